This design comes from an exercise in tuning for small area, a short achievable clock period and few clock cycles per item on the open sky130 flow, not from production work.
RTL that was checked went through simulation tests only; none was proved equivalent to the original.
The runs stand in the order in which they began. Some may have run side by side, so a run need not build on the results above it, and the first need not be the original design.
The series may have gaps, and a smaller design here may also do less where the tests do not look.
Only the layout flow was run in runs 2 to 8, 12 to 14, 19 and 24; the RTL was not checked for function there.

--- design/flow/design.v ---
package smf_pkg;
    localparam int MAX_WINDOW   = 15;
    localparam int SAMPLE_WIDTH = 16;
    localparam int CFG_WIDTH    = 4;
    localparam logic [CFG_WIDTH-1:0] WINDOW_LEN_RESET = CFG_WIDTH'(3);
endpackage
import smf_pkg::*;
module smf_front (
    input  logic        clk,
    input  logic        rst_n,
    input  logic [3:0]  window_len,
    input  logic        adv,
    input  logic        samples_valid,
    output logic        samples_ready,
    input  logic [15:0] samples_sample,
    input  logic        samples_end_of_seq,
    output logic        a_v,
    output logic        a_fill,
    output logic        a_emit,
    output logic        a_last,
    output logic [3:0]  a_ws,
    output logic [15:0] a_y
);
    logic [2:0] h;
    logic [3:0] w_m1;
    logic       in_seq_q;
    logic [2:0] k_q;
    logic [2:0] fl_q;
    logic [3:0] wp_q;
    logic       take;
    logic       flush_ent;
    logic       new_ent;
    logic       ent_fill;
    logic [2:0] k_inc;
    logic [2:0] k_new;
    assign h    = window_len[3:1];
    assign w_m1 = {window_len[3:1], 1'b0};
    assign samples_ready = adv && (fl_q == 3'd0);
    assign take          = samples_valid && samples_ready;
    assign flush_ent     = adv && (fl_q != 3'd0);
    assign new_ent       = take || flush_ent;
    assign ent_fill      = take && !in_seq_q;
    assign k_inc         = (k_q == 3'd7) ? 3'd7 : k_q + 3'd1;
    assign k_new         = ent_fill ? 3'd0 : k_inc;
    always_ff @(posedge clk or negedge rst_n)
    begin
        if (!rst_n)
        begin
            in_seq_q <= 1'b0;
            k_q      <= '0;
            fl_q     <= '0;
            wp_q     <= '0;
            a_v      <= 1'b0;
            a_fill   <= 1'b0;
            a_emit   <= 1'b0;
            a_last   <= 1'b0;
            a_ws     <= '0;
        end
        else if (adv)
        begin
            a_v <= new_ent;
            if (new_ent)
            begin
                k_q    <= k_new;
                a_fill <= ent_fill;
                a_emit <= (k_new >= h);
                a_ws   <= wp_q;
                if (ent_fill)
                    wp_q <= '0;
                else
                    wp_q <= (wp_q == w_m1) ? 4'd0 : wp_q + 4'd1;
            end
            if (take)
            begin
                in_seq_q <= !samples_end_of_seq;
                fl_q     <= samples_end_of_seq ? h : 3'd0;
                a_last   <= samples_end_of_seq && (h == 3'd0);
            end
            else if (flush_ent)
            begin
                fl_q   <= fl_q - 3'd1;
                a_last <= (fl_q == 3'd1);
            end
        end
    end
    always_ff @(posedge clk)
    begin
        if (take)
            a_y <= samples_sample;
    end
endmodule
import smf_pkg::*;
module smf_queue (
    input  logic        clk,
    input  logic        rst_n,
    input  logic        push,
    input  logic [15:0] push_median,
    input  logic        push_last,
    output logic        adv,
    output logic        medians_valid,
    input  logic        medians_ready,
    output logic [15:0] medians_median,
    output logic        medians_last_out
);
    logic        skid_v_q;
    logic [15:0] skid_med_q;
    logic        skid_last_q;
    logic        pop;
    logic        head_load;
    assign adv       = !skid_v_q;
    assign pop       = medians_valid && medians_ready;
    assign head_load = !medians_valid || pop;
    always_ff @(posedge clk or negedge rst_n)
    begin
        if (!rst_n)
        begin
            medians_valid <= 1'b0;
            skid_v_q      <= 1'b0;
        end
        else
        begin
            if (head_load)
                medians_valid <= skid_v_q || push;
            if (skid_v_q)
                skid_v_q <= !head_load;
            else
                skid_v_q <= push && !head_load;
        end
    end
    always_ff @(posedge clk)
    begin
        if (head_load)
        begin
            medians_median   <= skid_v_q ? skid_med_q  : push_median;
            medians_last_out <= skid_v_q ? skid_last_q : push_last;
        end
        if (!skid_v_q)
        begin
            skid_med_q  <= push_median;
            skid_last_q <= push_last;
        end
    end
endmodule
import smf_pkg::*;
module smf_back (
    input  logic        clk,
    input  logic        rst_n,
    input  logic [3:0]  window_len,
    input  logic        adv,
    input  logic        a_v,
    input  logic        a_fill,
    input  logic        a_emit,
    input  logic        a_last,
    input  logic [3:0]  a_ws,
    input  logic [15:0] a_y,
    output logic        push,
    output logic [15:0] push_median,
    output logic        push_last
);
    localparam int N = MAX_WINDOW;
    logic [15:0] x_q [N];
    logic [3:0]  r_q [N];
    logic        b_v, b_fill, b_emit, b_last;
    logic [3:0]  b_ws;
    logic [15:0] b_y;
    logic [N-1:0] b_c;
    logic        c_v, c_last;
    logic [2:0]   h;
    logic [3:0]   w_m1;
    logic [N-1:0] act;
    logic [N-1:0] b_sel;
    logic [N-1:0] a_c;
    logic         a_cb;
    logic [3:0]   r_old;
    logic [3:0]   r_new;
    logic [N-1:0] le_vec;
    logic [15:0]  med;
    assign h    = window_len[3:1];
    assign w_m1 = {window_len[3:1], 1'b0};
    function automatic logic slt(input logic [15:0] a, input logic [15:0] b);
        slt = {~a[15], a[14:0]} < {~b[15], b[14:0]};
    endfunction
    assign a_cb = slt(a_y, b_y);
    always_comb
    begin
        for (int i = 0; i < N; i++)
        begin
            act[i]   = (4'(i) <= w_m1);
            b_sel[i] = (b_ws == 4'(i));
            a_c[i]   = (b_v && (b_fill || b_sel[i])) ? a_cb : slt(a_y, x_q[i]);
        end
    end
    always_comb
    begin
        r_old = '0;
        for (int i = 0; i < N; i++)
            if (b_sel[i])
                r_old = r_old | r_q[i];
        le_vec = ~b_c & act & ~b_sel;
        r_new = '0;
        for (int i = 0; i < N; i++)
            r_new = r_new + 4'(le_vec[i]);
    end
    always_ff @(posedge clk or negedge rst_n)
    begin
        if (!rst_n)
        begin
            b_v <= 1'b0;
            c_v <= 1'b0;
        end
        else if (adv)
        begin
            b_v <= a_v;
            c_v <= b_v && b_emit;
        end
    end
    always_ff @(posedge clk)
    begin
        if (adv)
        begin
            b_fill <= a_fill;
            b_emit <= a_emit;
            b_last <= a_last;
            b_ws   <= a_ws;
            b_y    <= a_y;
            b_c    <= a_c;
            c_last <= b_last;
        end
    end
    always_ff @(posedge clk)
    begin
        for (int i = 0; i < N; i++)
        begin
            if (adv && b_v)
            begin
                if (b_fill)
                begin
                    x_q[i] <= b_y;
                    r_q[i] <= 4'(i);
                end
                else if (b_sel[i])
                begin
                    x_q[i] <= b_y;
                    r_q[i] <= r_new;
                end
                else
                begin
                    r_q[i] <= r_q[i] + 4'(b_c[i]) - 4'(r_q[i] > r_old);
                end
            end
        end
    end
    always_comb
    begin
        med = '0;
        for (int i = 0; i < N; i++)
            if (act[i] && (r_q[i] == {1'b0, h}))
                med = med | x_q[i];
    end
    assign push        = adv && c_v;
    assign push_median = med;
    assign push_last   = c_last;
endmodule
import smf_pkg::*;
module sliding_median_filter (
    input  logic                 clk,
    input  logic                 rst_n,
    input  logic                 samples_valid,
    output logic                 samples_ready,
    input  logic [15:0]          samples_sample,
    input  logic                 samples_end_of_seq,
    output logic                 medians_valid,
    input  logic                 medians_ready,
    output logic [15:0]          medians_median,
    output logic                 medians_last_out,
    input  logic                 cfg_valid,
    output logic                 cfg_ready,
    input  logic [3:0]           cfg_window_len
);
    logic [CFG_WIDTH-1:0] window_len_reg;
    logic        adv;
    logic        a_v, a_fill, a_emit, a_last;
    logic [3:0]  a_ws;
    logic [15:0] a_y;
    logic        push;
    logic [15:0] push_median;
    logic        push_last;
    assign cfg_ready = 1'b1;
    always_ff @(posedge clk or negedge rst_n)
    begin
        if (!rst_n)
            window_len_reg <= WINDOW_LEN_RESET;
        else if (cfg_valid)
            window_len_reg <= cfg_window_len;
    end
    smf_front u_front (
        .clk                (clk),
        .rst_n              (rst_n),
        .window_len         (window_len_reg),
        .adv                (adv),
        .samples_valid      (samples_valid),
        .samples_ready      (samples_ready),
        .samples_sample     (samples_sample),
        .samples_end_of_seq (samples_end_of_seq),
        .a_v                (a_v),
        .a_fill             (a_fill),
        .a_emit             (a_emit),
        .a_last             (a_last),
        .a_ws               (a_ws),
        .a_y                (a_y)
    );
    smf_back u_back (
        .clk         (clk),
        .rst_n       (rst_n),
        .window_len  (window_len_reg),
        .adv         (adv),
        .a_v         (a_v),
        .a_fill      (a_fill),
        .a_emit      (a_emit),
        .a_last      (a_last),
        .a_ws        (a_ws),
        .a_y         (a_y),
        .push        (push),
        .push_median (push_median),
        .push_last   (push_last)
    );
    smf_queue u_queue (
        .clk              (clk),
        .rst_n            (rst_n),
        .push             (push),
        .push_median      (push_median),
        .push_last        (push_last),
        .adv              (adv),
        .medians_valid    (medians_valid),
        .medians_ready    (medians_ready),
        .medians_median   (medians_median),
        .medians_last_out (medians_last_out)
    );
endmodule
--- design/flow/run.sh ---
#!/bin/bash
# synth_recipe.tcl (not shown) runs the flow's synth.tcl, then flattens the netlist and writes it again
# the make line also repeats each setting of config.mk as NAME=value (left out here)
make -C /OpenROAD-flow-scripts/flow DESIGN_CONFIG=/design/flow/config.mk WORK_HOME=/design/flow/orfs CLKGATE_MAP_FILE= SYNTH_SCRIPT=/design/flow/synth_recipe.tcl finish
--- design/flow/config.mk ---
export PLATFORM = sky130hd
export DESIGN_NAME = sliding_median_filter
export DESIGN_NICKNAME = sliding_median_filter
export VERILOG_FILES = /design/flow/design.v
export SDC_FILE = /design/flow/constraint.sdc
export NUM_CORES = 4
export LEC_CHECK = 0
export CAP_MARGIN = 20
export CORE_MARGIN = 2
export CORE_UTILIZATION = 40
export SLEW_MARGIN = 20
--- design/flow/constraint.sdc ---
create_clock -name core_clock -period 10.0 [get_ports {clk}]
set_input_delay 2.0000 -clock core_clock [delete_from_list [all_inputs] [get_ports {clk}]]
set_output_delay 2.0000 -clock core_clock [all_outputs]
set_load 0.01 [all_outputs]
==> results.toml, run 1 <==
[final_layout]
drive_above_1_share_pct = 7.53
area_growth_pct = 12.7
diodes = 0
top_regs = "u_back.x_q x240, u_back.r_q x60"
fillCellCount = 5935
nets = 2897
regArea_um2 = 12200
multi_input_area_um2 = 12400
regMostFlops = "u_back.x_q"
largest_register_ff_count = 240

[floorplan]
die_h_um = 260
ios = 46
rows = 93
coreArea_um2 = 64600
dieArea_um2 = 67500
start_util_pct = 40.5
die_w_um = 260

[detailed_routing]
routed_wl_um = 73100
dr.first_iter.drc_count = 1618
drc_errors = 0
viasPerCell = 5.62
wl_per_cell_um = 21.7
detail-route-antenna-nets = 0
vias = 18900
drt-pass1-iter-count = 6

[timing]
layout_min_cycle_time_ns = 5.93
relSlewSlack_pct = 28.0
fin_setup_tns_ns = 0
setup_viol = 0
fmax_mhz = 169
hold_violations = 0
fin_crit_sh_pct = 59.3
clock_skew_ns = 0.0294
rsz0062_at_grt = "no"
maxSlewViolCount = 0
worstMarginPinSlew_ns = 1.08

[place]
place.gp.congestion = 0.900
dp_hpwl_um = 52700
portBuffers = 43

[logic_synthesis]
synth.cells.most_frequent = "374 x ha_1, 372 x edfxtp_1, 367 x inv_1, 154 x nor2_1, 119 x a21oi_1"
synth_edf_count = 372
synthMostInstantiatedCell = "ha_1"
synth.area.top_cells = "edfxtp_1 43%, ha_1 18%, inv_1 5.3%, dfrtp_1 2.4%, a21oi_1 2.3%"
async_flop_share_pct = 6.27
synth-main-ff-cell = "edfxtp_1"
syn_area_um2 = 26200
synth-seq-area-share_pct = 46.5
yosysTopAreaCellShare_pct = 42.7
yosysTopAreaCell = "edfxtp_1"
synth_cells = 2382
synth.distinct_cells = 73
synth_seq_cells = 415
avgSynthCellArea_um2 = 11.0
syn-num-nets = 2806
synth_warnings = 6

[clock_tree]
cts.repair.resized = 0
insertion_delay_ns = 0.60
cts_buffers = 45
cts_root_buf = "clkbuf_16"
clk_path_buf_depth = 3
postCtsSetupRepairBufs = 0
clk_pin_slew_worst_paths_ns = 0.06
holdBufCountCts = 0
cts_sinks = 415
cts_tree = "built"
htreeDepth = 2

[grt]
grt_max_degree = 62
grt_pass1_vias = 19200
grt_antenna_before_repair = 0
grt_pass1_wl_um = 113000
track_usage_pct = 21.8
overflow = 0

[critical_path]
critical_path_class = "reg2reg"
cp-end-kind = "flop"
cp_max_fo = 15
crit_arrival_ns = 6.27
cp-start-kind = "flop"
worstPathRequired_ns = 10.34

[worst_hold_path]
worst_hold_path_type = "reg2reg"

[flow_run]
max_cap_violations = 0

[outcome]
status = "timing/DRC/antenna clean"
## area by class of cell
cell class,instances,share of cell area (%)
inverters,367,4.67
flip-flops and latches,415,41.3
clock buffers,52,4.05
clock inverters,32,1.16
multi-input cells,1528,41.9
repair buffers,116,3.32
well taps,855,3.63
## placed cells by master (no fill, tap or decap), types with 7 or more instances in the layout
master	netlist	routed
o22a_1	13	13
nor3_1	17	13
a222oi_1	21	21
a21o_1	57	57
o2111ai_1	15	15
clkdlybuf4s50_1	0	43
xor2_1	50	50
o22ai_1	8	8
a221o_1	8	8
nand4_1	56	56
inv_1	367	365
clkinv_1	0	7
buf_4	4	73
a22oi_1	54	54
nor2b_1	48	48
or3_1	9	9
a221oi_1	29	29
nand3_1	27	27
xnor2_1	22	22
ha_1	374	374
nand2b_1	40	39
clkinv_2	0	12
nand2_1	107	107
o31a_1	8	8
a41oi_1	16	16
edfxtp_1	372	372
dfrtp_1	25	25
o21ai_1	8	7
a21oi_1	119	119
a31oi_1	9	9
dfxtp_1	17	17
fa_1	24	24
a211oi_1	22	22
nor2_1	154	152
nor3_2	5	9
a211o_1	35	35
clkbuf_16	0	46
o21ai_0	87	87
mux2i_1	15	15
## worst max-delay path, stage by stage (launching register included)
cell      delay [ns]
edfxtp_1        0.62
nand2b_1        0.34
nor2_2          0.60
or3_1           0.22
fa_1            0.43
fa_1            0.49
fa_1            0.54
fa_1            0.50
inv_1           0.07
ha_1            0.16
inv_1           0.06
fa_1            1.17
mux2i_1         0.16
or2_2           0.31
## path summary, 6_finish.rpt
check,start,to,slack [ns],cells after the start
max in group asynchronous,rst_n,window_len_reg[1],7.91,2
hold / removal,u_back.b_last,u_back.c_last,0.44,0
min in group asynchronous,rst_n,u_front.wp_q[0],1.79,2
setup reg to reg,u_back.b_ws[2],u_back.r_q[14][1],4.07,13
hold reg to reg,u_back.b_last,u_back.c_last,0.44,0
setup / recovery,u_back.b_ws[2],u_back.r_q[14][1],4.07,13
## per-layer routing
| metal | vias to the layer above | GRT usage, % | wire (um) | share of wire (%) |
|---|---|---|---|---|
| met1 | 9301 | 28.3 | 31300 | 43 |
| li1 | 8876 | - | - | - |
| met3 | 142 | 2.39 | 3810 | 5.2 |
| met2 | 583 | 37.9 | 35600 | 49 |
| met4 | 0 | 7.68 | 2370 | 3.2 |
| met5 | - | 0 | 0 | 0 |
## per-stage QoR
| step | area, um2 | setup WS, ns | util [%] | hold slack, ns | instances |
|---|---|---|---|---|---|
| CTS | 29500 | 3.86 | 45.6 | 0.446 | 3365 |
| global placement | 27900 | 4.00 | 43.3 | 0.413 | 3281 |
| floorplan | 26200 | 4.56 | - | 0.400 | 2382 |
| finish | 29500 | 4.07 | 45.7 | 0.444 | 3365 |
| global route | 29500 | 3.85 | 45.7 | 0.458 | 3365 |
| detailed placement | 27900 | 3.89 | 43.3 | 0.431 | 3281 |
## cell families after synthesis
| family | synth area share [%] |
|---|---|
| AO/OA/AOI/OAI | 14.6 |
| AND/OR/NAND/NOR | 9.51 |
| buffers and inverters | 6.50 |
| flip-flops | 46.5 |
| adder cells (fa/ha/maj) | 19.7 |
| XOR/XNOR | 2.41 |
| multiplexers | 0.703 |
| other | 0.0143 |
Testbench counts, summed over its fixed seeds: cycles 12,155, items 11,227.
Power of run 1 is not shown: the default activity estimate is doubtful for this run.
==> inputs of run 2 (changes only) <==
--- a/design/flow/design.v
+++ b/design/flow/design.v
@@ -4,4 +4,73 @@
     localparam int CFG_WIDTH    = 4;
     localparam logic [CFG_WIDTH-1:0] WINDOW_LEN_RESET = CFG_WIDTH'(3);
+    function automatic logic slt16(input logic [15:0] a, input logic [15:0] b);
+        logic [15:0] lt0, gt0;
+        logic [7:0]  lt1, gt1;
+        logic [3:0]  lt2, gt2;
+        logic [1:0]  lt3, gt3;
+        for (int i = 0; i < 16; i++)
+        begin
+            lt0[i] = (i == 15) ? (a[i] & ~b[i]) : (~a[i] & b[i]);
+            gt0[i] = (i == 15) ? (~a[i] & b[i]) : (a[i] & ~b[i]);
+        end
+        for (int i = 0; i < 8; i++)
+        begin
+            lt1[i] = lt0[2*i+1] | (~gt0[2*i+1] & lt0[2*i]);
+            gt1[i] = gt0[2*i+1] | (~lt0[2*i+1] & gt0[2*i]);
+        end
+        for (int i = 0; i < 4; i++)
+        begin
+            lt2[i] = lt1[2*i+1] | (~gt1[2*i+1] & lt1[2*i]);
+            gt2[i] = gt1[2*i+1] | (~lt1[2*i+1] & gt1[2*i]);
+        end
+        for (int i = 0; i < 2; i++)
+        begin
+            lt3[i] = lt2[2*i+1] | (~gt2[2*i+1] & lt2[2*i]);
+            gt3[i] = gt2[2*i+1] | (~lt2[2*i+1] & gt2[2*i]);
+        end
+        slt16 = lt3[1] | (~gt3[1] & lt3[0]);
+    endfunction
+    function automatic logic ugt4(input logic [3:0] a, input logic [3:0] b);
+        logic [3:0] gt0, lt0;
+        logic [1:0] gt1, lt1;
+        gt0 = a & ~b;
+        lt0 = ~a & b;
+        gt1[0] = gt0[1] | (~lt0[1] & gt0[0]);
+        gt1[1] = gt0[3] | (~lt0[3] & gt0[2]);
+        lt1[1] = lt0[3] | (~gt0[3] & lt0[2]);
+        ugt4 = gt1[1] | (~lt1[1] & gt1[0]);
+    endfunction
+    function automatic logic [3:0] updn4(input logic [3:0] r, input logic up, input logic dn);
+        logic [3:0] t;
+        t[0] = up | dn;
+        t[1] = (up & r[0]) | (dn & ~r[0]);
+        t[2] = (up & r[0] & r[1]) | (dn & ~r[0] & ~r[1]);
+        t[3] = (up & r[0] & r[1] & r[2]) | (dn & ~r[0] & ~r[1] & ~r[2]);
+        updn4 = r ^ t;
+    endfunction
+    function automatic logic [3:0] pop15(input logic [14:0] v);
+        logic [4:0] s1, c1;
+        logic       s2a, c2a, s2b, c2b;
+        logic       s3a, c3a, s3b, c3b, s3c, c3c;
+        logic       s4, c4;
+        for (int i = 0; i < 5; i++)
+        begin
+            s1[i] = v[3*i] ^ v[3*i+1] ^ v[3*i+2];
+            c1[i] = (v[3*i] & v[3*i+1]) | (v[3*i] & v[3*i+2]) | (v[3*i+1] & v[3*i+2]);
+        end
+        s2a = s1[0] ^ s1[1] ^ s1[2];
+        c2a = (s1[0] & s1[1]) | (s1[0] & s1[2]) | (s1[1] & s1[2]);
+        s2b = s2a ^ s1[3] ^ s1[4];
+        c2b = (s2a & s1[3]) | (s2a & s1[4]) | (s1[3] & s1[4]);
+        s3a = c1[0] ^ c1[1] ^ c1[2];
+        c3a = (c1[0] & c1[1]) | (c1[0] & c1[2]) | (c1[1] & c1[2]);
+        s3b = c1[3] ^ c1[4] ^ c2a;
+        c3b = (c1[3] & c1[4]) | (c1[3] & c2a) | (c1[4] & c2a);
+        s3c = s3a ^ s3b ^ c2b;
+        c3c = (s3a & s3b) | (s3a & c2b) | (s3b & c2b);
+        s4 = c3a ^ c3b ^ c3c;
+        c4 = (c3a & c3b) | (c3a & c3c) | (c3b & c3c);
+        pop15 = {c4, s4, s3c, s2b};
+    endfunction
 endpackage
 import smf_pkg::*;
@@ -176,10 +245,8 @@
     logic [N-1:0] le_vec;
     logic [15:0]  med;
+    logic [N-1:0] dec;
     assign h    = window_len[3:1];
     assign w_m1 = {window_len[3:1], 1'b0};
-    function automatic logic slt(input logic [15:0] a, input logic [15:0] b);
-        slt = {~a[15], a[14:0]} < {~b[15], b[14:0]};
-    endfunction
-    assign a_cb = slt(a_y, b_y);
+    assign a_cb = smf_pkg::slt16(a_y, b_y);
     always_comb
     begin
@@ -188,5 +255,5 @@
             act[i]   = (4'(i) <= w_m1);
             b_sel[i] = (b_ws == 4'(i));
-            a_c[i]   = (b_v && (b_fill || b_sel[i])) ? a_cb : slt(a_y, x_q[i]);
+            a_c[i]   = (b_v && (b_fill || b_sel[i])) ? a_cb : smf_pkg::slt16(a_y, x_q[i]);
         end
     end
@@ -198,7 +265,7 @@
                 r_old = r_old | r_q[i];
         le_vec = ~b_c & act & ~b_sel;
-        r_new = '0;
         for (int i = 0; i < N; i++)
-            r_new = r_new + 4'(le_vec[i]);
+            dec[i] = smf_pkg::ugt4(r_q[i], r_old);
+        r_new  = smf_pkg::pop15(le_vec);
     end
     always_ff @(posedge clk or negedge rst_n)
@@ -246,5 +313,5 @@
                 else
                 begin
-                    r_q[i] <= r_q[i] + 4'(b_c[i]) - 4'(r_q[i] > r_old);
+                    r_q[i] <= smf_pkg::updn4(r_q[i], b_c[i] & ~dec[i], dec[i] & ~b_c[i]);
                 end
             end
--- a/design/flow/config.mk
+++ b/design/flow/config.mk
@@ -6,6 +6,8 @@
 export NUM_CORES = 4
 export LEC_CHECK = 0
+export ABC_CLOCK_PERIOD_IN_PS = 3000
 export CAP_MARGIN = 20
 export CORE_MARGIN = 2
 export CORE_UTILIZATION = 40
+export SETUP_SLACK_MARGIN = 5
 export SLEW_MARGIN = 20
==> results.toml, run 2 <==
[detailed_routing]
viasPerCell = 6.27
dr.first_iter.drc_count = 2584
drt-pass1-iter-count = 6
routed_wl_um = 79100
detail-route-antenna-nets = 0
drc_errors = 0
wl_per_cell_um = 25.7
vias = 19300

[worst_hold_path]
worstHoldStart = "u_back.b_last"
holdPathEnd = "u_back.c_last"
holdPathStages = 0
worst_hold_path_type = "reg2reg"

[floorplan]
start_util_pct = 40.6
rows = 89
die_h_um = 249
coreArea_um2 = 59200
ios = 46
dieArea_um2 = 62100
die_w_um = 249

[final_layout]
final_cell_mix = "372 x edfxtp_1, 158 x nor2_1, 152 x a21oi_1, 127 x inv_1, 117 x o21ai_0"
area_growth_pct = 12.8
drive_above_1_share_pct = 10.9
largest_register_ff_count = 240
regMostFlops = "u_back.x_q"
top_regs = "u_back.x_q x240, u_back.r_q x60"
mostFrequentLayoutCell = "edfxtp_1"
diodes = 0
nets = 2343

[critical_path]
crit_arrival_ns = 5.12
worstPathRequired_ns = 10.33
r2r_slack_ns = 5.22
cp_max_fo = 16
cp-end-kind = "flop"
cp-start-kind = "flop"
rr_startpoint = "u_back.b_ws[2]"
critical_path_class = "reg2reg"
reg2reg_to = "u_back.r_q[9][3]"
worstRegToRegCells = 11

[timing]
fin_setup_tns_ns = 0
maxSlewViolCount = 0
relSlewSlack_pct = 20.2
hold_violations = 0
clock_skew_ns = 0.0322
fin_crit_sh_pct = 47.8
layout_min_cycle_time_ns = 4.78
rsz0062_at_grt = "no"
worstMarginPinSlew_ns = 1.19
fmax_mhz = 209
setup_viol = 0

[logic_synthesis]
synth_seq_cells = 415
syn_area_um2 = 24100
avgSynthCellArea_um2 = 10.6
synth_warnings = 6
synth_edf_count = 372
synth.distinct_cells = 85
async_flop_share_pct = 6.27
synth-seq-area-share_pct = 50.5
synth.area.top_cells = "edfxtp_1 46%, maj3_1 3.6%, a21oi_1 3.2%, a22oi_1 2.7%, nor2_1 2.7%"
yosysTopAreaCell = "edfxtp_1"
yosysTopAreaCellShare_pct = 46.4
synth.cells.most_frequent = "372 x edfxtp_1, 170 x nor2_1, 152 x a21oi_1, 129 x inv_1, 118 x o21ai_0"
syn-num-nets = 2345
synth-main-ff-cell = "edfxtp_1"
synthMostInstantiatedCell = "edfxtp_1"
synth_cells = 2270

[place]
place.gp.congestion = 0.975
portBuffers = 43
dp_hpwl_um = 52800

[clock_tree]
insertion_delay_ns = 0.61
clk_pin_slew_worst_paths_ns = 0.06
cts_root_buf = "clkbuf_16"
cts_sinks = 415
htreeDepth = 2
clk_path_buf_depth = 3
cts_tree = "built"
holdBufCountCts = 0
cts_buffers = 47

[grt]
grt_max_degree = 66
grt_pass1_wl_um = 118000
grt_antenna_before_repair = 0
grt_pass1_vias = 18300
track_usage_pct = 24.9
overflow = 0

[outcome]
status = "timing/DRC/antenna clean"

[flow_run]
max_cap_violations = 0
[run 2: changes by cell type after synthesis, moves of 34 or more]
cell	change
clkbuf_1	+64
maj3_1	+86
a22oi_1	+34
inv_1	-238
nand4_1	-50
ha_1	-336
a21o_1	-41
[run 2: cell families (layout without fill, tap and decap cells)]
logic type / after synthesis / in the layout / share of synthesized area (%)
AO/OA/AOI/OAI: 687 / 687 / 19.5
XOR/XNOR: 84 / 84 / 3.06
adder cells (fa/ha/maj): 158 / 158 / 7.54
buffers and inverters: 294 / 330 / 5.06
flip-flops: 415 / 415 / 50.5
multiplexers: 31 / 31 / 1.38
other: 1 / 1 / 0.0156
AND/OR/NAND/NOR: 600 / 600 / 12.9
[run 2: timing repair]
item,4_1_cts,5_1_grt
pin swaps,0,1
gates resized for setup,6,3
setup buffers,2,4
endpoints found under the setup margin,45,31
[run 2: per-stage QoR]
stage / area, um2 / hold slack, ns / utilization [%] / worst slack [ns] / instances
2_1_floorplan: 24100 / 0.400 / - / 5.19 / 2270
3_3_place_gp: 25300 / 0.414 / 42.7 / 4.35 / 2984
3_5_place_dp: 25300 / 0.419 / 42.7 / 4.29 / 2984
4_1_cts: 27100 / 0.433 / 45.7 / 5.03 / 3073
5_1_grt: 27100 / 0.447 / 45.8 / 5.08 / 3079
6_report: 27100 / 0.427 / 45.8 / 5.22 / 3079
[run 2: worst max path at each step]
stage / start / endpoint / slack, ns
6_report: u_back.b_ws[2] / u_back.r_q[9][3] / 5.22
5_1_grt: u_back.b_ws[2] / u_back.r_q[13][3] / 5.08
4_1_cts: u_back.b_ws[3] / u_back.r_q[11][2] / 5.03
3_5_place_dp: u_back.b_ws[0] / u_back.r_q[11][2] / 4.29
3_3_place_gp: u_back.b_ws[0] / u_back.r_q[0][2] / 4.35
2_1_floorplan: u_back.b_ws[2] / u_back.r_q[7][2] / 5.19
[run 2: routing by layer]
| layer | vias up | part of all wire [%] | track usage (%) |
|---|---|---|---|
| met5 | - | 0 | 0 |
| met4 | 0 | 4.5 | 11.5 |
| met3 | 168 | 9.4 | 4.39 |
| met2 | 1072 | 44 | 37.8 |
| met1 | 9489 | 42 | 34.6 |
| li1 | 8570 | - | - |
[run 2: worst max-delay path: stages (launching register included)]
cell and delay (ns):
edfxtp_1 0.69, or2_1 0.36, nor3_1 0.08, buf_4 0.21, or2_2 0.30, fa_1 0.53, fa_1 0.55, inv_1 0.05
fa_1 0.43, fa_2 0.36, fa_2 0.63, a211o_1 0.33
[run 2: layout make-up]
type | count | area (um2)
tap | 773 | 967
clock inverter | 27 | 423
inverter | 137 | 514
clock buffer | 60 | 1320
fill | 5465 | 32100
timing repair buffer | 106 | 915
sequential | 415 | 12200
multi-input combinational | 1561 | 10800
Power of run 2 is not shown: the default activity estimate is doubtful for this run.
==> inputs of run 3 (changes only) <==
--- a/design/flow/config.mk
+++ b/design/flow/config.mk
@@ -6,8 +6,6 @@
 export NUM_CORES = 4
 export LEC_CHECK = 0
-export ABC_CLOCK_PERIOD_IN_PS = 3000
 export CAP_MARGIN = 20
 export CORE_MARGIN = 2
 export CORE_UTILIZATION = 40
-export SETUP_SLACK_MARGIN = 5
 export SLEW_MARGIN = 20
==> results.toml, run 3 <==
[clock_tree]
clk_path_buf_depth = 3
clk_pin_slew_worst_paths_ns = 0.06
cts.repair.resized = 0
cts_buffers = 47
htreeDepth = 2
cts_tree = "built"
cts_sinks = 415
postCtsSetupRepairBufs = 0
insertion_delay_ns = 0.61
cts_root_buf = "clkbuf_16"
holdBufCountCts = 0

[floorplan]
ios = 46
die_w_um = 249
coreArea_um2 = 59200
rows = 89
start_util_pct = 40.6
dieArea_um2 = 62100
die_h_um = 249

[place]
dp_hpwl_um = 52800
placed_area_um2 = 25300
place.gp.congestion = 0.975
portBuffers = 43
pre_cts_slack_ns = 4.29

[logic_synthesis]
synth.cells.most_frequent = "372 x edfxtp_1, 170 x nor2_1, 152 x a21oi_1, 129 x inv_1, 118 x o21ai_0"
synthMostInstantiatedCell = "edfxtp_1"
async_flop_share_pct = 6.27
synth-main-ff-cell = "edfxtp_1"
synth_seq_cells = 415
yosysTopAreaCellShare_pct = 46.4
syn-num-nets = 2345
synth_cells = 2270
synth_warnings = 6
synth.distinct_cells = 85
syn_area_um2 = 24100
avgSynthCellArea_um2 = 10.6
synth.area.top_cells = "edfxtp_1 46%, maj3_1 3.6%, a21oi_1 3.2%, a22oi_1 2.7%, nor2_1 2.7%"
synth_edf_count = 372
yosysTopAreaCell = "edfxtp_1"
synth-seq-area-share_pct = 50.5

[critical_path]
critical_path_class = "reg2reg"
r2r_slack_ns = 4.22
worstRegToRegCells = 12
rr_startpoint = "u_back.b_ws[0]"
crit_arrival_ns = 6.22
reg2reg_to = "u_back.r_q[11][2]"
cp_max_fo = 31
worstPathRequired_ns = 10.43
cp-end-kind = "flop"
cp-start-kind = "flop"

[timing]
rsz0062_at_grt = "no"
hold_violations = 0
setup_viol = 0
worstMarginPinSlew_ns = 1.15
layout_min_cycle_time_ns = 5.78
fin_ws_ns = 4.22
holdWs_ns = 0.427
fmax_mhz = 173
clock_skew_ns = 0.0354
fin_crit_sh_pct = 57.8
fin_setup_tns_ns = 0
maxSlewViolCount = 0
relSlewSlack_pct = 23.6

[detailed_routing]
drc_errors = 0
viasPerCell = 6.23
dr.first_iter.drc_count = 2576
vias = 19200
routed_wl_um = 78700
drt-pass1-iter-count = 8
detail-route-antenna-nets = 0
wl_per_cell_um = 25.6

[final_layout]
drive_above_1_share_pct = 10.4
area_growth_pct = 12.5
largest_register_ff_count = 240
nets = 2337
mostFrequentLayoutCell = "edfxtp_1"
diodes = 0
finish.instance_area_um2 = 27100
top_regs = "u_back.x_q x240, u_back.r_q x60"
regMostFlops = "u_back.x_q"
final_cell_mix = "372 x edfxtp_1, 163 x nor2_1, 152 x a21oi_1, 127 x inv_1, 117 x o21ai_0"

[grt]
overflow = 0
grt_pass1_wl_um = 117000
grt_max_degree = 66
grt_pass1_vias = 18300
track_usage_pct = 24.8
grt_antenna_before_repair = 0

[worst_hold_path]
holdPathEnd = "u_back.c_last"
worstHoldStart = "u_back.b_last"
holdPathStages = 0
worst_hold_path_type = "reg2reg"

[outcome]
status = "timing/DRC/antenna clean"

[flow_run]
max_cap_violations = 0
run 3: cell counts after synthesis:
Identical to the previous run, type by type.
run 3: kinds of logic after synthesis:
| kind of cell | after synthesis | synth area share [%] |
|---|---|---|
| multiplexers | 31 | 1.38 |
| other | 1 | 0.0156 |
| AO/OA/AOI/OAI | 687 | 19.5 |
| adder cells (fa/ha/maj) | 158 | 7.54 |
| AND/OR/NAND/NOR | 600 | 12.9 |
| buffers and inverters | 294 | 5.06 |
| flip-flops | 415 | 50.5 |
| XOR/XNOR | 84 | 3.06 |
run 3: cell type report:
| class | instances | area [um2] |
|---|---|---|
| inverters | 137 | 514 |
| clock buffers | 60 | 1320 |
| fillers | 5475 | 32200 |
| flip-flops and latches | 415 | 12200 |
| multi-input cells | 1561 | 10800 |
| clock inverters | 27 | 423 |
| repair buffers | 100 | 870 |
| well taps | 773 | 967 |
run 3: layer usage:
metal / vias up / GRT usage, % / routed length, um
met5: - / 0 / 0
met4: 0 / 11.4 / 3510
met3: 167 / 4.38 / 7460
met2: 1055 / 37.7 / 34700
met1: 9385 / 34.5 / 33100
li1: 8548 / - / -
run 3: per-stage QoR:
step                cells  utilization [%]
global placement     2984             42.7
global route         3073             45.7
floorplan            2270                -
detailed placement   2984             42.7
CTS                  3071             45.6
finish               3073             45.7
run 3: critical path: stages, from the launching register on:
cell	delay (ns)
edfxtp_1	0.94
nand2_1	0.33
nor2_1	0.74
nor3_1	0.16
fa_1	0.57
inv_1	0.05
fa_1	0.49
inv_1	0.06
fa_1	0.43
fa_1	0.38
fa_1	1.17
a21oi_1	0.14
nor2_1	0.15
run 3: worst max path at each step:
stage,endpoint,startpoint,cells after the start
after floorplan,u_back.r_q[7][2],u_back.b_ws[2],14
after CTS,u_back.r_q[11][2],u_back.b_ws[0],12
after global routing,u_back.r_q[2][2],u_back.b_ws[0],12
after detailed placement,u_back.r_q[11][2],u_back.b_ws[0],12
after global placement,u_back.r_q[0][2],u_back.b_ws[0],12
final,u_back.r_q[11][2],u_back.b_ws[0],12
Power of run 3 is not shown: the default activity estimate is doubtful for this run.
==> inputs of run 4 (changes only) <==
--- a/design/flow/design.v
+++ b/design/flow/design.v
@@ -80,4 +80,5 @@
     input  logic [3:0]  window_len,
     input  logic        adv,
+    input  logic        adv_next,
     input  logic        samples_valid,
     output logic        samples_ready,
@@ -93,4 +94,5 @@
     logic [2:0] h;
     logic [3:0] w_m1;
+    logic       rdy_q;
     logic       in_seq_q;
     logic [2:0] k_q;
@@ -99,21 +101,33 @@
     logic       take;
     logic       flush_ent;
-    logic       new_ent;
     logic       ent_fill;
     logic [2:0] k_inc;
-    logic [2:0] k_new;
+    logic       emit_c;
+    logic       emit_f;
+    logic [3:0] wp_inc;
+    logic [2:0] fl_next;
     assign h    = window_len[3:1];
     assign w_m1 = {window_len[3:1], 1'b0};
-    assign samples_ready = adv && (fl_q == 3'd0);
-    assign take          = samples_valid && samples_ready;
+    assign samples_ready = rdy_q;
+    assign take          = samples_valid && rdy_q;
     assign flush_ent     = adv && (fl_q != 3'd0);
-    assign new_ent       = take || flush_ent;
-    assign ent_fill      = take && !in_seq_q;
+    assign ent_fill      = !in_seq_q;
     assign k_inc         = (k_q == 3'd7) ? 3'd7 : k_q + 3'd1;
-    assign k_new         = ent_fill ? 3'd0 : k_inc;
+    assign emit_c        = (k_inc >= h);
+    assign emit_f        = (h == 3'd0);
+    assign wp_inc        = (wp_q == w_m1) ? 4'd0 : wp_q + 4'd1;
+    always_comb
+    begin
+        fl_next = fl_q;
+        if (take)
+            fl_next = samples_end_of_seq ? h : 3'd0;
+        else if (flush_ent)
+            fl_next = fl_q - 3'd1;
+    end
     always_ff @(posedge clk or negedge rst_n)
     begin
         if (!rst_n)
         begin
+            rdy_q    <= 1'b0;
             in_seq_q <= 1'b0;
             k_q      <= '0;
@@ -126,28 +140,29 @@
             a_ws     <= '0;
         end
-        else if (adv)
+        else
         begin
-            a_v <= new_ent;
-            if (new_ent)
+            rdy_q <= adv_next && (fl_next == 3'd0);
+            fl_q  <= fl_next;
+            if (adv)
             begin
-                k_q    <= k_new;
-                a_fill <= ent_fill;
-                a_emit <= (k_new >= h);
-                a_ws   <= wp_q;
-                if (ent_fill)
-                    wp_q <= '0;
-                else
-                    wp_q <= (wp_q == w_m1) ? 4'd0 : wp_q + 4'd1;
-            end
-            if (take)
-            begin
-                in_seq_q <= !samples_end_of_seq;
-                fl_q     <= samples_end_of_seq ? h : 3'd0;
-                a_last   <= samples_end_of_seq && (h == 3'd0);
-            end
-            else if (flush_ent)
-            begin
-                fl_q   <= fl_q - 3'd1;
-                a_last <= (fl_q == 3'd1);
+                a_v  <= take || flush_ent;
+                a_ws <= wp_q;
+                if (take)
+                begin
+                    in_seq_q <= !samples_end_of_seq;
+                    k_q      <= ent_fill ? 3'd0 : k_inc;
+                    wp_q     <= ent_fill ? 4'd0 : wp_inc;
+                    a_fill   <= ent_fill;
+                    a_emit   <= ent_fill ? emit_f : emit_c;
+                    a_last   <= samples_end_of_seq && (h == 3'd0);
+                end
+                else if (flush_ent)
+                begin
+                    k_q    <= k_inc;
+                    wp_q   <= wp_inc;
+                    a_fill <= 1'b0;
+                    a_emit <= emit_c;
+                    a_last <= (fl_q == 3'd1);
+                end
             end
         end
@@ -167,4 +182,5 @@
     input  logic        push_last,
     output logic        adv,
+    output logic        adv_next,
     output logic        medians_valid,
     input  logic        medians_ready,
@@ -180,4 +196,5 @@
     assign pop       = medians_valid && medians_ready;
     assign head_load = !medians_valid || pop;
+    assign adv_next  = skid_v_q ? head_load : !(push && !head_load);
     always_ff @(posedge clk or negedge rst_n)
     begin
@@ -230,20 +247,19 @@
     logic [15:0] x_q [N];
     logic [3:0]  r_q [N];
-    logic        b_v, b_fill, b_emit, b_last;
-    logic [3:0]  b_ws;
-    logic [15:0] b_y;
-    logic [N-1:0] b_c;
-    logic        c_v, c_last;
+    logic         b_v, b_fill, b_emit, b_last;
+    logic [N-1:0] b_sel;
+    logic [15:0]  b_y;
+    logic [N-1:0] b_le;
+    logic         c_v, c_last;
     logic [2:0]   h;
     logic [3:0]   w_m1;
     logic [N-1:0] act;
-    logic [N-1:0] b_sel;
+    logic [N-1:0] a_sel;
     logic [N-1:0] a_c;
     logic         a_cb;
     logic [3:0]   r_old;
     logic [3:0]   r_new;
-    logic [N-1:0] le_vec;
-    logic [15:0]  med;
     logic [N-1:0] dec;
+    logic [15:0]  med;
     assign h    = window_len[3:1];
     assign w_m1 = {window_len[3:1], 1'b0};
@@ -254,5 +270,5 @@
         begin
             act[i]   = (4'(i) <= w_m1);
-            b_sel[i] = (b_ws == 4'(i));
+            a_sel[i] = (a_ws == 4'(i));
             a_c[i]   = (b_v && (b_fill || b_sel[i])) ? a_cb : smf_pkg::slt16(a_y, x_q[i]);
         end
@@ -264,8 +280,7 @@
             if (b_sel[i])
                 r_old = r_old | r_q[i];
-        le_vec = ~b_c & act & ~b_sel;
         for (int i = 0; i < N; i++)
             dec[i] = smf_pkg::ugt4(r_q[i], r_old);
-        r_new  = smf_pkg::pop15(le_vec);
+        r_new = smf_pkg::pop15(b_le);
     end
     always_ff @(posedge clk or negedge rst_n)
@@ -289,7 +304,7 @@
             b_emit <= a_emit;
             b_last <= a_last;
-            b_ws   <= a_ws;
+            b_sel  <= a_sel;
             b_y    <= a_y;
-            b_c    <= a_c;
+            b_le   <= ~a_c & act & ~a_sel;
             c_last <= b_last;
         end
@@ -313,5 +328,5 @@
                 else
                 begin
-                    r_q[i] <= smf_pkg::updn4(r_q[i], b_c[i] & ~dec[i], dec[i] & ~b_c[i]);
+                    r_q[i] <= smf_pkg::updn4(r_q[i], ~b_le[i] & ~dec[i], dec[i] & b_le[i]);
                 end
             end
@@ -347,4 +362,5 @@
     logic [CFG_WIDTH-1:0] window_len_reg;
     logic        adv;
+    logic        adv_next;
     logic        a_v, a_fill, a_emit, a_last;
     logic [3:0]  a_ws;
@@ -366,4 +382,5 @@
         .window_len         (window_len_reg),
         .adv                (adv),
+        .adv_next           (adv_next),
         .samples_valid      (samples_valid),
         .samples_ready      (samples_ready),
@@ -399,4 +416,5 @@
         .push_last        (push_last),
         .adv              (adv),
+        .adv_next         (adv_next),
         .medians_valid    (medians_valid),
         .medians_ready    (medians_ready),
--- a/design/flow/config.mk
+++ b/design/flow/config.mk
@@ -6,6 +6,8 @@
 export NUM_CORES = 4
 export LEC_CHECK = 0
+export ABC_CLOCK_PERIOD_IN_PS = 3000
 export CAP_MARGIN = 20
 export CORE_MARGIN = 2
 export CORE_UTILIZATION = 40
+export SETUP_SLACK_MARGIN = 5
 export SLEW_MARGIN = 20
==> results.toml, run 4 <==
[outcome]
status = "timing/DRC/antenna clean"

[critical_path]
cp_max_fo = 15
critical_path_class = "reg2reg"
startpoint = "u_back.b_le[3]"
cp-start-kind = "flop"
cp-end-kind = "flop"
worstPathRequired_ns = 10.44
crit_arrival_ns = 4.59
worstRegToRegCells = 9
rr_startpoint = "u_back.b_le[3]"

[clock_tree]
htreeDepth = 2
holdBufCountCts = 0
cts_buffers = 46
clk_path_buf_depth = 3
clk_pin_slew_worst_paths_ns = 0.06
insertion_delay_ns = 0.62
cts.repair.resized = 0
postCtsSetupRepairBufs = 0
cts_tree = "built"
cts_root_buf = "clkbuf_16"
cts_sinks = 427

[logic_synthesis]
synthSimpleGateAreaFrac_pct = 12.4
synth_edf_count = 383
synth_warnings = 6
synth_compound_area_share_pct = 18.5
avgSynthCellArea_um2 = 10.8
synthXorXnorAreaFrac_pct = 3.13
yosysTopAreaCell = "edfxtp_1"
syn_area_um2 = 24400
synthMuxAreaShare_pct = 1.11
yosysTopAreaCellShare_pct = 47.2
synthMostInstantiatedCell = "edfxtp_1"
syn-num-nets = 2333
synth.area.top_cells = "edfxtp_1 47%, maj3_1 5.9%, nor2_1 3.3%, a22oi_1 2.9%, dfrtp_1 2.7%"
synth-seq-area-share_pct = 51.4
synth.distinct_cells = 83
synth_fa_ha_area_share_pct = 9.10
async_flop_share_pct = 6.32
synth_seq_cells = 427
synth_cells = 2258
synth.cells.most_frequent = "383 x edfxtp_1, 213 x nor2_1, 144 x maj3_1, 119 x o21ai_0, 118 x clkbuf_1"
synth_comb_area_leader = "compound AO/OA/AOI/OAI gates"
synth-main-ff-cell = "edfxtp_1"

[final_layout]
mostFrequentLayoutCell = "edfxtp_1"
fillCellCount = 5546
top_regs = "u_back.x_q x240, u_back.r_q x60"
nets = 2317
final_cell_mix = "383 x edfxtp_1, 211 x nor2_1, 144 x maj3_1, 119 x o21ai_0, 115 x a21oi_1"
diodes = 0
area_growth_pct = 11.2
regMostFlops = "u_back.x_q"
drive_above_1_share_pct = 8.38
largest_register_ff_count = 240

[floorplan]
ios = 46
rows = 90
die_w_um = 251
die_h_um = 251
start_util_pct = 40.4
dieArea_um2 = 62900
coreArea_um2 = 60200

[timing]
worstMarginPinSlew_ns = 1.11
setup_viol = 0
fmax_mhz = 241
fin_setup_tns_ns = 0
rsz0062_at_grt = "no"
maxSlewViolCount = 0
layout_min_cycle_time_ns = 4.15
fin_crit_sh_pct = 41.5
clock_skew_ns = 0.0416
hold_violations = 0
relSlewSlack_pct = 24.4

[grt]
track_usage_pct = 22.8
overflow = 0
grt_pass1_vias = 17800
grt_max_degree = 76
grt_pass1_wl_um = 110000
grt_antenna_before_repair = 1

[detailed_routing]
wl_per_cell_um = 23.8
dr.first_iter.drc_count = 2225
detail-route-antenna-nets = 0
vias = 18500
viasPerCell = 6.05
routed_wl_um = 72800
drt-pass1-iter-count = 6
drc_errors = 0

[worst_hold_path]
worst_hold_path_type = "reg2reg"
holdPathStages = 0
worstHoldStart = "u_back.b_last"

[flow_run]
max_cap_violations = 0

[place]
portBuffers = 43
dp_hpwl_um = 50700
place.gp.congestion = 0.901
==> run 4: cell count changes in the layout (fill, tap and decap cells not counted), moves of 14 or more <==
cell      previous run  this run
a21oi_1            152       115
a221oi_1            19         5
inv_1              127       102
maj3_1              86       144
maj3_2              23         7
nand2_1            104        87
nand2b_1            55        75
nor2_1             163       211
o21ai_1             18         0
o32a_1              16         1
==> run 4: final timing paths <==
path	to	slack [ns]
setup / recovery	u_back.r_q[8][2]	5.85
hold / removal	u_back.c_last	0.44
setup reg to reg	u_back.r_q[8][2]	5.85
hold reg to reg	u_back.c_last	0.44
max in group asynchronous	window_len_reg[1]	7.92
min in group asynchronous	window_len_reg[3]	1.78
==> run 4: layout make-up <==
type | instances | area [um2] | share of cell area [%]
clock buffers | 62 | 1250 | 4.62
well taps | 782 | 978 | 3.61
multi-input cells | 1563 | 10900 | 40.2
inverters | 110 | 413 | 1.52
clock inverters | 23 | 231 | 0.854
flip-flops and latches | 427 | 12500 | 46.2
repair buffers | 94 | 813 | 3.00
==> run 4: critical path, cell delays in order (launching register included) <==
cell and delay (ns):
edfxtp_1 0.48, fa_1 0.57, inv_1 0.08, fa_1 0.50
inv_1 0.05, fa_1 0.44, fa_1 0.41, fa_1 1.16
a21oi_1 0.17, nor2_1 0.12
==> run 4: metrics by stage <==
stage / util, % / setup slack, ns / cell area [um2] / instances / hold WS (ns)
6_report: 45.0 / 5.85 / 27100 / 3061 / 0.438
5_1_grt: 45.0 / 5.68 / 27100 / 3061 / 0.437
4_1_cts: 45.0 / 5.80 / 27100 / 3061 / 0.439
3_5_place_dp: 42.5 / 5.84 / 25600 / 2976 / 0.419
3_3_place_gp: 42.5 / 5.89 / 25600 / 2976 / 0.409
2_1_floorplan: - / 6.38 / 24400 / 2258 / 0.400
==> run 4: layer usage <==
layer	GRT usage [%]	share of wire, %	wire (um)
met3	2.99	6.3	4600
met1	29.7	42	30300
met5	0	0.014	10
met4	9.96	4.1	2960
met2	38.3	48	34900
==> run 4: cell families after synthesis <==
family	count (synthesis)
AND/OR/NAND/NOR	612
AO/OA/AOI/OAI	637
XOR/XNOR	87
flip-flops	427
multiplexers	26
buffers and inverters	268
other	1
adder cells (fa/ha/maj)	200
Power of run 4 is not shown: the default activity estimate is doubtful for this run.
==> inputs of run 5 (changes only) <==
--- a/design/flow/config.mk
+++ b/design/flow/config.mk
@@ -6,8 +6,6 @@
 export NUM_CORES = 4
 export LEC_CHECK = 0
-export ABC_CLOCK_PERIOD_IN_PS = 3000
 export CAP_MARGIN = 20
 export CORE_MARGIN = 2
 export CORE_UTILIZATION = 40
-export SETUP_SLACK_MARGIN = 5
 export SLEW_MARGIN = 20
==> results.toml, run 5 <==
[outcome]
status = "timing/DRC/antenna clean"

[logic_synthesis]
synthMostInstantiatedCell = "edfxtp_1"
synth.area.top_cells = "edfxtp_1 47%, maj3_1 5.9%, nor2_1 3.3%, a22oi_1 2.9%, dfrtp_1 2.7%"
synth.cells.most_frequent = "383 x edfxtp_1, 213 x nor2_1, 144 x maj3_1, 119 x o21ai_0, 118 x clkbuf_1"
synth-seq-area-share_pct = 51.4
yosysTopAreaCell = "edfxtp_1"
synth_seq_cells = 427
synth.distinct_cells = 83
avgSynthCellArea_um2 = 10.8
synth-main-ff-cell = "edfxtp_1"
synth_edf_count = 383
syn_area_um2 = 24400
synth_warnings = 6
yosysTopAreaCellShare_pct = 47.2
synth_cells = 2258
syn-num-nets = 2333
async_flop_share_pct = 6.32

[place]
dp_hpwl_um = 50700
dp_cells = 2976
place.gp.congestion = 0.901
portBuffers = 43

[critical_path]
cp-start-kind = "flop"
critical_path_class = "reg2reg"
slowest_stage = "fa_1"
cp-end-kind = "flop"
cp_common_cell = "fa_1"
cp_max_fo = 15
worstPathRequired_ns = 10.44
crit_chain = "fa_1 -> inv_1 -> fa_1 -> inv_1 -> fa_1 -> fa_1 -> fa_1 -> a21oi_1 -> nor2_1"
max_stage_delay_ns = 1.16
crit_arrival_ns = 4.59

[floorplan]
die_h_um = 251
ios = 46
start_util_pct = 40.4
rows = 90
dieArea_um2 = 62900
die_w_um = 251
coreArea_um2 = 60200

[timing]
rsz0062_at_grt = "no"
worstMarginPinSlew_ns = 1.11
fin_setup_tns_ns = 0
hold_violations = 0
relSlewSlack_pct = 24.4
fin_crit_sh_pct = 41.5
maxSlewViolCount = 0
setup_viol = 0
clock_skew_ns = 0.0416
fmax_mhz = 241
layout_min_cycle_time_ns = 4.15

[clock_tree]
clk_pin_slew_worst_paths_ns = 0.06
cts_buffers = 46
htreeDepth = 2
postCtsSetupRepairBufs = 0
cts_root_buf = "clkbuf_16"
holdBufCountCts = 0
clk_path_buf_depth = 3
cts_sinks = 427
cts_tree = "built"
insertion_delay_ns = 0.62
cts.repair.resized = 0

[final_layout]
largest_register_ff_count = 240
top_regs = "u_back.x_q x240, u_back.r_q x60"
drive_above_1_share_pct = 8.38
diodes = 0
mostFrequentLayoutCell = "edfxtp_1"
nets = 2317
regMostFlops = "u_back.x_q"
area_growth_pct = 11.2
stdcell_count = 3061
final_cell_mix = "383 x edfxtp_1, 211 x nor2_1, 144 x maj3_1, 119 x o21ai_0, 115 x a21oi_1"

[detailed_routing]
dr.first_iter.drc_count = 2225
routed_wl_um = 72800
detail-route-antenna-nets = 0
viasPerCell = 6.05
drc_errors = 0
drt-pass1-iter-count = 6
wl_per_cell_um = 23.8
vias = 18500

[grt]
track_usage_pct = 22.8
grtUsageMet3_pct = 2.99
overflow = 0
grt-busiest-layer = "met2"
met2_usage_pct = 38.3
grt_antenna_before_repair = 1
gr-usage-met1_pct = 29.7
grt_pass1_wl_um = 110000
grt_pass1_vias = 17800
grt_max_degree = 76

[worst_hold_path]
worst_hold_path_type = "reg2reg"

[flow_run]
max_cap_violations = 0
run 5: logic make-up (layout without fill, tap and decap cells):
logic type | after synthesis | count (layout) | share of synthesized area [%]
compound gates | 637 | 637 | 18.5
xor+xnor | 87 | 87 | 3.13
fa+ha+maj | 200 | 200 | 9.10
buf+inv | 268 | 289 | 4.35
flops | 427 | 427 | 51.4
mux | 26 | 26 | 1.11
other cells | 1 | 1 | 0.0154
simple gates | 612 | 612 | 12.4
run 5: final cells by class:
| cell class | instances | area [um2] |
|---|---|---|
| Sequential cell | 427 | 12500 |
| Inverter | 110 | 413 |
| Multi-Input combinational cell | 1563 | 10900 |
| Clock inverter | 23 | 231 |
| Timing Repair Buffer | 94 | 813 |
| Clock buffer | 62 | 1250 |
| Fill cell | 5546 | 33200 |
| Tap cell | 782 | 978 |
run 5: path summary, 6_finish.rpt:
| check | depth (start not counted) | endpoint | start | slack [ns] |
|---|---|---|---|---|
| max in group asynchronous | 2 | window_len_reg[1] | rst_n | 7.92 |
| hold / removal | 0 | u_back.c_last | u_back.b_last | 0.44 |
| hold reg to reg | 0 | u_back.c_last | u_back.b_last | 0.44 |
| setup / recovery | 9 | u_back.r_q[8][2] | u_back.b_le[3] | 5.85 |
| min in group asynchronous | 2 | window_len_reg[3] | rst_n | 1.78 |
| setup reg to reg | 9 | u_back.r_q[8][2] | u_back.b_le[3] | 5.85 |
run 5: metal layers:
metal	vias up	wire length (um)
met2	755	34900
met3	155	4600
met5	-	10
met1	9109	30300
li1	8485	-
met4	2	2960
run 5: through the flow:
step | setup slack (ns) | hold WS (ns) | area (um2) | util (%)
floorplan | 6.38 | 0.400 | 24400 | -
global placement | 5.89 | 0.409 | 25600 | 42.5
detailed placement | 5.84 | 0.419 | 25600 | 42.5
CTS | 5.80 | 0.439 | 27100 | 45.0
global route | 5.68 | 0.437 | 27100 | 45.0
finish | 5.85 | 0.438 | 27100 | 45.0
run 5: critical path: cells and delay by family (launching register included):
kind                     cells  cell delay (ns)
AND/OR/NAND/NOR              1             0.12
AO/OA/AOI/OAI                1             0.17
flip-flops                   1             0.48
buffers and inverters        2             0.13
adder cells (fa/ha/maj)      5             3.08
Power of run 5 is not shown: the default activity estimate is doubtful for this run.
==> inputs of run 6 (changes only) <==
==> design/flow/flow/run.sh (new file) <==
#!/bin/bash
# Standard ORFS layout, with the setup repair aimed at a tighter slack target.
# The clock, the constraints and every step are the standard flow's own (standard.sh); only
# the repair target differs. Each tool's output is kept in a log file here.
set -euo pipefail
cd "$(dirname "$0")/.."
bash standard.sh synth > flow_synth.log 2>&1
margin=$(cat flow/margin.txt)
echo "export SETUP_SLACK_MARGIN = ${margin}" >> config.mk
bash standard.sh > flow_layout.log 2>&1
==> design/flow/flow/margin.txt (new file) <==
6.8
==> design/flow/standard.sh (new file) <==
#!/bin/bash
# synth_recipe.tcl (not shown) runs the flow's synth.tcl, then flattens the netlist and writes it again
# the make line also repeats each setting of config.mk as NAME=value (left out here)
make -C /OpenROAD-flow-scripts/flow DESIGN_CONFIG=/design/flow/config.mk WORK_HOME=/design/flow/orfs CLKGATE_MAP_FILE= SYNTH_SCRIPT=/design/flow/synth_recipe.tcl "${@:-finish}"
--- a/design/flow/config.mk
+++ b/design/flow/config.mk
@@ -10,2 +10,3 @@
 export CORE_UTILIZATION = 40
 export SLEW_MARGIN = 20
+export SETUP_SLACK_MARGIN = 6.8
removed: design/flow/run.sh
==> results.toml, run 6 <==
[floorplan]
ios = 46
die_h_um = 251
start_util_pct = 40.4
die_w_um = 251
coreArea_um2 = 60200
dieArea_um2 = 62900
rows = 90

[clock_tree]
clk_path_buf_depth = 3
cts_sinks = 427
cts_root_buf = "clkbuf_16"
cts_tree = "built"
insertion_delay_ns = 0.62
cts_buffers = 48
holdBufCountCts = 0
clk_pin_slew_worst_paths_ns = 0.06
htreeDepth = 2

[timing]
hold_violations = 0
fmax_mhz = 279
clock_skew_ns = 0.0282
relSlewSlack_pct = 25.8
setup_viol = 0
maxSlewViolCount = 0
worstMarginPinSlew_ns = 1.11
holdWs_ns = 0.425
layout_min_cycle_time_ns = 3.59
fin_setup_tns_ns = 0
fin_crit_sh_pct = 35.9
rsz0062_at_grt = "yes"

[worst_hold_path]
worst_hold_path_type = "reg2reg"
holdPathStages = 0

[detailed_routing]
drc_errors = 0
wl_per_cell_um = 25.9
drt-pass1-iter-count = 7
viasPerCell = 6.16
routed_wl_um = 82700
dr.first_iter.drc_count = 2451
detail-route-antenna-nets = 0
vias = 19600

[critical_path]
cp_max_fo = 6
cp-start-kind = "flop"
crit_chain = "fa_1 -> inv_2 -> fa_2 -> inv_2 -> fa_2 -> fa_2 -> fa_2 -> buf_12 -> a211o_1"
slowest_stage = "fa_1"
cp-end-kind = "flop"
critical_path_class = "reg2reg"
worstRegToRegCells = 9
cp.depth = 9
worstPathRequired_ns = 10.35
cpLargestDelayFamily = "adder cells"
crit_arrival_ns = 3.93
cp_common_cell = "fa_2"
worst-path-buf-inv = 3
max_stage_delay_ns = 0.57

[final_layout]
drive_above_1_share_pct = 18.3
final_cell_mix = "383 x edfxtp_1, 198 x nor2_1, 151 x buf_4, 136 x maj3_1, 110 x o21ai_0"
largest_register_ff_count = 240
fillCellCount = 5402
mostFrequentLayoutCell = "edfxtp_1"
nets = 2448
area_growth_pct = 17.7
top_regs = "u_back.x_q x240, u_back.r_q x60"
finish.instance_area_um2 = 28700
diodes = 0
regMostFlops = "u_back.x_q"

[logic_synthesis]
synth_cells = 2258
synthMostInstantiatedCell = "edfxtp_1"
yosysTopAreaCellShare_pct = 47.2
synth.area.top_cells = "edfxtp_1 47%, maj3_1 5.9%, nor2_1 3.3%, a22oi_1 2.9%, dfrtp_1 2.7%"
synth-main-ff-cell = "edfxtp_1"
synth.cells.most_frequent = "383 x edfxtp_1, 213 x nor2_1, 144 x maj3_1, 119 x o21ai_0, 118 x clkbuf_1"
async_flop_share_pct = 6.32
synth-seq-area-share_pct = 51.4
syn-num-nets = 2333
avgSynthCellArea_um2 = 10.8
synth.distinct_cells = 83
synth_edf_count = 383
yosysTopAreaCell = "edfxtp_1"
synth_seq_cells = 427
syn_area_um2 = 24400
synth_warnings = 6

[outcome]
status = "timing/DRC/antenna clean"

[place]
dp_hpwl_um = 53400
place.gp.congestion = 0.926
portBuffers = 43
placed_area_um2 = 25600

[grt]
grt_max_degree = 76
grt_pass1_wl_um = 119000
grt_pass1_vias = 18400
grt_antenna_before_repair = 0
overflow = 0
track_usage_pct = 25.3

[flow_run]
max_cap_violations = 0
## run 6: cell counts after synthesis
No cell type changed its count.
## run 6: final timing paths
check,start,to,slack [ns]
max in group asynchronous,rst_n,window_len_reg[1],7.90
min in group asynchronous,rst_n,u_front.k_q[1],1.79
max,u_back.b_le[7],u_back.r_q[4][2],6.41
max reg2reg,u_back.b_le[7],u_back.r_q[4][2],6.41
min reg2reg,u_back.b_last,u_back.c_last,0.43
min,u_back.b_last,u_back.c_last,0.43
## run 6: cell families after synthesis
family / share of synthesized area [%]
XOR/XNOR: 3.13
buffers and inverters: 4.35
multiplexers: 1.11
flip-flops: 51.4
other: 0.0154
AND/OR/NAND/NOR: 12.4
AO/OA/AOI/OAI: 18.5
adder cells (fa/ha/maj): 9.10
## run 6: final cells by class
cell class / instances / area (um2) / share of cell area (%)
clock buffers: 56 / 1260 / 4.40
clock inverters: 31 / 312 / 1.09
inverters: 110 / 445 / 1.55
multi-input cells: 1563 / 11200 / 39.2
flip-flops and latches: 427 / 12500 / 43.7
well taps: 782 / 978 / 3.41
repair buffers: 219 / 1900 / 6.64
repair inverters: 4 / 20.0 / 0.0698
## run 6: layer usage
layer  track usage, %  part of all wire [%]  wire length, um  vias up
li1                 -                     -                -     8753
met1             35.1                    42            34700     9657
met2             39.7                    45            37200     1041
met3             4.94                   9.1             7540      196
met4             8.95                   3.9             3200        0
met5                0                     0                0        -
## run 6: stage by stage
stage | cells | worst slack [ns] | utilization [%]
2_1_floorplan | 2258 | 6.50 | -
3_3_place_gp | 2967 | 5.50 | 42.5
3_5_place_dp | 2967 | 5.48 | 42.6
4_1_cts | 3129 | 6.41 | 46.4
5_1_grt | 3192 | 6.33 | 47.6
6_report | 3192 | 6.41 | 47.6
## run 6: timing repair
| item | 4_1_cts | 5_1_grt |
|---|---|---|
| resized for setup | 122 | 68 |
| endpoints found under the setup margin | 124 | 130 |
| gates cloned | 4 | 5 |
| pin swaps | 19 | 60 |
| setup buffers | 71 | 57 |
## run 6: worst reg2reg max path, delay by kind of cell, from the launching register on
kind	cells	cell delay (ns)
AOI/OAI and AO/OA	1	0.25
adders and majority gates	5	2.38
buffers and inverters	3	0.27
DFF	1	0.42
Power of run 6 is not shown: the default activity estimate is doubtful for this run.
==> inputs of run 7 (changes only) <==
--- a/design/flow/design.v
+++ b/design/flow/design.v
@@ -252,4 +252,8 @@
     logic [N-1:0] b_le;
     logic         c_v, c_last;
+    logic         p_v;
+    logic [N-1:0] p_sel;
+    logic [3:0]   p_r;
+    logic [3:0]   ro_q;
     logic [2:0]   h;
     logic [3:0]   w_m1;
@@ -258,7 +262,12 @@
     logic [N-1:0] a_c;
     logic         a_cb;
-    logic [3:0]   r_old;
-    logic [3:0]   r_new;
+    logic [N-1:0] pend;
+    logic [3:0]   r_cur [N];
     logic [N-1:0] dec;
+    logic [N-1:0] up;
+    logic [N-1:0] dn;
+    logic [3:0]   r_upd [N];
+    logic [3:0]   r_new;
+    logic [3:0]   ro_next;
     logic [15:0]  med;
     assign h    = window_len[3:1];
@@ -276,11 +285,20 @@
     always_comb
     begin
-        r_old = '0;
-        for (int i = 0; i < N; i++)
-            if (b_sel[i])
-                r_old = r_old | r_q[i];
+        pend = p_v ? p_sel : '0;
         for (int i = 0; i < N; i++)
-            dec[i] = smf_pkg::ugt4(r_q[i], r_old);
+        begin
+            r_cur[i] = pend[i] ? p_r : r_q[i];
+            dec[i]   = smf_pkg::ugt4(r_cur[i], ro_q);
+            up[i]    = ~b_le[i] & ~dec[i];
+            dn[i]    = b_le[i] & dec[i];
+            r_upd[i] = (b_v && !b_fill) ? smf_pkg::updn4(r_cur[i], up[i], dn[i]) : r_cur[i];
+        end
         r_new = smf_pkg::pop15(b_le);
+        ro_next = '0;
+        for (int i = 0; i < N; i++)
+            if (a_sel[i])
+                ro_next = ro_next | r_upd[i];
+        if (b_v && b_fill)
+            ro_next = '0;
     end
     always_ff @(posedge clk or negedge rst_n)
@@ -290,4 +308,5 @@
             b_v <= 1'b0;
             c_v <= 1'b0;
+            p_v <= 1'b0;
         end
         else if (adv)
@@ -295,4 +314,8 @@
             b_v <= a_v;
             c_v <= b_v && b_emit;
+            if (b_v)
+                p_v <= !b_fill;
+            else
+                p_v <= 1'b0;
         end
     end
@@ -308,4 +331,7 @@
             b_le   <= ~a_c & act & ~a_sel;
             c_last <= b_last;
+            p_sel  <= b_sel;
+            p_r    <= r_new;
+            ro_q   <= ro_next;
         end
     end
@@ -314,20 +340,12 @@
         for (int i = 0; i < N; i++)
         begin
-            if (adv && b_v)
+            if (adv && b_v && (b_fill || b_sel[i]))
+                x_q[i] <= b_y;
+            if (adv)
             begin
-                if (b_fill)
-                begin
-                    x_q[i] <= b_y;
+                if (b_v && b_fill)
                     r_q[i] <= 4'(i);
-                end
-                else if (b_sel[i])
-                begin
-                    x_q[i] <= b_y;
-                    r_q[i] <= r_new;
-                end
-                else
-                begin
-                    r_q[i] <= smf_pkg::updn4(r_q[i], ~b_le[i] & ~dec[i], dec[i] & b_le[i]);
-                end
+                else if (!(b_v && b_sel[i]))
+                    r_q[i] <= r_upd[i];
             end
         end
@@ -337,5 +355,5 @@
         med = '0;
         for (int i = 0; i < N; i++)
-            if (act[i] && (r_q[i] == {1'b0, h}))
+            if (act[i] && (r_cur[i] == {1'b0, h}))
                 med = med | x_q[i];
     end
==> results.toml, run 7 <==
[outcome]
status = "timing/DRC/antenna clean"

[timing]
maxSlewViolCount = 0
fmax_mhz = 283
rsz0062_at_grt = "yes"
fin_ws_ns = 6.46
layout_min_cycle_time_ns = 3.54
fin_crit_sh_pct = 35.4
relSlewSlack_pct = 25.7
worstMarginPinSlew_ns = 1.11
hold_violations = 0
clock_skew_ns = 0.0418
fin_setup_tns_ns = 0
setup_viol = 0

[final_layout]
regMostFlops = "u_back.x_q"
diodes = 0
mostFrequentLayoutCell = "edfxtp_1"
nets = 2545
stdcell_count = 3348
top_regs = "u_back.x_q x240, u_back.r_q x60"
area_growth_pct = 24.4
fillCellCount = 5410
largest_register_ff_count = 240
drive_above_1_share_pct = 22.2
final_cell_mix = "406 x edfxtp_1, 178 x nand2_1, 178 x nor2_1, 176 x buf_4, 125 x inv_1"

[critical_path]
crit_chain = "buf_12 -> buf_16 -> nand2_4 -> mux2i_4 -> o22ai_1 -> a31oi_1 -> maj3_1 -> inv_1 -> ha_1 -> and3_1 -> o21ai_0 -> xnor2_1 -> o22ai_1 -> nor4_2 -> a21oi_1"
cp-end-kind = "flop"
worstRegToRegCells = 15
rr_startpoint = "u_back.p_v"
critical_path_class = "reg2reg"
cp-start-kind = "flop"
worst-path-buf-inv = 3
worstPathRequired_ns = 10.32
cpLargestDelayFamily = "compound AO/OA/AOI/OAI gates"
max_stage_delay_ns = 0.44
cp.depth = 15
startpoint = "u_back.p_v"
cp_max_fo = 8
slowest_stage = "dfrtp_2"
cp_common_cell = "o22ai_1"
crit_arrival_ns = 3.86

[place]
portBuffers = 43
pre_cts_slack_ns = 5.68
dp_cells = 3102
place.gp.congestion = 0.898
dp_hpwl_um = 52500

[detailed_routing]
dr.first_iter.drc_count = 2400
routed_wl_um = 79800
detail-route-antenna-nets = 0
viasPerCell = 5.99
wl_per_cell_um = 23.8
drc_errors = 0
vias = 20100
drt-pass1-iter-count = 10

[clock_tree]
cts_root_buf = "clkbuf_16"
htreeDepth = 2
cts_sinks = 451
holdBufCountCts = 0
cts_tree = "built"
clk_path_buf_depth = 3
cts_buffers = 50
clk_pin_slew_worst_paths_ns = 0.06
insertion_delay_ns = 0.62

[logic_synthesis]
async_flop_share_pct = 6.21
synth_warnings = 8
avgSynthCellArea_um2 = 10.9
synth_cells = 2284
synth-main-ff-cell = "edfxtp_1"
synth.distinct_cells = 84
synth_edf_count = 406
yosysTopAreaCell = "edfxtp_1"
synth.cells.most_frequent = "406 x edfxtp_1, 194 x nand2_1, 184 x nor2_1, 133 x inv_1, 123 x a21oi_1"
yosysTopAreaCellShare_pct = 48.8
synthMostInstantiatedCell = "edfxtp_1"
syn_area_um2 = 25000
syn-num-nets = 2359
synth.area.top_cells = "edfxtp_1 49%, maj3_1 4.7%, mux2i_1 2.9%, nand2_1 2.9%, nor2_1 2.8%"
synth-seq-area-share_pct = 52.9
synth_seq_cells = 451

[floorplan]
dieArea_um2 = 64500
start_util_pct = 40.5
ios = 46
rows = 91
coreArea_um2 = 61700
die_h_um = 254
die_w_um = 254

[worst_hold_path]
worst_hold_path_type = "reg2reg"
holdPathStages = 0
worstHoldStart = "u_back.b_last"

[flow_run]
max_cap_violations = 0

[grt]
track_usage_pct = 24.2
overflow = 0
grt_antenna_before_repair = 0
grt_pass1_wl_um = 119000
grt_pass1_vias = 19400
grt_max_degree = 55
## run 7: cell types whose count changed after synthesis, moves of 29 or more
cell	before	now
nand2_1	87	194
a22oi_1	93	37
mux2i_1	18	73
o22ai_1	27	71
a221oi_1	5	43
o21ai_0	119	85
clkbuf_1	118	85
inv_1	104	133
nor2_1	213	184
## run 7: cell families after synthesis
kind of cell	after synthesis	synth area share, %
XOR/XNOR	85	2.98
flip-flops	451	52.9
other	1	0.0150
buffers and inverters	260	4.05
multiplexers	104	4.48
AND/OR/NAND/NOR	645	12.2
adder cells (fa/ha/maj)	176	7.91
AO/OA/AOI/OAI	562	15.4
## run 7: cell type report
| type | instances | area, um2 | share of cell area [%] |
|---|---|---|---|
| multi-input cells | 1573 | 12400 | 40.0 |
| repair buffers | 249 | 2140 | 6.90 |
| clock buffers | 74 | 1400 | 4.51 |
| inverters | 143 | 566 | 1.82 |
| well taps | 837 | 1050 | 3.37 |
| repair inverters | 2 | 12.5 | 0.0402 |
| clock inverters | 19 | 260 | 0.837 |
| flip-flops and latches | 451 | 13200 | 42.6 |
## run 7: per-stage QoR
step / area (um2) / utilization [%] / hold slack (ns)
final: 31100 / 50.4 / 0.439
after CTS: 30000 / 48.7 / 0.446
after floorplan: 25100 / - / 0.400
after detailed placement: 26600 / 43.0 / 0.441
after global placement: 26600 / 43.0 / 0.403
after global routing: 31100 / 50.4 / 0.446
## run 7: path summary, 6_finish.rpt
path / endpoint / slack [ns]
worst max-delay path: u_back.ro_q[2] / 6.46
worst max register to register: u_back.ro_q[2] / 6.46
worst min-delay path: u_back.c_last / 0.44
worst min register to register: u_back.c_last / 0.44
max in group asynchronous: window_len_reg[1] / 7.92
min in group asynchronous: u_front.wp_q[3] / 1.77
## run 7: per-layer routing
layer,wire [um],vias up,track usage [%],share of wire [%]
met5,0,-,0,0
met4,3710,0,11.8,4.6
met3,5730,226,3.07,7.2
met2,38700,976,40.5,48
met1,31700,9847,30.9,40
li1,-,9006,-,-
## run 7: what timing repair did
action                                  in CTS  in global routing
cloned                                       3                  2
setup buffers                              103                 45
pin swaps                                   72                 89
hold endpoints to repair                     0                  0
resized for setup                          260                119
endpoints found under the setup margin     128                 62
Power of run 7 is not shown: the default activity estimate is doubtful for this run.
==> inputs of run 8 (changes only) <==
--- a/design/flow/design.v
+++ b/design/flow/design.v
@@ -49,9 +49,6 @@
         updn4 = r ^ t;
     endfunction
-    function automatic logic [3:0] pop15(input logic [14:0] v);
+    function automatic logic [9:0] pop15_l1(input logic [14:0] v);
         logic [4:0] s1, c1;
-        logic       s2a, c2a, s2b, c2b;
-        logic       s3a, c3a, s3b, c3b, s3c, c3c;
-        logic       s4, c4;
         for (int i = 0; i < 5; i++)
         begin
@@ -59,4 +56,13 @@
             c1[i] = (v[3*i] & v[3*i+1]) | (v[3*i] & v[3*i+2]) | (v[3*i+1] & v[3*i+2]);
         end
+        pop15_l1 = {c1, s1};
+    endfunction
+    function automatic logic [3:0] pop15_l2(input logic [9:0] sc);
+        logic [4:0] s1, c1;
+        logic       s2a, c2a, s2b, c2b;
+        logic       s3a, c3a, s3b, c3b, s3c, c3c;
+        logic       s4, c4;
+        s1 = sc[4:0];
+        c1 = sc[9:5];
         s2a = s1[0] ^ s1[1] ^ s1[2];
         c2a = (s1[0] & s1[1]) | (s1[0] & s1[2]) | (s1[1] & s1[2]);
@@ -71,5 +77,5 @@
         s4 = c3a ^ c3b ^ c3c;
         c4 = (c3a & c3b) | (c3a & c3c) | (c3b & c3c);
-        pop15 = {c4, s4, s3c, s2b};
+        pop15_l2 = {c4, s4, s3c, s2b};
     endfunction
 endpackage
@@ -251,9 +257,7 @@
     logic [15:0]  b_y;
     logic [N-1:0] b_le;
+    logic [9:0]   b_cnt;
+    logic [N-1:0] a_le;
     logic         c_v, c_last;
-    logic         p_v;
-    logic [N-1:0] p_sel;
-    logic [3:0]   p_r;
-    logic [3:0]   ro_q;
     logic [2:0]   h;
     logic [3:0]   w_m1;
@@ -262,12 +266,7 @@
     logic [N-1:0] a_c;
     logic         a_cb;
-    logic [N-1:0] pend;
-    logic [3:0]   r_cur [N];
-    logic [N-1:0] dec;
-    logic [N-1:0] up;
-    logic [N-1:0] dn;
-    logic [3:0]   r_upd [N];
+    logic [3:0]   r_old;
     logic [3:0]   r_new;
-    logic [3:0]   ro_next;
+    logic [N-1:0] dec;
     logic [15:0]  med;
     assign h    = window_len[3:1];
@@ -282,23 +281,15 @@
             a_c[i]   = (b_v && (b_fill || b_sel[i])) ? a_cb : smf_pkg::slt16(a_y, x_q[i]);
         end
+        a_le = ~a_c & act & ~a_sel;
     end
     always_comb
     begin
-        pend = p_v ? p_sel : '0;
+        r_old = '0;
         for (int i = 0; i < N; i++)
-        begin
-            r_cur[i] = pend[i] ? p_r : r_q[i];
-            dec[i]   = smf_pkg::ugt4(r_cur[i], ro_q);
-            up[i]    = ~b_le[i] & ~dec[i];
-            dn[i]    = b_le[i] & dec[i];
-            r_upd[i] = (b_v && !b_fill) ? smf_pkg::updn4(r_cur[i], up[i], dn[i]) : r_cur[i];
-        end
-        r_new = smf_pkg::pop15(b_le);
-        ro_next = '0;
+            if (b_sel[i])
+                r_old = r_old | r_q[i];
         for (int i = 0; i < N; i++)
-            if (a_sel[i])
-                ro_next = ro_next | r_upd[i];
-        if (b_v && b_fill)
-            ro_next = '0;
+            dec[i] = smf_pkg::ugt4(r_q[i], r_old);
+        r_new = smf_pkg::pop15_l2(b_cnt);
     end
     always_ff @(posedge clk or negedge rst_n)
@@ -308,5 +299,4 @@
             b_v <= 1'b0;
             c_v <= 1'b0;
-            p_v <= 1'b0;
         end
         else if (adv)
@@ -314,8 +304,4 @@
             b_v <= a_v;
             c_v <= b_v && b_emit;
-            if (b_v)
-                p_v <= !b_fill;
-            else
-                p_v <= 1'b0;
         end
     end
@@ -329,9 +315,7 @@
             b_sel  <= a_sel;
             b_y    <= a_y;
-            b_le   <= ~a_c & act & ~a_sel;
+            b_le   <= a_le;
+            b_cnt  <= smf_pkg::pop15_l1(a_le);
             c_last <= b_last;
-            p_sel  <= b_sel;
-            p_r    <= r_new;
-            ro_q   <= ro_next;
         end
     end
@@ -340,12 +324,20 @@
         for (int i = 0; i < N; i++)
         begin
-            if (adv && b_v && (b_fill || b_sel[i]))
-                x_q[i] <= b_y;
-            if (adv)
+            if (adv && b_v)
             begin
-                if (b_v && b_fill)
+                if (b_fill)
+                begin
+                    x_q[i] <= b_y;
                     r_q[i] <= 4'(i);
-                else if (!(b_v && b_sel[i]))
-                    r_q[i] <= r_upd[i];
+                end
+                else if (b_sel[i])
+                begin
+                    x_q[i] <= b_y;
+                    r_q[i] <= r_new;
+                end
+                else
+                begin
+                    r_q[i] <= smf_pkg::updn4(r_q[i], ~b_le[i] & ~dec[i], dec[i] & b_le[i]);
+                end
             end
         end
@@ -355,5 +347,5 @@
         med = '0;
         for (int i = 0; i < N; i++)
-            if (act[i] && (r_cur[i] == {1'b0, h}))
+            if (act[i] && (r_q[i] == {1'b0, h}))
                 med = med | x_q[i];
     end
==> results.toml, run 8 <==
[outcome]
status = "timing/DRC/antenna clean"

[grt]
track_usage_pct = 22.9
grt_max_degree = 64
grt_pass1_vias = 18400
grt_antenna_before_repair = 0
grt_pass1_wl_um = 112000
overflow = 0

[timing]
hold_violations = 0
fin_crit_sh_pct = 35.8
fmax_mhz = 279
relSlewSlack_pct = 30.7
rsz0062_at_grt = "yes"
fin_setup_tns_ns = 0
worstMarginPinSlew_ns = 1.04
layout_min_cycle_time_ns = 3.58
setup_viol = 0
clock_skew_ns = 0.0298
maxSlewViolCount = 0

[logic_synthesis]
synth_comb_area_leader = "compound AO/OA/AOI/OAI gates"
synthMuxAreaShare_pct = 1.57
synth.cells.most_frequent = "393 x edfxtp_1, 246 x nor2_1, 149 x maj3_1, 135 x a21oi_1"
synthXorXnorAreaFrac_pct = 3.11
synth_seq_cells = 437
synth_compound_area_share_pct = 16.7
synth.area.top_cells = "edfxtp_1 48%, maj3_1 6.0%, nor2_1 3.7%, xor2_1 2.8%, a21oi_1 2.7%"
async_flop_share_pct = 6.18
yosysTopAreaCellShare_pct = 47.6
synthMostInstantiatedCell = "edfxtp_1"
synth_cells = 2270
yosysTopAreaCell = "edfxtp_1"
synth-main-ff-cell = "edfxtp_1"
syn_area_um2 = 24800
synth-seq-area-share_pct = 51.7
synthSimpleGateAreaFrac_pct = 13.3
synth_warnings = 6
syn-num-nets = 2345
synth.distinct_cells = 85
avgSynthCellArea_um2 = 10.9
synth_edf_count = 393
synth_fa_ha_area_share_pct = 9.45

[worst_hold_path]
worst_hold_path_type = "reg2reg"
worstHoldStart = "u_back.b_last"

[critical_path]
critical_path_class = "reg2reg"
r2r_slack_ns = 6.42
crit_arrival_ns = 3.90
crit_chain = "a222oi_1 -> nand3_1 -> nor3_4 -> buf_6 -> buf_8 -> buf_4 -> a31oi_1 -> nor2_1 -> maj3_2 -> o21a_1 -> ha_1 -> nor3b_4 -> mux2i_1 -> xor2_1 -> nor2_1 -> a21oi_1 -> nor2_1"
startpoint = "u_back.b_sel[0]"
max_stage_delay_ns = 0.63
rr_startpoint = "u_back.b_sel[0]"
cp_max_fo = 7
cp_common_cell = "nor2_1"
cp-end-kind = "flop"
cp-start-kind = "flop"
worstPathRequired_ns = 10.32
slowest_stage = "a222oi_1"

[final_layout]
finish.instance_area_um2 = 29500
stdcell_count = 3211
fillCellCount = 5464
diodes = 0
regMostFlops = "u_back.x_q"
fin_util_pct = 48.0
largest_register_ff_count = 240
area_growth_pct = 18.9
final_cell_mix = "393 x edfxtp_1, 227 x nor2_1, 145 x buf_4, 132 x maj3_1, 126 x a21oi_1"
mostFrequentLayoutCell = "edfxtp_1"
top_regs = "u_back.x_q x240, u_back.r_q x60"
nets = 2457
drive_above_1_share_pct = 20.3

[floorplan]
die_w_um = 253
ios = 46
dieArea_um2 = 64000
die_h_um = 253
start_util_pct = 40.3
rows = 91
coreArea_um2 = 61500

[clock_tree]
cts_buffers = 48
htreeDepth = 2
cts_sinks = 437
cts_root_buf = "clkbuf_16"
clk_pin_slew_worst_paths_ns = 0.07
cts_tree = "built"
clk_path_buf_depth = 3
insertion_delay_ns = 0.60

[detailed_routing]
wl_per_cell_um = 23.4
drt-pass1-iter-count = 10
dr.first_iter.drc_count = 1992
drc_errors = 0
vias = 19100
detail-route-antenna-nets = 0
routed_wl_um = 75100
viasPerCell = 5.94

[place]
placed_area_um2 = 26100
portBuffers = 43
place.gp.congestion = 0.907
dp_cells = 3011
dp_hpwl_um = 50200

[flow_run]
max_cap_violations = 0
[run 8: changes by cell type in the layout (fill, tap and decap cells not counted), moves of 34 or more]
cell     delta
inv_1      -34
mux2i_4    -42
nand2_1    -88
nor2_1     +49
o22ai_1    -52
xor2_1     +46
[run 8: cell families (layout without fill, tap and decap cells)]
family | count (synthesis) | count (layout)
AOI/OAI and AO/OA | 592 | 592
xor gates and xnor gates | 88 | 88
adders and majority gates | 212 | 212
buffers and inverters | 258 | 409
DFF | 437 | 437
muxes | 38 | 38
other | 1 | 1
and+or+nand+nor | 644 | 644
[run 8: timing repair]
item | 4_1_cts | 5_1_grt
setup buffers | 64 | 41
resized for setup | 236 | 95
pin swaps | 88 | 84
endpoints found under the setup margin | 115 | 73
hold buffers | 0 | 0
endpoints found under the hold margin | 0 | 0
cloned | 6 | 0
[run 8: worst paths after layout]
path,endpoint,depth (start not counted)
max,u_back.r_q[2][3],17
min,u_back.c_last,0
max reg2reg,u_back.r_q[2][3],17
min reg2reg,u_back.c_last,0
max in group asynchronous,window_len_reg[1],2
min in group asynchronous,u_front.a_last,2
[run 8: cell type report]
cell class	count	area [um2]	share of cell area, %
Clock buffer	61	1290	4.38
Clock inverter	28	298	1.01
Inverter	109	460	1.56
Multi-Input combinational cell	1575	11900	40.4
Sequential cell	437	12800	43.5
Tap cell	790	988	3.35
Timing Repair Buffer	207	1710	5.79
Timing Repair inverter	4	27.5	0.0933
[run 8: through the flow]
step	hold slack, ns	setup slack (ns)
5_1_grt	0.434	6.19
3_5_place_dp	0.418	5.37
2_1_floorplan	0.400	6.79
6_report	0.428	6.42
4_1_cts	0.431	6.43
3_3_place_gp	0.404	5.40
[run 8: layer usage]
| metal | up-vias | wire [um] | global-route usage, % |
|---|---|---|---|
| met4 | 0 | 3150 | 9.86 |
| met1 | 9348 | 30700 | 29.6 |
| met3 | 171 | 4900 | 2.92 |
| met2 | 771 | 36400 | 38.7 |
| li1 | 8777 | - | - |
| met5 | - | 0 | 0 |
[run 8: critical path, delay by kind of cell, from the launching register on]
| family | cells | cell delay (ns) |
|---|---|---|
| AO/OA/AOI/OAI | 4 | 0.94 |
| AND/OR/NAND/NOR | 6 | 0.89 |
| flip-flops | 1 | 0.47 |
| buffers and inverters | 3 | 0.39 |
| adder cells (fa/ha/maj) | 2 | 0.37 |
| XOR/XNOR | 1 | 0.14 |
| multiplexers | 1 | 0.11 |
Power of run 8 is not shown: the default activity estimate is doubtful for this run.
==> inputs of run 9 (changes only) <==
--- a/design/flow/design.v
+++ b/design/flow/design.v
@@ -49,6 +49,9 @@
         updn4 = r ^ t;
     endfunction
-    function automatic logic [9:0] pop15_l1(input logic [14:0] v);
+    function automatic logic [3:0] pop15(input logic [14:0] v);
         logic [4:0] s1, c1;
+        logic       s2a, c2a, s2b, c2b;
+        logic       s3a, c3a, s3b, c3b, s3c, c3c;
+        logic       s4, c4;
         for (int i = 0; i < 5; i++)
         begin
@@ -56,13 +59,4 @@
             c1[i] = (v[3*i] & v[3*i+1]) | (v[3*i] & v[3*i+2]) | (v[3*i+1] & v[3*i+2]);
         end
-        pop15_l1 = {c1, s1};
-    endfunction
-    function automatic logic [3:0] pop15_l2(input logic [9:0] sc);
-        logic [4:0] s1, c1;
-        logic       s2a, c2a, s2b, c2b;
-        logic       s3a, c3a, s3b, c3b, s3c, c3c;
-        logic       s4, c4;
-        s1 = sc[4:0];
-        c1 = sc[9:5];
         s2a = s1[0] ^ s1[1] ^ s1[2];
         c2a = (s1[0] & s1[1]) | (s1[0] & s1[2]) | (s1[1] & s1[2]);
@@ -77,5 +71,5 @@
         s4 = c3a ^ c3b ^ c3c;
         c4 = (c3a & c3b) | (c3a & c3c) | (c3b & c3c);
-        pop15_l2 = {c4, s4, s3c, s2b};
+        pop15 = {c4, s4, s3c, s2b};
     endfunction
 endpackage
@@ -257,7 +251,9 @@
     logic [15:0]  b_y;
     logic [N-1:0] b_le;
-    logic [9:0]   b_cnt;
-    logic [N-1:0] a_le;
     logic         c_v, c_last;
+    logic         p_v;
+    logic [N-1:0] p_sel;
+    logic [3:0]   p_r;
+    logic [3:0]   ro_q;
     logic [2:0]   h;
     logic [3:0]   w_m1;
@@ -266,7 +262,15 @@
     logic [N-1:0] a_c;
     logic         a_cb;
-    logic [3:0]   r_old;
-    logic [3:0]   r_new;
+    logic [N-1:0] pend;
+    logic [3:0]   p_upd;
+    logic         p_up, p_dn;
+    logic [3:0]   ro_r;
+    logic         ro_le, ro_dn;
     logic [N-1:0] dec;
+    logic [N-1:0] up;
+    logic [N-1:0] dn;
+    logic [3:0]   r_upd [N];
+    logic [3:0]   r_new;
+    logic [3:0]   ro_next;
     logic [15:0]  med;
     assign h    = window_len[3:1];
@@ -281,15 +285,34 @@
             a_c[i]   = (b_v && (b_fill || b_sel[i])) ? a_cb : smf_pkg::slt16(a_y, x_q[i]);
         end
-        a_le = ~a_c & act & ~a_sel;
     end
     always_comb
     begin
-        r_old = '0;
+        pend = p_v ? p_sel : '0;
         for (int i = 0; i < N; i++)
-            if (b_sel[i])
-                r_old = r_old | r_q[i];
+        begin
+            dec[i]   = smf_pkg::ugt4(r_q[i], ro_q);
+            up[i]    = ~b_le[i] & ~dec[i];
+            dn[i]    = b_le[i] & dec[i];
+            r_upd[i] = smf_pkg::updn4(r_q[i], up[i], dn[i]);
+        end
+        p_up  = |(pend & ~b_le);
+        p_dn  = smf_pkg::ugt4(p_r, ro_q);
+        p_upd = smf_pkg::updn4(p_r, p_up & ~p_dn, p_dn & ~p_up);
+        r_new = smf_pkg::pop15(b_le);
+        ro_r  = '0;
+        ro_le = 1'b0;
         for (int i = 0; i < N; i++)
-            dec[i] = smf_pkg::ugt4(r_q[i], r_old);
-        r_new = smf_pkg::pop15_l2(b_cnt);
+            if (a_sel[i])
+            begin
+                ro_r  = ro_r | r_q[i];
+                ro_le = ro_le | b_le[i];
+            end
+        ro_dn = smf_pkg::ugt4(ro_r, ro_q);
+        if (b_v && b_fill)
+            ro_next = '0;
+        else if (b_v)
+            ro_next = smf_pkg::updn4(ro_r, ~ro_le & ~ro_dn, ro_le & ro_dn);
+        else
+            ro_next = ro_r;
     end
     always_ff @(posedge clk or negedge rst_n)
@@ -299,4 +322,5 @@
             b_v <= 1'b0;
             c_v <= 1'b0;
+            p_v <= 1'b0;
         end
         else if (adv)
@@ -304,4 +328,8 @@
             b_v <= a_v;
             c_v <= b_v && b_emit;
+            if (b_v)
+                p_v <= !b_fill;
+            else
+                p_v <= 1'b0;
         end
     end
@@ -315,7 +343,9 @@
             b_sel  <= a_sel;
             b_y    <= a_y;
-            b_le   <= a_le;
-            b_cnt  <= smf_pkg::pop15_l1(a_le);
+            b_le   <= ~a_c & act & ~a_sel;
             c_last <= b_last;
+            p_sel  <= b_sel;
+            p_r    <= r_new;
+            ro_q   <= ro_next;
         end
     end
@@ -324,20 +354,16 @@
         for (int i = 0; i < N; i++)
         begin
-            if (adv && b_v)
+            if (adv && b_v && (b_fill || b_sel[i]))
+                x_q[i] <= b_y;
+            if (adv)
             begin
-                if (b_fill)
-                begin
-                    x_q[i] <= b_y;
+                if (b_v && b_fill)
                     r_q[i] <= 4'(i);
-                end
-                else if (b_sel[i])
-                begin
-                    x_q[i] <= b_y;
-                    r_q[i] <= r_new;
-                end
-                else
-                begin
-                    r_q[i] <= smf_pkg::updn4(r_q[i], ~b_le[i] & ~dec[i], dec[i] & b_le[i]);
-                end
+                else if (b_v && b_sel[i])
+                    r_q[i] <= r_q[i];
+                else if (pend[i])
+                    r_q[i] <= b_v ? p_upd : p_r;
+                else if (b_v)
+                    r_q[i] <= r_upd[i];
             end
         end
@@ -347,5 +373,5 @@
         med = '0;
         for (int i = 0; i < N; i++)
-            if (act[i] && (r_q[i] == {1'b0, h}))
+            if (act[i] && (pend[i] ? (p_r == {1'b0, h}) : (r_q[i] == {1'b0, h})))
                 med = med | x_q[i];
     end
--- a/design/flow/config.mk
+++ b/design/flow/config.mk
@@ -9,4 +9,5 @@
 export CORE_MARGIN = 2
 export CORE_UTILIZATION = 40
+export CTS_BUF_LIST = sky130_fd_sc_hd__clkbuf_8
 export SLEW_MARGIN = 20
 export SETUP_SLACK_MARGIN = 6.8
==> results.toml, run 9 <==
[clock_tree]
holdBufCountCts = 0
insertion_delay_ns = 0.72
cts_tree = "built"
cts_root_buf = "clkbuf_8"
clk_path_buf_depth = 3
htreeDepth = 3
cts_buffers = 81
cts_sinks = 451
clk_pin_slew_worst_paths_ns = 0.06

[final_layout]
largest_register_ff_count = 240
regArea_um2 = 13200
nets = 2571
area_growth_pct = 16.4
drive_above_1_share_pct = 17.7
final_cell_mix = "406 x edfxtp_1, 171 x nand2_1, 151 x a21oi_1, 143 x maj3_1, 141 x nor2_1"
diodes = 0
multi_input_area_um2 = 11700
fillCellCount = 5832
stdcell_count = 3405
top_regs = "u_back.x_q x240, u_back.r_q x60"
mostFrequentLayoutCell = "edfxtp_1"
regMostFlops = "u_back.x_q"

[logic_synthesis]
synth.cells.most_frequent = "406 x edfxtp_1, 173 x a21oi_1, 172 x nand2_1, 168 x nor2_1, 144 x maj3_1"
syn-num-nets = 2448
synth-seq-area-share_pct = 51.5
syn_area_um2 = 25700
yosysTopAreaCellShare_pct = 47.4
avgSynthCellArea_um2 = 10.9
synth.area.top_cells = "edfxtp_1 47%, maj3_1 5.6%, a21oi_1 3.4%, a22oi_1 3.1%, dfrtp_1 2.6%"
synth_cells = 2369
synthMostInstantiatedCell = "edfxtp_1"
synth_warnings = 7
synth-main-ff-cell = "edfxtp_1"
synth_seq_cells = 451
async_flop_share_pct = 6.21
yosysTopAreaCell = "edfxtp_1"
synth_edf_count = 406
synth.distinct_cells = 94

[timing]
maxSlewViolCount = 0
setup_viol = 0
fin_setup_tns_ns = 0
clock_skew_ns = 0.0693
layout_min_cycle_time_ns = 3.35
holdWs_ns = 0.413
relSlewSlack_pct = 25.2
hold_violations = 0
fin_crit_sh_pct = 33.5
worstMarginPinSlew_ns = 1.11
fin_ws_ns = 6.65
fmax_mhz = 299
rsz0062_at_grt = "yes"

[floorplan]
rows = 92
coreArea_um2 = 63300
ios = 46
start_util_pct = 40.6
dieArea_um2 = 66300
die_w_um = 258
die_h_um = 258

[worst_hold_path]
worst_hold_path_type = "reg2reg"
holdPathEnd = "u_back.c_last"
holdPathStages = 0
worstHoldStart = "u_back.b_last"

[grt]
grt_antenna_before_repair = 0
grt_pass1_wl_um = 132000
grt_max_degree = 61
grt_pass1_vias = 20200
overflow = 0
track_usage_pct = 26.6

[critical_path]
cp-end-kind = "flop"
cp_max_fo = 7
worstRegToRegCells = 14
critical_path_class = "reg2reg"
reg2reg_to = "u_back.ro_q[3]"
r2r_slack_ns = 6.65
crit_arrival_ns = 3.78
worstPathRequired_ns = 10.43
cp-start-kind = "flop"
rr_startpoint = "u_front.a_ws[2]"

[detailed_routing]
wl_per_cell_um = 26.6
viasPerCell = 6.14
routed_wl_um = 90700
detail-route-antenna-nets = 0
vias = 20900
drc_errors = 0
drt-pass1-iter-count = 6
dr.first_iter.drc_count = 2672

[place]
dp_hpwl_um = 58200
pre_cts_slack_ns = 5.68
place.gp.congestion = 0.960
dp_cells = 3156
portBuffers = 43

[outcome]
status = "timing/DRC/antenna clean"

[flow_run]
max_cap_violations = 0
==> run 9: cell types whose count changed after synthesis, sizes merged, moves of 38 or more <==
cell   change
nand3     +38
nand2     +79
xnor2     +59
nor2      -78
a21oi     +38
a22oi     +45
==> run 9: critical path, cell delays in order, from the launching register on <==
cell and delay (ns):
dfrtp_4 0.53, buf_4 0.17, nor4bb_4 0.48, a22oi_2 0.16, o311ai_4 0.14, a211oi_4 0.09, o22a_2 0.25, a221oi_2 0.19
o21ai_1 0.13, inv_1 0.07, ha_2 0.18, nand3_2 0.07, mux2i_1 0.20, nor3_1 0.09, a311o_1 0.33
==> run 9: metrics by stage <==
| stage | utilization (%) | instance area, um2 |
|---|---|---|
| after CTS | 46.6 | 29500 |
| final | 47.2 | 29900 |
| after global routing | 47.2 | 29900 |
| after global placement | 42.4 | 26800 |
| after detailed placement | 42.4 | 26800 |
| after floorplan | - | 25700 |
==> run 9: final cells by class <==
cell class | count | share of cell area (%)
inverters | 143 | 1.88
repair buffers | 193 | 5.55
well taps | 846 | 3.54
clock inverters | 48 | 1.10
multi-input cells | 1622 | 39.0
clock buffers | 102 | 4.69
flip-flops and latches | 451 | 44.3
==> run 9: kinds of logic (layout without fill, tap and decap cells) <==
group | count (synthesis) | count (layout) | share of synthesized area [%]
mux | 34 | 34 | 1.39
simple gates | 608 | 608 | 11.6
fa+ha+maj | 205 | 205 | 8.86
buf+inv | 296 | 486 | 5.40
xor+xnor | 111 | 111 | 3.78
other cells | 1 | 1 | 0.0146
compound gates | 663 | 663 | 17.5
flops | 451 | 451 | 51.5
==> run 9: metal layers <==
| metal | up-vias | track usage, % | wire length, um |
|---|---|---|---|
| met2 | 1161 | 42.6 | 42000 |
| li1 | 9157 | - | - |
| met4 | 0 | 13.0 | 4790 |
| met5 | - | 0 | 0 |
| met1 | 10300 | 34.8 | 35700 |
| met3 | 288 | 4.93 | 8160 |
==> run 9: worst max path at each step <==
stage | from | end | slack, ns | cells after the start
2_1_floorplan | u_back.p_v | u_back.r_q[10][2] | 6.85 | 13
3_3_place_gp | u_back.b_le[1] | u_back.r_q[5][3] | 5.61 | 16
3_5_place_dp | u_front.a_ws[0] | u_back.ro_q[3] | 5.68 | 14
4_1_cts | u_queue.medians_median[11] | medians_median[11] | 6.74 | 1
5_1_grt | u_front.a_ws[2] | u_back.ro_q[3] | 6.58 | 14
6_report | u_front.a_ws[2] | u_back.ro_q[3] | 6.65 | 14
==> run 9: timing repair <==
| item | 4_1_cts | 5_1_grt |
|---|---|---|
| resized for setup | 169 | 51 |
| gates cloned | 1 | 0 |
| setup buffers | 73 | 25 |
| setup endpoints to repair | 114 | 73 |
| pin swaps | 30 | 19 |
Testbench counts for the RTL of run 9, summed over its fixed seeds: cycles 12,155, items 11,227.
Power of run 9 is not shown: the default activity estimate is doubtful for this run.
==> inputs of run 10 (changes only) <==
==> design/flow/run.sh (new file) <==
#!/bin/bash
# synth_recipe.tcl (not shown) runs the flow's synth.tcl, then flattens the netlist and writes it again
# the make line also repeats each setting of config.mk as NAME=value (left out here)
make -C /OpenROAD-flow-scripts/flow DESIGN_CONFIG=/design/flow/config.mk WORK_HOME=/design/flow/orfs CLKGATE_MAP_FILE= SYNTH_SCRIPT=/design/flow/synth_recipe.tcl finish
--- a/design/flow/config.mk
+++ b/design/flow/config.mk
@@ -9,5 +9,3 @@
 export CORE_MARGIN = 2
 export CORE_UTILIZATION = 40
-export CTS_BUF_LIST = sky130_fd_sc_hd__clkbuf_8
 export SLEW_MARGIN = 20
-export SETUP_SLACK_MARGIN = 6.8
removed: design/flow/flow/run.sh
removed: design/flow/flow/margin.txt
removed: design/flow/standard.sh
==> results.toml, run 10 <==
[floorplan]
ios = 46
die_w_um = 258
rows = 92
dieArea_um2 = 66300
coreArea_um2 = 63300
die_h_um = 258
start_util_pct = 40.6

[clock_tree]
clk_path_buf_depth = 3
holdBufCountCts = 0
htreeDepth = 2
clk_pin_slew_worst_paths_ns = 0.06
cts_buffers = 50
cts_root_buf = "clkbuf_16"
postCtsSetupRepairBufs = 0
cts.repair.resized = 0
cts_sinks = 451
insertion_delay_ns = 0.62
cts_tree = "built"

[flow_run]
max_cap_violations = 0

[timing]
maxSlewViolCount = 0
relSlewSlack_pct = 22.6
clock_skew_ns = 0.0287
worstMarginPinSlew_ns = 1.15
fin_setup_tns_ns = 0
rsz0062_at_grt = "no"
setup_viol = 0
fmax_mhz = 221
layout_min_cycle_time_ns = 4.53
hold_violations = 0
fin_crit_sh_pct = 45.3

[final_layout]
area_growth_pct = 11.1
regMostFlops = "u_back.x_q"
final_cell_mix = "406 x edfxtp_1, 172 x nand2_1, 161 x a21oi_1, 155 x nor2_1, 144 x maj3_1"
fin_util_pct = 45.1
nets = 2443
fillCellCount = 5890
drive_above_1_share_pct = 9.02
largest_register_ff_count = 240
top_regs = "u_back.x_q x240, u_back.r_q x60"
mostFrequentLayoutCell = "edfxtp_1"
finish.instance_area_um2 = 28600

[critical_path]
cp_max_fo = 9
crit_arrival_ns = 4.85
cp-start-kind = "flop"
worstPathRequired_ns = 10.32
startpoint = "u_back.b_le[1]"
rr_startpoint = "u_back.b_le[1]"
critical_path_class = "reg2reg"
cp-end-kind = "flop"

[grt]
grt_max_degree = 52
grt_pass1_wl_um = 127000
overflow = 0
grt_pass1_vias = 19500
track_usage_pct = 25.6
grt_antenna_before_repair = 0

[detailed_routing]
routed_wl_um = 86800
dr.first_iter.drc_count = 2570
wl_per_cell_um = 26.7
vias = 20200
drc_errors = 0
viasPerCell = 6.20
drt-pass1-iter-count = 7
detail-route-antenna-nets = 0

[logic_synthesis]
yosysTopAreaCell = "edfxtp_1"
synth_edf_count = 406
synth.cells.most_frequent = "406 x edfxtp_1, 173 x a21oi_1, 172 x nand2_1, 168 x nor2_1, 144 x maj3_1"
syn-num-nets = 2448
avgSynthCellArea_um2 = 10.9
synth_cells = 2369
async_flop_share_pct = 6.21
synthMostInstantiatedCell = "edfxtp_1"
synth_warnings = 7
synth.distinct_cells = 94
synth.area.top_cells = "edfxtp_1 47%, maj3_1 5.6%, a21oi_1 3.4%, a22oi_1 3.1%, dfrtp_1 2.6%"
synth-main-ff-cell = "edfxtp_1"
yosysTopAreaCellShare_pct = 47.4
syn_area_um2 = 25700
synth_seq_cells = 451
synth-seq-area-share_pct = 51.5

[place]
dp_hpwl_um = 57900
portBuffers = 43
place.gp.congestion = 0.960
placed_area_um2 = 26800

[worst_hold_path]
worst_hold_path_type = "reg2reg"
worstHoldStart = "u_back.b_last"

[outcome]
status = "timing/DRC/antenna clean"
[run 10: final timing paths]
| check | endpoint | cells past startpoint | slack [ns] |
|---|---|---|---|
| setup reg to reg | u_back.r_q[10][2] | 15 | 5.47 |
| min in group asynchronous | window_len_reg[2] | 2 | 1.79 |
| hold / removal | u_back.c_last | 0 | 0.44 |
| max in group asynchronous | window_len_reg[1] | 2 | 7.91 |
| setup / recovery | u_back.r_q[10][2] | 15 | 5.47 |
| hold reg to reg | u_back.c_last | 0 | 0.44 |
[run 10: logic make-up after synthesis]
kind of cell	after synthesis	synth area share, %
compound gates	663	17.5
simple gates	608	11.6
mux	34	1.39
xor+xnor	111	3.78
fa+ha+maj	205	8.86
flops	451	51.5
other cells	1	0.0146
buf+inv	296	5.40
[run 10: stage by stage]
step / hold slack, ns / setup slack [ns] / std cells
after global placement: 0.420 / 5.61 / 3157
final: 0.437 / 5.47 / 3253
after detailed placement: 0.422 / 5.58 / 3157
after CTS: 0.436 / 5.56 / 3251
after floorplan: 0.400 / 6.20 / 2369
after global routing: 0.452 / 5.40 / 3252
[run 10: final cells by class]
| class | count | area [um2] | area share [%] |
|---|---|---|---|
| clock buffers | 70 | 1420 | 4.97 |
| diodes | 1 | 2.50 | 0.00876 |
| well taps | 846 | 1060 | 3.71 |
| repair buffers | 96 | 832 | 2.91 |
| multi-input cells | 1622 | 11200 | 39.2 |
| inverters | 143 | 541 | 1.89 |
| clock inverters | 24 | 278 | 0.973 |
| flip-flops and latches | 451 | 13200 | 46.3 |
[run 10: critical path, stage by stage (launching register included)]
cell      delay (ns)
edfxtp_1        0.53
inv_1           0.22
a22o_1          0.29
a221oi_1        0.47
and2_1          0.26
a21bo_2         0.14
and2_1          0.18
inv_1           0.06
ha_1            0.20
and3_1          0.19
o21ai_0         0.22
xor2_1          0.84
buf_4           0.36
nor2_1          0.07
a21oi_1         0.15
nor2_1          0.06
[run 10: routing by layer]
| layer | vias up | global-route usage [%] | routed length [um] |
|---|---|---|---|
| li1 | 8878 | - | - |
| met1 | 9954 | 33.5 | 34600 |
| met2 | 1161 | 41.4 | 40400 |
| met3 | 191 | 4.51 | 7890 |
| met4 | 0 | 11.4 | 3880 |
| met5 | - | 0 | 0 |
Power of run 10 is not shown: the default activity estimate is doubtful for this run.
==> inputs of run 11 (changes only) <==
==> design/flow/flow/run.sh (new file) <==
#!/bin/bash
# Standard ORFS layout, with the setup repair aimed at a tighter slack target.
# The clock, the constraints and every step are the standard flow's own (standard.sh); only
# the repair target differs. Each tool's output is kept in a log file here.
set -euo pipefail
cd "$(dirname "$0")/.."
bash standard.sh synth > flow_synth.log 2>&1
margin=$(cat flow/margin.txt)
echo "export SETUP_SLACK_MARGIN = ${margin}" >> config.mk
bash standard.sh > flow_layout.log 2>&1
==> design/flow/flow/margin.txt (new file) <==
6.8
==> design/flow/standard.sh (new file) <==
#!/bin/bash
# synth_recipe.tcl (not shown) runs the flow's synth.tcl, then flattens the netlist and writes it again
# the make line also repeats each setting of config.mk as NAME=value (left out here)
make -C /OpenROAD-flow-scripts/flow DESIGN_CONFIG=/design/flow/config.mk WORK_HOME=/design/flow/orfs CLKGATE_MAP_FILE= SYNTH_SCRIPT=/design/flow/synth_recipe.tcl "${@:-finish}"
--- a/design/flow/config.mk
+++ b/design/flow/config.mk
@@ -10,2 +10,3 @@
 export CORE_UTILIZATION = 40
 export SLEW_MARGIN = 20
+export SETUP_SLACK_MARGIN = 6.8
removed: design/flow/run.sh
==> results.toml, run 11 <==
[outcome]
status = "timing/DRC/antenna clean"

[clock_tree]
cts_sinks = 451
cts_root_buf = "clkbuf_16"
clk_pin_slew_worst_paths_ns = 0.06
insertion_delay_ns = 0.64
clk_path_buf_depth = 3
htreeDepth = 2
cts_tree = "built"
holdBufCountCts = 0
cts_buffers = 51

[critical_path]
worstPathRequired_ns = 10.34
rr_startpoint = "u_front.a_ws[2]"
reg2reg_to = "u_back.ro_q[1]"
crit_arrival_ns = 3.69
max_stage_delay_ns = 0.52
worstRegToRegCells = 14
worst-path-buf-inv = 2
cp_max_fo = 5
cp-start-kind = "flop"
crit_chain = "buf_12 -> and4b_4 -> a222oi_1 -> nand3_2 -> a211oi_4 -> o22a_2 -> a221oi_2 -> o21ai_1 -> inv_1 -> ha_4 -> mux2_4 -> nand3_2 -> o21a_1 -> o22ai_1"
cp_common_cell = "nand3_2"
r2r_slack_ns = 6.64
critical_path_class = "reg2reg"
cp-end-kind = "flop"
slowest_stage = "dfrtp_4"
cpLargestDelayFamily = "compound AO/OA/AOI/OAI gates"

[logic_synthesis]
syn-num-nets = 2448
synth_comb_area_leader = "compound AO/OA/AOI/OAI gates"
synth-seq-area-share_pct = 51.5
synth_warnings = 7
synth_edf_count = 406
yosysTopAreaCell = "edfxtp_1"
synth_seq_cells = 451
syn_area_um2 = 25700
yosysTopAreaCellShare_pct = 47.4
synthMuxAreaShare_pct = 1.39
synth_fa_ha_area_share_pct = 8.86
synth.distinct_cells = 94
synth_cells = 2369
synth.area.top_cells = "edfxtp_1 47%, maj3_1 5.6%, a21oi_1 3.4%, a22oi_1 3.1%, dfrtp_1 2.6%"
synth-main-ff-cell = "edfxtp_1"
synthSimpleGateAreaFrac_pct = 11.6
avgSynthCellArea_um2 = 10.9
synth_compound_area_share_pct = 17.5
async_flop_share_pct = 6.21
synth.cells.most_frequent = "406 x edfxtp_1, 173 x a21oi_1, 172 x nand2_1, 168 x nor2_1, 144 x maj3_1"
synthXorXnorAreaFrac_pct = 3.78
synthMostInstantiatedCell = "edfxtp_1"

[final_layout]
regMostFlops = "u_back.x_q"
drive_above_1_share_pct = 17.4
top_regs = "u_back.x_q x240, u_back.r_q x60"
largest_register_ff_count = 240
mostFrequentLayoutCell = "edfxtp_1"
nets = 2536
final_cell_mix = "406 x edfxtp_1, 167 x nand2_1, 144 x a21oi_1, 143 x maj3_1, 136 x nor2_1"
finish.instance_area_um2 = 30000
area_growth_pct = 16.7

[worst_hold_path]
worstHoldStart = "u_back.b_last"
holdPathStages = 0
worst_hold_path_type = "reg2reg"
holdPathEnd = "u_back.c_last"

[timing]
hold_violations = 0
fin_setup_tns_ns = 0
fmax_mhz = 298
clock_skew_ns = 0.0434
rsz0062_at_grt = "yes"
relSlewSlack_pct = 24.6
layout_min_cycle_time_ns = 3.36
fin_crit_sh_pct = 33.6
maxSlewViolCount = 0
worstMarginPinSlew_ns = 1.12
setup_viol = 0

[detailed_routing]
dr.first_iter.drc_count = 2506
routed_wl_um = 90100
drc_errors = 0
drt-pass1-iter-count = 6
vias = 20700
wl_per_cell_um = 26.9
viasPerCell = 6.20
detail-route-antenna-nets = 0

[floorplan]
start_util_pct = 40.6
rows = 92
die_w_um = 258
dieArea_um2 = 66300
die_h_um = 258
coreArea_um2 = 63300
ios = 46

[place]
placed_area_um2 = 26800
portBuffers = 43
dp_hpwl_um = 58200
place.gp.congestion = 0.960

[grt]
grt_pass1_wl_um = 130000
track_usage_pct = 26.4
grt_max_degree = 61
overflow = 0
grt_pass1_vias = 19900
grt_antenna_before_repair = 0

[flow_run]
max_cap_violations = 0
==> run 11: cell counts after synthesis <==
No cell type changed its count.
==> run 11: stage by stage <==
stage	hold slack, ns	utilization, %	setup WS, ns	instances
2_1_floorplan	0.400	-	6.85	2369
3_3_place_gp	0.401	42.4	5.61	3156
3_5_place_dp	0.406	42.4	5.68	3156
4_1_cts	0.420	46.4	6.72	3311
5_1_grt	0.425	47.4	6.58	3346
6_report	0.420	47.4	6.64	3347
==> run 11: layout make-up <==
cell class / count / area [um2]
multi-input combinational: 1623 / 11800
antenna: 1 / 2.50
sequential: 451 / 13200
timing repair buffer: 187 / 1550
inverter: 143 / 563
tap: 846 / 1060
clock buffer: 68 / 1430
clock inverter: 28 / 347
fill: 5807 / 33300
==> run 11: cell families after synthesis <==
group / count (synthesis)
multiplexers: 34
other: 1
AO/OA/AOI/OAI: 663
AND/OR/NAND/NOR: 608
flip-flops: 451
buffers and inverters: 296
adder cells (fa/ha/maj): 205
XOR/XNOR: 111
==> run 11: what timing repair did <==
action / 4_1_cts / 5_1_grt
cloned: 1 / 1
setup buffers: 58 / 34
endpoints found under the hold margin: 0 / 0
endpoints found under the setup margin: 114 / 65
gates resized for setup: 169 / 78
pin swaps: 33 / 23
==> run 11: how the worst max path moves through the flow <==
stage,startpoint,to,depth (start not counted)
final,u_front.a_ws[2],u_back.ro_q[1],14
after global routing,u_front.a_ws[2],u_back.ro_q[1],14
after CTS,u_back.b_le[4],u_back.p_r[2],8
after detailed placement,u_front.a_ws[0],u_back.ro_q[3],14
after global placement,u_back.b_le[1],u_back.r_q[5][3],16
after floorplan,u_back.p_v,u_back.r_q[10][2],13
==> run 11: layer usage <==
layer	vias to the layer above	wire length, um	GRT usage [%]
met2	1213	41400	42.2
met5	-	0	0
li1	9077	-	-
met3	255	8160	3.81
met1	10200	35500	34.8
met4	0	5070	14.1
Power of run 11 is not shown: the default activity estimate is doubtful for this run.
==> inputs of run 12 (changes only) <==
--- a/design/flow/design.v
+++ b/design/flow/design.v
@@ -251,4 +251,5 @@
     logic [15:0]  b_y;
     logic [N-1:0] b_le;
+    logic         b_cb;
     logic         c_v, c_last;
     logic         p_v;
@@ -288,4 +289,6 @@
     always_comb
     begin
+        for (int i = 0; i < N; i++)
+            p_sel[i] = (4'(i) == w_m1) ? b_sel[0] : ((i < N - 1) ? b_sel[(i + 1) % N] : 1'b0);
         pend = p_v ? p_sel : '0;
         for (int i = 0; i < N; i++)
@@ -296,5 +299,5 @@
             r_upd[i] = smf_pkg::updn4(r_q[i], up[i], dn[i]);
         end
-        p_up  = |(pend & ~b_le);
+        p_up  = b_cb;
         p_dn  = smf_pkg::ugt4(p_r, ro_q);
         p_upd = smf_pkg::updn4(p_r, p_up & ~p_dn, p_dn & ~p_up);
@@ -343,7 +346,7 @@
             b_sel  <= a_sel;
             b_y    <= a_y;
+            b_cb   <= a_cb;
             b_le   <= ~a_c & act & ~a_sel;
             c_last <= b_last;
-            p_sel  <= b_sel;
             p_r    <= r_new;
             ro_q   <= ro_next;
==> design/flow/flow/margin.txt (replaced) <==
6.3
--- a/design/flow/config.mk
+++ b/design/flow/config.mk
@@ -10,3 +10,3 @@
 export CORE_UTILIZATION = 40
 export SLEW_MARGIN = 20
-export SETUP_SLACK_MARGIN = 6.8
+export SETUP_SLACK_MARGIN = 6.3
==> results.toml, run 12 <==
[final_layout]
diodes = 0
drive_above_1_share_pct = 12.5
nets = 2448
largest_register_ff_count = 240
regMostFlops = "u_back.x_q"
final_cell_mix = "392 x edfxtp_1, 180 x nor2_1, 176 x nand2_1, 141 x o21ai_0, 136 x inv_1"
top_regs = "u_back.x_q x240, u_back.r_q x60"
area_growth_pct = 14.9
mostFrequentLayoutCell = "edfxtp_1"

[logic_synthesis]
synth_warnings = 7
synth_seq_cells = 437
avgSynthCellArea_um2 = 10.6
synth.distinct_cells = 76
synthMostInstantiatedCell = "edfxtp_1"
yosysTopAreaCell = "edfxtp_1"
yosysTopAreaCellShare_pct = 47.4
synth-main-ff-cell = "edfxtp_1"
synth-seq-area-share_pct = 51.6
syn_area_um2 = 24800
syn-num-nets = 2412
synth.area.top_cells = "edfxtp_1 47%, maj3_1 5.3%, nor2_1 3.0%, o21ai_0 2.9%, dfrtp_1 2.7%"
synth.cells.most_frequent = "392 x edfxtp_1, 198 x nor2_1, 177 x nand2_1, 142 x o21ai_0, 140 x inv_1"
synth_cells = 2333
async_flop_share_pct = 6.41
synth_edf_count = 392

[clock_tree]
clk_pin_slew_worst_paths_ns = 0.06
cts_root_buf = "clkbuf_16"
holdBufCountCts = 0
cts_sinks = 437
cts_tree = "built"
htreeDepth = 2
insertion_delay_ns = 0.64
cts_buffers = 50
clk_path_buf_depth = 3

[critical_path]
cp_max_fo = 18
cp-start-kind = "flop"
cp-end-kind = "flop"
worstPathRequired_ns = 10.44
crit_arrival_ns = 4.04
critical_path_class = "reg2reg"

[timing]
fin_crit_sh_pct = 36.0
hold_violations = 0
setup_viol = 0
clock_skew_ns = 0.0551
maxSlewViolCount = 0
worstMarginPinSlew_ns = 1.19
relSlewSlack_pct = 20.5
fin_setup_tns_ns = 0
rsz0062_at_grt = "no"
fmax_mhz = 277
layout_min_cycle_time_ns = 3.60

[floorplan]
die_h_um = 253
die_w_um = 253
rows = 91
dieArea_um2 = 64000
ios = 46
start_util_pct = 40.4
coreArea_um2 = 61500

[place]
place.gp.congestion = 0.971
portBuffers = 43
dp_hpwl_um = 54700

[detailed_routing]
wl_per_cell_um = 25.7
routed_wl_um = 82300
vias = 19800
drt-pass1-iter-count = 6
drc_errors = 0
detail-route-antenna-nets = 0
dr.first_iter.drc_count = 2467
viasPerCell = 6.17

[outcome]
status = "timing/DRC/antenna clean"

[grt]
grt_pass1_wl_um = 121000
grt_pass1_vias = 19000
track_usage_pct = 25.2
overflow = 0
grt_antenna_before_repair = 0
grt_max_degree = 59

[flow_run]
max_cap_violations = 0

[worst_hold_path]
worst_hold_path_type = "reg2reg"
-- run 12: path summary, 6_finish.rpt --
| kind | startpoint | endpoint | slack, ns | cells after the start |
|---|---|---|---|---|
| max | u_front.a_ws[0] | u_back.ro_q[3] | 6.40 | 13 |
| min | u_back.b_last | u_back.c_last | 0.43 | 0 |
| max reg2reg | u_front.a_ws[0] | u_back.ro_q[3] | 6.40 | 13 |
| min reg2reg | u_back.b_last | u_back.c_last | 0.43 | 0 |
| max in group asynchronous | rst_n | window_len_reg[1] | 7.92 | 2 |
| min in group asynchronous | rst_n | u_back.c_v | 1.75 | 2 |
-- run 12: metrics by stage --
| stage | setup WS (ns) | util [%] | instance area [um2] | cells | hold slack, ns |
|---|---|---|---|---|---|
| 6_report | 6.40 | 46.4 | 28500 | 3201 | 0.429 |
| 5_1_grt | 6.22 | 46.4 | 28500 | 3201 | 0.438 |
| 4_1_cts | 6.27 | 45.9 | 28200 | 3180 | 0.431 |
| 3_5_place_dp | 5.60 | 42.6 | 26200 | 3071 | 0.414 |
| 3_3_place_gp | 5.73 | 42.5 | 26100 | 3071 | 0.410 |
| 2_1_floorplan | 6.32 | - | 24800 | 2333 | 0.400 |
-- run 12: cell type report --
cell class	instances	area (um2)
Sequential cell	437	12800
Inverter	146	571
Clock inverter	32	415
Fill cell	5610	33000
Timing Repair inverter	1	5.00
Tap cell	790	988
Timing Repair Buffer	127	1090
Multi-Input combinational cell	1606	11200
Clock buffer	62	1400
-- run 12: metal layers --
layer,wire [um],track usage [%],part of all wire (%)
met5,0,0,0
met4,3970,12.5,4.8
met3,7340,4.29,8.9
met2,37700,40.2,46
met1,33300,33.2,40
-- run 12: critical path, stage by stage, from the launching register on --
cell      delay [ns]
dfrtp_4         0.57
or2_2           0.33
nor2_2          0.12
a222oi_1        0.51
o2111a_2        0.37
nand2_1         0.07
a31oi_1         0.15
maj3_1          0.22
inv_1           0.06
ha_1            0.19
and3_1          0.18
mux2i_1         0.17
mux2_2          0.35
o22ai_1         0.11
-- run 12: cells by family (layout without fill, tap and decap cells) --
family                     Yosys count  in the layout  synth area share (%)
xor gates and xnor gates           114            114                  4.02
AOI/OAI and AO/OA                  617            617                  16.9
muxes                               44             44                  1.85
buffers and inverters              290            368                  4.47
adders and majority gates          212            212                  9.56
DFF                                437            437                  51.6
and+or+nand+nor                    618            618                  11.6
other                                1              1                0.0151
-- run 12: what timing repair did --
item                                    CTS  global route
setup buffers                            14            20
endpoints found under the setup margin   47            71
pin swaps                                 0             3
cloned                                    1             0
resized for setup                        30            38
Power of run 12 is not shown: the default activity estimate is doubtful for this run.
==> inputs of run 13 (changes only) <==
==> design/flow/flow/margin.txt (replaced) <==
6.6
--- a/design/flow/config.mk
+++ b/design/flow/config.mk
@@ -10,3 +10,3 @@
 export CORE_UTILIZATION = 40
 export SLEW_MARGIN = 20
-export SETUP_SLACK_MARGIN = 6.3
+export SETUP_SLACK_MARGIN = 6.6
==> results.toml, run 13 <==
[grt]
grt_antenna_before_repair = 2
grt_pass1_vias = 19100
overflow = 0
grt_pass1_wl_um = 123000
track_usage_pct = 25.8
grt_max_degree = 61

[logic_synthesis]
synthMostInstantiatedCell = "edfxtp_1"
yosysTopAreaCell = "edfxtp_1"
synth-seq-area-share_pct = 51.6
async_flop_share_pct = 6.41
yosysTopAreaCellShare_pct = 47.4
synth_seq_cells = 437
synth_cells = 2333
avgSynthCellArea_um2 = 10.6
syn_area_um2 = 24800
synth.cells.most_frequent = "392 x edfxtp_1, 198 x nor2_1, 177 x nand2_1, 142 x o21ai_0, 140 x inv_1"
synth.distinct_cells = 76
synth.area.top_cells = "edfxtp_1 47%, maj3_1 5.3%, nor2_1 3.0%, o21ai_0 2.9%, dfrtp_1 2.7%"
syn-num-nets = 2412
synth_warnings = 7
synth_edf_count = 392
synth-main-ff-cell = "edfxtp_1"

[timing]
holdWs_ns = 0.430
fmax_mhz = 286
maxSlewViolCount = 0
setup_viol = 0
clock_skew_ns = 0.0300
layout_min_cycle_time_ns = 3.50
worstMarginPinSlew_ns = 1.22
fin_crit_sh_pct = 35.0
hold_violations = 0
rsz0062_at_grt = "yes"
relSlewSlack_pct = 18.7
fin_setup_tns_ns = 0

[final_layout]
nets = 2481
mostFrequentLayoutCell = "edfxtp_1"
final_cell_mix = "392 x edfxtp_1, 177 x nor2_1, 176 x nand2_1, 140 x o21ai_0, 134 x inv_1"
fin_util_pct = 47.4
drive_above_1_share_pct = 16.2
regArea_um2 = 12800
area_growth_pct = 17.4
diodes = 0
regMostFlops = "u_back.x_q"
top_regs = "u_back.x_q x240, u_back.r_q x60"
fillCellCount = 5554
multi_input_area_um2 = 11600
largest_register_ff_count = 240

[place]
dp_hpwl_um = 54700
portBuffers = 43
place.gp.congestion = 0.966

[floorplan]
die_w_um = 253
dieArea_um2 = 64000
ios = 46
coreArea_um2 = 61500
start_util_pct = 40.4
rows = 91
die_h_um = 253

[clock_tree]
insertion_delay_ns = 0.61
holdBufCountCts = 0
cts_root_buf = "clkbuf_16"
cts_tree = "built"
clk_pin_slew_worst_paths_ns = 0.06
cts_sinks = 437
cts_buffers = 49
clk_path_buf_depth = 3
htreeDepth = 2

[detailed_routing]
wl_per_cell_um = 25.9
dr.first_iter.drc_count = 2464
routed_wl_um = 83900
viasPerCell = 6.19
vias = 20000
drc_errors = 0
detail-route-antenna-nets = 0
drt-pass1-iter-count = 9

[critical_path]
cp_max_fo = 7
timing.critical_path.to = "u_back.ro_q[3]"
cp-start-kind = "flop"
cp-end-kind = "flop"
startpoint = "u_front.a_ws[2]"
critical_path_class = "reg2reg"
crit_arrival_ns = 3.96
worstPathRequired_ns = 10.46
reg2reg_to = "u_back.ro_q[3]"
rr_startpoint = "u_front.a_ws[2]"
worstRegToRegCells = 14
r2r_slack_ns = 6.50

[worst_hold_path]
worstHoldStart = "u_back.b_last"
holdPathStages = 0
worst_hold_path_type = "reg2reg"

[flow_run]
max_cap_violations = 0

[outcome]
status = "timing/DRC/antenna clean"
[run 13: cell counts after synthesis]
No cell type changed its count.
[run 13: how the worst min path moves through the flow]
stage               endpoint  slack, ns
2_1_floorplan  u_back.c_last       0.40
3_3_place_gp   u_back.c_last       0.41
3_5_place_dp   u_back.c_last       0.42
4_1_cts        u_back.c_last       0.42
5_1_grt        u_back.c_last       0.43
6_report       u_back.c_last       0.43
[run 13: logic make-up after synthesis]
kind of cell    count (synthesis)  share of synthesized area, %
simple gates                  618                          11.6
compound gates                617                          16.9
flops                         437                          51.6
buf+inv                       290                          4.47
fa+ha+maj                     212                          9.56
xor+xnor                      114                          4.02
mux                            44                          1.85
other cells                     1                        0.0151
[run 13: cell type report]
type	count	area share, %
tap	790	3.39
sequential	437	44.0
timing repair buffer	159	4.93
multi-input combinational	1607	39.9
clock buffer	75	5.07
timing repair inverter	2	0.0387
clock inverter	17	0.623
inverter	146	2.00
[run 13: layer usage]
layer,up-vias,global-route usage (%),share of wire (%)
met5,-,0,0.019
met4,2,12.8,5.4
met3,214,4.09,8.6
met2,1043,41.2,46
met1,9920,34.2,41
li1,8822,-,-
[run 13: metrics by stage]
stage / worst slack, ns / cells / area, um2
2_1_floorplan: 6.62 / 2333 / 24800
3_3_place_gp: 5.83 / 3078 / 26200
3_5_place_dp: 5.75 / 3079 / 26200
4_1_cts: 6.47 / 3210 / 28500
5_1_grt: 6.46 / 3233 / 29100
6_report: 6.50 / 3233 / 29100
[run 13: timing repair]
item	in CTS	in global routing
gates cloned	2	3
pin swaps	14	59
setup buffers	37	20
resized for setup	116	92
setup endpoints to repair	107	70
hold endpoints to repair	0	0
[run 13: critical path, cell delays in order, from the launching register on]
cell	delay (ns)
dfrtp_2	0.51
buf_12	0.16
nand2b_4	0.16
nor2_4	0.06
a222oi_1	0.60
o2111a_2	0.35
nand2_1	0.07
a31oi_1	0.23
maj3_2	0.23
inv_1	0.04
ha_2	0.16
and3_4	0.15
mux2i_1	0.14
mux2_2	0.36
o22ai_2	0.12
Power of run 13 is not shown: the default activity estimate is doubtful for this run.
==> inputs of run 14 (changes only) <==
--- a/design/flow/config.mk
+++ b/design/flow/config.mk
@@ -8,5 +8,6 @@
 export CAP_MARGIN = 20
 export CORE_MARGIN = 2
-export CORE_UTILIZATION = 40
+export CORE_UTILIZATION = 55
+export PLACE_DENSITY = 0.72
 export SLEW_MARGIN = 20
 export SETUP_SLACK_MARGIN = 6.6
==> results.toml, run 14 <==
[floorplan]
dieArea_um2 = 46800
die_w_um = 216
ios = 46
rows = 77
die_h_um = 216
coreArea_um2 = 44400
start_util_pct = 55.9

[place]
placed_area_um2 = 25900
place.gp.congestion = 0.962
portBuffers = 43
dp_hpwl_um = 52400

[timing]
fmax_mhz = 283
maxSlewViolCount = 0
layout_min_cycle_time_ns = 3.53
fin_crit_sh_pct = 35.3
fin_setup_tns_ns = 0
rsz0062_at_grt = "yes"
relSlewSlack_pct = 26.1
worstMarginPinSlew_ns = 1.11
setup_viol = 0
hold_violations = 0
clock_skew_ns = 0.0269

[outcome]
status = "timing/DRC/antenna clean"

[logic_synthesis]
synth_compound_area_share_pct = 16.9
async_flop_share_pct = 6.41
synth_fa_ha_area_share_pct = 9.56
synthSimpleGateAreaFrac_pct = 11.6
synth_seq_cells = 437
synth.area.top_cells = "edfxtp_1 47%, maj3_1 5.3%, nor2_1 3.0%, o21ai_0 2.9%, dfrtp_1 2.7%"
avgSynthCellArea_um2 = 10.6
synth-main-ff-cell = "edfxtp_1"
yosysTopAreaCell = "edfxtp_1"
synth_edf_count = 392
synth_cells = 2333
synth-seq-area-share_pct = 51.6
synthMuxAreaShare_pct = 1.85
syn-num-nets = 2412
synth_warnings = 7
syn_area_um2 = 24800
synth.distinct_cells = 76
synth_comb_area_leader = "compound AO/OA/AOI/OAI gates"
synth.cells.most_frequent = "392 x edfxtp_1, 198 x nor2_1, 177 x nand2_1, 142 x o21ai_0, 140 x inv_1"
yosysTopAreaCellShare_pct = 47.4
synthMostInstantiatedCell = "edfxtp_1"
synthXorXnorAreaFrac_pct = 4.02

[detailed_routing]
drc_errors = 0
drt-pass1-iter-count = 9
routed_wl_um = 80900
dr.first_iter.drc_count = 2989
viasPerCell = 6.68
vias = 20300
wl_per_cell_um = 26.7
detail-route-antenna-nets = 0

[critical_path]
critical_path_class = "reg2reg"
max_stage_delay_ns = 0.57
cp-end-kind = "flop"
slowest_stage = "a222oi_1"
worstPathRequired_ns = 10.31
worstRegToRegCells = 14
cp_max_fo = 5
r2r_slack_ns = 6.47
crit_arrival_ns = 3.84
crit_chain = "buf_12 -> and2_4 -> a22o_1 -> a222oi_1 -> o2111a_2 -> nand2_1 -> a31oi_1 -> maj3_2 -> inv_2 -> ha_4 -> and3_4 -> o211ai_1 -> o31a_1 -> o22ai_1"
cp-start-kind = "flop"

[clock_tree]
cts_buffers = 47
insertion_delay_ns = 0.60
cts_sinks = 437
holdBufCountCts = 0
clk_path_buf_depth = 3
cts_tree = "built"
clk_pin_slew_worst_paths_ns = 0.06
htreeDepth = 2
cts_root_buf = "clkbuf_16"

[final_layout]
diodes = 0
regArea_um2 = 12800
multi_input_area_um2 = 11500
regMostFlops = "u_back.x_q"
fillCellCount = 3358
largest_register_ff_count = 240
top_regs = "u_back.x_q x240, u_back.r_q x60"
drive_above_1_share_pct = 15.2
mostFrequentLayoutCell = "edfxtp_1"
nets = 2481
final_cell_mix = "392 x edfxtp_1, 181 x nor2_1, 175 x nand2_1, 141 x o21ai_0, 135 x inv_1"
finish.instance_area_um2 = 28700
area_growth_pct = 15.8

[grt]
grt_antenna_before_repair = 0
overflow = 0
grt_pass1_vias = 19400
grt_pass1_wl_um = 119000
grt_max_degree = 62
track_usage_pct = 33.8

[flow_run]
max_cap_violations = 0

[worst_hold_path]
holdPathStages = 0
worst_hold_path_type = "reg2reg"
-- run 14: cell counts after synthesis --
Identical to the previous run, type by type.
-- run 14: timing repair --
action | in CTS | in global routing
setup buffers | 41 | 24
setup endpoints to repair | 139 | 88
gates resized for setup | 106 | 58
gates cloned | 1 | 2
pin swaps | 23 | 32
-- run 14: critical path, delay by kind of cell, from the launching register on --
kind | cells | cell delay, ns
AND/OR/NAND/NOR | 3 | 0.40
buffers and inverters | 2 | 0.19
flip-flops | 1 | 0.44
AO/OA/AOI/OAI | 7 | 1.82
adder cells (fa/ha/maj) | 2 | 0.41
-- run 14: cell families (layout without fill, tap and decap cells) --
| logic type | Yosys count | after routing |
|---|---|---|
| and+or+nand+nor | 618 | 618 |
| xor gates and xnor gates | 114 | 114 |
| DFF | 437 | 437 |
| adders and majority gates | 212 | 212 |
| muxes | 44 | 44 |
| other | 1 | 1 |
| buffers and inverters | 290 | 397 |
| AOI/OAI and AO/OA | 617 | 617 |
-- run 14: final timing paths --
path / endpoint / from
min in group asynchronous: u_front.a_ws[1] / rst_n
worst max-delay path: u_back.ro_q[2] / u_front.a_ws[2]
worst min-delay path: u_back.c_last / u_back.b_last
worst min register to register: u_back.c_last / u_back.b_last
max in group asynchronous: window_len_reg[1] / rst_n
worst max register to register: u_back.ro_q[2] / u_front.a_ws[2]
-- run 14: stage by stage --
step	util, %	hold slack [ns]	worst slack, ns	instances
floorplan	-	0.400	6.62	2333
global placement	58.3	0.403	5.40	2876
detailed placement	58.3	0.418	5.39	2876
CTS	63.5	0.431	6.48	3005
global route	64.7	0.434	6.31	3032
finish	64.7	0.427	6.47	3032
-- run 14: metal layers --
| layer | share of wire [%] | up-vias | wire length, um | GRT usage [%] |
|---|---|---|---|---|
| met5 | 0 | - | 0 | 0 |
| met4 | 7.2 | 0 | 5800 | 19.6 |
| met3 | 11 | 315 | 8680 | 6.20 |
| met2 | 44 | 1366 | 36000 | 52.6 |
| met1 | 38 | 9774 | 30500 | 44.5 |
| li1 | - | 8811 | - | - |
-- run 14: final cells by class --
| cell class | count | share of cell area, % |
|---|---|---|
| Sequential cell | 437 | 44.7 |
| Multi-Input combinational cell | 1606 | 39.9 |
| Timing Repair Buffer | 163 | 5.09 |
| Clock buffer | 63 | 4.70 |
| Tap cell | 592 | 2.58 |
| Inverter | 146 | 1.98 |
| Clock inverter | 24 | 1.10 |
| Timing Repair inverter | 1 | 0.0174 |
Power of run 14 is not shown: the default activity estimate is doubtful for this run.
==> inputs of run 15 (changes only) <==
--- a/design/flow/design.v
+++ b/design/flow/design.v
@@ -251,5 +251,4 @@
     logic [15:0]  b_y;
     logic [N-1:0] b_le;
-    logic         b_cb;
     logic         c_v, c_last;
     logic         p_v;
@@ -289,6 +288,4 @@
     always_comb
     begin
-        for (int i = 0; i < N; i++)
-            p_sel[i] = (4'(i) == w_m1) ? b_sel[0] : ((i < N - 1) ? b_sel[(i + 1) % N] : 1'b0);
         pend = p_v ? p_sel : '0;
         for (int i = 0; i < N; i++)
@@ -299,5 +296,5 @@
             r_upd[i] = smf_pkg::updn4(r_q[i], up[i], dn[i]);
         end
-        p_up  = b_cb;
+        p_up  = |(pend & ~b_le);
         p_dn  = smf_pkg::ugt4(p_r, ro_q);
         p_upd = smf_pkg::updn4(p_r, p_up & ~p_dn, p_dn & ~p_up);
@@ -346,7 +343,7 @@
             b_sel  <= a_sel;
             b_y    <= a_y;
-            b_cb   <= a_cb;
             b_le   <= ~a_c & act & ~a_sel;
             c_last <= b_last;
+            p_sel  <= b_sel;
             p_r    <= r_new;
             ro_q   <= ro_next;
==> results.toml, run 15 <==
[floorplan]
coreArea_um2 = 46400
start_util_pct = 55.5
die_h_um = 220
dieArea_um2 = 48500
die_w_um = 220
rows = 79
ios = 46

[place]
dp_cells = 2911
dp_hpwl_um = 54200
portBuffers = 43
place.gp.congestion = 0.983
placed_area_um2 = 26500

[logic_synthesis]
synth_cells = 2369
synth_warnings = 7
avgSynthCellArea_um2 = 10.9
synth.distinct_cells = 94
yosysTopAreaCell = "edfxtp_1"
synth.cells.most_frequent = "406 x edfxtp_1, 173 x a21oi_1, 172 x nand2_1, 168 x nor2_1, 144 x maj3_1"
syn_area_um2 = 25700
yosysTopAreaCellShare_pct = 47.4
synthMostInstantiatedCell = "edfxtp_1"
synth.area.top_cells = "edfxtp_1 47%, maj3_1 5.6%, a21oi_1 3.4%, a22oi_1 3.1%, dfrtp_1 2.6%"
async_flop_share_pct = 6.21
synth_edf_count = 406
syn-num-nets = 2448
synth-seq-area-share_pct = 51.5
synth-main-ff-cell = "edfxtp_1"
synth_seq_cells = 451

[detailed_routing]
drc_errors = 0
routed_wl_um = 84100
dr.first_iter.drc_count = 2871
wl_per_cell_um = 27.5
vias = 20800
detail-route-antenna-nets = 0
drt-pass1-iter-count = 6
viasPerCell = 6.80

[final_layout]
regMostFlops = "u_back.x_q"
drive_above_1_share_pct = 11.8
top_regs = "u_back.x_q x240, u_back.r_q x60"
largest_register_ff_count = 240
fin_util_pct = 61.8
finish.instance_area_um2 = 28700
mostFrequentLayoutCell = "edfxtp_1"
nets = 2491
final_cell_mix = "406 x edfxtp_1, 172 x nand2_1, 163 x a21oi_1, 153 x nor2_1, 143 x maj3_1"
stdcell_count = 3057
diodes = 0
area_growth_pct = 11.5

[grt]
grt_pass1_vias = 20000
grt_pass1_wl_um = 123000
grt_max_degree = 60
overflow = 0
grt_antenna_before_repair = 0
track_usage_pct = 34.2

[critical_path]
worstPathRequired_ns = 10.34
cp_max_fo = 7
crit_chain = "buf_12 -> buf_6 -> buf_4 -> nor4_4 -> a222oi_1 -> nand3_1 -> a211oi_4 -> o22a_2 -> a221oi_2 -> o21ai_2 -> inv_2 -> ha_4 -> nand3_2 -> mux2i_1 -> nor3_1 -> a311o_1"
rr_startpoint = "u_front.a_ws[3]"
r2r_slack_ns = 6.51
startpoint = "u_front.a_ws[3]"
max_stage_delay_ns = 0.49
slowest_stage = "dfrtp_4"
cp-end-kind = "flop"
crit_arrival_ns = 3.83
critical_path_class = "reg2reg"
reg2reg_to = "u_back.ro_q[3]"
worstRegToRegCells = 16
cpLargestDelayFamily = "compound AO/OA/AOI/OAI gates"
worst-path-buf-inv = 4
cp-start-kind = "flop"

[timing]
worstMarginPinSlew_ns = 1.12
relSlewSlack_pct = 25.6
layout_min_cycle_time_ns = 3.49
fmax_mhz = 286
fin_setup_tns_ns = 0
clock_skew_ns = 0.0419
fin_crit_sh_pct = 34.9
hold_violations = 0
maxSlewViolCount = 0
setup_viol = 0
rsz0062_at_grt = "yes"

[clock_tree]
cts_tree = "built"
clk_path_buf_depth = 3
clk_pin_slew_worst_paths_ns = 0.06
htreeDepth = 2
cts_root_buf = "clkbuf_16"
insertion_delay_ns = 0.63
cts_buffers = 47
cts_sinks = 451

[worst_hold_path]
worstHoldStart = "u_back.b_last"
holdPathStages = 0
holdPathEnd = "u_back.c_last"
worst_hold_path_type = "reg2reg"

[outcome]
status = "timing/DRC/antenna clean"

[flow_run]
max_cap_violations = 0
==> run 15: stage by stage <==
stage / hold WS [ns] / setup slack [ns]
floorplan: 0.400 / 6.72
global placement: 0.406 / 5.68
detailed placement: 0.430 / 5.89
CTS: 0.455 / 6.56
global route: 0.453 / 6.46
finish: 0.447 / 6.51
==> run 15: worst max-delay path by stage <==
stage,to,slack [ns],cells after the start
2_1_floorplan,u_front.wp_q[0],6.72,5
3_3_place_gp,u_back.ro_q[3],5.68,13
3_5_place_dp,u_back.ro_q[3],5.89,13
4_1_cts,u_back.ro_q[3],6.56,14
5_1_grt,u_back.ro_q[3],6.46,16
6_report,u_back.ro_q[3],6.51,16
==> run 15: area by class of cell <==
cell class	count	area, um2
Clock buffer	67	1300
Fill cell	3658	17700
Inverter	143	552
Timing Repair Buffer	147	1230
Clock inverter	20	209
Multi-Input combinational cell	1622	11400
Sequential cell	451	13300
Tap cell	607	759
==> run 15: metal layers <==
metal  vias to the layer above  track usage, %  wire length [um]
met4                         0            22.1              6010
met1                      9978            43.9             31200
li1                       8972               -                 -
met3                       358            6.56              9100
met5                         -               0                 0
met2                      1465            53.3             37800
==> run 15: cells by family after synthesis <==
| group | Yosys count | share of synthesized area, % |
|---|---|---|
| buffers and inverters | 296 | 5.40 |
| AO/OA/AOI/OAI | 663 | 17.5 |
| adder cells (fa/ha/maj) | 205 | 8.86 |
| other | 1 | 0.0146 |
| XOR/XNOR | 111 | 3.78 |
| multiplexers | 34 | 1.39 |
| AND/OR/NAND/NOR | 608 | 11.6 |
| flip-flops | 451 | 51.5 |
==> run 15: repair_timing <==
action                     4_1_cts  5_1_grt
pin swaps                        9       18
cloned                           0        2
hold buffers                     0        0
setup buffers                   19       38
gates resized for setup         37       41
setup endpoints to repair       71       54
Testbench counts for the RTL of run 15, summed over its fixed seeds: cycles 12,155, items 11,227.
Power of run 15 is not shown: the default activity estimate is doubtful for this run.
==> inputs of run 16 (changes only) <==
==> design/flow/flow/margin.txt (replaced) <==
6.4
--- a/design/flow/config.mk
+++ b/design/flow/config.mk
@@ -8,6 +8,5 @@
 export CAP_MARGIN = 20
 export CORE_MARGIN = 2
-export CORE_UTILIZATION = 55
-export PLACE_DENSITY = 0.72
+export CORE_UTILIZATION = 40
 export SLEW_MARGIN = 20
-export SETUP_SLACK_MARGIN = 6.6
+export SETUP_SLACK_MARGIN = 6.4
==> results.toml, run 16 <==
[grt]
grt_antenna_before_repair = 0
grt_pass1_wl_um = 127000
grt_max_degree = 57
overflow = 0
track_usage_pct = 25.6
grt_pass1_vias = 19500

[logic_synthesis]
synthMuxAreaShare_pct = 1.39
synthMostInstantiatedCell = "edfxtp_1"
yosysTopAreaCell = "edfxtp_1"
synth-main-ff-cell = "edfxtp_1"
synth_edf_count = 406
syn-num-nets = 2448
avgSynthCellArea_um2 = 10.9
synth.distinct_cells = 94
synth_warnings = 7
synth.area.top_cells = "edfxtp_1 47%, maj3_1 5.6%, a21oi_1 3.4%, a22oi_1 3.1%, dfrtp_1 2.6%"
synth_cells = 2369
synth_fa_ha_area_share_pct = 8.86
synth_comb_area_leader = "compound AO/OA/AOI/OAI gates"
yosysTopAreaCellShare_pct = 47.4
synth_seq_cells = 451
synth_compound_area_share_pct = 17.5
synth.cells.most_frequent = "406 x edfxtp_1, 173 x a21oi_1, 172 x nand2_1, 168 x nor2_1, 144 x maj3_1"
synth-seq-area-share_pct = 51.5
synthXorXnorAreaFrac_pct = 3.78
async_flop_share_pct = 6.21
syn_area_um2 = 25700
synthSimpleGateAreaFrac_pct = 11.6

[critical_path]
crit_chain = "buf_12 -> and4b_2 -> a222oi_1 -> nand3_1 -> a211oi_4 -> o22a_2 -> a221oi_1 -> o21ai_1 -> ha_1 -> nand2_1 -> mux2i_1 -> nor3_1 -> a311o_1"
cpLargestDelayFamily = "compound AO/OA/AOI/OAI gates"
cp-start-kind = "flop"
worst-path-buf-inv = 1
max_stage_delay_ns = 0.49
slowest_stage = "dfrtp_4"
cp-end-kind = "flop"
crit_arrival_ns = 3.95
worstPathRequired_ns = 10.36
critical_path_class = "reg2reg"
cp_max_fo = 12

[timing]
maxSlewViolCount = 0
rsz0062_at_grt = "yes"
holdWs_ns = 0.420
fmax_mhz = 279
hold_violations = 0
clock_skew_ns = 0.0452
fin_setup_tns_ns = 0
worstMarginPinSlew_ns = 1.16
fin_crit_sh_pct = 35.9
relSlewSlack_pct = 22.8
layout_min_cycle_time_ns = 3.59
setup_viol = 0

[final_layout]
regMostFlops = "u_back.x_q"
top_regs = "u_back.x_q x240, u_back.r_q x60"
largest_register_ff_count = 240
finish.instance_area_um2 = 28800
nets = 2474
drive_above_1_share_pct = 10.7
final_cell_mix = "406 x edfxtp_1, 172 x nand2_1, 161 x a21oi_1, 153 x nor2_1, 143 x maj3_1"
area_growth_pct = 12.0
mostFrequentLayoutCell = "edfxtp_1"

[clock_tree]
holdBufCountCts = 0
clk_pin_slew_worst_paths_ns = 0.06
insertion_delay_ns = 0.65
cts_buffers = 51
cts_tree = "built"
cts_sinks = 451
htreeDepth = 2
cts_root_buf = "clkbuf_16"
clk_path_buf_depth = 3

[detailed_routing]
wl_per_cell_um = 26.6
drt-pass1-iter-count = 6
drc_errors = 0
detail-route-antenna-nets = 0
viasPerCell = 6.18
vias = 20300
dr.first_iter.drc_count = 2682
routed_wl_um = 87200

[floorplan]
start_util_pct = 40.6
rows = 92
die_h_um = 258
coreArea_um2 = 63300
die_w_um = 258
ios = 46
dieArea_um2 = 66300

[outcome]
status = "timing/DRC/antenna clean"

[place]
portBuffers = 43
placed_area_um2 = 26800
dp_hpwl_um = 57400
place.gp.congestion = 0.930

[flow_run]
max_cap_violations = 0

[worst_hold_path]
worst_hold_path_type = "reg2reg"
[run 16: cell counts after synthesis]
Identical to the previous run, type by type.
[run 16: through the flow]
stage / worst slack (ns) / instances / utilization, %
after floorplan: 6.72 / 2369 / -
after global placement: 5.75 / 3156 / 42.4
after detailed placement: 5.61 / 3156 / 42.4
after CTS: 6.40 / 3258 / 45.1
after global routing: 6.26 / 3281 / 45.5
final: 6.41 / 3282 / 45.5
[run 16: cell type report]
class	instances	area (um2)
Fill cell	5778	34500
Sequential cell	451	13200
Multi-Input combinational cell	1622	11300
Clock buffer	73	1450
Timing Repair Buffer	126	1080
Tap cell	846	1060
Inverter	143	546
Clock inverter	20	164
Antenna cell	1	2.50
[run 16: logic make-up (layout without fill, tap and decap cells)]
kind of cell | count (synthesis) | after routing
multiplexers | 34 | 34
XOR/XNOR | 111 | 111
AND/OR/NAND/NOR | 608 | 608
flip-flops | 451 | 451
buffers and inverters | 296 | 362
AO/OA/AOI/OAI | 663 | 663
adder cells (fa/ha/maj) | 205 | 205
other | 1 | 2
[run 16: final timing paths]
kind | startpoint | endpoint | slack (ns) | cells after the start
max | u_front.a_ws[3] | u_back.ro_q[3] | 6.41 | 13
min | u_back.b_last | u_back.c_last | 0.42 | 0
max reg2reg | u_front.a_ws[3] | u_back.ro_q[3] | 6.41 | 13
min reg2reg | u_back.b_last | u_back.c_last | 0.42 | 0
max in group asynchronous | rst_n | window_len_reg[1] | 7.91 | 2
min in group asynchronous | rst_n | u_back.b_v | 1.78 | 2
[run 16: repair_timing]
action	in CTS	in global routing
gates cloned	0	0
hold endpoints to repair	0	0
setup endpoints to repair	64	34
pin swaps	6	6
setup buffers	9	22
resized for setup	16	8
[run 16: layer usage]
| metal | vias up | wire, um | global-route usage [%] |
|---|---|---|---|
| met5 | - | 0 | 0 |
| li1 | 8931 | - | - |
| met3 | 234 | 8060 | 4.31 |
| met2 | 1181 | 40700 | 41.8 |
| met4 | 0 | 4120 | 11.5 |
| met1 | 9931 | 34300 | 33.5 |
Power of run 16 is not shown: the default activity estimate is doubtful for this run.
==> inputs of run 17 (changes only) <==
==> design/flow/flow/margin.txt (replaced) <==
6.5
--- a/design/flow/config.mk
+++ b/design/flow/config.mk
@@ -10,3 +10,3 @@
 export CORE_UTILIZATION = 40
 export SLEW_MARGIN = 20
-export SETUP_SLACK_MARGIN = 6.4
+export SETUP_SLACK_MARGIN = 6.5
==> results.toml, run 17 <==
[timing]
maxSlewViolCount = 0
layout_min_cycle_time_ns = 3.50
fin_setup_tns_ns = 0
rsz0062_at_grt = "yes"
fin_ws_ns = 6.50
worstMarginPinSlew_ns = 1.18
holdWs_ns = 0.420
relSlewSlack_pct = 21.7
fin_crit_sh_pct = 35.0
fmax_mhz = 285
hold_violations = 0
setup_viol = 0
clock_skew_ns = 0.0402

[detailed_routing]
drt-pass1-iter-count = 7
routed_wl_um = 88000
wl_per_cell_um = 26.6
vias = 20500
dr.first_iter.drc_count = 2790
drc_errors = 0
detail-route-antenna-nets = 0
viasPerCell = 6.18

[final_layout]
regMostFlops = "u_back.x_q"
fillCellCount = 5771
nets = 2502
diodes = 0
mostFrequentLayoutCell = "edfxtp_1"
area_growth_pct = 13.3
top_regs = "u_back.x_q x240, u_back.r_q x60"
largest_register_ff_count = 240
drive_above_1_share_pct = 12.1
fin_util_pct = 46.0
final_cell_mix = "406 x edfxtp_1, 172 x nand2_1, 161 x a21oi_1, 153 x nor2_1, 143 x maj3_1"

[floorplan]
rows = 92
die_w_um = 258
coreArea_um2 = 63300
die_h_um = 258
dieArea_um2 = 66300
ios = 46
start_util_pct = 40.6

[grt]
grt_pass1_vias = 19600
overflow = 0
grt_max_degree = 57
track_usage_pct = 25.8
grt_pass1_wl_um = 128000
grt_antenna_before_repair = 0

[critical_path]
cp_max_fo = 6
cpLargestDelayFamily = "compound AO/OA/AOI/OAI gates"
cp-end-kind = "flop"
crit_arrival_ns = 3.86
worstPathRequired_ns = 10.36
cp-start-kind = "flop"
slowest_stage = "dfrtp_4"
worst-path-buf-inv = 1
max_stage_delay_ns = 0.51
crit_chain = "buf_6 -> and4b_4 -> a222oi_1 -> nand3_1 -> a211oi_4 -> o22a_2 -> a221oi_2 -> o21ai_1 -> ha_2 -> nand2_1 -> mux2i_2 -> nor3_1 -> a311o_1"
critical_path_class = "reg2reg"

[worst_hold_path]
worst_hold_path_type = "reg2reg"

[place]
place.gp.congestion = 0.930
pre_cts_slack_ns = 5.61
portBuffers = 43
dp_hpwl_um = 57400

[clock_tree]
cts_tree = "built"
insertion_delay_ns = 0.64
cts_buffers = 51
clk_pin_slew_worst_paths_ns = 0.06
cts_sinks = 451
cts_root_buf = "clkbuf_16"
clk_path_buf_depth = 3
htreeDepth = 2

[logic_synthesis]
synthMostInstantiatedCell = "edfxtp_1"
synth-seq-area-share_pct = 51.5
synth_edf_count = 406
synth_cells = 2369
synth_seq_cells = 451
synth_warnings = 7
yosysTopAreaCell = "edfxtp_1"
synth.cells.most_frequent = "406 x edfxtp_1, 173 x a21oi_1, 172 x nand2_1, 168 x nor2_1, 144 x maj3_1"
syn_area_um2 = 25700
yosysTopAreaCellShare_pct = 47.4
synth.distinct_cells = 94
synth-main-ff-cell = "edfxtp_1"
avgSynthCellArea_um2 = 10.9
syn-num-nets = 2448
synth.area.top_cells = "edfxtp_1 47%, maj3_1 5.6%, a21oi_1 3.4%, a22oi_1 3.1%, dfrtp_1 2.6%"
async_flop_share_pct = 6.21

[flow_run]
max_cap_violations = 0

[outcome]
status = "timing/DRC/antenna clean"
==> run 17: cell counts after synthesis <==
No cell type changed its count.
==> run 17: cell families after synthesis <==
logic type	count (synthesis)	synth area share [%]
AOI/OAI and AO/OA	663	17.5
xor gates and xnor gates	111	3.78
adders and majority gates	205	8.86
buffers and inverters	296	5.40
DFF	451	51.5
muxes	34	1.39
other	1	0.0146
and+or+nand+nor	608	11.6
==> run 17: worst paths after layout <==
| kind | slack [ns] | start | endpoint | depth (start not counted) |
|---|---|---|---|---|
| min in group asynchronous | 1.78 | rst_n | u_front.a_v | 2 |
| max | 6.50 | u_front.a_ws[2] | u_back.ro_q[3] | 13 |
| max reg2reg | 6.50 | u_front.a_ws[2] | u_back.ro_q[3] | 13 |
| max in group asynchronous | 7.91 | rst_n | window_len_reg[1] | 2 |
| min reg2reg | 0.42 | u_back.b_last | u_back.c_last | 0 |
| min | 0.42 | u_back.b_last | u_back.c_last | 0 |
==> run 17: area by class of cell <==
| class | count | area [um2] | share of cell area (%) |
|---|---|---|---|
| inverters | 143 | 549 | 1.89 |
| well taps | 846 | 1060 | 3.63 |
| multi-input cells | 1622 | 11300 | 38.9 |
| repair buffers | 154 | 1330 | 4.57 |
| clock inverters | 20 | 164 | 0.563 |
| clock buffers | 73 | 1450 | 4.98 |
| flip-flops and latches | 451 | 13200 | 45.5 |
==> run 17: metrics by stage <==
step | instance area (um2) | std cells
floorplan | 25700 | 2369
finish | 29100 | 3309
CTS | 28700 | 3269
global placement | 26800 | 3156
detailed placement | 26800 | 3156
global route | 29100 | 3309
==> run 17: what timing repair did <==
item / CTS / global route
setup buffers: 20 / 39
setup endpoints to repair: 80 / 57
resized for setup: 33 / 40
hold endpoints to repair: 0 / 0
pin swaps: 8 / 12
hold buffers: 0 / 0
==> run 17: routing by layer <==
metal  share of wire (%)  wire length, um  global-route usage [%]  vias to the layer above
met5                   0                0                       0                        -
met4                 4.6             4050                    11.4                        0
met3                 9.4             8250                    4.43                      222
met2                  47            41200                    42.1                     1176
met1                  39            34400                    33.7                    10100
li1                    -                -                       -                     8985
Power of run 17 is not shown: the default activity estimate is doubtful for this run.
==> inputs of run 18 (changes only) <==
==> design/flow/flow/margin.txt (replaced) <==
6.6
--- a/design/flow/config.mk
+++ b/design/flow/config.mk
@@ -10,3 +10,3 @@
 export CORE_UTILIZATION = 40
 export SLEW_MARGIN = 20
-export SETUP_SLACK_MARGIN = 6.5
+export SETUP_SLACK_MARGIN = 6.6
==> results.toml, run 18 <==
[clock_tree]
htreeDepth = 2
cts_tree = "built"
cts_root_buf = "clkbuf_16"
cts_buffers = 51
cts_sinks = 451
insertion_delay_ns = 0.64
clk_path_buf_depth = 3
clk_pin_slew_worst_paths_ns = 0.06
holdBufCountCts = 0

[final_layout]
stdcell_count = 3305
diodes = 0
final_cell_mix = "406 x edfxtp_1, 172 x nand2_1, 161 x a21oi_1, 152 x nor2_1, 143 x maj3_1"
nets = 2498
area_growth_pct = 13.4
top_regs = "u_back.x_q x240, u_back.r_q x60"
regMostFlops = "u_back.x_q"
mostFrequentLayoutCell = "edfxtp_1"
drive_above_1_share_pct = 12.8
largest_register_ff_count = 240

[grt]
track_usage_pct = 25.9
grt_max_degree = 57
grt_antenna_before_repair = 0
overflow = 0
grt_pass1_wl_um = 129000
grt_pass1_vias = 19700

[detailed_routing]
viasPerCell = 6.23
dr.first_iter.drc_count = 2757
drt-pass1-iter-count = 7
wl_per_cell_um = 26.7
detail-route-antenna-nets = 0
drc_errors = 0
vias = 20600
routed_wl_um = 88200

[critical_path]
rr_startpoint = "u_front.a_ws[2]"
cp-end-kind = "flop"
reg2reg_to = "u_back.ro_q[3]"
worstPathRequired_ns = 10.36
cp-start-kind = "flop"
cp_max_fo = 7
crit_arrival_ns = 3.75
r2r_slack_ns = 6.61
critical_path_class = "reg2reg"
worstRegToRegCells = 13

[logic_synthesis]
synth_cells = 2369
synthMostInstantiatedCell = "edfxtp_1"
avgSynthCellArea_um2 = 10.9
async_flop_share_pct = 6.21
synth_edf_count = 406
synth_warnings = 7
synth.cells.most_frequent = "406 x edfxtp_1, 173 x a21oi_1, 172 x nand2_1, 168 x nor2_1, 144 x maj3_1"
synth.distinct_cells = 94
synth-seq-area-share_pct = 51.5
yosysTopAreaCell = "edfxtp_1"
syn-num-nets = 2448
syn_area_um2 = 25700
synth-main-ff-cell = "edfxtp_1"
yosysTopAreaCellShare_pct = 47.4
synth_seq_cells = 451
synth.area.top_cells = "edfxtp_1 47%, maj3_1 5.6%, a21oi_1 3.4%, a22oi_1 3.1%, dfrtp_1 2.6%"

[timing]
hold_violations = 0
setup_viol = 0
clock_skew_ns = 0.0393
rsz0062_at_grt = "yes"
layout_min_cycle_time_ns = 3.39
relSlewSlack_pct = 21.5
fmax_mhz = 295
fin_setup_tns_ns = 0
fin_crit_sh_pct = 33.9
worstMarginPinSlew_ns = 1.17
maxSlewViolCount = 0

[floorplan]
dieArea_um2 = 66300
rows = 92
start_util_pct = 40.6
coreArea_um2 = 63300
die_h_um = 258
ios = 46
die_w_um = 258

[outcome]
status = "timing/DRC/antenna clean"

[place]
dp_cells = 3156
portBuffers = 43
dp_hpwl_um = 57400
place.gp.congestion = 0.930

[flow_run]
max_cap_violations = 0

[worst_hold_path]
holdPathEnd = "u_back.c_last"
worst_hold_path_type = "reg2reg"
holdPathStages = 0
worstHoldStart = "u_back.b_last"
run 18: logic make-up (layout without fill, tap and decap cells):
kind of cell / count (synthesis) / count (layout) / share of synthesized area [%]
compound gates: 663 / 663 / 17.5
simple gates: 608 / 608 / 11.6
flops: 451 / 451 / 51.5
buf+inv: 296 / 386 / 5.40
fa+ha+maj: 205 / 205 / 8.86
xor+xnor: 111 / 111 / 3.78
mux: 34 / 34 / 1.39
other cells: 1 / 1 / 0.0146
run 18: worst max path at each step:
stage | start | end | slack (ns)
2_1_floorplan | samples_valid | u_front.wp_q[0] | 6.72
3_3_place_gp | u_back.b_le[1] | u_back.r_q[2][3] | 5.75
3_5_place_dp | u_back.b_le[1] | u_back.r_q[6][3] | 5.61
4_1_cts | u_front.a_ws[2] | u_back.ro_q[1] | 6.59
5_1_grt | u_front.a_ws[2] | u_back.ro_q[3] | 6.49
6_report | u_front.a_ws[2] | u_back.ro_q[3] | 6.61
run 18: final cells by class:
cell class                      count  area [um2]
Clock inverter                     20         164
Clock buffer                       73        1450
Fill cell                        5756       34200
Inverter                          143         554
Multi-Input combinational cell   1622       11400
Timing Repair Buffer              150        1250
Sequential cell                   451       13200
Tap cell                          846        1060
run 18: layer usage:
metal | track usage, % | part of all wire, % | wire length, um
met5 | 0 | 0 | 0
met4 | 12.1 | 5.1 | 4510
met3 | 4.69 | 9.4 | 8250
met2 | 42.1 | 46 | 41000
met1 | 33.6 | 39 | 34500
run 18: critical path: stages, from the launching register on:
cell and delay (ns):
dfrtp_4 0.54, buf_6 0.16, nor4bb_2 0.17, buf_4 0.15, buf_4 0.16, a22o_4 0.24, a2111oi_4 0.45, a221oi_2 0.13
o21ai_1 0.21, ha_2 0.21, nand2_1 0.08, mux2i_2 0.19, nor3_1 0.08, a311o_1 0.37
run 18: timing repair:
action	4_1_cts	5_1_grt
setup buffers	33	23
pin swaps	13	10
endpoints found under the setup margin	86	49
gates resized for setup	61	33
run 18: through the flow:
| stage | setup slack (ns) | instance area (um2) | hold slack (ns) | util (%) |
|---|---|---|---|---|
| final | 6.61 | 29200 | 0.421 | 46.1 |
| after global placement | 5.75 | 26800 | 0.401 | 42.4 |
| after detailed placement | 5.61 | 26800 | 0.408 | 42.4 |
| after global routing | 6.49 | 29200 | 0.439 | 46.1 |
| after floorplan | 6.72 | 25700 | 0.400 | - |
| after CTS | 6.59 | 28800 | 0.420 | 45.5 |
Power of run 18 is not shown: the default activity estimate is doubtful for this run.
==> inputs of run 19 (changes only) <==
--- a/design/flow/design.v
+++ b/design/flow/design.v
@@ -251,4 +251,5 @@
     logic [15:0]  b_y;
     logic [N-1:0] b_le;
+    logic         b_cb;
     logic         c_v, c_last;
     logic         p_v;
@@ -288,4 +289,6 @@
     always_comb
     begin
+        for (int i = 0; i < N; i++)
+            p_sel[i] = (4'(i) == w_m1) ? b_sel[0] : ((i < N - 1) ? b_sel[(i + 1) % N] : 1'b0);
         pend = p_v ? p_sel : '0;
         for (int i = 0; i < N; i++)
@@ -296,5 +299,5 @@
             r_upd[i] = smf_pkg::updn4(r_q[i], up[i], dn[i]);
         end
-        p_up  = |(pend & ~b_le);
+        p_up  = b_cb;
         p_dn  = smf_pkg::ugt4(p_r, ro_q);
         p_upd = smf_pkg::updn4(p_r, p_up & ~p_dn, p_dn & ~p_up);
@@ -343,7 +346,7 @@
             b_sel  <= a_sel;
             b_y    <= a_y;
+            b_cb   <= a_cb;
             b_le   <= ~a_c & act & ~a_sel;
             c_last <= b_last;
-            p_sel  <= b_sel;
             p_r    <= r_new;
             ro_q   <= ro_next;
==> design/flow/flow/margin.txt (replaced) <==
6.5
--- a/design/flow/config.mk
+++ b/design/flow/config.mk
@@ -10,3 +10,3 @@
 export CORE_UTILIZATION = 40
 export SLEW_MARGIN = 20
-export SETUP_SLACK_MARGIN = 6.6
+export SETUP_SLACK_MARGIN = 6.5
==> results.toml, run 19 <==
[final_layout]
fillCellCount = 5590
regArea_um2 = 12800
diodes = 0
area_growth_pct = 16.5
mostFrequentLayoutCell = "edfxtp_1"
final_cell_mix = "392 x edfxtp_1, 177 x nor2_1, 176 x nand2_1, 141 x o21ai_0, 135 x inv_1"
multi_input_area_um2 = 11500
nets = 2477
stdcell_count = 3229
drive_above_1_share_pct = 14.9
largest_register_ff_count = 240
regMostFlops = "u_back.x_q"
top_regs = "u_back.x_q x240, u_back.r_q x60"

[timing]
worstMarginPinSlew_ns = 1.18
setup_viol = 0
clock_skew_ns = 0.0356
maxSlewViolCount = 0
fin_crit_sh_pct = 35.3
hold_violations = 0
rsz0062_at_grt = "yes"
fmax_mhz = 283
layout_min_cycle_time_ns = 3.53
relSlewSlack_pct = 21.2
fin_setup_tns_ns = 0

[grt]
grt_pass1_wl_um = 123000
overflow = 0
grt_max_degree = 61
grt_pass1_vias = 19100
track_usage_pct = 25.7
grt_antenna_before_repair = 1

[critical_path]
cp_max_fo = 6
crit_arrival_ns = 3.96
worstPathRequired_ns = 10.43
cp-end-kind = "flop"
rr_startpoint = "u_front.a_y[0]"
reg2reg_to = "u_back.b_le[14]"
crit_chain = "buf_4 -> buf_6 -> buf_12 -> nor2b_1 -> maj3_2 -> maj3_2 -> maj3_2 -> maj3_2 -> maj3_2 -> o21ai_4 -> o21bai_2 -> maj3_2 -> a2111oi_4"
r2r_slack_ns = 6.47
critical_path_class = "reg2reg"
worstRegToRegCells = 13
slowest_stage = "maj3_2"
max_stage_delay_ns = 0.37
cp_common_cell = "maj3_2"
cp-start-kind = "flop"

[logic_synthesis]
synth.area.top_cells = "edfxtp_1 47%, maj3_1 5.3%, nor2_1 3.0%, o21ai_0 2.9%, dfrtp_1 2.7%"
yosysTopAreaCellShare_pct = 47.4
async_flop_share_pct = 6.41
synth_seq_cells = 437
synth-seq-area-share_pct = 51.6
synthMostInstantiatedCell = "edfxtp_1"
synth_warnings = 7
yosysTopAreaCell = "edfxtp_1"
syn_area_um2 = 24800
synth_edf_count = 392
synth_cells = 2333
synth.distinct_cells = 76
synth-main-ff-cell = "edfxtp_1"
syn-num-nets = 2412
synth.cells.most_frequent = "392 x edfxtp_1, 198 x nor2_1, 177 x nand2_1, 142 x o21ai_0, 140 x inv_1"
avgSynthCellArea_um2 = 10.6

[place]
dp_hpwl_um = 54700
dp_cells = 3079
portBuffers = 43
place.gp.congestion = 0.966

[clock_tree]
cts_buffers = 49
insertion_delay_ns = 0.62
cts_tree = "built"
clk_pin_slew_worst_paths_ns = 0.06
cts_sinks = 437
cts_root_buf = "clkbuf_16"
clk_path_buf_depth = 3
htreeDepth = 2
holdBufCountCts = 0

[detailed_routing]
dr.first_iter.drc_count = 2487
vias = 20000
drc_errors = 0
drt-pass1-iter-count = 8
wl_per_cell_um = 25.9
viasPerCell = 6.18
detail-route-antenna-nets = 0
routed_wl_um = 83700

[outcome]
status = "timing/DRC/antenna clean"

[worst_hold_path]
holdPathEnd = "u_back.c_last"
worst_hold_path_type = "reg2reg"
holdPathStages = 0
worstHoldStart = "u_back.b_last"

[floorplan]
start_util_pct = 40.4
dieArea_um2 = 64000
die_h_um = 253
die_w_um = 253
rows = 91
ios = 46
coreArea_um2 = 61500

[flow_run]
max_cap_violations = 0
==> run 19: cell count changes after synthesis, sizes merged, moves of 17 or more <==
cell / delta
a21oi: -45
a22oi: -59
a2bb2oi: +17
buf: -30
clkbuf: +22
nand3: -22
nor2: +30
o21ai: +32
o22a: -17
==> run 19: worst max-delay path by stage <==
| stage | startpoint | endpoint | slack [ns] | cells after the start |
|---|---|---|---|---|
| finish | u_front.a_y[0] | u_back.b_le[14] | 6.47 | 13 |
| global route | u_front.a_y[1] | u_back.b_le[6] | 6.29 | 10 |
| CTS | u_front.a_y[1] | u_back.b_le[6] | 6.38 | 10 |
| detailed placement | u_front.a_y[5] | u_back.b_le[6] | 5.75 | 10 |
| global placement | u_front.a_y[5] | u_back.b_le[6] | 5.83 | 10 |
| floorplan | u_front.a_ws[0] | u_back.ro_q[3] | 6.62 | 16 |
==> run 19: layer usage <==
metal / up-vias / share of wire (%) / wire length, um / track usage, %
li1: 8812 / - / - / -
met1: 9862 / 40 / 33600 / 34.2
met2: 1050 / 45 / 38000 / 40.7
met3: 224 / 9.0 / 7500 / 3.98
met4: 2 / 5.5 / 4610 / 13.0
met5: - / 0.013 / 11 / 0
==> run 19: per-stage QoR <==
step	utilization (%)	hold slack [ns]	area, um2	setup WS (ns)
2_1_floorplan	-	0.400	24800	6.62
3_3_place_gp	42.6	0.407	26200	5.83
5_1_grt	47.0	0.426	28900	6.29
3_5_place_dp	42.7	0.420	26200	5.75
6_report	47.0	0.430	28900	6.47
4_1_cts	46.2	0.423	28400	6.38
==> run 19: logic make-up after synthesis <==
| logic type | Yosys count | share of synthesized area, % |
|---|---|---|
| XOR/XNOR | 114 | 4.02 |
| other | 1 | 0.0151 |
| flip-flops | 437 | 51.6 |
| multiplexers | 44 | 1.85 |
| AO/OA/AOI/OAI | 617 | 16.9 |
| AND/OR/NAND/NOR | 618 | 11.6 |
| adder cells (fa/ha/maj) | 212 | 9.56 |
| buffers and inverters | 290 | 4.47 |
==> run 19: cell type report <==
| type | instances | share of cell area, % |
|---|---|---|
| Timing Repair inverter | 1 | 0.0173 |
| Inverter | 146 | 1.99 |
| Sequential cell | 437 | 44.3 |
| Multi-Input combinational cell | 1607 | 39.6 |
| Tap cell | 790 | 3.42 |
| Timing Repair Buffer | 156 | 4.85 |
| Clock buffer | 75 | 5.11 |
| Clock inverter | 17 | 0.627 |
==> run 19: what timing repair did <==
item	CTS	global route
setup buffers	30	24
setup endpoints to repair	87	67
cloned	2	2
resized for setup	79	64
pin swaps	12	21
==> run 19: worst max-delay path: cells and delay by family, from the launching register on <==
family	cells	cell delay, ns
simple gates	1	0.04
flops	1	0.36
fa+ha+maj	6	2.00
compound gates	3	0.59
buf+inv	3	0.34
Power of run 19 is not shown: the default activity estimate is doubtful for this run.
==> inputs of run 20 (changes only) <==
--- a/design/flow/design.v
+++ b/design/flow/design.v
@@ -251,5 +251,4 @@
     logic [15:0]  b_y;
     logic [N-1:0] b_le;
-    logic         b_cb;
     logic         c_v, c_last;
     logic         p_v;
@@ -289,6 +288,4 @@
     always_comb
     begin
-        for (int i = 0; i < N; i++)
-            p_sel[i] = (4'(i) == w_m1) ? b_sel[0] : ((i < N - 1) ? b_sel[(i + 1) % N] : 1'b0);
         pend = p_v ? p_sel : '0;
         for (int i = 0; i < N; i++)
@@ -299,5 +296,5 @@
             r_upd[i] = smf_pkg::updn4(r_q[i], up[i], dn[i]);
         end
-        p_up  = b_cb;
+        p_up  = |(pend & ~b_le);
         p_dn  = smf_pkg::ugt4(p_r, ro_q);
         p_upd = smf_pkg::updn4(p_r, p_up & ~p_dn, p_dn & ~p_up);
@@ -346,7 +343,7 @@
             b_sel  <= a_sel;
             b_y    <= a_y;
-            b_cb   <= a_cb;
             b_le   <= ~a_c & act & ~a_sel;
             c_last <= b_last;
+            p_sel  <= b_sel;
             p_r    <= r_new;
             ro_q   <= ro_next;
==> design/flow/flow/margin.txt (replaced) <==
6.8
--- a/design/flow/config.mk
+++ b/design/flow/config.mk
@@ -10,3 +10,4 @@
 export CORE_UTILIZATION = 40
 export SLEW_MARGIN = 20
-export SETUP_SLACK_MARGIN = 6.5
+export TNS_END_PERCENT = 5
+export SETUP_SLACK_MARGIN = 6.8
==> results.toml, run 20 <==
[outcome]
status = "timing/DRC/antenna clean"

[grt]
grt_pass1_vias = 19800
overflow = 0
grt_antenna_before_repair = 0
grt_max_degree = 57
grt_pass1_wl_um = 129000
track_usage_pct = 26.0

[floorplan]
rows = 92
ios = 46
coreArea_um2 = 63300
start_util_pct = 40.6
dieArea_um2 = 66300
die_w_um = 258
die_h_um = 258

[critical_path]
max_stage_delay_ns = 0.57
cp-start-kind = "flop"
rr_startpoint = "u_back.b_le[3]"
critical_path_class = "reg2reg"
cp-end-kind = "flop"
worstRegToRegCells = 8
crit_arrival_ns = 3.75
r2r_slack_ns = 6.60
worst-path-buf-inv = 3
slowest_stage = "fa_1"
crit_chain = "buf_4 -> fa_1 -> inv_1 -> fa_1 -> inv_1 -> fa_1 -> fa_1 -> fa_1"
cpLargestDelayFamily = "adder cells"
cp_max_fo = 4
worstPathRequired_ns = 10.35
reg2reg_to = "u_back.p_r[2]"
cp_common_cell = "fa_1"

[logic_synthesis]
yosysTopAreaCellShare_pct = 47.4
async_flop_share_pct = 6.21
yosysTopAreaCell = "edfxtp_1"
synth_fa_ha_area_share_pct = 8.86
synth-main-ff-cell = "edfxtp_1"
synthMostInstantiatedCell = "edfxtp_1"
synthXorXnorAreaFrac_pct = 3.78
synth.distinct_cells = 94
synth-seq-area-share_pct = 51.5
synthSimpleGateAreaFrac_pct = 11.6
synth_cells = 2369
synth_comb_area_leader = "compound AO/OA/AOI/OAI gates"
synthMuxAreaShare_pct = 1.39
syn_area_um2 = 25700
synth.area.top_cells = "edfxtp_1 47%, maj3_1 5.6%, a21oi_1 3.4%, a22oi_1 3.1%, dfrtp_1 2.6%"
synth.cells.most_frequent = "406 x edfxtp_1, 173 x a21oi_1, 172 x nand2_1, 168 x nor2_1, 144 x maj3_1"
synth_edf_count = 406
avgSynthCellArea_um2 = 10.9
synth_seq_cells = 451
synth_warnings = 7
synth_compound_area_share_pct = 17.5
syn-num-nets = 2448

[detailed_routing]
highest_layer = "met4"
dr.first_iter.drc_count = 2779
drc_errors = 0
drt-pass1-iter-count = 7
vias = 20600
detail-route-antenna-nets = 0
met1_length_um = 34500
viasPerCell = 6.21
wl_met3_um = 8180
wl_per_cell_um = 26.7
route.met2.wl_um = 41400
routed_wl_um = 88500

[timing]
relSlewSlack_pct = 21.8
rsz0062_at_grt = "yes"
worstMarginPinSlew_ns = 1.17
fmax_mhz = 294
maxSlewViolCount = 0
fin_ws_ns = 6.60
setup_viol = 0
fin_setup_tns_ns = 0
layout_min_cycle_time_ns = 3.40
hold_violations = 0
holdWs_ns = 0.420
clock_skew_ns = 0.0386
fin_crit_sh_pct = 34.0

[final_layout]
final_cell_mix = "406 x edfxtp_1, 171 x nand2_1, 157 x a21oi_1, 148 x nor2_1, 143 x maj3_1"
regMostFlops = "u_back.x_q"
top_regs = "u_back.x_q x240, u_back.r_q x60"
largest_register_ff_count = 240
nets = 2503
fillCellCount = 5718
area_growth_pct = 13.8
finish.instance_area_um2 = 29300
drive_above_1_share_pct = 13.2
diodes = 0
mostFrequentLayoutCell = "edfxtp_1"

[place]
portBuffers = 43
pre_cts_slack_ns = 5.61
placed_area_um2 = 26800
dp_hpwl_um = 57400
place.gp.congestion = 0.930

[clock_tree]
cts_sinks = 451
clk_path_buf_depth = 3
cts_tree = "built"
htreeDepth = 2
holdBufCountCts = 0
cts_root_buf = "clkbuf_16"
insertion_delay_ns = 0.64
cts_buffers = 51
clk_pin_slew_worst_paths_ns = 0.06

[worst_hold_path]
holdPathEnd = "u_back.c_last"
worstHoldStart = "u_back.b_last"
worst_hold_path_type = "reg2reg"
holdPathStages = 0

[flow_run]
max_cap_violations = 0
[run 20: cell types whose count changed after synthesis, sizes merged, moves of 15 or more]
| cell | change |
|---|---|
| o22a | +17 |
| buf | +30 |
| a2bb2oi | -17 |
| nor2 | -30 |
| a22o | -16 |
| o21a | +15 |
| clkbuf | -22 |
| a21oi | +45 |
| nor2b | -16 |
| nand3 | +22 |
| a22oi | +59 |
| o21ai | -32 |
[run 20: through the flow]
step	std cells	utilization, %
4_1_cts	3297	45.9
6_report	3310	46.2
5_1_grt	3310	46.2
3_5_place_dp	3156	42.4
2_1_floorplan	2369	-
3_3_place_gp	3156	42.4
[run 20: logic make-up (layout without fill, tap and decap cells)]
kind of cell / count (synthesis) / in the layout
AOI/OAI and AO/OA: 663 / 663
xor gates and xnor gates: 111 / 111
adders and majority gates: 205 / 205
buffers and inverters: 296 / 391
DFF: 451 / 451
muxes: 34 / 34
other: 1 / 1
and+or+nand+nor: 608 / 608
[run 20: worst register-to-register path, cell delays in order, from the launching register on]
cell	delay, ns
edfxtp_1	0.50
buf_4	0.19
fa_1	0.57
inv_1	0.07
fa_1	0.50
inv_1	0.05
fa_1	0.43
fa_1	0.39
fa_1	0.44
[run 20: timing repair]
item | CTS | global route
endpoints found under the setup margin | 120 | 105
pin swaps | 18 | 9
setup buffers | 48 | 13
gates resized for setup | 93 | 28
[run 20: cell type report]
cell class / instances / area, um2 / area share, %
timing repair buffer: 155 / 1330 / 4.54
multi-input combinational: 1622 / 11400 / 39.1
clock inverter: 20 / 164 / 0.560
clock buffer: 73 / 1450 / 4.96
sequential: 451 / 13200 / 45.3
tap: 846 / 1060 / 3.62
inverter: 143 / 554 / 1.89
[run 20: how the worst max path moves through the flow]
stage	from	endpoint	slack [ns]	cells past startpoint
2_1_floorplan	samples_valid	u_front.wp_q[0]	6.72	5
3_3_place_gp	u_back.b_le[1]	u_back.r_q[2][3]	5.75	16
3_5_place_dp	u_back.b_le[1]	u_back.r_q[6][3]	5.61	16
4_1_cts	u_queue.medians_median[12]	medians_median[12]	6.71	1
5_1_grt	u_back.b_le[3]	u_back.p_r[2]	6.53	8
6_report	u_back.b_le[3]	u_back.p_r[2]	6.60	8
[run 20: per-layer routing]
layer / up-vias / GRT usage, %
li1: 8995 / -
met1: 10100 / 33.7
met2: 1177 / 42.4
met3: 270 / 4.69
met4: 0 / 12.0
met5: - / 0
Testbench counts for the RTL of run 20, summed over its fixed seeds: cycles 12,155, items 11,227.
Power of run 20 is not shown: the default activity estimate is doubtful for this run.
==> inputs of run 21 (changes only) <==
==> design/flow/flow/margin.txt (replaced) <==
6.6
--- a/design/flow/config.mk
+++ b/design/flow/config.mk
@@ -11,3 +11,3 @@
 export SLEW_MARGIN = 20
 export TNS_END_PERCENT = 5
-export SETUP_SLACK_MARGIN = 6.8
+export SETUP_SLACK_MARGIN = 6.6
==> results.toml, run 21 <==
[logic_synthesis]
synth_warnings = 7
synth_seq_cells = 451
synthSimpleGateAreaFrac_pct = 11.6
avgSynthCellArea_um2 = 10.9
synthMuxAreaShare_pct = 1.39
synth.area.top_cells = "edfxtp_1 47%, maj3_1 5.6%, a21oi_1 3.4%, a22oi_1 3.1%, dfrtp_1 2.6%"
synth.cells.most_frequent = "406 x edfxtp_1, 173 x a21oi_1, 172 x nand2_1, 168 x nor2_1, 144 x maj3_1"
synth_edf_count = 406
async_flop_share_pct = 6.21
syn-num-nets = 2448
yosysTopAreaCell = "edfxtp_1"
yosysTopAreaCellShare_pct = 47.4
synth-seq-area-share_pct = 51.5
synth_compound_area_share_pct = 17.5
synth.distinct_cells = 94
synthXorXnorAreaFrac_pct = 3.78
syn_area_um2 = 25700
synth-main-ff-cell = "edfxtp_1"
synth_cells = 2369
synth_comb_area_leader = "compound AO/OA/AOI/OAI gates"
synthMostInstantiatedCell = "edfxtp_1"
synth_fa_ha_area_share_pct = 8.86

[timing]
worstMarginPinSlew_ns = 1.18
layout_min_cycle_time_ns = 3.53
fmax_mhz = 284
rsz0062_at_grt = "yes"
maxSlewViolCount = 0
hold_violations = 0
clock_skew_ns = 0.0404
fin_ws_ns = 6.47
fin_crit_sh_pct = 35.3
relSlewSlack_pct = 21.2
setup_viol = 0
fin_setup_tns_ns = 0

[worst_hold_path]
worst_hold_path_type = "reg2reg"

[final_layout]
area_growth_pct = 12.7
drive_above_1_share_pct = 11.5
mostFrequentLayoutCell = "edfxtp_1"
largest_register_ff_count = 240
nets = 2488
top_regs = "u_back.x_q x240, u_back.r_q x60"
final_cell_mix = "406 x edfxtp_1, 171 x nand2_1, 161 x a21oi_1, 153 x nor2_1, 143 x maj3_1"
regMostFlops = "u_back.x_q"
diodes = 0

[floorplan]
ios = 46
coreArea_um2 = 63300
die_w_um = 258
dieArea_um2 = 66300
rows = 92
start_util_pct = 40.6
die_h_um = 258

[detailed_routing]
drc_errors = 0
viasPerCell = 6.22
drt-pass1-iter-count = 6
detail-route-antenna-nets = 0
wl_per_cell_um = 26.7
dr.first_iter.drc_count = 2673
routed_wl_um = 88000
vias = 20500

[clock_tree]
cts_tree = "built"
holdBufCountCts = 0
clk_pin_slew_worst_paths_ns = 0.06
cts_sinks = 451
clk_path_buf_depth = 3
htreeDepth = 2
cts_buffers = 51
cts_root_buf = "clkbuf_16"
insertion_delay_ns = 0.65

[critical_path]
worstPathRequired_ns = 8.00
worst-path-buf-inv = 1
crit_arrival_ns = 1.53
r2r_slack_ns = 6.50
cp_max_fo = 2
slowest_stage = "clkdlybuf4s50_1"
cp-start-kind = "flop"
crit_chain = "clkdlybuf4s50_1"
critical_path_class = "reg2out"
cp-end-kind = "output port"
max_stage_delay_ns = 0.55
cpLargestDelayFamily = "buffers and inverters"

[grt]
track_usage_pct = 25.7
overflow = 0
grt_max_degree = 57
grt_pass1_vias = 19600
grt_antenna_before_repair = 0
grt_pass1_wl_um = 128000

[place]
place.gp.congestion = 0.930
pre_cts_slack_ns = 5.61
portBuffers = 43
dp_hpwl_um = 57400

[outcome]
status = "timing/DRC/antenna clean"

[flow_run]
max_cap_violations = 0
run 21: kinds of logic after synthesis:
kind of cell,Yosys count
muxes,34
DFF,451
AOI/OAI and AO/OA,663
and+or+nand+nor,608
other,1
xor gates and xnor gates,111
adders and majority gates,205
buffers and inverters,296
run 21: area by class of cell:
type | count | area (um2)
Clock buffer | 73 | 1450
Clock inverter | 20 | 164
Fill cell | 5758 | 34300
Inverter | 143 | 552
Multi-Input combinational cell | 1622 | 11300
Sequential cell | 451 | 13200
Tap cell | 846 | 1060
Timing Repair Buffer | 140 | 1200
run 21: repair_timing:
| action | in CTS | in global routing |
|---|---|---|
| gates resized for setup | 21 | 28 |
| setup buffers | 16 | 29 |
| pin swaps | 5 | 13 |
| setup endpoints to repair | 86 | 84 |
| cloned | 0 | 0 |
run 21: routing by layer:
| metal | GRT usage [%] | wire length [um] |
|---|---|---|
| met1 | 33.7 | 34700 |
| met2 | 41.8 | 40700 |
| met3 | 4.32 | 8290 |
| met4 | 11.7 | 4340 |
| met5 | 0 | 0 |
run 21: final timing paths:
path | to | cells past startpoint | startpoint
worst min register to register | u_back.c_last | 0 | u_back.b_last
min in group asynchronous | u_front.a_emit | 2 | rst_n
worst max-delay path | samples_ready | 1 | u_front.rdy_q
worst max register to register | u_back.ro_q[3] | 13 | u_front.a_ws[2]
worst min-delay path | u_back.c_last | 0 | u_back.b_last
max in group asynchronous | u_front.a_ws[3] | 2 | rst_n
run 21: metrics by stage:
step / utilization, % / std cells / hold slack [ns] / cell area, um2
after floorplan: - / 2369 / 0.400 / 25700
after global placement: 42.4 / 3156 / 0.401 / 26800
after detailed placement: 42.4 / 3156 / 0.408 / 26800
after CTS: 45.3 / 3265 / 0.420 / 28700
after global routing: 45.8 / 3295 / 0.439 / 29000
final: 45.8 / 3295 / 0.421 / 29000
Power of run 21 is not shown: the default activity estimate is doubtful for this run.
==> inputs of run 22 (changes only) <==
--- a/design/flow/config.mk
+++ b/design/flow/config.mk
@@ -9,5 +9,6 @@
 export CORE_MARGIN = 2
 export CORE_UTILIZATION = 40
+export CTS_CLUSTER_DIAMETER = 60
+export CTS_CLUSTER_SIZE = 30
 export SLEW_MARGIN = 20
-export TNS_END_PERCENT = 5
 export SETUP_SLACK_MARGIN = 6.6
==> results.toml, run 22 <==
[detailed_routing]
drc_errors = 0
viasPerCell = 6.24
drt-pass1-iter-count = 6
detail-route-antenna-nets = 0
routed_wl_um = 88000
dr.first_iter.drc_count = 2818
wl_per_cell_um = 26.7
vias = 20500

[floorplan]
dieArea_um2 = 66300
die_h_um = 258
start_util_pct = 40.6
rows = 92
die_w_um = 258
ios = 46
coreArea_um2 = 63300

[final_layout]
area_growth_pct = 12.8
fin_util_pct = 45.8
diodes = 0
nets = 2492
drive_above_1_share_pct = 12.4
multi_input_area_um2 = 11400
top_regs = "u_back.x_q x240, u_back.r_q x60"
regMostFlops = "u_back.x_q"
largest_register_ff_count = 240
regArea_um2 = 13200
fillCellCount = 5773
final_cell_mix = "406 x edfxtp_1, 172 x nand2_1, 161 x a21oi_1, 152 x nor2_1, 144 x maj3_1"
mostFrequentLayoutCell = "edfxtp_1"

[flow_run]
max_cap_violations = 0

[logic_synthesis]
synth.cells.most_frequent = "406 x edfxtp_1, 173 x a21oi_1, 172 x nand2_1, 168 x nor2_1, 144 x maj3_1"
yosysTopAreaCellShare_pct = 47.4
synth.area.top_cells = "edfxtp_1 47%, maj3_1 5.6%, a21oi_1 3.4%, a22oi_1 3.1%, dfrtp_1 2.6%"
synth-seq-area-share_pct = 51.5
synth_edf_count = 406
avgSynthCellArea_um2 = 10.9
syn-num-nets = 2448
synth.distinct_cells = 94
synthMostInstantiatedCell = "edfxtp_1"
synth_seq_cells = 451
synth_cells = 2369
synth-main-ff-cell = "edfxtp_1"
yosysTopAreaCell = "edfxtp_1"
synth_warnings = 7
syn_area_um2 = 25700
async_flop_share_pct = 6.21

[grt]
grt_antenna_before_repair = 0
overflow = 0
grt_pass1_vias = 19600
grt_pass1_wl_um = 128000
track_usage_pct = 25.9
grt_max_degree = 57

[clock_tree]
cts_root_buf = "clkbuf_16"
clk_pin_slew_worst_paths_ns = 0.07
holdBufCountCts = 0
insertion_delay_ns = 0.63
clk_path_buf_depth = 3
htreeDepth = 2
cts_buffers = 41
cts_tree = "built"
cts_sinks = 451

[place]
portBuffers = 43
dp_hpwl_um = 57400
place.gp.congestion = 0.930

[timing]
relSlewSlack_pct = 22.3
maxSlewViolCount = 0
fin_setup_tns_ns = 0
rsz0062_at_grt = "yes"
fin_crit_sh_pct = 34.2
worstMarginPinSlew_ns = 1.17
setup_viol = 0
fmax_mhz = 292
layout_min_cycle_time_ns = 3.42
clock_skew_ns = 0.0531
hold_violations = 0

[critical_path]
cp_max_fo = 8
cp-start-kind = "flop"
crit_arrival_ns = 3.76
critical_path_class = "reg2reg"
cp-end-kind = "flop"
worstPathRequired_ns = 10.34

[worst_hold_path]
worst_hold_path_type = "reg2reg"

[outcome]
status = "timing/DRC/antenna clean"
[run 22: final cells by class]
type	count	area share (%)
Clock inverter	31	1.42
Sequential cell	451	45.7
Multi-Input combinational cell	1623	39.2
Clock buffer	43	3.64
Timing Repair Buffer	153	4.47
Tap cell	846	3.65
Inverter	143	1.90
[run 22: kinds of logic (layout without fill, tap and decap cells)]
| kind of cell | Yosys count | count (layout) | synth area share (%) |
|---|---|---|---|
| AO/OA/AOI/OAI | 663 | 663 | 17.5 |
| XOR/XNOR | 111 | 111 | 3.78 |
| adder cells (fa/ha/maj) | 205 | 206 | 8.86 |
| buffers and inverters | 296 | 370 | 5.40 |
| flip-flops | 451 | 451 | 51.5 |
| multiplexers | 34 | 34 | 1.39 |
| other | 1 | 1 | 0.0146 |
| AND/OR/NAND/NOR | 608 | 608 | 11.6 |
[run 22: final timing paths]
kind	startpoint	cells past startpoint	end	slack, ns
max	u_front.a_ws[3]	16	u_back.ro_q[3]	6.58
min	u_back.b_last	0	u_back.c_last	0.42
max reg2reg	u_front.a_ws[3]	16	u_back.ro_q[3]	6.58
min reg2reg	u_back.b_last	0	u_back.c_last	0.42
max in group asynchronous	rst_n	2	u_front.a_ws[3]	7.88
min in group asynchronous	rst_n	2	u_front.wp_q[0]	1.79
[run 22: repair_timing]
item,in CTS,in global routing
setup buffers,33,26
endpoints found under the setup margin,87,48
pin swaps,15,13
resized for setup,53,23
gates cloned,0,1
[run 22: metal layers]
metal / vias to the layer above / track usage [%] / part of all wire, %
met5: - / 0 / 0
met4: 0 / 11.7 / 5.0
met3: 247 / 4.20 / 9.1
met2: 1172 / 41.9 / 47
met1: 10100 / 34.1 / 39
li1: 8967 / - / -
[run 22: stage by stage]
| stage | instance area [um2] | setup WS [ns] | instances | hold slack (ns) |
|---|---|---|---|---|
| 2_1_floorplan | 25700 | 6.72 | 2369 | 0.400 |
| 3_3_place_gp | 26800 | 5.75 | 3156 | 0.401 |
| 3_5_place_dp | 26800 | 5.61 | 3156 | 0.408 |
| 4_1_cts | 28700 | 6.60 | 3263 | 0.424 |
| 5_1_grt | 29000 | 6.48 | 3290 | 0.443 |
| 6_report | 29000 | 6.58 | 3290 | 0.422 |
[run 22: worst max-delay path: stages (launching register included)]
cell and delay [ns]:
dfrtp_4 0.50, buf_12 0.14, buf_4 0.14, nor4bb_1 0.24, buf_4 0.24, a22oi_1 0.13
nand3_1 0.24, a211oi_4 0.09, o22a_2 0.24, a221oi_2 0.17, o21ai_1 0.13, inv_1 0.11
ha_4 0.14, nand3_2 0.08, mux2i_2 0.17, nor3_1 0.08, a311o_1 0.32
Power of run 22 is not shown: the default activity estimate is doubtful for this run.
==> inputs of run 23 (changes only) <==
--- a/design/flow/config.mk
+++ b/design/flow/config.mk
@@ -9,6 +9,6 @@
 export CORE_MARGIN = 2
 export CORE_UTILIZATION = 40
-export CTS_CLUSTER_DIAMETER = 60
-export CTS_CLUSTER_SIZE = 30
+export CTS_CLUSTER_DIAMETER = 80
+export CTS_CLUSTER_SIZE = 20
 export SLEW_MARGIN = 20
 export SETUP_SLACK_MARGIN = 6.6
==> results.toml, run 23 <==
[timing]
maxSlewViolCount = 0
rsz0062_at_grt = "yes"
holdWs_ns = 0.426
hold_violations = 0
layout_min_cycle_time_ns = 3.42
fin_ws_ns = 6.58
fin_crit_sh_pct = 34.2
fin_setup_tns_ns = 0
relSlewSlack_pct = 20.5
worstMarginPinSlew_ns = 1.19
setup_viol = 0
clock_skew_ns = 0.0499
fmax_mhz = 292

[final_layout]
nets = 2485
finish.instance_area_um2 = 28600
regMostFlops = "u_back.x_q"
largest_register_ff_count = 240
mostFrequentLayoutCell = "edfxtp_1"
area_growth_pct = 11.2
diodes = 0
top_regs = "u_back.x_q x240, u_back.r_q x60"
drive_above_1_share_pct = 11.6
final_cell_mix = "406 x edfxtp_1, 171 x nand2_1, 161 x a21oi_1, 153 x nor2_1, 144 x maj3_1"

[worst_hold_path]
worst_hold_path_type = "reg2reg"

[place]
placed_area_um2 = 26800
portBuffers = 43
pre_cts_slack_ns = 5.61
dp_hpwl_um = 57400
place.gp.congestion = 0.930

[flow_run]
max_cap_violations = 0

[logic_synthesis]
synth_seq_cells = 451
syn_area_um2 = 25700
syn-num-nets = 2448
synthMostInstantiatedCell = "edfxtp_1"
yosysTopAreaCell = "edfxtp_1"
synth_edf_count = 406
synth_warnings = 7
async_flop_share_pct = 6.21
synth_cells = 2369
yosysTopAreaCellShare_pct = 47.4
synth-main-ff-cell = "edfxtp_1"
synth.cells.most_frequent = "406 x edfxtp_1, 173 x a21oi_1, 172 x nand2_1, 168 x nor2_1, 144 x maj3_1"
avgSynthCellArea_um2 = 10.9
synth.distinct_cells = 94
synth.area.top_cells = "edfxtp_1 47%, maj3_1 5.6%, a21oi_1 3.4%, a22oi_1 3.1%, dfrtp_1 2.6%"
synth-seq-area-share_pct = 51.5

[floorplan]
rows = 92
ios = 46
start_util_pct = 40.6
coreArea_um2 = 63300
die_h_um = 258
die_w_um = 258
dieArea_um2 = 66300

[detailed_routing]
routed_wl_um = 88000
drc_errors = 0
drt-pass1-iter-count = 7
dr.first_iter.drc_count = 2698
detail-route-antenna-nets = 0
vias = 20400
viasPerCell = 6.24
wl_per_cell_um = 26.8

[clock_tree]
htreeDepth = 1
cts_root_buf = "clkbuf_16"
holdBufCountCts = 0
insertion_delay_ns = 0.66
cts_tree = "built"
clk_path_buf_depth = 3
clk_pin_slew_worst_paths_ns = 0.08
cts_sinks = 451
cts_buffers = 31

[critical_path]
max_stage_delay_ns = 0.51
slowest_stage = "dfrtp_4"
worst-path-buf-inv = 2
cp-end-kind = "flop"
cp-start-kind = "flop"
crit_arrival_ns = 3.75
critical_path_class = "reg2reg"
worstPathRequired_ns = 10.33
cpLargestDelayFamily = "compound AO/OA/AOI/OAI gates"
crit_chain = "buf_12 -> and4b_4 -> a222oi_1 -> nand3_1 -> a211oi_4 -> o22a_2 -> a221oi_2 -> o21ai_1 -> inv_1 -> ha_4 -> mux2_4 -> nand3_2 -> o21a_1 -> o22ai_1"
cp_max_fo = 10

[grt]
track_usage_pct = 25.6
grt_pass1_wl_um = 128000
grt_pass1_vias = 19500
grt_max_degree = 57
grt_antenna_before_repair = 0
overflow = 0

[outcome]
status = "timing/DRC/antenna clean"
[run 23: cell types whose count changed in the layout (fill, tap and decap cells not counted), moves of 2 or more]
| cell | before | now |
|---|---|---|
| buf_4 | 101 | 103 |
| buf_6 | 5 | 3 |
| clkbuf_1 | 1 | 11 |
| clkbuf_16 | 42 | 33 |
| clkinv_2 | 3 | 5 |
| clkinv_8 | 7 | 3 |
| clkinvlp_4 | 3 | 1 |
| inv_12 | 3 | 1 |
| inv_16 | 4 | 1 |
| inv_6 | 7 | 3 |
| inv_8 | 4 | 1 |
[run 23: cells by family (layout without fill, tap and decap cells)]
kind of cell	count (synthesis)	after routing	synth area share (%)
AOI/OAI and AO/OA	663	663	17.5
buffers and inverters	296	357	5.40
muxes	34	34	1.39
DFF	451	451	51.5
adders and majority gates	205	206	8.86
xor gates and xnor gates	111	111	3.78
and+or+nand+nor	608	608	11.6
other	1	1	0.0146
[run 23: layout make-up]
| class | count | area, um2 |
|---|---|---|
| fillers | 5816 | 34700 |
| inverters | 143 | 551 |
| multi-input cells | 1623 | 11400 |
| repair buffers | 156 | 1330 |
| flip-flops and latches | 451 | 13200 |
| well taps | 846 | 1060 |
| clock buffers | 45 | 881 |
| clock inverters | 13 | 146 |
[run 23: worst paths after layout]
check | cells past startpoint | slack (ns) | to | start
worst max-delay path | 14 | 6.58 | u_back.ro_q[1] | u_front.a_ws[3]
worst min-delay path | 0 | 0.43 | u_back.c_last | u_back.b_last
worst max register to register | 14 | 6.58 | u_back.ro_q[1] | u_front.a_ws[3]
worst min register to register | 0 | 0.43 | u_back.c_last | u_back.b_last
max in group asynchronous | 2 | 7.94 | u_front.a_ws[3] | rst_n
min in group asynchronous | 2 | 1.73 | u_back.p_v | rst_n
[run 23: metrics by stage]
step                      std cells  utilization [%]
after global placement         3156             42.4
after detailed placement       3156             42.4
after floorplan                2369                -
after CTS                      3247             44.6
after global routing           3277             45.1
final                          3277             45.1
[run 23: what timing repair did]
action / CTS / global route
gates resized for setup: 53 / 26
gates cloned: 0 / 2
pin swaps: 15 / 13
endpoints found under the hold margin: 0 / 0
setup buffers: 33 / 28
setup endpoints to repair: 87 / 51
[run 23: metal layers]
layer  global-route usage, %  wire length (um)
met3                    4.12              8290
met5                       0                 0
met4                    10.1              4020
met2                    42.1             41200
met1                    33.8             34500
[run 23: worst reg2reg max path, stage by stage, from the launching register on]
cell	delay (ns)
dfrtp_4	0.51
buf_12	0.15
and4b_4	0.24
a222oi_1	0.37
nand3_1	0.26
a211oi_4	0.34
o22a_2	0.20
a221oi_2	0.04
o21ai_1	0.21
inv_1	0.10
ha_4	0.17
mux2_4	0.27
nand3_2	0.07
o21a_1	0.12
o22ai_1	0.07
Power of run 23 is not shown: the default activity estimate is doubtful for this run.
==> inputs of run 24 (changes only) <==
--- a/design/flow/design.v
+++ b/design/flow/design.v
@@ -251,4 +251,5 @@
     logic [15:0]  b_y;
     logic [N-1:0] b_le;
+    logic         b_cb;
     logic         c_v, c_last;
     logic         p_v;
@@ -288,4 +289,6 @@
     always_comb
     begin
+        for (int i = 0; i < N; i++)
+            p_sel[i] = (4'(i) == w_m1) ? b_sel[0] : ((i < N - 1) ? b_sel[(i + 1) % N] : 1'b0);
         pend = p_v ? p_sel : '0;
         for (int i = 0; i < N; i++)
@@ -296,5 +299,5 @@
             r_upd[i] = smf_pkg::updn4(r_q[i], up[i], dn[i]);
         end
-        p_up  = |(pend & ~b_le);
+        p_up  = b_cb;
         p_dn  = smf_pkg::ugt4(p_r, ro_q);
         p_upd = smf_pkg::updn4(p_r, p_up & ~p_dn, p_dn & ~p_up);
@@ -343,7 +346,7 @@
             b_sel  <= a_sel;
             b_y    <= a_y;
+            b_cb   <= a_cb;
             b_le   <= ~a_c & act & ~a_sel;
             c_last <= b_last;
-            p_sel  <= b_sel;
             p_r    <= r_new;
             ro_q   <= ro_next;
==> results.toml, run 24 <==
[outcome]
status = "timing/DRC/antenna clean"

[place]
place.gp.congestion = 0.966
portBuffers = 43
dp_hpwl_um = 54700
dp_cells = 3079

[floorplan]
coreArea_um2 = 61500
die_h_um = 253
dieArea_um2 = 64000
die_w_um = 253
start_util_pct = 40.4
rows = 91
ios = 46

[grt]
grt_max_degree = 61
grt_pass1_vias = 18900
grtUsageMet3_pct = 3.52
grt-busiest-layer = "met2"
gr-usage-met1_pct = 34.4
overflow = 0
grt_pass1_wl_um = 122000
track_usage_pct = 25.5
grt_antenna_before_repair = 1
met2_usage_pct = 41.3

[final_layout]
diodes = 0
area_growth_pct = 15.1
final_cell_mix = "392 x edfxtp_1, 177 x nor2_1, 175 x nand2_1, 140 x o21ai_0, 132 x inv_1"
regMostFlops = "u_back.x_q"
fin_util_pct = 46.5
nets = 2466
largest_register_ff_count = 240
top_regs = "u_back.x_q x240, u_back.r_q x60"
stdcell_count = 3201
mostFrequentLayoutCell = "edfxtp_1"
drive_above_1_share_pct = 15.2

[clock_tree]
cts_tree = "built"
cts_buffers = 31
insertion_delay_ns = 0.63
cts_root_buf = "clkbuf_16"
clk_pin_slew_worst_paths_ns = 0.09
htreeDepth = 1
cts_sinks = 437
holdBufCountCts = 0
clk_path_buf_depth = 3

[logic_synthesis]
yosysTopAreaCell = "edfxtp_1"
synth_cells = 2333
synth-seq-area-share_pct = 51.6
synth_edf_count = 392
synth-main-ff-cell = "edfxtp_1"
synth_warnings = 7
yosysTopAreaCellShare_pct = 47.4
synth.area.top_cells = "edfxtp_1 47%, maj3_1 5.3%, nor2_1 3.0%, o21ai_0 2.9%, dfrtp_1 2.7%"
synthMostInstantiatedCell = "edfxtp_1"
synth_seq_cells = 437
syn-num-nets = 2412
synth.cells.most_frequent = "392 x edfxtp_1, 198 x nor2_1, 177 x nand2_1, 142 x o21ai_0, 140 x inv_1"
syn_area_um2 = 24800
avgSynthCellArea_um2 = 10.6
async_flop_share_pct = 6.41
synth.distinct_cells = 76

[timing]
fmax_mhz = 289
holdWs_ns = 0.428
fin_crit_sh_pct = 34.6
fin_setup_tns_ns = 0
clock_skew_ns = 0.0437
hold_violations = 0
maxSlewViolCount = 0
rsz0062_at_grt = "yes"
relSlewSlack_pct = 22.0
worstMarginPinSlew_ns = 1.17
layout_min_cycle_time_ns = 3.46
setup_viol = 0

[critical_path]
worstPathRequired_ns = 10.45
crit_arrival_ns = 3.91
max_stage_delay_ns = 0.46
cp-start-kind = "flop"
slowest_stage = "edfxtp_1"
crit_chain = "inv_4 -> buf_4 -> maj3_1 -> maj3_1 -> maj3_1 -> a21bo_2 -> a31o_2 -> a31oi_4 -> buf_12 -> buf_4 -> buf_4 -> nor2_1 -> a211oi_1"
critical_path_class = "reg2reg"
cp_max_fo = 12
cp-end-kind = "flop"

[detailed_routing]
wl_per_cell_um = 26.1
vias = 19800
viasPerCell = 6.17
routed_wl_um = 83600
detail-route-antenna-nets = 0
drt-pass1-iter-count = 6
drc_errors = 0
dr.first_iter.drc_count = 2469

[flow_run]
max_cap_violations = 0

[worst_hold_path]
worst_hold_path_type = "reg2reg"
## run 24: cell types whose count changed after synthesis, sizes merged, moves of 17 or more
cell | previous run | this run
o22a | 17 | 0
o21ai | 113 | 145
a22oi | 106 | 47
a2bb2oi | 0 | 17
nand3 | 62 | 40
nor2 | 168 | 198
buf | 52 | 22
clkbuf | 100 | 122
a21oi | 173 | 128
## run 24: through the flow
stage | instance area [um2] | setup slack [ns]
2_1_floorplan | 24800 | 6.62
3_3_place_gp | 26200 | 5.83
3_5_place_dp | 26200 | 5.75
4_1_cts | 28000 | 6.46
5_1_grt | 28600 | 6.47
6_report | 28600 | 6.54
## run 24: worst max-delay path: cells and delay by family, from the launching register on
kind	cells	cell delay [ns]
DFF	1	0.46
buffers and inverters	5	0.65
adders and majority gates	3	1.11
AOI/OAI and AO/OA	4	0.99
and+or+nand+nor	1	0.05
## run 24: final timing paths
path | startpoint | to | slack, ns | cells after the start
hold / removal | u_back.b_last | u_back.c_last | 0.43 | 0
setup reg to reg | u_front.a_y[1] | u_back.b_le[11] | 6.54 | 13
hold reg to reg | u_back.b_last | u_back.c_last | 0.43 | 0
min in group asynchronous | rst_n | u_front.a_ws[0] | 1.75 | 2
max in group asynchronous | rst_n | window_len_reg[1] | 7.95 | 2
setup / recovery | u_front.a_y[1] | u_back.b_le[11] | 6.54 | 13
## run 24: area by class of cell
| cell class | count | area [um2] |
|---|---|---|
| Fill cell | 5603 | 32900 |
| Sequential cell | 437 | 12800 |
| Multi-Input combinational cell | 1607 | 11600 |
| Timing Repair Buffer | 163 | 1500 |
| Tap cell | 790 | 988 |
| Clock buffer | 43 | 863 |
| Inverter | 146 | 581 |
| Clock inverter | 14 | 175 |
| Timing Repair inverter | 1 | 5.00 |
## run 24: cells by family (layout without fill, tap and decap cells)
logic type	after synthesis	after routing	share of synthesized area [%]
other	1	1	0.0151
flip-flops	437	437	51.6
AND/OR/NAND/NOR	618	618	11.6
adder cells (fa/ha/maj)	212	212	9.56
XOR/XNOR	114	114	4.02
multiplexers	44	45	1.85
AO/OA/AOI/OAI	617	617	16.9
buffers and inverters	290	367	4.47
## run 24: timing repair
item	4_1_cts	5_1_grt
endpoints found under the setup margin	107	69
cloned	3	3
resized for setup	121	79
setup buffers	40	19
pin swaps	12	51
## run 24: routing by layer
layer,vias up,routed length [um]
met5,-,15
met4,2,3720
met3,182,7690
met2,1080,38600
met1,9723,33600
li1,8764,-
Power of run 24 is not shown: the default activity estimate is doubtful for this run.

static timing again, ports no longer ideal:
Ports are ideal in the flow. The routed layouts listed here were re-timed in OpenROAD.
Step 1: set_driving_cell puts a clkbuf_16 on clk and a buf_2 on each other input, an assumption about the parent block.
Step 2 moves the port delays by t, midway between the first and last clock arrival at a register: inputs arrive t later, outputs are due t later. That takes back most of the time a late clock gives input paths.
Three values: no drivers, after step 1, after step 2; two values: the first two.
| run | t, ns | setup slack, ns | worst setup path at the end | latest minus earliest clock arrival (ns) |
|---|---|---|---|---|
| run 1 | 0.647 | 4.069 / 4.069 / 4.069 | register to register | 0.030 / 0.029 |
| run 2 | 0.653 | 5.216 / 5.216 / 5.216 | register to register | 0.037 / 0.038 |
| run 3 | 0.653 | 4.216 / 4.216 / 4.216 | register to register | 0.040 / 0.040 |
| run 4 | 0.659 | 5.853 / 5.853 / 5.853 | register to register | 0.045 / 0.045 |
| run 5 | 0.659 | 5.853 / 5.853 / 5.853 | register to register | 0.045 / 0.045 |
| run 6 | 0.669 | 6.414 / 6.414 / 6.323 | input to register | 0.030 / 0.030 |
| run 7 | 0.653 | 6.461 / 6.461 / 6.356 | input to register | 0.046 / 0.045 |
| run 8 | 0.643 | 6.417 / 6.417 / 6.331 | input to register | 0.030 / 0.030 |
| run 9 | 0.740 | 6.652 / 6.652 / 6.230 | input to register | 0.073 / 0.073 |
| run 10 | 0.663 | 5.467 / 5.467 / 5.467 | register to register | 0.030 / 0.030 |
| run 11 | 0.679 | 6.643 / 6.643 / 6.337 | input to register | 0.044 / 0.044 |
| run 12 | 0.671 | 6.395 / 6.394 / 6.049 | input to register | 0.056 / 0.056 |
| run 13 | 0.657 | 6.500 / 6.500 / 6.164 | input to register | 0.030 / 0.030 |
| run 14 | 0.644 | 6.472 / 6.472 / 6.197 | input to register | 0.027 / 0.028 |
| run 15 | 0.661 | 6.506 / 6.506 / 6.152 | input to register | 0.042 / 0.042 |
| run 16 | 0.687 | 6.412 / 6.408 / 6.076 | input to register | 0.045 / 0.046 |
| run 17 | 0.683 | 6.495 / 6.476 / 6.079 | input to register | 0.041 / 0.041 |
| run 18 | 0.682 | 6.611 / 6.611 / 6.085 | input to register | 0.041 / 0.040 |
| run 19 | 0.661 | 6.468 / 6.468 / 6.068 | input to register | 0.036 / 0.035 |
| run 20 | 0.680 | 6.600 / 6.600 / 6.070 | input to register | 0.040 / 0.041 |
| run 21 | 0.685 | 6.473 / 6.414 / 6.085 | input to register | 0.040 / 0.040 |
| run 22 | 0.667 | 6.581 / 6.581 / 6.111 | input to register | 0.055 / 0.055 |
| run 23 | 0.699 | 6.580 / 6.580 / 6.116 | input to register | 0.055 / 0.055 |
| run 24 | 0.675 | 6.539 / 6.539 / 6.128 | input to register | 0.044 / 0.044 |
After both steps every run listed still meets setup and hold. The setup slack of run 20, which loses most, moves by 0.000 ns with the drivers and by -0.530 ns with both steps.
